Context: an optimization exercise on an open-source flow, tuned for small area, a short achievable clock period and few clock cycles per item. The choices shown serve that exercise and are no tape-out recipe. Where RTL was checked, it was by simulation tests only, not by an equivalence proof against the original. The runs stand in the order in which they began. Some may have run side by side, so a run need not build on the results above it, and the first need not be the original design. The series may have gaps, and a smaller design here may also do less where the tests do not look. Only the layout flow was run in runs 1, 2, 5, 10 to 12 and 16; the RTL was not checked for function there. Power is estimated from default activity; no workload was simulated.

<file path="flow/config.mk">
export PLATFORM = sky130hd
export DESIGN_NAME = interval_set_table_top
export DESIGN_NICKNAME = interval_set_table_top
export VERILOG_FILES = /design/flow/design.v
export SDC_FILE = /design/flow/constraint.sdc
export NUM_CORES = 4
export LEC_CHECK = 0
export CAP_MARGIN = 20
export CORE_MARGIN = 2
export CORE_UTILIZATION = 50
export SETUP_SLACK_MARGIN = 3.0
export SLEW_MARGIN = 20
export TNS_END_PERCENT = 5
</file>
<file path="flow/design.v">
`timescale 1ns / 1ps
package ist_pkg;
  typedef enum logic [1:0] {
    CMD_ADD    = 2'd0,
    CMD_REMOVE = 2'd1,
    CMD_QUERY  = 2'd2,
    CMD_FILL   = 2'd3
  } ist_cmd_t;
  typedef enum logic [2:0] {
    ST_IDLE,
    ST_SCAN,
    ST_DRAIN,
    ST_APPLY,
    ST_WRITE2,
    ST_RESP
  } ist_state_t;
  typedef struct packed {
    logic holder;   
    logic left;     
    logic right;    
    logic free;     
  } ist_hits_t;
endpackage
`timescale 1ns / 1ps
module ist_mem #(
  parameter int DEPTH = 4,
  parameter int WIDTH = 7,
  parameter int CW    = 3
) (
  input  logic             clk,
  input  logic             rst,
  input  logic             push,
  input  logic [WIDTH-1:0] push_data,
  input  logic             pop,
  output logic             head_valid,
  output logic [WIDTH-1:0] head_data,
  output logic [CW-1:0]    count
);
  logic [WIDTH-1:0] q [DEPTH];
  logic [CW-1:0]    cnt, cnt_pop;
  assign count      = cnt;
  assign head_data  = q[0];
  assign cnt_pop    = cnt - CW'(pop);
  always_ff @(posedge clk) begin
    if (rst) begin
      cnt        <= '0;
      head_valid <= 1'b0;
    end else begin
      cnt        <= cnt_pop + CW'(push);
      head_valid <= (cnt_pop + CW'(push)) != '0;
    end
  end
  always_ff @(posedge clk) begin
    for (int k = 0; k < DEPTH; k++) begin
      if (push && cnt_pop == CW'(k)) begin
        q[k] <= push_data;
      end else if (pop && k < DEPTH - 1) begin
        q[k] <= q[k+1];
      end
    end
  end
endmodule
`timescale 1ns / 1ps
module ist_scan (
  input  logic [15:0] first,    
  input  logic [16:0] fin,      
  input  logic [16:0] x,        
  input  logic [16:0] y,        
  output logic        le1,      
  output logic        eq1,      
  output logic        ge2,      
  output logic        eq2       
);
  function automatic logic [1:0] cmp_gt_eq(input logic [16:0] a, input logic [16:0] b);
    logic [16:0] g, e;
    logic [4:0]  gg, ge;
    logic        gt, eq;
    g = a & ~b;
    e = ~(a ^ b);
    for (int j = 0; j < 4; j++) begin
      gg[j] = g[4*j+3] | (e[4*j+3] & g[4*j+2]) | (e[4*j+3] & e[4*j+2] & g[4*j+1]) |
              (e[4*j+3] & e[4*j+2] & e[4*j+1] & g[4*j]);
      ge[j] = e[4*j+3] & e[4*j+2] & e[4*j+1] & e[4*j];
    end
    gg[4] = g[16];
    ge[4] = e[16];
    gt = gg[4] | (ge[4] & gg[3]) | (ge[4] & ge[3] & gg[2]) | (ge[4] & ge[3] & ge[2] & gg[1]) |
         (ge[4] & ge[3] & ge[2] & ge[1] & gg[0]);
    eq = &ge;
    cmp_gt_eq = {gt, eq};
  endfunction
  logic [1:0] c1, c2;
  always_comb begin
    c1  = cmp_gt_eq({1'b0, first}, x);
    c2  = cmp_gt_eq(y, fin);
    le1 = ~c1[1];
    eq1 = c1[0];
    ge2 = ~c2[1];
    eq2 = c2[0];
  end
endmodule
`timescale 1ns / 1ps
module interval_set_table_top (
  input  logic        clk,
  input  logic        rst,
  input  logic        in_valid,
  output logic        in_stall,
  input  logic [1:0]  cmd,
  input  logic [15:0] position,
  input  logic [16:0] fill_length,
  output logic        out_valid,
  input  logic        out_stall,
  output logic        is_member,
  output logic        table_full_error,
  output logic [4:0]  range_total
);
  localparam int N = 16;
  logic        accept;
  logic [16:0] p_ext, p_inc;
  logic        a_v;
  logic [1:0]  a_cmd;
  logic [16:0] a_x;      
  logic [16:0] a_y;      
  logic [16:0] a_fl;
  always_comb begin
    p_ext = {1'b0, position};
    p_inc = p_ext + 17'd1;
  end
  always_ff @(posedge clk) begin
    if (rst) begin
      a_v <= 1'b0;
    end else begin
      a_v <= accept;
    end
    a_cmd <= cmd;
    a_x   <= (cmd == 2'd1) ? p_ext : p_inc;
    a_y   <= (cmd == 2'd1) ? p_inc : p_ext;
    a_fl  <= fill_length;
  end
  logic [N-1:0] v;
  logic [15:0]  first [N];
  logic [16:0]  fin   [N];
  logic [4:0]   cnt;
  logic [N-1:0] c_le1, c_eq1, c_ge2, c_eq2;
  logic         f_le1, f_eq1, f_ge2, f_eq2;
  logic [17:0]  fill_sum;
  logic [16:0]  fill_end;
  logic        d_v;
  logic [1:0]  d_cmd;
  logic [16:0] d_x;      
  logic [16:0] d_y;      
  logic        d_fnz;
  logic [N-1:0] r_le1, r_eq1, r_ge2, r_eq2;
  for (genvar i = 0; i < N; i++) begin : g_ent
    ist_scan u_cmp (
      .first (first[i]),
      .fin   (fin[i]),
      .x     (a_x),
      .y     (a_y),
      .le1   (c_le1[i]),
      .eq1   (c_eq1[i]),
      .ge2   (c_ge2[i]),
      .eq2   (c_eq2[i])
    );
  end
  ist_scan u_fix (
    .first (d_y[15:0]),
    .fin   (d_x),
    .x     (a_x),
    .y     (a_y),
    .le1   (f_le1),
    .eq1   (f_eq1),
    .ge2   (f_ge2),
    .eq2   (f_eq2)
  );
  always_comb begin
    fill_sum = {1'b0, a_y} + {1'b0, a_fl};
    fill_end = (fill_sum > 18'd65536) ? 17'd65536 : fill_sum[16:0];
  end
  logic [N-1:0] hold, left, right, free1, bsel;
  logic         is_add, is_rm, is_qry, is_fill;
  logic         lowv, any_h, any_l, any_r, split, full;
  logic [16:0]  bus_fin;
  logic         b_ge2, b_eq2;
  logic [N-1:0] v_nx, we_f, we_e, e_bus;
  logic [4:0]   cnt_nx;
  logic         r_mem, r_err;
  always_comb begin
    is_add  = d_cmd == 2'd0;
    is_rm   = d_cmd == 2'd1;
    is_qry  = d_cmd == 2'd2;
    is_fill = d_cmd == 2'd3;
    full    = cnt[4];
    lowv    = 1'b1;
    for (int i = 0; i < N; i++) begin
      hold[i]  = v[i] & r_le1[i] & r_ge2[i] & (is_rm | (~r_eq1[i] & ~r_eq2[i]));
      right[i] = v[i] & r_eq1[i];
      left[i]  = v[i] & r_eq2[i];
      bsel[i]  = hold[i] | right[i];
      free1[i] = ~v[i] & lowv;
      lowv     = lowv & v[i];
    end
    any_h = |hold;
    any_l = |left;
    any_r = |right;
    split = |(hold & ~r_eq1 & ~r_eq2);
    bus_fin = '0;
    b_ge2   = 1'b0;
    b_eq2   = 1'b0;
    for (int i = 0; i < N; i++) begin
      bus_fin = bus_fin | ({17{bsel[i]}} & fin[i]);
      b_ge2   = b_ge2 | (bsel[i] & c_ge2[i]);
      b_eq2   = b_eq2 | (bsel[i] & c_eq2[i]);
    end
    v_nx   = v;
    we_f   = '0;
    we_e   = '0;
    e_bus  = '0;
    cnt_nx = cnt;
    r_mem  = 1'b0;
    r_err  = 1'b0;
    if (is_add) begin
      if (!any_h) begin
        if (any_l && any_r) begin
          we_e   = left;
          e_bus  = left;
          v_nx   = v & ~right;
          cnt_nx = cnt - 5'd1;
        end else if (any_l) begin
          we_e = left;
        end else if (any_r) begin
          we_f = right;
        end else if (!full) begin
          we_f   = free1;
          we_e   = free1;
          v_nx   = v | free1;
          cnt_nx = cnt + 5'd1;
        end else begin
          r_err = 1'b1;
        end
      end
    end
    if (is_rm) begin
      if (split) begin
        if (!full) begin
          we_e   = hold | free1;
          e_bus  = free1;
          we_f   = free1;
          v_nx   = v | free1;
          cnt_nx = cnt + 5'd1;
        end else begin
          r_err = 1'b1;
        end
      end else begin
        we_f   = hold & r_eq1 & ~r_eq2;
        we_e   = hold & ~r_eq1 & r_eq2;
        v_nx   = v & ~(hold & r_eq1 & r_eq2);
        if (|(hold & r_eq1 & r_eq2)) begin
          cnt_nx = cnt - 5'd1;
        end
      end
    end
    if (is_qry) begin
      r_mem = any_h;
    end
    if (is_fill) begin
      we_f   = N'(1);
      we_e   = N'(1);
      v_nx   = N'(d_fnz);
      cnt_nx = 5'(d_fnz);
    end
    if (!d_v) begin
      we_f = '0;
      we_e = '0;
    end
  end
  always_ff @(posedge clk) begin
    if (rst) begin
      v   <= '0;
      cnt <= '0;
      d_v <= 1'b0;
    end else begin
      d_v <= a_v;
      if (d_v) begin
        v   <= v_nx;
        cnt <= cnt_nx;
      end
    end
  end
  always_ff @(posedge clk) begin
    d_cmd <= a_cmd;
    d_x   <= (a_cmd == 2'd3) ? fill_end : a_x;
    d_y   <= a_y;
    d_fnz <= a_fl != 17'd0;
    for (int i = 0; i < N; i++) begin
      if (we_f[i]) begin
        first[i] <= d_y[15:0];
      end
      if (we_e[i]) begin
        fin[i] <= e_bus[i] ? bus_fin : d_x;
      end
      r_le1[i] <= we_f[i] ? f_le1 : c_le1[i];
      r_eq1[i] <= we_f[i] ? f_eq1 : c_eq1[i];
      r_ge2[i] <= we_e[i] ? (e_bus[i] ? b_ge2 : f_ge2) : c_ge2[i];
      r_eq2[i] <= we_e[i] ? (e_bus[i] ? b_eq2 : f_eq2) : c_eq2[i];
    end
  end
  logic [2:0] q_cnt;
  logic [6:0] head;
  logic       pop;
  assign pop      = out_valid && !out_stall;
  assign in_stall = (q_cnt + 3'(a_v) + 3'(d_v)) >= 3'd4;
  assign accept   = in_valid && !in_stall;
  ist_mem #(
    .DEPTH (4),
    .WIDTH (7),
    .CW    (3)
  ) u_res (
    .clk        (clk),
    .rst        (rst),
    .push       (d_v),
    .push_data  ({r_mem, r_err, cnt_nx}),
    .pop        (pop),
    .head_valid (out_valid),
    .head_data  (head),
    .count      (q_cnt)
  );
  assign is_member        = head[6];
  assign table_full_error = head[5];
  assign range_total      = head[4:0];
endmodule
</file>
<file path="flow/run.sh">
#!/bin/bash
# synth_recipe.tcl (not shown) runs the flow's synth.tcl, then flattens the netlist and writes it again
# the make line also repeats each setting of config.mk as NAME=value (left out here)
make -C /OpenROAD-flow-scripts/flow DESIGN_CONFIG=/design/flow/config.mk WORK_HOME=/design/flow/orfs CLKGATE_MAP_FILE= SYNTH_SCRIPT=/design/flow/synth_recipe.tcl finish
</file>
<file path="flow/constraint.sdc">
create_clock -name core_clock -period 6.5 [get_ports {clk}]
set_input_delay 1.3000 -clock core_clock [delete_from_list [all_inputs] [get_ports {clk}]]
set_output_delay 1.3000 -clock core_clock [all_outputs]
set_load 0.01 [all_outputs]
</file>
==> out/qor.csv, run 1 <==
metric,value,unit
status,no timing/DRC/antenna violations,
critPathCaptureType,flop,
drtPass1Iterations,8,
worstPathRequired,6.87,ns
grt-ovfl-total,0,
fin_util,58.2,%
final_cell_mix,"586 x ha_1, 556 x edfxtp_1, 480 x a21oi_1",
synth_area,0.0454,mm2
clkSlewWorstSetupHoldPaths,0.07,ns
slew_violations,0,
fin_nets,5233,
period_needed,3.76,ns
ys_ff_latch,736,
slowest_delay,0.80,ns
antenna_found_initial,4,
start_util,50.4,%
crit_fanout,23,
p_per_area,232,mW/mm2
r2r_cells,9,
h-tree-depth,3,
fp.dieArea,0.0932,mm2
hold_depth,1,
hold_path.class,reg -> reg,
vias_per_cell,6.71,
synthToLayoutAreaGrowth,15.4,%
dp_hpwl,120000,um
worstMarginPinSlew,1.16,ns
fin_ws,2.74,ns
finalSetupTns,0,ns
synth_flop_cell,edfxtp_1,
grt_pass1_vias,36600,
drc,0,
synthXorXnorAreaFrac,0.927,%
synth_comb_area_leader,compound AO/OA/AOI/OAI gates,
synth_adder_area_share,16.2,%
muxShareOfSynthArea,1.95,%
p_total,12.1,mW
ys_warn_count,8,
placed_area,0.0481,mm2
synth_compound_area_share,18.9,%
synth_nets,5090,
crit_path_start_kind,flop,
setup_viol,0,
syn_inst,4464,
rsz0062_at_grt,yes,
cp_common_cell,buf_4,
n_antenna_cell,0,
worstSkewPairLatency,0.68,ns
drive_gt1_share,11.7,%
antenna_left,0,
die_h,305,um
io_pins,48,
rows,110,
clock_sinks,736,
crit_type,reg -> reg,
placed_cells,5632,
gp_congestion,1.06,
leakage,21.7,nW
finalHoldViolCount,0,
arrival,4.13,ns
ys_seq_area_share,44.7,%
slowest_stage,and3_1,
post-route-period-util,57.9,%
max_freq,266,MHz
grt_first_pass_wirelength,252000,um
cts_made_buffers,85,
grt_max_degree,39,
die_w,305,um
async_flop_share,0,%
final_common_cell,ha_1,
ir_drop,0.216,mV
routed_wl,178000,um
cts_tree,built,
drv_cap,0,
yosys.area_share.simple,12.2,%
hold_buffers,0,
hold-worst-slack,0.473,ns
drtIter0Drc,5125,
crit_chain,buf_4 > nor2b_1 > buf_4 > o21ai_2 > nand2_4 > a22o_1 > a221oi_1 > and3_1 > a21oi_1,
vias,39300,
final_cells,5855,
fin_area,0.0524,mm2
clockBufferDepth,3,
slew-limit-headroom,22.5,%
core,0.0900,mm2
place_ws,1.50,ns
synth-edff-count,556,
routedWlPerCell,30.4,um
root_buffer,clkbuf_16,
synthDistinctLibCells,96,
skew,0.0308,ns
avgSynthCellArea,10.2,um2
grt_usage,36.7,%
port_buffers,47,
-- worst max-delay path: cells and delay by family (launching register included) --
kind	cells	cell delay, ns
AOI/OAI and AO/OA	4	1.30
and+or+nand+nor	3	1.23
DFF	1	0.38
buffers and inverters	2	0.50
-- final timing paths --
check | from | to | slack [ns]
max reg2reg | d_cmd[0] | fin[13][1] | 2.74
max | d_cmd[0] | fin[13][1] | 2.74
min | a_v | d_v | 0.47
min reg2reg | a_v | d_v | 0.47
-- cells in the mapped netlist (all sizes together), types with 19 or more instances --
library cell | instances | area share (%)
buf | 33 | 0.39
edfxtp | 556 | 37
a221oi | 37 | 0.71
a31oi | 21 | 0.29
xor2 | 19 | 0.37
and4 | 24 | 0.46
dfxtp | 180 | 7.9
or3 | 21 | 0.29
xnor2 | 29 | 0.56
a22oi | 74 | 1.2
and3 | 26 | 0.36
a211oi | 34 | 0.60
nand4 | 107 | 1.5
mux2i | 66 | 1.5
inv | 385 | 3.2
ha | 586 | 16
a21o | 212 | 3.5
nand2 | 189 | 1.6
o21a | 23 | 0.38
nand3 | 124 | 1.4
o221ai | 21 | 0.41
o21ai | 118 | 1.3
nor2b | 34 | 0.47
o22ai | 94 | 1.4
nor2 | 390 | 3.2
a21oi | 486 | 5.4
or4 | 24 | 0.40
nor4 | 44 | 0.69
nor3 | 59 | 0.66
mux2 | 20 | 0.50
clkbuf | 177 | 1.5
-- logic make-up (layout without fill, tap and decap cells) --
kind of cell | count (synthesis) | after routing
adder cells (fa/ha/maj) | 587 | 587
flip-flops | 736 | 736
XOR/XNOR | 48 | 48
multiplexers | 86 | 86
AND/OR/NAND/NOR | 1112 | 1112
AO/OA/AOI/OAI | 1298 | 1313
buffers and inverters | 597 | 797
-- layer usage --
| layer | share of wire, % | global-route usage, % | vias to the layer above |
|---|---|---|---|
| li1 | - | - | 17200 |
| met1 | 38 | 48.0 | 18800 |
| met2 | 44 | 57.8 | 2673 |
| met3 | 11 | 6.88 | 607 |
| met4 | 6.8 | 20.2 | 6 |
| met5 | 0.023 | 0 | - |
-- flip-flops by register name, summed over array words and instances (netlist names) --
signal,cells
a_cmd,2
a_fl,17
u_res.q,28
d_x,17
u_res.head_valid,1
d_cmd,2
d_y,16
a_x,17
d_v,1
v,16
u_res.cnt,3
a_y,17
first,256
r_eq2,16
d_fnz,1
cnt,5
a_v,1
r_le1,16
r_eq1,16
fin,272
r_ge2,16
-- power breakdown --
group | leakage, nW | switching (mW) | internal [mW]
logic | 13.8 | 1.14 | 0.665
registers | 6.53 | 0.160 | 5.24
clock network | 1.38 | 2.08 | 2.86
total | 21.7 | 3.39 | 8.76
-- timing repair --
action                                  CTS  global route
gates resized for setup                  86            89
setup buffers                            29            20
endpoints found under the setup margin  924           808
cloned                                    9             6
pin swaps                                19            18
-- layout make-up --
type,count,area (um2)
multi-input cells,3146,23900
clock inverters,42,452
fillers,7723,37600
flip-flops and latches,736,20300
well taps,1176,1470
clock buffers,117,2380
repair buffers,251,2300
inverters,387,1480
==> inputs of run 2 (changes only) <==
--- a/flow/config.mk
+++ b/flow/config.mk
@@ -9,5 +9,5 @@
 export CORE_MARGIN = 2
 export CORE_UTILIZATION = 50
-export SETUP_SLACK_MARGIN = 3.0
+export SETUP_SLACK_MARGIN = 3.8
 export SLEW_MARGIN = 20
 export TNS_END_PERCENT = 5
==> out/qor.csv, run 2 <==
metric,value,unit
slowest_stage,or3_4,
dp_hpwl,116000,um
ys_ff_latch,736,
final_cell_mix,"567 x ha_1, 556 x edfxtp_1, 458 x a21oi_1",
io_pins,48,
timing.critical_path.buf_inv,4,
hold_path.class,reg -> reg,
setup_viol,0,
largestRegisters,"fin (272), first (256), u_res.q (28)",
skew,0.0569,ns
drtIter0Drc,6206,
r2r_cells,10,
synth_area_leaders,"edfxtp_1 37%, ha_1 16%, dfxtp_1 7.9%",
hold_depth,1,
drtPass1Iterations,10,
vias_per_cell,6.74,
arrival,3.75,ns
synth_nets,5090,
antenna_left,0,
worstMarginPinSlew,1.08,ns
placed_cells,5609,
die_w,305,um
hold_buffers,0,
grt_first_pass_wirelength,254000,um
rrSetupSlack,3.12,ns
cp_top_family,compound AO/OA/AOI/OAI gates,
hold-worst-slack,0.477,ns
critPathCaptureType,flop,
drv_cap,0,
antenna_found_initial,8,
grt-ovfl-total,0,
post-synth-top-count-cell,ha_1,
synth_flop_cell,edfxtp_1,
p_per_area,213,mW/mm2
ir_drop,0.229,mV
finalSetupTns,0,ns
placed_area,0.0480,mm2
hold_end,d_v,
routed_wl,189000,um
drc,0,
clock_sinks,736,
slew-limit-headroom,28.2,%
drive_gt1_share,22.0,%
final_cells,6187,
syn_inst,4464,
fp.dieArea,0.0932,mm2
regMostFlops,fin,
fin_nets,5562,
h-tree-depth,3,
finalHoldViolCount,0,
clockBufferDepth,3,
rows,110,
worstSkewPairLatency,0.73,ns
slew_violations,0,
synth_area,0.0454,mm2
largest_reg_flops,272,
worstPathRequired,6.87,ns
hp-start,a_v,
status,no timing/DRC/antenna violations,
crit_type,reg -> reg,
synth_common_cells,"586 x ha_1, 556 x edfxtp_1, 486 x a21oi_1",
gp_congestion,1.06,
cts_tree,built,
routedWlPerCell,30.5,um
crit_path_start_kind,flop,
cts_made_buffers,86,
die_h,305,um
async_flop_share,0,%
leakage,24.3,nW
vias,41700,
port_buffers,47,
crit_chain,a22oi_2 > nand4_1 > or3_4 > buf_4 > buf_4 > o41ai_1 > nand2_1 > a211oi_4 > buf_12 > buf_4,
root_buffer,clkbuf_16,
avgSynthCellArea,10.2,um2
period_needed,3.38,ns
r2r-start,v[15],
max_freq,296,MHz
r2r-end,fin[6][4],
ys_seq_area_share,44.7,%
ys_warn_count,8,
grt_pass1_vias,37800,
synthDistinctLibCells,96,
yosysTopAreaCellShare,36.8,%
cp_common_cell,buf_4,
grt_usage,37.0,%
synth-edff-count,556,
final_common_cell,ha_1,
synthToLayoutAreaGrowth,27.9,%
rsz0062_at_grt,yes,
grt_max_degree,39,
start_util,50.4,%
fin_area,0.0580,mm2
core,0.0900,mm2
post-route-period-util,52.0,%
yosys.area.top_type,edfxtp_1,
crit_fanout,13,
clkSlewWorstSetupHoldPaths,0.06,ns
slowest_delay,0.50,ns
[run 2: cell counts after synthesis]
Identical to the previous run, type by type.
[run 2: stage by stage]
step                      total power [mW]  worst slack [ns]  util [%]
after CTS                             12.1              3.28      60.5
after detailed placement              7.13              1.96      53.3
after global placement                7.10              1.95      53.3
after global routing                  12.7              3.12      64.4
final                                 12.3              3.12      64.5
after floorplan                       6.51              3.26         -
[run 2: layout make-up]
cell class	instances	area (um2)
Clock inverter	37	413
Tap cell	1176	1470
Fill cell	7016	32000
Timing Repair Buffer	583	6320
Inverter	387	1490
Sequential cell	736	20500
Multi-Input combinational cell	3142	25400
Clock buffer	122	2410
Antenna cell	4	10.0
[run 2: per-layer routing]
metal	vias to the layer above	share of wire [%]	GRT usage, %
met5	-	0.035	0.0517
li1	17900	-	-
met1	19900	36	46.2
met2	3057	44	58.9
met4	8	8.1	21.5
met3	907	12	8.50
[run 2: how the worst max path moves through the flow]
stage | start | endpoint | slack [ns] | depth (start not counted)
after floorplan | v[10] | r_ge2[12] | 3.26 | 10
after global placement | v[6] | r_le1[10] | 1.95 | 10
after detailed placement | v[6] | r_le1[10] | 1.96 | 10
after CTS | d_v | in_stall | 3.28 | 6
after global routing | v[1] | fin[6][4] | 3.12 | 11
final | v[15] | fin[6][4] | 3.12 | 10
[run 2: kinds of logic (layout without fill, tap and decap cells)]
logic type,after synthesis,in the layout,synth area share [%]
DFF,736,736,44.7
adders and majority gates,587,587,16.2
other,0,4,0
muxes,86,86,1.95
buffers and inverters,597,1129,5.06
and+or+nand+nor,1112,1116,12.2
AOI/OAI and AO/OA,1298,1305,18.9
xor gates and xnor gates,48,48,0.927
[run 2: where the power goes]
part / total, mW / internal (mW) / switching, mW
registers: 5.43 / 5.23 / 0.202
logic: 2.02 / 0.834 / 1.19
clock network: 4.89 / 2.74 / 2.14
[run 2: timing repair]
item | 4_1_cts | 5_1_grt
endpoints found under the setup margin | 967 | 969
cloned | 23 | 21
setup buffers | 180 | 191
gates resized for setup | 368 | 293
pin swaps | 74 | 113
==> inputs of run 3 (changes only) <==
--- a/flow/design.v
+++ b/flow/design.v
@@ -117,13 +117,16 @@
   localparam int N = 16;
   logic        accept;
-  logic [16:0] p_ext, p_inc;
+  logic [16:0] p_ext, p_inc, fill_end;
+  logic [16:0] fill_sum;
   logic        a_v;
   logic [1:0]  a_cmd;
   logic [16:0] a_x;      
   logic [16:0] a_y;      
-  logic [16:0] a_fl;
+  logic        a_fnz;    
   always_comb begin
-    p_ext = {1'b0, position};
-    p_inc = p_ext + 17'd1;
+    p_ext    = {1'b0, position};
+    p_inc    = p_ext + 17'd1;
+    fill_sum = p_ext + {1'b0, fill_length[15:0]};
+    fill_end = (fill_length[16] || fill_sum[16]) ? 17'd65536 : fill_sum;
   end
   always_ff @(posedge clk) begin
@@ -134,7 +137,11 @@
     end
     a_cmd <= cmd;
-    a_x   <= (cmd == 2'd1) ? p_ext : p_inc;
+    unique case (cmd)
+      2'd1:    a_x <= p_ext;
+      2'd3:    a_x <= fill_end;
+      default: a_x <= p_inc;
+    endcase
     a_y   <= (cmd == 2'd1) ? p_inc : p_ext;
-    a_fl  <= fill_length;
+    a_fnz <= fill_length != 17'd0;
   end
   logic [N-1:0] v;
@@ -144,6 +151,4 @@
   logic [N-1:0] c_le1, c_eq1, c_ge2, c_eq2;
   logic         f_le1, f_eq1, f_ge2, f_eq2;
-  logic [17:0]  fill_sum;
-  logic [16:0]  fill_end;
   logic        d_v;
   logic [1:0]  d_cmd;
@@ -151,5 +156,5 @@
   logic [16:0] d_y;      
   logic        d_fnz;
-  logic [N-1:0] r_le1, r_eq1, r_ge2, r_eq2;
+  logic [N-1:0] r_s1, r_e1, r_s2, r_e2;
   for (genvar i = 0; i < N; i++) begin : g_ent
     ist_scan u_cmp (
@@ -174,42 +179,48 @@
     .eq2   (f_eq2)
   );
-  always_comb begin
-    fill_sum = {1'b0, a_y} + {1'b0, a_fl};
-    fill_end = (fill_sum > 18'd65536) ? 17'd65536 : fill_sum[16:0];
-  end
   logic [N-1:0] hold, left, right, free1, bsel;
-  logic         is_add, is_rm, is_qry, is_fill;
-  logic         lowv, any_h, any_l, any_r, split, full;
+  logic         is_add, is_rm, is_fill, a_rm;
+  logic         lowv, any_h, any_l, any_r, split, split_ok, add_new, full;
   logic [16:0]  bus_fin;
-  logic         b_ge2, b_eq2;
+  logic         b_s2, b_e2;
+  logic [N-1:0] c_s1, c_s2;
+  logic         f_s1, f_s2;
   logic [N-1:0] v_nx, we_f, we_e, e_bus;
   logic [4:0]   cnt_nx;
   logic         r_mem, r_err;
   always_comb begin
+    a_rm = a_cmd == 2'd1;
+    c_s1 = a_rm ? c_le1 : (c_le1 & ~c_eq1);
+    c_s2 = a_rm ? c_ge2 : (c_ge2 & ~c_eq2);
+    f_s1 = a_rm ? f_le1 : (f_le1 & ~f_eq1);
+    f_s2 = a_rm ? f_ge2 : (f_ge2 & ~f_eq2);
+  end
+  always_comb begin
     is_add  = d_cmd == 2'd0;
     is_rm   = d_cmd == 2'd1;
-    is_qry  = d_cmd == 2'd2;
     is_fill = d_cmd == 2'd3;
     full    = cnt[4];
     lowv    = 1'b1;
     for (int i = 0; i < N; i++) begin
-      hold[i]  = v[i] & r_le1[i] & r_ge2[i] & (is_rm | (~r_eq1[i] & ~r_eq2[i]));
-      right[i] = v[i] & r_eq1[i];
-      left[i]  = v[i] & r_eq2[i];
+      hold[i]  = v[i] & r_s1[i] & r_s2[i];
+      right[i] = v[i] & r_e1[i];
+      left[i]  = v[i] & r_e2[i];
       bsel[i]  = hold[i] | right[i];
       free1[i] = ~v[i] & lowv;
       lowv     = lowv & v[i];
     end
-    any_h = |hold;
-    any_l = |left;
-    any_r = |right;
-    split = |(hold & ~r_eq1 & ~r_eq2);
-    bus_fin = '0;
-    b_ge2   = 1'b0;
-    b_eq2   = 1'b0;
+    any_h    = |hold;
+    any_l    = |left;
+    any_r    = |right;
+    split    = |(hold & ~r_e1 & ~r_e2);
+    split_ok = split & ~full;
+    add_new  = ~any_h & ~any_l & ~any_r & ~full;
+    bus_fin  = '0;
+    b_s2     = 1'b0;
+    b_e2     = 1'b0;
     for (int i = 0; i < N; i++) begin
       bus_fin = bus_fin | ({17{bsel[i]}} & fin[i]);
-      b_ge2   = b_ge2 | (bsel[i] & c_ge2[i]);
-      b_eq2   = b_eq2 | (bsel[i] & c_eq2[i]);
+      b_s2    = b_s2 | (bsel[i] & c_s2[i]);
+      b_e2    = b_e2 | (bsel[i] & c_eq2[i]);
     end
     v_nx   = v;
@@ -220,54 +231,31 @@
     r_mem  = 1'b0;
     r_err  = 1'b0;
-    if (is_add) begin
-      if (!any_h) begin
-        if (any_l && any_r) begin
-          we_e   = left;
-          e_bus  = left;
-          v_nx   = v & ~right;
-          cnt_nx = cnt - 5'd1;
-        end else if (any_l) begin
-          we_e = left;
-        end else if (any_r) begin
-          we_f = right;
-        end else if (!full) begin
-          we_f   = free1;
-          we_e   = free1;
-          v_nx   = v | free1;
-          cnt_nx = cnt + 5'd1;
-        end else begin
-          r_err = 1'b1;
-        end
-      end
-    end
-    if (is_rm) begin
-      if (split) begin
-        if (!full) begin
-          we_e   = hold | free1;
-          e_bus  = free1;
-          we_f   = free1;
-          v_nx   = v | free1;
-          cnt_nx = cnt + 5'd1;
-        end else begin
-          r_err = 1'b1;
-        end
-      end else begin
-        we_f   = hold & r_eq1 & ~r_eq2;
-        we_e   = hold & ~r_eq1 & r_eq2;
-        v_nx   = v & ~(hold & r_eq1 & r_eq2);
-        if (|(hold & r_eq1 & r_eq2)) begin
-          cnt_nx = cnt - 5'd1;
-        end
-      end
-    end
-    if (is_qry) begin
-      r_mem = any_h;
-    end
-    if (is_fill) begin
-      we_f   = N'(1);
-      we_e   = N'(1);
-      v_nx   = N'(d_fnz);
-      cnt_nx = 5'(d_fnz);
-    end
+    unique case (d_cmd)
+      2'd0: begin
+        we_e   = left | (free1 & {N{add_new}});
+        e_bus  = left & {N{any_r}};
+        we_f   = (right & {N{~any_l}}) | (free1 & {N{add_new}});
+        v_nx   = (v & ~(right & {N{any_l}})) | (free1 & {N{add_new}});
+        cnt_nx = (any_l & any_r) ? cnt - 5'd1 : (add_new ? cnt + 5'd1 : cnt);
+        r_err  = ~any_h & ~any_l & ~any_r & full;
+      end
+      2'd1: begin
+        we_f   = (hold & r_e1 & ~r_e2) | (free1 & {N{split_ok}});
+        we_e   = (hold & ~r_e1 & (r_e2 | {N{~full}})) | (free1 & {N{split_ok}});
+        e_bus  = free1;
+        v_nx   = (v & ~(hold & r_e1 & r_e2)) | (free1 & {N{split_ok}});
+        cnt_nx = (|(hold & r_e1 & r_e2)) ? cnt - 5'd1 : (split_ok ? cnt + 5'd1 : cnt);
+        r_err  = split & full;
+      end
+      2'd2: begin
+        r_mem = any_h;
+      end
+      default: begin
+        we_f   = N'(1);
+        we_e   = N'(1);
+        v_nx   = N'(d_fnz);
+        cnt_nx = 5'(d_fnz);
+      end
+    endcase
     if (!d_v) begin
       we_f = '0;
@@ -290,7 +278,7 @@
   always_ff @(posedge clk) begin
     d_cmd <= a_cmd;
-    d_x   <= (a_cmd == 2'd3) ? fill_end : a_x;
+    d_x   <= a_x;
     d_y   <= a_y;
-    d_fnz <= a_fl != 17'd0;
+    d_fnz <= a_fnz;
     for (int i = 0; i < N; i++) begin
       if (we_f[i]) begin
@@ -300,8 +288,8 @@
         fin[i] <= e_bus[i] ? bus_fin : d_x;
       end
-      r_le1[i] <= we_f[i] ? f_le1 : c_le1[i];
-      r_eq1[i] <= we_f[i] ? f_eq1 : c_eq1[i];
-      r_ge2[i] <= we_e[i] ? (e_bus[i] ? b_ge2 : f_ge2) : c_ge2[i];
-      r_eq2[i] <= we_e[i] ? (e_bus[i] ? b_eq2 : f_eq2) : c_eq2[i];
+      r_s1[i] <= we_f[i] ? f_s1 : c_s1[i];
+      r_e1[i] <= we_f[i] ? f_eq1 : c_eq1[i];
+      r_s2[i] <= we_e[i] ? (e_bus[i] ? b_s2 : f_s2) : c_s2[i];
+      r_e2[i] <= we_e[i] ? (e_bus[i] ? b_e2 : f_eq2) : c_eq2[i];
     end
   end
@@ -309,7 +297,16 @@
   logic [6:0] head;
   logic       pop;
+  logic [2:0] owed;       
   assign pop      = out_valid && !out_stall;
-  assign in_stall = (q_cnt + 3'(a_v) + 3'(d_v)) >= 3'd4;
   assign accept   = in_valid && !in_stall;
+  always_ff @(posedge clk) begin
+    if (rst) begin
+      owed     <= '0;
+      in_stall <= 1'b0;
+    end else begin
+      owed     <= owed + 3'(accept) - 3'(pop);
+      in_stall <= (owed + 3'(accept) - 3'(pop)) >= 3'd4;
+    end
+  end
   ist_mem #(
     .DEPTH (4),
==> flow/flow/run.sh (new file) <==
#!/bin/bash
# Standard layout, with the resizer free to change a cell's footprint.
set -o pipefail
bash standard.sh MATCH_CELL_FOOTPRINT=0 finish > standard_flow.log 2>&1
==> flow/standard.sh (new file) <==
#!/bin/bash
# synth_recipe.tcl (not shown) runs the flow's synth.tcl, then flattens the netlist and writes it again
# the make line also repeats each setting of config.mk as NAME=value (left out here)
make -C /OpenROAD-flow-scripts/flow DESIGN_CONFIG=/design/flow/config.mk WORK_HOME=/design/flow/orfs CLKGATE_MAP_FILE= SYNTH_SCRIPT=/design/flow/synth_recipe.tcl "${@:-finish}"
--- a/flow/config.mk
+++ b/flow/config.mk
@@ -9,5 +9,5 @@
 export CORE_MARGIN = 2
 export CORE_UTILIZATION = 50
-export SETUP_SLACK_MARGIN = 3.8
+export SETUP_SLACK_MARGIN = 4.0
 export SLEW_MARGIN = 20
 export TNS_END_PERCENT = 5
removed: flow/run.sh
==> out/qor.csv, run 3 <==
metric,value,unit
status,no timing/DRC/antenna violations,
drtPass1Iterations,9,
grt_max_degree,38,
timing.critical_path.buf_inv,1,
slowest_delay,0.46,ns
h-tree-depth,3,
vias,39300,
final_cells,5969,
core,0.0885,mm2
r2r_cells,10,
hold-worst-slack,0.326,ns
worstMarginPinSlew,0.866,ns
worstSkewPairLatency,0.70,ns
synthDistinctLibCells,92,
drtIter0Drc,5806,
slew-limit-headroom,41.7,%
fp.dieArea,0.0919,mm2
die_h,303,um
yosys.area.top_type,edfxtp_1,
synth_area,0.0448,mm2
drv_cap,0,
port_buffers,47,
crit_path_start_kind,flop,
finalSetupTns,0,ns
p_per_area,229,mW/mm2
start_util,50.6,%
place_ws,1.88,ns
crit_type,reg -> reg,
grt_first_pass_wirelength,251000,um
dp_hpwl,120000,um
yosysTopAreaCellShare,37.3,%
routedWlPerCell,30.0,um
finalHoldViolCount,0,
largest_reg_flops,272,
synth-edff-count,556,
synth_flop_cell,edfxtp_1,
met3_length,20400,um
max_freq,319,MHz
highest_layer,met5,
synthToLayoutAreaGrowth,19.8,%
cp_top_family,compound AO/OA/AOI/OAI gates,
root_buffer,clkbuf_16,
rows,109,
ys_ff_latch,723,
clkSlewWorstSetupHoldPaths,0.06,ns
antenna_left,0,
antenna_found_initial,5,
ys_seq_area_share,44.8,%
gp_congestion,1.04,
vias_per_cell,6.58,
clockBufferDepth,3,
routed_wl,179000,um
critPathCaptureType,flop,
grt_usage,38.0,%
async_flop_share,0,%
arrival,3.70,ns
grt_pass1_vias,36300,
grt-ovfl-total,0,
fin_nets,5358,
worstPathRequired,7.07,ns
io_pins,48,
crit_chain,ha_1 > nand4_1 > nor4_4 > a21boi_0 > a211oi_1 > a2bb2oi_1 > nand4_1 > buf_6 > o31a_1 > o22a_1,
ys_warn_count,8,
crit_fanout,18,
slowest_stage,dfxtp_4,
final_common_cell,ha_1,
final.fill_count,7424,
fin_area,0.0536,mm2
drt-met1-wl,68000,um
synth_area_leaders,"edfxtp_1 37%, ha_1 16%, dfxtp_1 7.5%",
cp.depth,10,
final_cell_mix,"575 x ha_1, 556 x edfxtp_1, 527 x a21oi_1",
die_w,303,um
placed_area,0.0473,mm2
skew,0.0375,ns
synth_common_cells,"587 x ha_1, 556 x edfxtp_1, 538 x a21oi_1",
cts_tree,built,
synth_nets,5132,
dr_wl_met2,78300,um
ir_drop,0.220,mV
clock_sinks,723,
drive_gt1_share,16.6,%
hold_path.class,reg -> reg,
avgSynthCellArea,9.94,um2
syn_inst,4504,
setup_viol,0,
largestRegisters,"fin (272), first (256), u_res.q (28)",
slew_violations,0,
drc,0,
fin_ws,3.36,ns
hold_depth,0,
post-synth-top-count-cell,ha_1,
hold_buffers,0,
cp_common_cell,nand4_1,
placed_cells,5626,
regMostFlops,fin,
cts_made_buffers,85,
leakage,21.8,nW
rsz0062_at_grt,yes,
post-route-period-util,48.2,%
period_needed,3.14,ns
==> run 3: timing repair <==
| item | in CTS | in global routing |
|---|---|---|
| gates resized for setup | 243 | 217 |
| setup endpoints to repair | 987 | 978 |
| pin swaps | 59 | 47 |
| gates cloned | 6 | 5 |
| setup buffers | 88 | 83 |
==> run 3: final cells by class <==
class / instances / area (um2) / share of cell area [%]
sequential: 723 / 20300 / 37.8
multi-input combinational: 3195 / 24200 / 45.1
timing repair buffer: 345 / 3350 / 6.25
clock inverter: 52 / 666 / 1.24
inverter: 380 / 1450 / 2.71
clock buffer: 104 / 2220 / 4.14
tap: 1165 / 1460 / 2.72
antenna: 5 / 12.5 / 0.0233
==> run 3: report_power, final <==
part	internal [mW]	leakage, nW	total, mW	switching (mW)
Combinational	0.769	13.9	1.94	1.17
Sequential	5.11	6.48	5.31	0.199
Clock	2.90	1.41	5.00	2.10
Total	8.78	21.8	12.3	3.48
==> run 3: metal layers <==
metal	GRT usage, %	up-vias
li1	-	17300
met1	48.8	18800
met2	58.8	2523
met3	9.38	690
met4	21.0	2
met5	0	-
==> run 3: cell families after synthesis <==
kind of cell | Yosys count | share of synthesized area [%]
AOI/OAI and AO/OA | 1300 | 18.5
xor gates and xnor gates | 33 | 0.646
and+or+nand+nor | 1190 | 12.7
DFF | 723 | 44.8
muxes | 80 | 1.88
adders and majority gates | 589 | 16.5
buffers and inverters | 589 | 5.06
==> run 3: per-stage QoR <==
step           util, %  power [mW]
6_report          60.6        12.3
2_1_floorplan        -        6.40
5_1_grt           60.6        12.6
4_1_cts           58.9        12.1
3_5_place_dp      53.4        7.07
3_3_place_gp      53.4        7.04
==> run 3: worst paths after layout <==
path                               from  slack [ns]  endpoint
worst max register to register  a_y[11]        3.36  r_s2[10]
worst min-delay path              a_fnz        0.33     d_fnz
worst max-delay path            a_y[11]        3.36  r_s2[10]
worst min register to register    a_fnz        0.33     d_fnz
Testbench counts for the RTL of run 3, summed over its fixed seeds: cycles 16,024, items 16,000.
==> inputs of run 4 (changes only) <==
==> flow/run.sh (new file) <==
#!/bin/bash
# synth_recipe.tcl (not shown) runs the flow's synth.tcl, then flattens the netlist and writes it again
# the make line also repeats each setting of config.mk as NAME=value (left out here)
make -C /OpenROAD-flow-scripts/flow DESIGN_CONFIG=/design/flow/config.mk WORK_HOME=/design/flow/orfs CLKGATE_MAP_FILE= SYNTH_SCRIPT=/design/flow/synth_recipe.tcl finish
removed: flow/flow/run.sh
removed: flow/standard.sh
==> out/qor.csv, run 4 <==
metric,value,unit
skew,0.0570,ns
critPathCaptureType,flop,
async_flop_share,0,%
slew_violations,0,
fin_nets,5455,
cts_made_buffers,85,
r2r_cells,12,
hold_path.class,reg -> reg,
p_per_area,220,mW/mm2
synth_nets,5132,
routedWlPerCell,30.7,um
synth-edff-count,556,
gp_congestion,1.05,
hp-start,a_x[7],
period_needed,3.13,ns
r2r-start,a_y[15],
port_buffers,47,
syn_inst,4504,
r2r-end,r_s2[1],
finalHoldViolCount,0,
yosys.area.top_type,edfxtp_1,
final_cell_mix,"560 x ha_1, 556 x edfxtp_1, 524 x a21oi_1",
drive_gt1_share,19.8,%
grt_pass1_vias,36700,
grt-ovfl-total,0,
io_pins,48,
ir_drop,0.207,mV
yosysTopAreaCellShare,37.3,%
grt_first_pass_wirelength,256000,um
drtIter0Drc,5619,
synthDistinctLibCells,92,
die_h,303,um
clockBufferDepth,3,
vias,40100,
largestRegisters,"fin (272), first (256), u_res.q (28)",
synth_area_leaders,"edfxtp_1 37%, ha_1 16%, dfxtp_1 7.5%",
hold_end,d_x[7],
rsz0062_at_grt,yes,
routed_wl,186000,um
start_util,50.6,%
worstMarginPinSlew,0.977,ns
ys_seq_area_share,44.8,%
worstSkewPairLatency,0.71,ns
post-route-period-util,48.1,%
synth_area,0.0448,mm2
ys_ff_latch,723,
crit_path_start_kind,flop,
avgSynthCellArea,9.94,um2
fp.dieArea,0.0919,mm2
final_common_cell,ha_1,
hold_depth,0,
hold_buffers,0,
crit_type,reg -> reg,
setup_viol,0,
drc,0,
largest_reg_flops,272,
n_antenna_cell,0,
rrSetupSlack,3.37,ns
ys_warn_count,8,
vias_per_cell,6.62,
synth_flop_cell,edfxtp_1,
clkSlewWorstSetupHoldPaths,0.06,ns
h-tree-depth,3,
finalSetupTns,0,ns
worstPathRequired,7.00,ns
hold-worst-slack,0.343,ns
drtPass1Iterations,6,
clock_sinks,723,
max_freq,320,MHz
synth_common_cells,"587 x ha_1, 556 x edfxtp_1, 538 x a21oi_1",
dp_hpwl,119000,um
slew-limit-headroom,34.2,%
crit_fanout,9,
root_buffer,clkbuf_16,
leakage,22.4,nW
grt_usage,38.7,%
die_w,303,um
antenna_found_initial,2,
status,no timing/DRC/antenna violations,
rows,109,
arrival,3.63,ns
cts_tree,built,
antenna_left,0,
post-synth-top-count-cell,ha_1,
regMostFlops,fin,
core,0.0885,mm2
drv_cap,0,
synthToLayoutAreaGrowth,23.0,%
grt_max_degree,38,
[run 4: cell types whose count changed in the layout (fill, tap and decap cells not counted), moves of 8 or more]
cell,delta
buf_4,+60
buf_12,+19
buf_6,+16
ha_1,-15
ha_4,+15
clkbuf_1,+10
nand2_1,-10
nand3_1,-9
bufinv_16,-8
mux2_4,+8
o22ai_2,+8
[run 4: layout make-up]
class	count	area (um2)
clock buffer	119	2360
clock inverter	39	327
fill	7303	33400
inverter	380	1450
multi-input combinational	3194	24700
sequential	723	20300
tap	1165	1460
timing repair buffer	443	4480
[run 4: cells by family after synthesis]
| family | Yosys count | synth area share, % |
|---|---|---|
| flip-flops | 723 | 44.8 |
| adder cells (fa/ha/maj) | 589 | 16.5 |
| AND/OR/NAND/NOR | 1190 | 12.7 |
| multiplexers | 80 | 1.88 |
| XOR/XNOR | 33 | 0.646 |
| AO/OA/AOI/OAI | 1300 | 18.5 |
| buffers and inverters | 589 | 5.06 |
[run 4: critical path: stages, from the launching register on]
cell	delay, ns
dfxtp_4	0.39
buf_12	0.16
ha_1	0.29
nand3_1	0.22
nor4_4	0.32
nand3_2	0.23
o221ai_4	0.28
o221a_2	0.23
nand4_1	0.14
buf_4	0.19
buf_6	0.14
o31ai_2	0.22
a22oi_1	0.09
[run 4: worst max-delay path by stage]
stage	from	endpoint	slack [ns]	cells after the start
after floorplan	position[0]	a_x[10]	3.33	11
after global placement	position[1]	a_y[12]	2.22	8
after detailed placement	v[1]	r_s1[12]	2.14	9
after CTS	a_y[5]	r_s2[10]	3.48	11
after global routing	a_y[15]	r_s2[4]	3.36	12
final	a_y[15]	r_s2[1]	3.37	12
[run 4: power by group]
group,total (mW),switching [mW],leakage (nW),internal [mW]
logic,2.10,1.24,14.6,0.854
clock network,4.73,2.06,1.31,2.67
registers,5.30,0.186,6.48,5.11
[run 4: what timing repair did]
action | CTS | global route
setup buffers | 124 | 125
gates cloned | 8 | 9
pin swaps | 64 | 82
endpoints found under the hold margin | 0 | 0
setup endpoints to repair | 984 | 981
resized for setup | 280 | 354
[run 4: metrics by stage]
stage                     util, %  setup WS, ns  std cells  area (um2)  power (mW)
final                        62.2          3.37       6063       55100        12.1
after global routing         62.2          3.36       6063       55100        12.5
after CTS                    59.3          3.48       5929       52500        11.9
after detailed placement     53.6          2.14       5639       47400        7.07
after global placement       53.5          2.22       5638       47400        7.04
after floorplan                 -          3.33       4504       45200        6.41
[run 4: metal layers]
metal / share of wire [%] / wire [um] / track usage (%)
met2: 43 / 80000 / 59.3
met3: 12 / 22600 / 9.95
met4: 7.2 / 13400 / 20.6
met1: 38 / 70100 / 50.5
met5: 0.0070 / 13 / 0
==> inputs of run 5 (changes only) <==
--- a/flow/design.v
+++ b/flow/design.v
@@ -286,10 +286,10 @@
       end
       if (we_e[i]) begin
-        fin[i] <= e_bus[i] ? bus_fin : d_x;
+        fin[i] <= d_x;
       end
       r_s1[i] <= we_f[i] ? f_s1 : c_s1[i];
       r_e1[i] <= we_f[i] ? f_eq1 : c_eq1[i];
-      r_s2[i] <= we_e[i] ? (e_bus[i] ? b_s2 : f_s2) : c_s2[i];
-      r_e2[i] <= we_e[i] ? (e_bus[i] ? b_e2 : f_eq2) : c_eq2[i];
+      r_s2[i] <= we_e[i] ? f_s2 : c_s2[i];
+      r_e2[i] <= we_e[i] ? f_eq2 : c_eq2[i];
     end
   end
--- a/flow/config.mk
+++ b/flow/config.mk
@@ -9,5 +9,5 @@
 export CORE_MARGIN = 2
 export CORE_UTILIZATION = 50
-export SETUP_SLACK_MARGIN = 4.0
+export SETUP_SLACK_MARGIN = 4.5
 export SLEW_MARGIN = 20
 export TNS_END_PERCENT = 5
==> out/qor.csv, run 5 <==
metric,value,unit
status,no timing/DRC/antenna violations,
drv_cap,0,
ff_latch_area,0.0202,mm2
io_pins,48,
p_int,8.49,mW
period_needed,3.02,ns
drtIter0Drc,2850,
max_freq,331,MHz
skew,0.0341,ns
antenna_left,0,
final_cells,4861,
crit_type,in -> reg,
slowest_delay,0.52,ns
arrival,3.57,ns
grt_first_pass_wirelength,189000,um
synth_flop_cell,edfxtp_1,
finalSetupTns,0,ns
gp_congestion,0.959,
leakage,20.1,nW
met3_length,7620,um
drt-met1-wl,53300,um
largestRegisters,"fin (272), first (256), u_res.q (28)",
synth_nets,4042,
synthDistinctLibCells,87,
yosysTopAreaCellShare,42.3,%
clockBufferDepth,3,
grt_max_degree,42,
synth-edff-count,556,
hold_path.class,reg -> reg,
p_seq_share,44.8,%
rows,103,
multi_input_area,0.0195,mm2
crit_fanout,6,
h-tree-depth,3,
start_util,50.2,%
crit_path_start_kind,primary input,
slew-limit-headroom,18.4,%
grt-ovfl-total,0,
cp_common_cell,a21oi_1,
ys_warn_count,8,
critPathCaptureType,flop,
avgSynthCellArea,11.6,um2
post-synth-top-count-cell,ha_1,
port_buffers,47,
final_cell_mix,"570 x ha_1, 556 x edfxtp_1, 336 x inv_1",
clock_sinks,723,
rsz0062_at_grt,yes,
vias,29900,
fp.dieArea,0.0813,mm2
clkSlewWorstSetupHoldPaths,0.06,ns
slew_violations,0,
ys_ff_latch,723,
fin_nets,4372,
async_flop_share,0,%
drc,0,
final_common_cell,ha_1,
die_w,285,um
p_per_area,241,mW/mm2
highest_layer,met5,
timing.critical_path.buf_inv,2,
final.fill_count,6237,
worstPathRequired,7.05,ns
routedWlPerCell,26.8,um
vias_per_cell,6.15,
cts_tree,built,
syn_inst,3414,
grt_pass1_vias,29700,
ys_seq_area_share,50.7,%
yosys.area.top_type,edfxtp_1,
die_h,285,um
synthToLayoutAreaGrowth,22.1,%
drtPass1Iterations,6,
cp_top_family,compound AO/OA/AOI/OAI gates,
grt_usage,31.3,%
placed_cells,4533,
worstMarginPinSlew,1.22,ns
routed_wl,130000,um
root_buffer,clkbuf_16,
post-route-period-util,46.5,%
cts_made_buffers,80,
setup_viol,0,
finalHoldViolCount,0,
crit_chain,clkdlybuf4s50_1 > ha_4 > a21oi_1 > o21ai_2 > a41oi_2 > nand3_2 > a311oi_4 > buf_6 > a31oi_1 > a21oi_1,
hold_buffers,0,
synth_area,0.0395,mm2
p_sw_share,27.0,%
slowest_stage,clkdlybuf4s50_1,
p_comb_share,16.4,%
synth_area_leaders,"edfxtp_1 42%, ha_1 19%, dfxtp_1 8.5%",
dr_wl_met2,62200,um
worstSkewPairLatency,0.64,ns
core,0.0786,mm2
drive_gt1_share,18.7,%
antenna_found_initial,3,
switching_power,3.14,mW
power.share.clock,38.9,%
ir_drop,0.221,mV
dp_hpwl,81800,um
synth_common_cells,"587 x ha_1, 556 x edfxtp_1, 343 x inv_1",
regMostFlops,fin,
largest_reg_flops,272,
-- run 5: changes by cell type in the layout (fill, tap and decap cells not counted), sizes merged, moves of 22 or more --
cell | previous run | this run
inv | 381 | 350
nand2 | 252 | 155
nand3 | 126 | 104
o21ai | 168 | 136
nand2b | 11 | 33
a21oi | 539 | 224
a21o | 117 | 180
a22oi | 127 | 30
buf | 390 | 256
o22ai | 61 | 38
nor2 | 473 | 149
nor2b | 46 | 68
-- run 5: layout make-up --
| type | count | share of cell area [%] |
|---|---|---|
| tap | 1050 | 2.72 |
| antenna | 1 | 0.00519 |
| inverter | 344 | 2.74 |
| clock inverter | 39 | 0.747 |
| multi-input combinational | 2283 | 40.5 |
| timing repair inverter | 3 | 0.0571 |
| sequential | 723 | 41.8 |
| clock buffer | 109 | 4.66 |
| timing repair buffer | 309 | 6.76 |
-- run 5: path summary, 6_finish.rpt --
| kind | startpoint | to | slack (ns) | depth (start not counted) |
|---|---|---|---|---|
| hold / removal | a_x[15] | d_x[15] | 0.35 | 0 |
| setup / recovery | fill_length[7] | a_x[1] | 3.48 | 10 |
| hold reg to reg | a_x[15] | d_x[15] | 0.35 | 0 |
| setup reg to reg | r_e2[14] | u_res.q[2][1] | 3.53 | 10 |
-- run 5: cells by family (layout without fill, tap and decap cells) --
group / count (synthesis) / count (layout) / share of synthesized area (%)
AO/OA/AOI/OAI: 784 / 787 / 13.1
AND/OR/NAND/NOR: 801 / 801 / 10.8
adder cells (fa/ha/maj): 589 / 589 / 18.7
XOR/XNOR: 31 / 31 / 0.687
buffers and inverters: 411 / 804 / 3.99
flip-flops: 723 / 723 / 50.7
multiplexers: 75 / 75 / 2.01
other: 0 / 1 / 0
-- run 5: per-stage QoR --
| stage | utilization [%] | hold slack, ns | worst slack [ns] | power [mW] | area, um2 |
|---|---|---|---|---|---|
| after floorplan | - | 0.310 | 3.16 | 6.19 | 39700 |
| after detailed placement | 53.3 | 0.344 | 1.76 | 6.85 | 41900 |
| after CTS | 59.3 | 0.350 | 3.53 | 11.5 | 46600 |
| after global routing | 61.4 | 0.361 | 3.46 | 12.0 | 48200 |
| final | 61.4 | 0.348 | 3.48 | 11.6 | 48200 |
| after global placement | 53.3 | 0.350 | 1.82 | 6.79 | 41900 |
-- run 5: what timing repair did --
| action | 4_1_cts | 5_1_grt |
|---|---|---|
| setup endpoints to repair | 720 | 719 |
| gates cloned | 7 | 11 |
| setup buffers | 99 | 62 |
| resized for setup | 258 | 211 |
| pin swaps | 59 | 51 |
-- run 5: power groups by stage --
stage	logic (mW)	registers [mW]	clock network, mW
3_3_place_gp	1.49	5.30	0
2_1_floorplan	0.867	5.33	0
4_1_cts	1.72	5.20	4.59
3_5_place_dp	1.55	5.30	0
6_report	1.90	5.21	4.52
5_1_grt	2.05	5.21	4.77
-- run 5: worst reg2reg max path, cell delays in order, from the launching register on --
cell,delay (ns)
dfxtp_1,0.53
nand2_1,0.21
nand3_2,0.18
nor4_4,0.09
buf_4,0.15
buf_4,0.24
or2_2,0.34
a21oi_1,0.15
a2111oi_0,0.08
or4_4,0.50
mux2_4,0.28
-- run 5: per-layer routing --
metal | up-vias | GRT usage [%]
met1 | 14800 | 39.8
met2 | 1193 | 52.9
li1 | 13500 | -
met4 | 4 | 15.3
met5 | - | 0
met3 | 397 | 3.93
==> inputs of run 6 (changes only) <==
--- a/flow/design.v
+++ b/flow/design.v
@@ -72,30 +72,9 @@
   output logic        eq2       
 );
-  function automatic logic [1:0] cmp_gt_eq(input logic [16:0] a, input logic [16:0] b);
-    logic [16:0] g, e;
-    logic [4:0]  gg, ge;
-    logic        gt, eq;
-    g = a & ~b;
-    e = ~(a ^ b);
-    for (int j = 0; j < 4; j++) begin
-      gg[j] = g[4*j+3] | (e[4*j+3] & g[4*j+2]) | (e[4*j+3] & e[4*j+2] & g[4*j+1]) |
-              (e[4*j+3] & e[4*j+2] & e[4*j+1] & g[4*j]);
-      ge[j] = e[4*j+3] & e[4*j+2] & e[4*j+1] & e[4*j];
-    end
-    gg[4] = g[16];
-    ge[4] = e[16];
-    gt = gg[4] | (ge[4] & gg[3]) | (ge[4] & ge[3] & gg[2]) | (ge[4] & ge[3] & ge[2] & gg[1]) |
-         (ge[4] & ge[3] & ge[2] & ge[1] & gg[0]);
-    eq = &ge;
-    cmp_gt_eq = {gt, eq};
-  endfunction
-  logic [1:0] c1, c2;
   always_comb begin
-    c1  = cmp_gt_eq({1'b0, first}, x);
-    c2  = cmp_gt_eq(y, fin);
-    le1 = ~c1[1];
-    eq1 = c1[0];
-    ge2 = ~c2[1];
-    eq2 = c2[0];
+    le1 = {1'b0, first} <= x;
+    eq1 = {1'b0, first} == x;
+    ge2 = fin >= y;
+    eq2 = fin == y;
   end
 endmodule
@@ -116,7 +95,15 @@
 );
   localparam int N = 16;
+  logic         hold;      
   logic        accept;
-  logic [16:0] p_ext, p_inc, fill_end;
+  logic [16:0] p_ext, p_inc;
   logic [16:0] fill_sum;
+  logic [1:0]  in_cmd;
+  logic [16:0] in_x, in_y;
+  logic        in_fnz, in_fhi;
+  logic        s_v;        
+  logic [1:0]  s_cmd;
+  logic [16:0] s_x, s_y;
+  logic        s_fnz, s_fhi;
   logic        a_v;
   logic [1:0]  a_cmd;
@@ -124,24 +111,56 @@
   logic [16:0] a_y;      
   logic        a_fnz;    
+  logic        a_fhi;    
+  logic        a_fsat;   
+  logic [16:0] a_xw;     
   always_comb begin
     p_ext    = {1'b0, position};
     p_inc    = p_ext + 17'd1;
     fill_sum = p_ext + {1'b0, fill_length[15:0]};
-    fill_end = (fill_length[16] || fill_sum[16]) ? 17'd65536 : fill_sum;
+    in_cmd   = cmd;
+    unique case (cmd)
+      2'd1:    in_x = p_ext;
+      2'd3:    in_x = fill_sum;
+      default: in_x = p_inc;
+    endcase
+    in_y   = (cmd == 2'd1) ? p_inc : p_ext;
+    in_fnz = fill_length != 17'd0;
+    in_fhi = fill_length[16];
   end
   always_ff @(posedge clk) begin
     if (rst) begin
       a_v <= 1'b0;
+      s_v <= 1'b0;
+    end else if (hold) begin
+      s_v <= accept;
     end else begin
-      a_v <= accept;
+      a_v <= s_v || accept;
+      s_v <= 1'b0;
     end
-    a_cmd <= cmd;
-    unique case (cmd)
-      2'd1:    a_x <= p_ext;
-      2'd3:    a_x <= fill_end;
-      default: a_x <= p_inc;
-    endcase
-    a_y   <= (cmd == 2'd1) ? p_inc : p_ext;
-    a_fnz <= fill_length != 17'd0;
+  end
+  always_ff @(posedge clk) begin
+    if (hold) begin
+      s_cmd <= in_cmd;
+      s_x   <= in_x;
+      s_y   <= in_y;
+      s_fnz <= in_fnz;
+      s_fhi <= in_fhi;
+    end else if (s_v) begin
+      a_cmd <= s_cmd;
+      a_x   <= s_x;
+      a_y   <= s_y;
+      a_fnz <= s_fnz;
+      a_fhi <= s_fhi;
+    end else begin
+      a_cmd <= in_cmd;
+      a_x   <= in_x;
+      a_y   <= in_y;
+      a_fnz <= in_fnz;
+      a_fhi <= in_fhi;
+    end
+  end
+  always_comb begin
+    a_fsat = (a_cmd == 2'd3) && (a_fhi || a_x[16]);
+    a_xw   = a_fsat ? 17'd65536 : a_x;
   end
   logic [N-1:0] v;
@@ -151,5 +170,9 @@
   logic [N-1:0] c_le1, c_eq1, c_ge2, c_eq2;
   logic         f_le1, f_eq1, f_ge2, f_eq2;
-  logic        d_v;
+  logic [N-1:0] c_s1, c_s2;
+  logic         f_s1, f_s2, a_rm;
+  logic        d_v;      
+  logic        d_bw;     
+  logic [N-1:0] d_dest;
   logic [1:0]  d_cmd;
   logic [16:0] d_x;      
@@ -179,14 +202,4 @@
     .eq2   (f_eq2)
   );
-  logic [N-1:0] hold, left, right, free1, bsel;
-  logic         is_add, is_rm, is_fill, a_rm;
-  logic         lowv, any_h, any_l, any_r, split, split_ok, add_new, full;
-  logic [16:0]  bus_fin;
-  logic         b_s2, b_e2;
-  logic [N-1:0] c_s1, c_s2;
-  logic         f_s1, f_s2;
-  logic [N-1:0] v_nx, we_f, we_e, e_bus;
-  logic [4:0]   cnt_nx;
-  logic         r_mem, r_err;
   always_comb begin
     a_rm = a_cmd == 2'd1;
@@ -196,36 +209,36 @@
     f_s2 = a_rm ? f_ge2 : (f_ge2 & ~f_eq2);
   end
+  logic [N-1:0] hold_e, left, right, free1, bsel;
+  logic         lowv, any_h, any_l, any_r, split, split_ok, add_new, full;
+  logic [16:0]  bus_fin;
+  logic [N-1:0] v_nx, we_f, we_e, dest;
+  logic [4:0]   cnt_nx;
+  logic         r_mem, r_err;
   always_comb begin
-    is_add  = d_cmd == 2'd0;
-    is_rm   = d_cmd == 2'd1;
-    is_fill = d_cmd == 2'd3;
-    full    = cnt[4];
-    lowv    = 1'b1;
+    full = cnt[4];
+    lowv = 1'b1;
     for (int i = 0; i < N; i++) begin
-      hold[i]  = v[i] & r_s1[i] & r_s2[i];
-      right[i] = v[i] & r_e1[i];
-      left[i]  = v[i] & r_e2[i];
-      bsel[i]  = hold[i] | right[i];
-      free1[i] = ~v[i] & lowv;
-      lowv     = lowv & v[i];
+      hold_e[i] = v[i] & r_s1[i] & r_s2[i];
+      right[i]  = v[i] & r_e1[i];
+      left[i]   = v[i] & r_e2[i];
+      bsel[i]   = hold_e[i] | right[i];
+      free1[i]  = ~v[i] & lowv;
+      lowv      = lowv & v[i];
     end
-    any_h    = |hold;
+    any_h    = |hold_e;
     any_l    = |left;
     any_r    = |right;
-    split    = |(hold & ~r_e1 & ~r_e2);
+    split    = |(hold_e & ~r_e1 & ~r_e2);
     split_ok = split & ~full;
     add_new  = ~any_h & ~any_l & ~any_r & ~full;
     bus_fin  = '0;
-    b_s2     = 1'b0;
-    b_e2     = 1'b0;
     for (int i = 0; i < N; i++) begin
       bus_fin = bus_fin | ({17{bsel[i]}} & fin[i]);
-      b_s2    = b_s2 | (bsel[i] & c_s2[i]);
-      b_e2    = b_e2 | (bsel[i] & c_eq2[i]);
     end
     v_nx   = v;
     we_f   = '0;
     we_e   = '0;
-    e_bus  = '0;
+    dest   = '0;
+    hold   = 1'b0;
     cnt_nx = cnt;
     r_mem  = 1'b0;
@@ -233,7 +246,8 @@
     unique case (d_cmd)
       2'd0: begin
-        we_e   = left | (free1 & {N{add_new}});
-        e_bus  = left & {N{any_r}};
+        we_e   = (left & {N{~any_r}}) | (free1 & {N{add_new}});
         we_f   = (right & {N{~any_l}}) | (free1 & {N{add_new}});
+        dest   = left;
+        hold   = any_l & any_r;
         v_nx   = (v & ~(right & {N{any_l}})) | (free1 & {N{add_new}});
         cnt_nx = (any_l & any_r) ? cnt - 5'd1 : (add_new ? cnt + 5'd1 : cnt);
@@ -241,9 +255,10 @@
       end
       2'd1: begin
-        we_f   = (hold & r_e1 & ~r_e2) | (free1 & {N{split_ok}});
-        we_e   = (hold & ~r_e1 & (r_e2 | {N{~full}})) | (free1 & {N{split_ok}});
-        e_bus  = free1;
-        v_nx   = (v & ~(hold & r_e1 & r_e2)) | (free1 & {N{split_ok}});
-        cnt_nx = (|(hold & r_e1 & r_e2)) ? cnt - 5'd1 : (split_ok ? cnt + 5'd1 : cnt);
+        we_f   = (hold_e & r_e1 & ~r_e2) | (free1 & {N{split_ok}});
+        we_e   = hold_e & ~r_e1 & (r_e2 | {N{~full}});
+        dest   = free1;
+        hold   = split_ok;
+        v_nx   = (v & ~(hold_e & r_e1 & r_e2)) | (free1 & {N{split_ok}});
+        cnt_nx = (|(hold_e & r_e1 & r_e2)) ? cnt - 5'd1 : (split_ok ? cnt + 5'd1 : cnt);
         r_err  = split & full;
       end
@@ -260,14 +275,17 @@
     if (!d_v) begin
       we_f = '0;
-      we_e = '0;
+      we_e = d_bw ? d_dest : '0;
+      hold = 1'b0;
     end
   end
   always_ff @(posedge clk) begin
     if (rst) begin
-      v   <= '0;
-      cnt <= '0;
-      d_v <= 1'b0;
+      v    <= '0;
+      cnt  <= '0;
+      d_v  <= 1'b0;
+      d_bw <= 1'b0;
     end else begin
-      d_v <= a_v;
+      d_v  <= a_v && !hold;
+      d_bw <= hold;
       if (d_v) begin
         v   <= v_nx;
@@ -277,8 +295,9 @@
   end
   always_ff @(posedge clk) begin
-    d_cmd <= a_cmd;
-    d_x   <= a_x;
-    d_y   <= a_y;
-    d_fnz <= a_fnz;
+    d_dest <= dest;
+    d_cmd  <= a_cmd;
+    d_x    <= hold ? bus_fin : a_xw;
+    d_y    <= a_y;
+    d_fnz  <= a_fnz;
     for (int i = 0; i < N; i++) begin
       if (we_f[i]) begin
@@ -306,5 +325,5 @@
     end else begin
       owed     <= owed + 3'(accept) - 3'(pop);
-      in_stall <= (owed + 3'(accept) - 3'(pop)) >= 3'd4;
+      in_stall <= ((owed + 3'(accept) - 3'(pop)) >= 3'd4) || (hold && accept);
     end
   end
==> flow/flow/run.sh (new file) <==
#!/bin/bash
# Standard layout, with the resizer free to change a cell's footprint.
set -o pipefail
bash standard.sh MATCH_CELL_FOOTPRINT=0 finish > standard_flow.log 2>&1
==> flow/standard.sh (new file) <==
#!/bin/bash
# synth_recipe.tcl (not shown) runs the flow's synth.tcl, then flattens the netlist and writes it again
# the make line also repeats each setting of config.mk as NAME=value (left out here)
make -C /OpenROAD-flow-scripts/flow DESIGN_CONFIG=/design/flow/config.mk WORK_HOME=/design/flow/orfs CLKGATE_MAP_FILE= SYNTH_SCRIPT=/design/flow/synth_recipe.tcl "${@:-finish}"
--- a/flow/config.mk
+++ b/flow/config.mk
@@ -9,5 +9,6 @@
 export CORE_MARGIN = 2
 export CORE_UTILIZATION = 50
-export SETUP_SLACK_MARGIN = 4.5
+export PLACE_DENSITY = 0.7
+export SETUP_SLACK_MARGIN = 4.3
 export SLEW_MARGIN = 20
 export TNS_END_PERCENT = 5
removed: flow/run.sh
==> out/qor.csv, run 6 <==
metric,value,unit
cts_tree,built,
skew,0.0406,ns
final_cells,5196,
ys_warn_count,8,
clock_sinks,781,
synth_common_cells,"632 x edfxtp_1, 587 x ha_1, 226 x a21oi_1, 226 x nor2_1, 204 x nand2_1",
drv_cap,0,
worstMarginPinSlew,1.17,ns
fin_nets,4609,
cp_top_family,simple AND/OR/NAND/NOR gates,
crit_fanout,19,
synth-edff-count,632,
io_pins,48,
routed_wl,151000,um
post-synth-top-count-cell,edfxtp_1,
die_w,298,um
finalHoldViolCount,0,
clkSlewWorstSetupHoldPaths,0.06,ns
slew-limit-headroom,21.6,%
yosys.area.top_type,edfxtp_1,
fp.dieArea,0.0886,mm2
crit_chain,nand3_2 > o32ai_1 > or4_4 > o31ai_4 > buf_6 > nor2_2 > o21ai_4 > buf_4 > buf_4 > buf_6 > nor3_1 > a21oi_1,
crit_path_start_kind,flop,
cts_made_buffers,85,
start_util,50.6,%
syn_inst,3675,
routedWlPerCell,29.1,um
rrSetupSlack,3.24,ns
async_flop_share,0,%
dp_hpwl,100000,um
timing.critical_path.buf_inv,4,
synthDistinctLibCells,81,
grt_max_degree,41,
antenna_found_initial,2,
vias,34400,
leakage,20.6,nW
critPathCaptureType,flop,
ff_latch_area,0.0220,mm2
synth_area_leaders,"edfxtp_1 44%, ha_1 17%, dfxtp_1 6.9%",
clockBufferDepth,3,
finalSetupTns,0,ns
largestRegisters,"fin (272), first (256), u_res.q (28)",
ys_ff_latch,781,
final_common_cell,edfxtp_1,
synth_flop_cell,edfxtp_1,
core,0.0853,mm2
period_needed,3.26,ns
rsz0062_at_grt,yes,
placed_cells,4843,
vias_per_cell,6.61,
hold_buffers,0,
slowest_delay,0.65,ns
worstSkewPairLatency,0.67,ns
root_buffer,clkbuf_16,
drive_gt1_share,19.2,%
grt_first_pass_wirelength,216000,um
post-route-period-util,50.2,%
p_per_area,252,mW/mm2
final_cell_mix,"632 x edfxtp_1, 568 x ha_1, 219 x buf_4",
arrival,3.76,ns
n_antenna_cell,0,
drtPass1Iterations,6,
drtIter0Drc,4572,
synth_nets,4303,
die_h,298,um
h-tree-depth,3,
slowest_stage,nor3_1,
synthToLayoutAreaGrowth,20.0,%
max_freq,307,MHz
final.fill_count,6759,
yosysTopAreaCellShare,44.0,%
slew_violations,0,
grt_pass1_vias,33100,
drc,0,
grt-ovfl-total,0,
antenna_left,0,
rows,107,
worstPathRequired,7.00,ns
port_buffers,47,
multi_input_area,0.0217,mm2
hold_path.class,reg -> reg,
ys_seq_area_share,50.9,%
grt_usage,32.9,%
status,no timing/DRC/antenna violations,
regMostFlops,fin,
crit_type,reg -> reg,
setup_viol,0,
ir_drop,0.231,mV
gp_congestion,1.04,
synth_area,0.0431,mm2
avgSynthCellArea,11.7,um2
largest_reg_flops,272,
==> run 6: cell count changes after synthesis, sizes merged, moves of 29 or more <==
cell    before  now
edfxtp     556  632
nand2      155  204
clkbuf      44   89
a22oi       30  107
o21a         9   38
o22ai       38    6
a21o       178  143
nor2       149  228
inv        344  136
mux2        24   60
==> run 6: through the flow <==
stage	power (mW)	cell area (um2)	worst slack (ns)	hold WS, ns	utilization, %
finish	13.0	51800	3.24	0.373	60.7
global route	13.4	51800	3.34	0.401	60.7
CTS	12.8	50300	3.33	0.376	59.0
detailed placement	7.61	45500	2.08	0.361	53.3
global placement	7.56	45400	2.00	0.359	53.3
floorplan	6.89	43300	2.93	0.323	-
==> run 6: kinds of logic (layout without fill, tap and decap cells) <==
group / after synthesis / in the layout / synth area share, %
simple gates: 956 / 957 / 11.4
compound gates: 954 / 954 / 14.8
flops: 781 / 781 / 50.9
fa+ha+maj: 589 / 589 / 17.1
buf+inv: 246 / 622 / 2.20
mux: 119 / 119 / 2.94
xor+xnor: 30 / 30 / 0.609
==> run 6: worst paths after layout <==
check,from,to,cells after the start
setup / recovery,v[12],d_x[4],12
hold / removal,a_y[5],d_y[5],0
setup reg to reg,v[12],d_x[4],12
hold reg to reg,a_y[5],d_y[5],0
==> run 6: layer usage <==
| metal | share of wire, % | global-route usage, % | routed length [um] |
|---|---|---|---|
| met5 | 0.0066 | 0 | 10 |
| met4 | 6.7 | 18.9 | 10200 |
| met3 | 12 | 7.37 | 17400 |
| met2 | 43 | 49.2 | 64400 |
| met1 | 39 | 44.1 | 59200 |
==> run 6: power by group <==
group | internal, mW | switching [mW] | leakage, nW
logic | 0.815 | 1.21 | 12.1
clock network | 3.09 | 2.09 | 1.45
registers | 5.62 | 0.202 | 7.03
==> run 6: layout make-up <==
cell class | instances | area share, %
Clock buffer | 104 | 4.45
Clock inverter | 54 | 1.30
Inverter | 138 | 1.14
Multi-Input combinational cell | 2649 | 41.9
Sequential cell | 781 | 42.6
Tap cell | 1144 | 2.77
Timing Repair Buffer | 326 | 5.91
==> run 6: repair_timing <==
item / CTS / global route
endpoints found under the setup margin: 858 / 854
cloned: 5 / 6
setup buffers: 115 / 69
resized for setup: 204 / 274
pin swaps: 35 / 82
Testbench counts for the RTL of run 6, summed over its fixed seeds: cycles 16,720, items 16,000.
==> inputs of run 7 (changes only) <==
--- a/flow/config.mk
+++ b/flow/config.mk
@@ -9,6 +9,6 @@
 export CORE_MARGIN = 2
 export CORE_UTILIZATION = 50
-export PLACE_DENSITY = 0.7
-export SETUP_SLACK_MARGIN = 4.3
+export CTS_BUF_LIST = sky130_fd_sc_hd__clkbuf_4 sky130_fd_sc_hd__clkbuf_8
+export SETUP_SLACK_MARGIN = 4.0
 export SLEW_MARGIN = 20
 export TNS_END_PERCENT = 5
==> out/qor.csv, run 7 <==
metric,value,unit
status,no timing/DRC/antenna violations,
post-route-period-util,46.6,%
avgSynthCellArea,11.7,um2
drive_gt1_share,23.0,%
timing.critical_path.buf_inv,5,
placed_area,0.0455,mm2
crit_path_start_kind,flop,
syn_inst,3675,
rows,107,
routedWlPerCell,31.3,um
synth_area,0.0431,mm2
final_cell_mix,"632 x edfxtp_1, 564 x ha_1, 232 x buf_4",
post-synth-top-count-cell,edfxtp_1,
start_util,50.6,%
largestRegisters,"fin (272), first (256), u_res.q (28)",
slew-limit-headroom,21.5,%
fin_ws,3.47,ns
fin_area,0.0523,mm2
grt_use_met3,7.89,%
p_total,12.7,mW
fin_nets,4690,
grt_busiest_layer,met2,
drv_cap,0,
async_flop_share,0,%
io_pins,48,
ys_warn_count,8,
slowest_delay,0.62,ns
cts_tree,built,
drtIter0Drc,4423,
antenna_found_initial,9,
hp-start,a_y[5],
final_common_cell,edfxtp_1,
hold_path.class,reg -> reg,
worstPathRequired,7.06,ns
grt_use_met1,48.8,%
vias_per_cell,6.65,
h-tree-depth,4,
ir_drop,0.205,mV
critPathCaptureType,flop,
synthDistinctLibCells,81,
die_w,298,um
max_freq,330,MHz
vias,35300,
worstMarginPinSlew,1.17,ns
finalHoldViolCount,0,
crit_type,reg -> reg,
use_met2,55.9,%
grt_max_degree,41,
cts_made_buffers,139,
die_h,298,um
grt_first_pass_wirelength,235000,um
crit_fanout,16,
yosys.area.top_type,edfxtp_1,
root_buffer,clkbuf_8,
hold_buffers,0,
crit_chain,nand3_1 > o32ai_2 > or4_4 > o31ai_4 > buf_12 > o32ai_4 > buf_4 > buf_6 > a21oi_4 > clkinvlp_4 > buf_6,
rsz0062_at_grt,yes,
period_needed,3.03,ns
fp.dieArea,0.0886,mm2
largest_reg_flops,272,
drc,0,
place_ws,2.06,ns
slowest_stage,or4_4,
dp_hpwl,113000,um
core,0.0853,mm2
worstSetupStartpoint,v[7],
synth_area_leaders,"edfxtp_1 44%, ha_1 17%, dfxtp_1 6.9%",
slew_violations,0,
clockBufferDepth,3,
grt-ovfl-total,0,
clkSlewWorstSetupHoldPaths,0.06,ns
ys_seq_area_share,50.9,%
grt_pass1_vias,34500,
finalSetupTns,0,ns
gp_congestion,1.02,
p_per_area,243,mW/mm2
ys_ff_latch,781,
worstSkewPairLatency,0.84,ns
synth_flop_cell,edfxtp_1,
drtPass1Iterations,6,
synth-edff-count,632,
routed_wl,166000,um
arrival,3.59,ns
clock_sinks,781,
regMostFlops,fin,
antenna_left,0,
synth_common_cells,"632 x edfxtp_1, 587 x ha_1, 226 x a21oi_1, 226 x nor2_1, 204 x nand2_1",
final.fill_count,6912,
yosysTopAreaCellShare,44.0,%
grt_usage,36.5,%
r2r-start,v[7],
setup_viol,0,
port_buffers,47,
fin_util,61.3,%
leakage,20.9,nW
synth_nets,4303,
cp_common_cell,buf_6,
synthToLayoutAreaGrowth,21.3,%
skew,0.0468,ns
cp_top_family,buffers and inverters,
## run 7: routing by layer
metal | vias to the layer above | wire length, um | share of wire (%)
met1 | 17600 | 66600 | 40
met5 | - | 26 | 0.016
met2 | 2091 | 74000 | 44
li1 | 15200 | - | -
met3 | 458 | 16700 | 10
met4 | 4 | 9040 | 5.4
## run 7: logic make-up after synthesis
family / after synthesis / share of synthesized area (%)
AOI/OAI and AO/OA: 954 / 14.8
DFF: 781 / 50.9
buffers and inverters: 246 / 2.20
and+or+nand+nor: 956 / 11.4
xor gates and xnor gates: 30 / 0.609
adders and majority gates: 589 / 17.1
muxes: 119 / 2.94
## run 7: timing repair
item,in CTS,in global routing
setup buffers,126,68
gates resized for setup,371,239
pin swaps,66,84
endpoints found under the setup margin,844,833
cloned,3,5
## run 7: final timing paths
check,slack [ns],end,cells past startpoint
setup / recovery,3.47,first[13][4],11
hold / removal,0.38,d_y[5],0
hold reg to reg,0.38,d_y[5],0
setup reg to reg,3.47,first[13][4],11
## run 7: through the flow
step           hold WS (ns)  instances
4_1_cts               0.377       5237
3_3_place_gp          0.366       4862
2_1_floorplan         0.323       3675
3_5_place_dp          0.358       4863
6_report              0.377       5311
5_1_grt               0.388       5311
## run 7: layout make-up
class                      instances  area (um2)  share of cell area, %
antenna                            1        2.50                0.00478
sequential                       781       22100                   42.2
tap                             1144        1430                   2.74
multi-input combinational       2648       21900                   41.9
clock buffer                     212        2570                   4.91
inverter                         138         632                   1.21
clock inverter                    33         214                  0.409
timing repair buffer             354        3460                   6.62
## run 7: where the power goes
part	switching, mW	leakage (nW)	internal (mW)	total [mW]
sequential	0.193	7.04	5.62	5.81
combinational	1.32	12.4	0.861	2.18
clock	2.11	1.49	2.59	4.69
## run 7: worst reg2reg max path: stages (launching register included)
cell and delay, ns:
dfxtp_4 0.38, nand3_1 0.12, o32ai_2 0.11, or4_4 0.62
o31ai_4 0.31, buf_12 0.16, o32ai_4 0.09, buf_4 0.17
buf_6 0.16, a21oi_4 0.30, clkinvlp_4 0.15, buf_6 0.18
==> inputs of run 8 (changes only) <==
--- a/flow/config.mk
+++ b/flow/config.mk
@@ -9,6 +9,5 @@
 export CORE_MARGIN = 2
 export CORE_UTILIZATION = 50
-export CTS_BUF_LIST = sky130_fd_sc_hd__clkbuf_4 sky130_fd_sc_hd__clkbuf_8
 export SETUP_SLACK_MARGIN = 4.0
 export SLEW_MARGIN = 20
-export TNS_END_PERCENT = 5
+export TNS_END_PERCENT = 0
==> out/qor.csv, run 8 <==
metric,value,unit
port_buffers,47,
yosysTopAreaCellShare,44.0,%
grt_max_degree,41,
post-synth-top-count-cell,edfxtp_1,
final_cell_mix,"632 x edfxtp_1, 577 x ha_1, 219 x nor2_1",
setup_viol,0,
cts_tree,built,
final.fill_count,6917,
routedWlPerCell,31.1,um
fin_util,59.3,%
leakage,20.0,nW
p_total,13.0,mW
largest_reg_flops,272,
die_w,298,um
crit_fanout,17,
placed_area,0.0454,mm2
h-tree-depth,3,
start_util,50.6,%
synth_area,0.0431,mm2
slew_violations,0,
die_h,298,um
final_common_cell,edfxtp_1,
hold_buffers,0,
synth_nets,4303,
crit_path_start_kind,flop,
synthToLayoutAreaGrowth,17.2,%
drc,0,
crit_chain,inv_1 > buf_6 > ha_1 > nor2b_1 > o21a_1 > o21ai_0 > a21boi_0 > o21ai_2 > o2111ai_1 > o211ai_1 > buf_4 > mux2i_2,
ir_drop,0.222,mV
fin_nets,4521,
ys_ff_latch,781,
synth_area_leaders,"edfxtp_1 44%, ha_1 17%, dfxtp_1 6.9%",
grt_pass1_vias,33800,
ff_latch_area,0.0220,mm2
yosys.area.top_type,edfxtp_1,
timing.critical_path.buf_inv,3,
ys_seq_area_share,50.9,%
finalSetupTns,0,ns
worstPathRequired,6.97,ns
drtPass1Iterations,8,
fp.dieArea,0.0886,mm2
hold_path.class,reg -> reg,
slowest_delay,0.43,ns
synth_common_cells,"632 x edfxtp_1, 587 x ha_1, 226 x a21oi_1, 226 x nor2_1, 204 x nand2_1",
hold-worst-slack,0.354,ns
synth_flop_cell,edfxtp_1,
gp_congestion,1.01,
worstSkewPairLatency,0.65,ns
largestRegisters,"fin (272), first (256), u_res.q (28)",
cts_made_buffers,89,
fin_area,0.0505,mm2
cp_top_family,compound AO/OA/AOI/OAI gates,
crit_type,reg -> reg,
arrival,3.64,ns
placed_cells,4850,
p_per_area,257,mW/mm2
routed_wl,159000,um
drive_gt1_share,15.2,%
skew,0.0333,ns
clockBufferDepth,3,
grt-ovfl-total,0,
io_pins,48,
rows,107,
slew-limit-headroom,19.2,%
post-route-period-util,48.8,%
clkSlewWorstSetupHoldPaths,0.06,ns
slowest_stage,edfxtp_1,
avgSynthCellArea,11.7,um2
critPathCaptureType,flop,
root_buffer,clkbuf_16,
grt_usage,35.3,%
rsz0062_at_grt,yes,
vias_per_cell,6.65,
n_antenna_cell,0,
antenna_left,0,
finalHoldViolCount,0,
async_flop_share,0,%
core,0.0853,mm2
max_freq,315,MHz
antenna_found_initial,5,
drv_cap,0,
clock_sinks,781,
vias,34000,
grt_first_pass_wirelength,229000,um
worstMarginPinSlew,1.21,ns
dp_hpwl,109000,um
synthDistinctLibCells,81,
final_cells,5110,
ys_warn_count,8,
regMostFlops,fin,
syn_inst,3675,
drtIter0Drc,4077,
multi_input_area,0.0212,mm2
period_needed,3.17,ns
place_ws,1.93,ns
synth-edff-count,632,
fin_ws,3.33,ns
status,no timing/DRC/antenna violations,
## run 8: changes by cell type in the layout (fill, tap and decap cells not counted), sizes merged
cell,change
buf,-129
bufinv,+11
clkbuf,-107
clkdlybuf4s50,+13
clkinv,+13
clkinvlp,-7
diode,-1
inv,+6
## run 8: path summary, 6_finish.rpt
check | startpoint | endpoint | slack (ns) | cells past startpoint
max reg2reg | a_y[1] | r_s2[9] | 3.33 | 12
min reg2reg | a_fnz | d_fnz | 0.35 | 0
max | a_y[1] | r_s2[9] | 3.33 | 12
min | a_fnz | d_fnz | 0.35 | 0
## run 8: kinds of logic after synthesis
logic type | Yosys count | share of synthesized area (%)
AOI/OAI and AO/OA | 954 | 14.8
xor gates and xnor gates | 30 | 0.609
adders and majority gates | 589 | 17.1
buffers and inverters | 246 | 2.20
DFF | 781 | 50.9
muxes | 119 | 2.94
and+or+nand+nor | 956 | 11.4
## run 8: timing repair
action                                  4_1_cts  5_1_grt
gates cloned                                  1        0
setup buffers                                79       16
pin swaps                                    34       20
endpoints found under the setup margin      852      847
gates resized for setup                     211       74
## run 8: where the power goes
part	switching [mW]	leakage [nW]	internal, mW
clock network	2.12	1.49	3.13
registers	0.197	7.02	5.62
logic	1.19	11.5	0.720
## run 8: worst reg2reg max path: stages (launching register included)
cell and delay, ns:
edfxtp_1 0.43, inv_1 0.09, buf_6 0.25, ha_1 0.30
nor2b_1 0.13, o21a_1 0.16, o21ai_0 0.16, a21boi_0 0.16
o21ai_2 0.25, o2111ai_1 0.33, o211ai_1 0.25, buf_4 0.33
mux2i_2 0.18
## run 8: area by class of cell
cell class | count | share of cell area (%)
clock inverter | 56 | 1.28
inverter | 138 | 1.21
clock buffer | 108 | 4.71
tap | 1144 | 2.83
sequential | 781 | 43.5
timing repair buffer | 235 | 4.46
multi-input combinational | 2648 | 42.0
## run 8: routing by layer
metal  wire, um  global-route usage, %
met3      14500                   5.91
met2      70400                   54.9
met1      65400                   48.3
met5          0                      0
met4       8440                   16.7
==> inputs of run 9 (changes only) <==
==> flow/run.sh (new file) <==
#!/bin/bash
# synth_recipe.tcl (not shown) runs the flow's synth.tcl, then flattens the netlist and writes it again
# the make line also repeats each setting of config.mk as NAME=value (left out here)
make -C /OpenROAD-flow-scripts/flow DESIGN_CONFIG=/design/flow/config.mk WORK_HOME=/design/flow/orfs CLKGATE_MAP_FILE= SYNTH_SCRIPT=/design/flow/synth_recipe.tcl finish
--- a/flow/config.mk
+++ b/flow/config.mk
@@ -11,3 +11,3 @@
 export SETUP_SLACK_MARGIN = 4.0
 export SLEW_MARGIN = 20
-export TNS_END_PERCENT = 0
+export TNS_END_PERCENT = 5
removed: flow/flow/run.sh
removed: flow/standard.sh
==> out/qor.csv, run 9 <==
metric,value,unit
status,no timing/DRC/antenna violations,
skew,0.0295,ns
routedWlPerCell,31.7,um
p_per_area,249,mW/mm2
largestRegisters,"fin (272), first (256), u_res.q (28)",
largest_reg_flops,272,
arrival,3.70,ns
post-route-period-util,48.8,%
p_total,12.9,mW
r2r-end,r_s2[1],
grt_usage,36.3,%
leakage,20.5,nW
dp_hpwl,112000,um
regMostFlops,fin,
max_freq,315,MHz
drv_cap,0,
drive_gt1_share,19.3,%
vias,34800,
die_h,298,um
crit_type,reg -> reg,
period_needed,3.17,ns
rrSetupSlack,3.33,ns
ys_seq_area_share,50.9,%
final.fill_count,6852,
rsz0062_at_grt,yes,
crit_path_start_kind,flop,
hp-start,a_y[8],
grt_max_degree,41,
cts_made_buffers,89,
worstSkewPairLatency,0.67,ns
drtIter0Drc,4487,
hold_depth,0,
power.share.clock,39.0,%
synthDistinctLibCells,81,
ys_warn_count,8,
r2r_cells,11,
clockBufferDepth,3,
worstSetupStartpoint,a_y[1],
routed_wl,165000,um
antenna_found_initial,5,
p_seq_share,45.1,%
fp.dieArea,0.0886,mm2
final_cell_mix,"632 x edfxtp_1, 572 x ha_1, 213 x a21oi_1",
ir_drop,0.220,mV
slew_violations,0,
synth_area,0.0431,mm2
clkSlewWorstSetupHoldPaths,0.06,ns
rows,107,
synth_area_leaders,"edfxtp_1 44%, ha_1 17%, dfxtp_1 6.9%",
antenna_left,0,
grt-ovfl-total,0,
critPathCaptureType,flop,
syn_inst,3675,
drtPass1Iterations,6,
die_w,298,um
io_pins,48,
post-synth-top-count-cell,edfxtp_1,
r2r-start,a_y[1],
synth-edff-count,632,
core,0.0853,mm2
n_antenna_cell,0,
final_common_cell,edfxtp_1,
synth_nets,4303,
fin_util,60.8,%
vias_per_cell,6.70,
crit_fanout,11,
grt_pass1_vias,34100,
p_sw_share,27.6,%
gp_congestion,1.00,
setup_viol,0,
clock_sinks,781,
hold_path.class,reg -> reg,
p_int,9.34,mW
synth_flop_cell,edfxtp_1,
worstPathRequired,7.03,ns
drc,0,
synthToLayoutAreaGrowth,20.2,%
hold_end,d_y[8],
synth_common_cells,"632 x edfxtp_1, 587 x ha_1, 226 x a21oi_1, 226 x nor2_1, 204 x nand2_1",
h-tree-depth,3,
yosys.area.top_type,edfxtp_1,
worstMarginPinSlew,1.21,ns
start_util,50.6,%
hold-worst-slack,0.372,ns
root_buffer,clkbuf_16,
switching_power,3.57,mW
async_flop_share,0,%
cts_tree,built,
hold_buffers,0,
finalHoldViolCount,0,
ys_ff_latch,781,
grt_first_pass_wirelength,234000,um
yosysTopAreaCellShare,44.0,%
avgSynthCellArea,11.7,um2
p_comb_share,15.9,%
port_buffers,47,
fin_nets,4615,
slew-limit-headroom,18.9,%
finalSetupTns,0,ns
[run 9: cells by family (layout without fill, tap and decap cells)]
group           after synthesis  count (layout)  share of synthesized area (%)
compound gates              954             955                           14.8
xor+xnor                     30              30                          0.609
fa+ha+maj                   589             589                           17.1
buf+inv                     246             629                           2.20
flops                       781             781                           50.9
mux                         119             119                           2.94
simple gates                956             956                           11.4
[run 9: final cells by class]
class	instances	area, um2	share of cell area, %
Sequential cell	781	22000	42.5
Tap cell	1144	1430	2.76
Inverter	138	649	1.25
Clock buffer	129	2570	4.96
Timing Repair Buffer	328	3220	6.22
Clock inverter	34	302	0.582
Multi-Input combinational cell	2649	21600	41.7
[run 9: through the flow]
stage / instances / setup slack (ns) / area [um2]
4_1_cts: 5131 / 3.39 / 50500
2_1_floorplan: 3675 / 2.93 / 43200
3_3_place_gp: 4857 / 2.03 / 45500
6_report: 5203 / 3.33 / 51800
5_1_grt: 5203 / 3.34 / 51800
3_5_place_dp: 4857 / 2.02 / 45500
[run 9: per-layer routing]
metal  GRT usage [%]  share of wire [%]  up-vias  routed length (um)
met3            6.56                9.6      470               15900
met4            19.4                6.4        2               10500
met1            49.0                 40    17300               66300
met2            55.7                 44     2020               72100
met5               0              0.034        -                  56
li1                -                  -    15000                   -
[run 9: worst max path at each step]
stage | to
global placement | a_x[10]
global route | a_x[10]
CTS | a_x[10]
detailed placement | a_x[10]
finish | r_s2[1]
floorplan | a_x[10]
[run 9: critical path, stage by stage, from the launching register on]
cell and delay, ns:
edfxtp_1 0.49, clkinvlp_4 0.19, buf_12 0.18, ha_1 0.30, nor2b_1 0.13, o21a_1 0.16, o21a_1 0.16, o21ai_0 0.59
a211o_1 0.22, o2111ai_1 0.24, o221ai_1 0.25, mux2i_1 0.13
[run 9: power by group through the flow]
stage / Sequential (mW) / Clock, mW / Combinational, mW
after detailed placement: 5.92 / 0 / 1.76
after floorplan: 5.83 / 0 / 1.06
after global placement: 5.91 / 0 / 1.70
after global routing: 5.84 / 5.27 / 2.22
after CTS: 5.82 / 5.07 / 1.90
final: 5.82 / 5.04 / 2.05
[run 9: what timing repair did]
action	in CTS	in global routing
pin swaps	40	62
gates resized for setup	265	231
cloned	9	5
endpoints found under the setup margin	850	840
setup buffers	102	66
==> inputs of run 10 (changes only) <==
==> flow/design.v (replaced) <==
`timescale 1ns / 1ps
package ist_pkg;
  typedef enum logic [1:0] {
    CMD_ADD    = 2'd0,
    CMD_REMOVE = 2'd1,
    CMD_QUERY  = 2'd2,
    CMD_FILL   = 2'd3
  } ist_cmd_t;
  typedef enum logic [2:0] {
    ST_IDLE,
    ST_SCAN,
    ST_DRAIN,
    ST_APPLY,
    ST_WRITE2,
    ST_RESP
  } ist_state_t;
  typedef struct packed {
    logic holder;   
    logic left;     
    logic right;    
    logic free;     
  } ist_hits_t;
endpackage
`timescale 1ns / 1ps
module ist_mem #(
  parameter int DEPTH = 4,
  parameter int WIDTH = 7,
  parameter int CW    = 3
) (
  input  logic             clk,
  input  logic             rst,
  input  logic             push,
  input  logic [WIDTH-1:0] push_data,
  input  logic             pop,
  output logic             head_valid,
  output logic [WIDTH-1:0] head_data,
  output logic [CW-1:0]    count
);
  logic [WIDTH-1:0] q [DEPTH];
  logic [CW-1:0]    cnt, cnt_pop;
  assign count      = cnt;
  assign head_data  = q[0];
  assign cnt_pop    = cnt - CW'(pop);
  always_ff @(posedge clk) begin
    if (rst) begin
      cnt        <= '0;
      head_valid <= 1'b0;
    end else begin
      cnt        <= cnt_pop + CW'(push);
      head_valid <= (cnt_pop + CW'(push)) != '0;
    end
  end
  always_ff @(posedge clk) begin
    for (int k = 0; k < DEPTH; k++) begin
      if (push && cnt_pop == CW'(k)) begin
        q[k] <= push_data;
      end else if (pop && k < DEPTH - 1) begin
        q[k] <= q[k+1];
      end
    end
  end
endmodule
`timescale 1ns / 1ps
module ist_scan (
  input  logic [15:0] first,    
  input  logic [16:0] fin,      
  input  logic [16:0] x,        
  input  logic [16:0] y,        
  output logic        le1,      
  output logic        eq1,      
  output logic        ge2,      
  output logic        eq2       
);
  always_comb begin
    le1 = {1'b0, first} <= x;
    eq1 = {1'b0, first} == x;
    ge2 = fin >= y;
    eq2 = fin == y;
  end
endmodule
`timescale 1ns / 1ps
module interval_set_table_top (
  input  logic        clk,
  input  logic        rst,
  input  logic        in_valid,
  output logic        in_stall,
  input  logic [1:0]  cmd,
  input  logic [15:0] position,
  input  logic [16:0] fill_length,
  output logic        out_valid,
  input  logic        out_stall,
  output logic        is_member,
  output logic        table_full_error,
  output logic [4:0]  range_total
);
  localparam int N = 16;
  logic        accept;
  logic [16:0] p_ext, p_inc, fill_sum;
  logic        a_v;
  logic [1:0]  a_cmd;
  logic [16:0] a_x;      
  logic [16:0] a_y;      
  logic        a_fnz;    
  logic        a_fhi;    
  logic [16:0] a_xw;     
  always_comb begin
    p_ext    = {1'b0, position};
    p_inc    = p_ext + 17'd1;
    fill_sum = p_ext + {1'b0, fill_length[15:0]};
  end
  always_ff @(posedge clk) begin
    if (rst) begin
      a_v <= 1'b0;
    end else begin
      a_v <= accept;
    end
    a_cmd <= cmd;
    unique case (cmd)
      2'd1:    a_x <= p_ext;
      2'd3:    a_x <= fill_sum;
      default: a_x <= p_inc;
    endcase
    a_y   <= (cmd == 2'd1) ? p_inc : p_ext;
    a_fnz <= fill_length != 17'd0;
    a_fhi <= fill_length[16];
  end
  always_comb begin
    a_xw = ((a_cmd == 2'd3) && (a_fhi || a_x[16])) ? 17'd65536 : a_x;
  end
  logic [N-1:0] vs, ve;           
  logic [15:0]  st  [N];          
  logic [16:0]  en  [N];          
  logic [4:0]   cnt;              
  logic [N-1:0] c_le1, c_eq1, c_ge2, c_eq2;
  logic         f_le1, f_eq1, f_ge2, f_eq2;
  logic [N-1:0] c_s1, c_e1;
  logic         f_s1, f_e1, a_rm;
  logic        d_v;
  logic [1:0]  d_cmd;
  logic [16:0] d_x;      
  logic [16:0] d_y;      
  logic        d_fnz;
  logic [N-1:0] r_sle, r_seq, r_ele, r_eeq;
  for (genvar i = 0; i < N; i++) begin : g_ent
    ist_scan u_cmp (
      .first (st[i]),
      .fin   (en[i]),
      .x     (a_x),
      .y     (a_y),
      .le1   (c_le1[i]),
      .eq1   (c_eq1[i]),
      .ge2   (c_ge2[i]),
      .eq2   (c_eq2[i])
    );
  end
  ist_scan u_fix (
    .first (d_y[15:0]),
    .fin   (d_x),
    .x     (a_x),
    .y     (a_y),
    .le1   (f_le1),
    .eq1   (f_eq1),
    .ge2   (f_ge2),
    .eq2   (f_eq2)
  );
  always_comb begin
    a_rm = a_cmd == 2'd1;
    c_s1 = a_rm ? c_le1 : (c_le1 & ~c_eq1);
    c_e1 = a_rm ? ~c_ge2 : (~c_ge2 | c_eq2);
    f_s1 = a_rm ? f_le1 : (f_le1 & ~f_eq1);
    f_e1 = a_rm ? ~f_ge2 : (~f_ge2 | f_eq2);
  end
  logic [N-1:0] hs, he, free_s, free_e;
  logic         lows, lowe, member, any_s, any_e, grow, full;
  logic         is_add, is_rm;
  logic [N-1:0] vs_nx, ve_nx, we_s, we_e;
  logic [4:0]   cnt_nx;
  logic         r_mem, r_err;
  always_comb begin
    is_add = d_cmd == 2'd0;
    is_rm  = d_cmd == 2'd1;
    full   = cnt[4];
    lows   = 1'b1;
    lowe   = 1'b1;
    for (int i = 0; i < N; i++) begin
      free_s[i] = ~vs[i] & lows;
      lows      = lows & vs[i];
      free_e[i] = ~ve[i] & lowe;
      lowe      = lowe & ve[i];
    end
    member = (^(vs & r_sle)) ^ (^(ve & r_ele));
    hs     = vs & r_seq;
    he     = ve & r_eeq;
    any_s  = |hs;
    any_e  = |he;
    grow   = ((is_add & ~member) | (is_rm & member)) & ~any_s & ~any_e;
    vs_nx  = vs;
    ve_nx  = ve;
    we_s   = '0;
    we_e   = '0;
    cnt_nx = cnt;
    r_mem  = 1'b0;
    r_err  = 1'b0;
    unique case (d_cmd)
      2'd0, 2'd1: begin
        we_s   = (hs & {N{~any_e}}) | (free_s & {N{grow & ~full}});
        we_e   = (he & {N{~any_s}}) | (free_e & {N{grow & ~full}});
        vs_nx  = (vs & ~(hs & {N{any_e}})) | (free_s & {N{grow & ~full}});
        ve_nx  = (ve & ~(he & {N{any_s}})) | (free_e & {N{grow & ~full}});
        cnt_nx = (any_s & any_e) ? cnt - 5'd1 : ((grow & ~full) ? cnt + 5'd1 : cnt);
        r_err  = grow & full;
      end
      2'd2: begin
        r_mem = member;
      end
      default: begin
        we_s   = N'(1);
        we_e   = N'(1);
        vs_nx  = N'(d_fnz);
        ve_nx  = N'(d_fnz);
        cnt_nx = 5'(d_fnz);
      end
    endcase
    if (!d_v) begin
      we_s = '0;
      we_e = '0;
    end
  end
  always_ff @(posedge clk) begin
    if (rst) begin
      vs  <= '0;
      ve  <= '0;
      cnt <= '0;
      d_v <= 1'b0;
    end else begin
      d_v <= a_v;
      if (d_v) begin
        vs  <= vs_nx;
        ve  <= ve_nx;
        cnt <= cnt_nx;
      end
    end
  end
  always_ff @(posedge clk) begin
    d_cmd <= a_cmd;
    d_x   <= a_xw;
    d_y   <= a_y;
    d_fnz <= a_fnz;
    for (int i = 0; i < N; i++) begin
      if (we_s[i]) begin
        st[i] <= d_y[15:0];
      end
      if (we_e[i]) begin
        en[i] <= d_x;
      end
      r_sle[i] <= we_s[i] ? f_s1 : c_s1[i];
      r_seq[i] <= we_s[i] ? f_eq1 : c_eq1[i];
      r_ele[i] <= we_e[i] ? f_e1 : c_e1[i];
      r_eeq[i] <= we_e[i] ? f_eq2 : c_eq2[i];
    end
  end
  logic [2:0] q_cnt;
  logic [6:0] head;
  logic       pop;
  logic [2:0] owed;       
  assign pop      = out_valid && !out_stall;
  assign accept   = in_valid && !in_stall;
  always_ff @(posedge clk) begin
    if (rst) begin
      owed     <= '0;
      in_stall <= 1'b0;
    end else begin
      owed     <= owed + 3'(accept) - 3'(pop);
      in_stall <= (owed + 3'(accept) - 3'(pop)) >= 3'd4;
    end
  end
  ist_mem #(
    .DEPTH (4),
    .WIDTH (7),
    .CW    (3)
  ) u_res (
    .clk        (clk),
    .rst        (rst),
    .push       (d_v),
    .push_data  ({r_mem, r_err, cnt_nx}),
    .pop        (pop),
    .head_valid (out_valid),
    .head_data  (head),
    .count      (q_cnt)
  );
  assign is_member        = head[6];
  assign table_full_error = head[5];
  assign range_total      = head[4:0];
endmodule
==> out/qor.csv, run 10 <==
metric,value,unit
finalSetupTns,0,ns
final_common_cell,ha_1,
post-synth-top-count-cell,ha_1,
rrSetupSlack,3.23,ns
antenna_found_initial,6,
vias,27400,
final_cell_mix,"575 x ha_1, 556 x edfxtp_1, 217 x a21oi_1",
grt_max_degree,42,
grt-ovfl-total,0,
rows,101,
regMostFlops,en,
worstMarginPinSlew,1.07,ns
routedWlPerCell,25.3,um
die_w,281,um
p_per_area,257,mW/mm2
die_h,281,um
slew_violations,0,
cts_tree,built,
crit_path_start_kind,primary input,
io_pins,48,
antenna_left,0,
gp_congestion,0.918,
clockBufferDepth,3,
ys_ff_latch,740,
yosysTopAreaCellShare,43.4,%
clock_sinks,740,
synth_area,0.0385,mm2
crit_type,in -> reg,
highest_layer,met4,
skew,0.0315,ns
async_flop_share,0,%
cp_top_family,compound AO/OA/AOI/OAI gates,
drtPass1Iterations,5,
critPathCaptureType,flop,
multi_input_area,0.0185,mm2
syn_inst,3113,
met3_length,8980,um
fin_nets,4007,
port_buffers,47,
ys_warn_count,8,
dp_hpwl,71300,um
hold_buffers,0,
slew-limit-headroom,28.8,%
synthDistinctLibCells,80,
arrival,3.82,ns
period_needed,3.32,ns
vias_per_cell,6.13,
synth_flop_cell,edfxtp_1,
worstSkewPairLatency,0.64,ns
grt_usage,28.4,%
drtIter0Drc,2620,
yosys.area.top_type,edfxtp_1,
largestRegisters,"en (272), st (256), u_res.q (28)",
worstPathRequired,7.00,ns
ys_seq_area_share,53.0,%
largest_reg_flops,272,
ir_drop,0.219,mV
post-route-period-util,51.1,%
max_freq,301,MHz
routed_wl,113000,um
slowest_delay,0.36,ns
clkSlewWorstSetupHoldPaths,0.06,ns
final.fill_count,6038,
drive_gt1_share,15.8,%
hold_path.class,reg -> reg,
synthToLayoutAreaGrowth,18.5,%
synth-edff-count,556,
grt_pass1_vias,27400,
synth_area_leaders,"edfxtp_1 43%, ha_1 19%, dfxtp_1 9.6%",
drc,0,
drt-met1-wl,48300,um
synth_common_cells,"587 x ha_1, 556 x edfxtp_1, 228 x a21oi_1",
core,0.0761,mm2
slowest_stage,a2111oi_2,
start_util,50.6,%
grt_first_pass_wirelength,167000,um
rsz0062_at_grt,yes,
setup_viol,0,
finalHoldViolCount,0,
status,no timing/DRC/antenna violations,
root_buffer,clkbuf_16,
crit_fanout,2,
p_total,11.7,mW
synth_nets,3741,
dr_wl_met2,52700,um
leakage,18.5,nW
cts_made_buffers,81,
drv_cap,0,
crit_chain,buf_8 > ha_4 > fa_2 > a21o_1 > a21oi_2 > nor2b_1 > o21a_1 > nor4_4 > o41ai_4 > a2111oi_2 > nor2_2 > a2111oi_4 > o22ai_1,
ff_latch_area,0.0205,mm2
timing.critical_path.buf_inv,1,
avgSynthCellArea,12.4,um2
fp.dieArea,0.0792,mm2
h-tree-depth,3,
-- run 10: cell types whose count changed in the layout (fill, tap and decap cells not counted), moves of 34 or more --
| cell | before | now |
|---|---|---|
| a22oi_1 | 98 | 11 |
| nand2_1 | 185 | 125 |
| nor2_1 | 210 | 124 |
| mux2_2 | 57 | 23 |
| edfxtp_1 | 632 | 556 |
| dfxtp_1 | 110 | 144 |
| buf_4 | 212 | 155 |
-- run 10: layout make-up --
type | count | share of cell area (%)
well taps | 1030 | 2.83
inverters | 105 | 0.928
repair buffers | 236 | 4.85
clock buffers | 121 | 5.32
clock inverters | 24 | 0.522
flip-flops and latches | 740 | 45.0
diodes | 2 | 0.0110
multi-input cells | 2215 | 40.5
-- run 10: where the power goes --
part           internal (mW)  switching (mW)
logic                  0.681            1.07
registers               5.23          0.0697
clock network           2.74            1.90
total                   8.65            3.04
-- run 10: metrics by stage --
stage	hold WS (ns)	instance area (um2)	setup slack, ns	std cells	util, %
global placement	0.333	40800	1.80	4220	53.6
global route	0.347	45600	3.08	4471	59.9
detailed placement	0.338	40800	1.82	4221	53.6
CTS	0.347	44500	3.13	4415	58.4
floorplan	0.310	38600	2.70	3113	-
finish	0.345	45600	3.18	4473	59.9
-- run 10: worst paths after layout --
kind	startpoint	end	cells past startpoint
worst min register to register	a_y[15]	d_y[15]	0
worst max register to register	r_seq[7]	en[4][13]	11
worst max-delay path	fill_length[0]	a_x[16]	13
worst min-delay path	a_y[15]	d_y[15]	0
-- run 10: cell families after synthesis --
family | synth area share (%)
buffers and inverters | 1.67
AOI/OAI and AO/OA | 12.0
muxes | 2.52
DFF | 53.0
and+or+nand+nor | 9.93
adders and majority gates | 19.2
xor gates and xnor gates | 1.68
-- run 10: layer usage --
layer	vias to the layer above	global-route usage, %
met4	0	8.37
met2	1069	46.3
met5	-	0
met3	235	4.37
met1	13600	39.3
li1	12500	-
-- run 10: repair_timing --
action / 4_1_cts / 5_1_grt
pin swaps: 30 / 62
setup endpoints to repair: 726 / 726
setup buffers: 44 / 49
gates cloned: 5 / 6
gates resized for setup: 162 / 155
==> inputs of run 11 (changes only) <==
--- a/flow/design.v
+++ b/flow/design.v
@@ -97,4 +97,5 @@
   logic        accept;
   logic [16:0] p_ext, p_inc, fill_sum;
+  logic [15:0] a_fl;     
   logic        a_v;
   logic [1:0]  a_cmd;
@@ -107,5 +108,4 @@
     p_ext    = {1'b0, position};
     p_inc    = p_ext + 17'd1;
-    fill_sum = p_ext + {1'b0, fill_length[15:0]};
   end
   always_ff @(posedge clk) begin
@@ -116,9 +116,6 @@
     end
     a_cmd <= cmd;
-    unique case (cmd)
-      2'd1:    a_x <= p_ext;
-      2'd3:    a_x <= fill_sum;
-      default: a_x <= p_inc;
-    endcase
+    a_x   <= (cmd == 2'd1 || cmd == 2'd3) ? p_ext : p_inc;
+    a_fl  <= fill_length[15:0];
     a_y   <= (cmd == 2'd1) ? p_inc : p_ext;
     a_fnz <= fill_length != 17'd0;
@@ -126,5 +123,12 @@
   end
   always_comb begin
-    a_xw = ((a_cmd == 2'd3) && (a_fhi || a_x[16])) ? 17'd65536 : a_x;
+    fill_sum = a_y + {1'b0, a_fl};
+    if (a_cmd != 2'd3) begin
+      a_xw = a_x;
+    end else if (a_fhi || fill_sum[16]) begin
+      a_xw = 17'd65536;
+    end else begin
+      a_xw = fill_sum;
+    end
   end
   logic [N-1:0] vs, ve;           
==> out/qor.csv, run 11 <==
metric,value,unit
arrival,3.74,ns
period_needed,3.41,ns
root_buffer,clkbuf_16,
grt_use_met3,4.99,%
syn_inst,3096,
die_h,282,um
finalSetupTns,0,ns
setup_viol,0,
multi_input_area,0.0181,mm2
power.share.clock,42.1,%
crit_fanout,12,
rrSetupSlack,3.09,ns
grt_pass1_vias,27300,
routed_wl,115000,um
clockBufferDepth,3,
leakage,18.6,nW
core,0.0763,mm2
synth-edff-count,556,
p_comb_share,11.3,%
synthToLayoutAreaGrowth,18.9,%
slew_violations,0,
antenna_found_initial,10,
switching_power,2.78,mW
grt_use_met1,40.0,%
routedWlPerCell,25.8,um
vias,27400,
synth_flop_cell,edfxtp_1,
p_per_area,250,mW/mm2
grt_usage,29.1,%
vias_per_cell,6.12,
yosys.area.top_type,edfxtp_1,
crit_path_start_kind,flop,
rows,101,
ys_seq_area_share,53.5,%
fin_nets,3998,
worstPathRequired,6.82,ns
port_buffers,47,
regMostFlops,en,
drtPass1Iterations,6,
grt-ovfl-total,0,
start_util,50.7,%
skew,0.0236,ns
use_met2,47.4,%
synth_area_leaders,"edfxtp_1 43%, ha_1 19%, dfxtp_1 10%",
largestRegisters,"en (272), st (256), u_res.q (28)",
largest_reg_flops,272,
io_pins,48,
gp_congestion,0.922,
p_sw_share,24.2,%
ys_ff_latch,756,
h-tree-depth,3,
drtIter0Drc,2875,
synth_nets,3723,
place_ws,2.22,ns
grt_busiest_layer,met2,
clkSlewWorstSetupHoldPaths,0.06,ns
final.fill_count,6051,
drv_cap,0,
post-synth-top-count-cell,ha_1,
hold_buffers,0,
fin_util,60.2,%
critPathCaptureType,flop,
r2r-end,st[4][6],
hold_path.class,reg -> reg,
synth_area,0.0387,mm2
dp_hpwl,71600,um
ys_warn_count,8,
max_freq,293,MHz
fp.dieArea,0.0796,mm2
grt_first_pass_wirelength,170000,um
crit_type,reg -> reg,
r2r-start,r_eeq[0],
antenna_left,0,
synth_common_cells,"586 x ha_1, 556 x edfxtp_1, 205 x a21oi_1",
slew-limit-headroom,25.3,%
p_seq_share,46.6,%
rsz0062_at_grt,yes,
status,no timing/DRC/antenna violations,
cts_made_buffers,83,
grt_max_degree,43,
synthDistinctLibCells,85,
die_w,282,um
ff_latch_area,0.0208,mm2
fin_ws,3.09,ns
worstSkewPairLatency,0.63,ns
avgSynthCellArea,12.5,um2
yosysTopAreaCellShare,43.2,%
endpoint,st[4][6],
ir_drop,0.183,mV
clock_sinks,756,
post-route-period-util,52.5,%
drc,0,
async_flop_share,0,%
final_common_cell,ha_1,
worstSetupStartpoint,r_eeq[0],
r2r_cells,13,
worstMarginPinSlew,1.12,ns
cts_tree,built,
p_int,8.73,mW
finalHoldViolCount,0,
final_cell_mix,"584 x ha_1, 556 x edfxtp_1, 192 x a21oi_1",
drive_gt1_share,15.1,%
[run 11: changes by cell type after synthesis, moves of 14 or more]
cell and change:
a22o_1 +18, and2_1 -14, dfxtp_1 +16, mux2i_1 -26, nand4b_1 +16, inv_1 +22
nor2_1 +16, a21oi_1 -23
[run 11: through the flow]
stage	total power [mW]	cells	hold WS [ns]	instance area [um2]
after floorplan	6.15	3096	0.310	38900
after global placement	6.65	4199	0.321	41000
after detailed placement	6.70	4199	0.321	41000
after CTS	11.6	4450	0.334	45500
after global routing	11.9	4470	0.338	46000
final	11.5	4471	0.338	46000
[run 11: layer usage]
layer	up-vias	part of all wire, %
met5	-	0
met4	0	2.8
met3	218	8.5
met2	1145	46
met1	13600	42
li1	12400	-
[run 11: cell type report]
cell class | instances | share of cell area, %
Clock buffer | 122 | 5.20
Timing Repair Buffer | 242 | 5.46
Antenna cell | 1 | 0.00544
Multi-Input combinational cell | 2163 | 39.3
Sequential cell | 756 | 45.2
Clock inverter | 32 | 0.871
Tap cell | 1030 | 2.80
Inverter | 125 | 1.13
[run 11: power groups by stage]
stage / clock [mW] / sequential [mW] / combinational, mW
3_3_place_gp: 0 / 5.47 / 1.18
6_report: 4.85 / 5.37 / 1.30
5_1_grt: 5.11 / 5.37 / 1.43
3_5_place_dp: 0 / 5.47 / 1.22
2_1_floorplan: 0 / 5.49 / 0.667
4_1_cts: 4.92 / 5.37 / 1.27
[run 11: worst max-delay path, cell delays in order (launching register included)]
cell and delay [ns]:
dfxtp_1 0.34, a22o_1 0.27, a221oi_2 0.19, nand4_1 0.16
or3_4 0.42, or2_4 0.28, nor3_4 0.18, buf_4 0.17
buf_6 0.11, nand2_8 0.09, or3_4 0.39, a21o_1 0.24
clkinvlp_4 0.12, buf_12 0.14
[run 11: worst min path at each step]
stage | start | end | slack [ns] | cells past startpoint
finish | a_fnz | d_fnz | 0.34 | 0
global route | a_fnz | d_fnz | 0.34 | 0
CTS | a_fnz | d_fnz | 0.33 | 0
detailed placement | a_fnz | d_fnz | 0.32 | 0
global placement | a_fnz | d_fnz | 0.32 | 0
floorplan | a_fnz | d_fnz | 0.31 | 0
[run 11: what timing repair did]
item | CTS | global route
gates cloned | 9 | 5
resized for setup | 155 | 87
setup buffers | 88 | 15
pin swaps | 39 | 36
setup endpoints to repair | 731 | 742
[run 11: cell families after synthesis]
kind of cell / synth area share [%]
xor gates and xnor gates: 2.01
adders and majority gates: 19.1
muxes: 2.02
buffers and inverters: 1.82
DFF: 53.5
AOI/OAI and AO/OA: 12.0
and+or+nand+nor: 9.58
==> inputs of run 12 (changes only) <==
--- a/flow/design.v
+++ b/flow/design.v
@@ -97,5 +97,9 @@
   logic        accept;
   logic [16:0] p_ext, p_inc, fill_sum;
-  logic [15:0] a_fl;     
+  logic [8:0]  fill_lo;
+  logic [8:0]  fill_hi;
+  logic [7:0]  a_fsl;    
+  logic        a_fc;     
+  logic [7:0]  a_flh;    
   logic        a_v;
   logic [1:0]  a_cmd;
@@ -108,4 +112,5 @@
     p_ext    = {1'b0, position};
     p_inc    = p_ext + 17'd1;
+    fill_lo  = {1'b0, position[7:0]} + {1'b0, fill_length[7:0]};
   end
   always_ff @(posedge clk) begin
@@ -117,5 +122,7 @@
     a_cmd <= cmd;
     a_x   <= (cmd == 2'd1 || cmd == 2'd3) ? p_ext : p_inc;
-    a_fl  <= fill_length[15:0];
+    a_fsl <= fill_lo[7:0];
+    a_fc  <= fill_lo[8];
+    a_flh <= fill_length[15:8];
     a_y   <= (cmd == 2'd1) ? p_inc : p_ext;
     a_fnz <= fill_length != 17'd0;
@@ -123,5 +130,6 @@
   end
   always_comb begin
-    fill_sum = a_y + {1'b0, a_fl};
+    fill_hi  = {1'b0, a_y[15:8]} + {1'b0, a_flh} + {8'd0, a_fc};
+    fill_sum = {fill_hi, a_fsl};
     if (a_cmd != 2'd3) begin
       a_xw = a_x;
@@ -208,6 +216,6 @@
     unique case (d_cmd)
       2'd0, 2'd1: begin
-        we_s   = (hs & {N{~any_e}}) | (free_s & {N{grow & ~full}});
-        we_e   = (he & {N{~any_s}}) | (free_e & {N{grow & ~full}});
+        we_s   = hs | free_s;
+        we_e   = he | free_e;
         vs_nx  = (vs & ~(hs & {N{any_e}})) | (free_s & {N{grow & ~full}});
         ve_nx  = (ve & ~(he & {N{any_s}})) | (free_e & {N{grow & ~full}});
==> out/qor.csv, run 12 <==
metric,value,unit
switching_power,2.81,mW
routedWlPerCell,24.5,um
synth-edff-count,556,
core,0.0759,mm2
hold_depth,0,
hold-worst-slack,0.353,ns
r2r_cells,15,
grt_first_pass_wirelength,161000,um
synth_nets,3673,
hp-start,a_y[4],
ys_warn_count,8,
synthToLayoutAreaGrowth,20.4,%
antenna_found_initial,3,
status,no timing/DRC/antenna violations,
synth_common_cells,"585 x ha_1, 556 x edfxtp_1, 206 x a21oi_1",
crit_fanout,6,
grt_use_met1,39.6,%
hold_end,d_y[4],
drv_cap,0,
synth_area_leaders,"edfxtp_1 44%, ha_1 19%, dfxtp_1 11%",
vias_per_cell,5.96,
power.share.clock,41.3,%
period_needed,2.93,ns
synth_area,0.0383,mm2
hold_buffers,0,
p_per_area,248,mW/mm2
grt_max_degree,43,
drive_gt1_share,19.1,%
r2r-end,r_ele[3],
p_int,8.63,mW
max_freq,341,MHz
die_w,281,um
drtIter0Drc,2281,
die_h,281,um
finalSetupTns,0,ns
io_pins,48,
cts_made_buffers,83,
synthDistinctLibCells,71,
fp.dieArea,0.0789,mm2
skew,0.0230,ns
yosys.area.top_type,edfxtp_1,
clkSlewWorstSetupHoldPaths,0.06,ns
vias,26200,
gp_congestion,0.873,
start_util,50.5,%
fin_nets,3929,
syn_inst,3045,
cts_tree,built,
synth_flop_cell,edfxtp_1,
ys_seq_area_share,54.1,%
slew_violations,0,
slew-limit-headroom,25.9,%
hold_path.class,reg -> reg,
h-tree-depth,3,
ys_ff_latch,757,
final_common_cell,ha_1,
rrSetupSlack,3.57,ns
drc,0,
final_cell_mix,"564 x ha_1, 556 x edfxtp_1, 166 x a21oi_1",
critPathCaptureType,flop,
async_flop_share,0,%
routed_wl,108000,um
grt_pass1_vias,26100,
dp_hpwl,70500,um
worstMarginPinSlew,1.11,ns
grt-ovfl-total,0,
placed_cells,4126,
crit_path_start_kind,flop,
ir_drop,0.222,mV
r2r-start,a_y[1],
regMostFlops,en,
clock_sinks,757,
p_seq_share,47.6,%
worstSkewPairLatency,0.64,ns
p_comb_share,11.1,%
rsz0062_at_grt,yes,
grt_use_met3,3.77,%
clockBufferDepth,3,
post-synth-top-count-cell,ha_1,
avgSynthCellArea,12.6,um2
worstPathRequired,7.05,ns
drtPass1Iterations,5,
post-route-period-util,45.1,%
grt_usage,27.2,%
setup_viol,0,
largest_reg_flops,272,
grt_busiest_layer,met2,
final_cells,4402,
leakage,18.5,nW
antenna_left,0,
largestRegisters,"en (272), st (256), u_res.q (28)",
root_buffer,clkbuf_16,
yosysTopAreaCellShare,43.6,%
crit_type,reg -> reg,
rows,101,
port_buffers,47,
arrival,3.48,ns
use_met2,42.9,%
p_sw_share,24.6,%
finalHoldViolCount,0,
run 12: changes by cell type after synthesis, sizes merged, moves of 9 or more:
cell,change
a211oi,-11
a21o,-9
nand3,-12
nor2,-36
o211ai,-9
o21a,+37
o21ai,+16
or3,-12
run 12: worst max-delay path: stages, from the launching register on:
cell and delay [ns]:
dfxtp_2 0.35, clkinvlp_4 0.11, buf_12 0.15, buf_8 0.12
buf_4 0.13, ha_4 0.23, nor2b_1 0.12, o21a_1 0.16
o21a_1 0.19, o21ai_2 0.21, a31oi_4 0.14, a211oi_2 0.29
o21ai_2 0.12, a221oi_2 0.28, nor2_1 0.09, mux2i_1 0.14
run 12: cells by family after synthesis:
logic type               count (synthesis)  synth area share (%)
flip-flops                             757                  54.1
multiplexers                            69                  1.87
XOR/XNOR                                78                  1.84
adder cells (fa/ha/maj)                589                  19.3
AND/OR/NAND/NOR                        653                  9.09
AO/OA/AOI/OAI                          717                  11.9
buffers and inverters                  182                  1.90
run 12: per-layer routing:
metal	vias up	wire length, um
li1	12200	-
met1	13100	50500
met2	755	48900
met3	170	6140
met4	0	2540
met5	-	0
run 12: worst max path at each step:
stage	slack (ns)	depth (start not counted)	startpoint	to
finish	3.57	15	a_y[1]	r_ele[3]
global route	3.40	15	a_y[1]	r_ele[3]
CTS	3.55	11	r_sle[3]	u_res.q[0][0]
detailed placement	2.87	11	position[0]	a_y[14]
global placement	2.70	6	d_x[4]	r_ele[15]
floorplan	3.54	7	out_stall	u_res.q[0][0]
run 12: through the flow:
step / power [mW] / cell area (um2) / setup slack [ns] / util (%)
floorplan: 6.17 / 38400 / 3.54 / -
global placement: 6.59 / 40400 / 2.70 / 53.2
detailed placement: 6.63 / 40500 / 2.87 / 53.3
CTS: 11.5 / 45200 / 3.55 / 59.5
global route: 11.8 / 46100 / 3.40 / 60.8
finish: 11.4 / 46200 / 3.57 / 60.8
run 12: power groups by stage:
stage | logic (mW) | registers [mW] | clock network (mW)
after floorplan | 0.663 | 5.51 | 0
after global placement | 1.03 | 5.56 | 0
after detailed placement | 1.08 | 5.56 | 0
after CTS | 1.23 | 5.45 | 4.79
after global routing | 1.41 | 5.46 | 4.99
final | 1.27 | 5.45 | 4.72
run 12: layout make-up:
class                           instances  area, um2
Antenna cell                            2       5.00
Clock buffer                          106       2340
Clock inverter                         48        387
Fill cell                            5986      29800
Inverter                              131        562
Multi-Input combinational cell       2109      18400
Sequential cell                       757      20900
Tap cell                             1030       1290
Timing Repair Buffer                  219       2270
run 12: what timing repair did:
item,CTS,global route
cloned,3,6
setup buffers,82,29
gates resized for setup,284,157
pin swaps,117,70
endpoints found under the setup margin,682,621
==> inputs of run 13 (changes only) <==
--- a/flow/design.v
+++ b/flow/design.v
@@ -97,9 +97,5 @@
   logic        accept;
   logic [16:0] p_ext, p_inc, fill_sum;
-  logic [8:0]  fill_lo;
-  logic [8:0]  fill_hi;
-  logic [7:0]  a_fsl;    
-  logic        a_fc;     
-  logic [7:0]  a_flh;    
+  logic [15:0] a_fl;     
   logic        a_v;
   logic [1:0]  a_cmd;
@@ -112,5 +108,4 @@
     p_ext    = {1'b0, position};
     p_inc    = p_ext + 17'd1;
-    fill_lo  = {1'b0, position[7:0]} + {1'b0, fill_length[7:0]};
   end
   always_ff @(posedge clk) begin
@@ -122,7 +117,5 @@
     a_cmd <= cmd;
     a_x   <= (cmd == 2'd1 || cmd == 2'd3) ? p_ext : p_inc;
-    a_fsl <= fill_lo[7:0];
-    a_fc  <= fill_lo[8];
-    a_flh <= fill_length[15:8];
+    a_fl  <= fill_length[15:0];
     a_y   <= (cmd == 2'd1) ? p_inc : p_ext;
     a_fnz <= fill_length != 17'd0;
@@ -130,6 +123,5 @@
   end
   always_comb begin
-    fill_hi  = {1'b0, a_y[15:8]} + {1'b0, a_flh} + {8'd0, a_fc};
-    fill_sum = {fill_hi, a_fsl};
+    fill_sum = a_y + {1'b0, a_fl};
     if (a_cmd != 2'd3) begin
       a_xw = a_x;
==> out/qor.csv, run 13 <==
metric,value,unit
cp_common_cell,xnor2_2,
synthDistinctLibCells,69,
status,no timing/DRC/antenna violations,
rsz0062_at_grt,yes,
grt_first_pass_wirelength,166000,um
rrSetupSlack,3.66,ns
routed_wl,111000,um
hold_end,d_y[10],
gp_congestion,0.861,
dp_hpwl,72900,um
antenna_left,0,
cp_top_family,XOR/XNOR gates,
hp-start,a_y[10],
routedWlPerCell,25.2,um
post-synth-top-count-cell,ha_1,
cts_tree,built,
clkSlewWorstSetupHoldPaths,0.06,ns
synth-edff-count,556,
avgSynthCellArea,12.6,um2
crit_fanout,5,
placed_cells,4147,
die_h,281,um
grt_usage,28.3,%
critPathCaptureType,flop,
fin_nets,3940,
synth_area_leaders,"edfxtp_1 44%, ha_1 19%, dfxtp_1 10%",
largestRegisters,"en (272), st (256), u_res.q (28)",
ys_seq_area_share,54.0,%
drtIter0Drc,2227,
crit_path_start_kind,flop,
hold_path.class,reg -> reg,
grt_pass1_vias,27100,
r2r-end,u_res.q[0][2],
finalSetupTns,0,ns
p_per_area,259,mW/mm2
skew,0.0252,ns
hold_buffers,0,
clock_sinks,756,
antenna_found_initial,4,
vias_per_cell,6.02,
die_w,281,um
worstMarginPinSlew,1.18,ns
regMostFlops,en,
worstSkewPairLatency,0.66,ns
clockBufferDepth,3,
largest_reg_flops,272,
slew_violations,0,
final_common_cell,ha_1,
h-tree-depth,3,
setup_viol,0,
synthToLayoutAreaGrowth,19.7,%
grt_max_degree,48,
r2r-start,ve[11],
final_cells,4418,
cts_made_buffers,86,
r2r_cells,11,
finalHoldViolCount,0,
ys_ff_latch,756,
slowest_delay,0.37,ns
synth_common_cells,"586 x ha_1, 556 x edfxtp_1, 200 x dfxtp_1",
root_buffer,clkbuf_16,
rows,101,
slew-limit-headroom,20.8,%
yosys.area.top_type,edfxtp_1,
synth_flop_cell,edfxtp_1,
ys_warn_count,8,
port_buffers,47,
io_pins,48,
final_cell_mix,"577 x ha_1, 556 x edfxtp_1, 169 x a21oi_1",
synth_nets,3667,
drv_cap,0,
drtPass1Iterations,6,
arrival,3.25,ns
worstPathRequired,6.90,ns
drc,0,
drive_gt1_share,16.9,%
vias,26600,
start_util,50.5,%
post-route-period-util,43.8,%
core,0.0759,mm2
ir_drop,0.209,mV
crit_type,reg -> reg,
period_needed,2.84,ns
synth_area,0.0383,mm2
slowest_stage,dfxtp_4,
max_freq,352,MHz
leakage,18.8,nW
async_flop_share,0,%
grt-ovfl-total,0,
hold_depth,0,
yosysTopAreaCellShare,43.6,%
fp.dieArea,0.0789,mm2
syn_inst,3040,
crit_chain,nand2_4 > xor2_2 > xnor2_2 > xnor2_2 > xnor2_2 > buf_4 > xnor3_2 > o31a_1 > a21boi_2 > o21ai_4 > mux2_4,
timing.critical_path.buf_inv,1,
-- run 13: logic make-up (layout without fill, tap and decap cells) --
logic type / Yosys count / after routing / share of synthesized area, %
flops: 756 / 756 / 54.0
compound gates: 733 / 734 / 12.4
simple gates: 649 / 650 / 9.03
fa+ha+maj: 588 / 588 / 19.2
buf+inv: 166 / 510 / 1.64
xor+xnor: 81 / 82 / 1.91
mux: 67 / 67 / 1.80
other cells: 0 / 1 / 0
-- run 13: metrics by stage --
| stage | hold WS (ns) | setup WS, ns | total power [mW] | instance area [um2] | utilization [%] |
|---|---|---|---|---|---|
| after floorplan | 0.310 | 3.69 | 6.20 | 38500 | - |
| after global placement | 0.381 | 2.68 | 6.64 | 40700 | 53.6 |
| after detailed placement | 0.380 | 2.77 | 6.68 | 40700 | 53.6 |
| after CTS | 0.389 | 3.72 | 11.9 | 45500 | 60.0 |
| after global routing | 0.399 | 3.46 | 12.3 | 45900 | 60.4 |
| final | 0.382 | 3.66 | 11.9 | 45900 | 60.4 |
-- run 13: worst max-delay path by stage --
stage	endpoint	from	cells past startpoint
floorplan	u_res.q[0][2]	out_stall	8
global placement	u_res.q[0][1]	vs[2]	9
detailed placement	u_res.q[2][0]	out_stall	8
CTS	d_x[11]	a_y[0]	13
global route	u_res.q[0][0]	ve[4]	11
finish	u_res.q[0][2]	ve[11]	11
-- run 13: routing by layer --
metal / part of all wire, % / track usage [%] / vias to the layer above
li1: - / - / 12300
met1: 44 / 39.9 / 13200
met2: 46 / 45.8 / 936
met3: 6.7 / 4.34 / 193
met4: 2.5 / 7.38 / 0
met5: 0 / 0 / -
-- run 13: final cells by class --
class | instances | area, um2
Multi-Input combinational cell | 2121 | 18100
Clock buffer | 125 | 2510
Sequential cell | 756 | 20800
Fill cell | 6004 | 30100
Antenna cell | 1 | 2.50
Clock inverter | 37 | 556
Inverter | 115 | 470
Tap cell | 1030 | 1290
Timing Repair Buffer | 233 | 2150
-- run 13: power by group --
group	switching [mW]	total [mW]	internal [mW]	leakage (nW)
logic	0.795	1.34	0.547	10.6
registers	0.0643	5.37	5.31	6.73
clock network	2.06	5.18	3.12	1.48
total	2.92	11.9	8.97	18.8
-- run 13: repair_timing --
action                     CTS  global route
gates cloned                 6             1
setup endpoints to repair  606           610
pin swaps                   73            27
setup buffers               89            12
resized for setup          250            59
-- run 13: worst register-to-register path, delay by kind of cell, from the launching register on --
kind,cells,cell delay (ns)
flip-flops,1,0.37
buffers and inverters,1,0.16
multiplexers,1,0.27
AND/OR/NAND/NOR,1,0.05
AO/OA/AOI/OAI,3,0.66
XOR/XNOR,5,1.08
Testbench counts for the RTL of run 13, summed over its fixed seeds: cycles 16,024, items 16,000.
==> inputs of run 14 (changes only) <==
--- a/flow/config.mk
+++ b/flow/config.mk
@@ -8,5 +8,5 @@
 export CAP_MARGIN = 20
 export CORE_MARGIN = 2
-export CORE_UTILIZATION = 50
+export CORE_UTILIZATION = 65
 export SETUP_SLACK_MARGIN = 4.0
 export SLEW_MARGIN = 20
==> out/qor.csv, run 14 <==
metric,value,unit
status,no timing/DRC/antenna violations,
drtIter0Drc,2247,
h-tree-depth,3,
antenna_left,0,
n_antenna_cell,0,
setup_viol,0,
async_flop_share,0,%
io_pins,48,
avgSynthCellArea,12.6,um2
crit_path_start_kind,flop,
finalHoldViolCount,0,
leakage,18.4,nW
synth_area_leaders,"edfxtp_1 44%, ha_1 19%, dfxtp_1 10%",
switching_power,2.76,mW
largestRegisters,"en (272), st (256), u_res.q (28)",
power.share.clock,40.1,%
slew-limit-headroom,32.4,%
timing.critical_path.buf_inv,2,
clock_sinks,756,
worstPathRequired,6.88,ns
hold_depth,0,
cp_top_family,simple AND/OR/NAND/NOR gates,
ys_ff_latch,756,
synthDistinctLibCells,69,
clockBufferDepth,3,
synthToLayoutAreaGrowth,17.5,%
grt-ovfl-total,0,
ys_warn_count,8,
ys_seq_area_share,54.0,%
antenna_found_initial,0,
p_sw_share,24.6,%
final_cell_mix,"568 x ha_1, 556 x edfxtp_1, 169 x a21oi_1",
cts_tree,built,
drv_cap,0,
slowest_delay,0.48,ns
r2r-end,u_res.q[0][2],
clkSlewWorstSetupHoldPaths,0.06,ns
start_util,65.3,%
p_int,8.46,mW
p_comb_share,11.5,%
drc,0,
critPathCaptureType,flop,
vias_per_cell,6.54,
cts_made_buffers,79,
worstMarginPinSlew,1.01,ns
finalSetupTns,0,ns
die_h,247,um
hold-worst-slack,0.368,ns
final_cells,4130,
routedWlPerCell,25.8,um
largest_reg_flops,272,
worstSkewPairLatency,0.65,ns
rows,89,
p_per_area,249,mW/mm2
hold_end,d_fnz,
core,0.0587,mm2
period_needed,2.94,ns
synth_flop_cell,edfxtp_1,
cp_common_cell,buf_4,
grt_pass1_vias,27900,
slew_violations,0,
arrival,3.32,ns
post-route-period-util,45.3,%
port_buffers,47,
syn_inst,3040,
fp.dieArea,0.0609,mm2
grt_max_degree,48,
root_buffer,clkbuf_16,
rsz0062_at_grt,yes,
vias,27000,
skew,0.0305,ns
drive_gt1_share,16.5,%
r2r_cells,11,
fin_util,76.8,%
placed_area,0.0402,mm2
slowest_stage,or3_4,
gp_congestion,0.942,
crit_fanout,6,
hold_path.class,reg -> reg,
yosysTopAreaCellShare,43.6,%
drtPass1Iterations,7,
dp_hpwl,69900,um
die_w,247,um
fin_area,0.0451,mm2
rrSetupSlack,3.56,ns
max_freq,340,MHz
crit_chain,buf_4 > nand2_1 > nand4_1 > nor4_2 > buf_4 > nand2_2 > or3_4 > o31a_1 > a21boi_2 > o21ai_4 > mux2_4,
p_total,11.2,mW
post-synth-top-count-cell,ha_1,
final_common_cell,ha_1,
hold_buffers,0,
place_ws,2.83,ns
hp-start,a_fnz,
synth-edff-count,556,
placed_cells,3868,
synth_area,0.0383,mm2
r2r-start,ve[10],
synth_common_cells,"586 x ha_1, 556 x edfxtp_1, 200 x dfxtp_1",
regMostFlops,en,
routed_wl,107000,um
grt_usage,35.3,%
ir_drop,0.350,mV
p_seq_share,48.4,%
fin_ws,3.56,ns
crit_type,reg -> reg,
synth_nets,3667,
fin_nets,3922,
yosys.area.top_type,edfxtp_1,
grt_first_pass_wirelength,161000,um
## run 14: kinds of logic (layout without fill, tap and decap cells)
kind of cell,Yosys count,in the layout,synth area share [%]
AND/OR/NAND/NOR,649,651,9.03
AO/OA/AOI/OAI,733,733,12.4
multiplexers,67,67,1.80
XOR/XNOR,81,81,1.91
adder cells (fa/ha/maj),588,588,19.2
buffers and inverters,166,481,1.64
flip-flops,756,756,54.0
## run 14: worst max-delay path by stage
stage | start | to | slack, ns | cells after the start
floorplan | out_stall | u_res.q[0][2] | 3.69 | 8
finish | ve[10] | u_res.q[0][2] | 3.56 | 11
global route | vs[8] | u_res.q[0][2] | 3.48 | 10
CTS | vs[13] | u_res.q[0][2] | 3.61 | 10
global placement | out_stall | u_res.q[2][4] | 2.91 | 8
detailed placement | out_stall | u_res.q[2][4] | 2.83 | 8
## run 14: power by group through the flow
stage | clock, mW | combinational (mW) | sequential, mW
floorplan | 0 | 0.699 | 5.50
global placement | 0 | 1.04 | 5.54
detailed placement | 0 | 1.11 | 5.54
CTS | 4.53 | 1.23 | 5.43
global route | 4.72 | 1.40 | 5.44
finish | 4.50 | 1.28 | 5.43
## run 14: final cells by class
type                       count  area (um2)
multi-input combinational   2120       18100
clock buffer                 108        2250
sequential                   756       20800
clock inverter                35         330
timing repair buffer         223        2100
fill                        3629       13600
inverter                     115         503
tap                          773         967
## run 14: layer usage
| metal | GRT usage (%) | share of wire [%] | vias up |
|---|---|---|---|
| met2 | 58.7 | 48 | 1152 |
| met1 | 45.9 | 40 | 13300 |
| met4 | 16.6 | 5.1 | 0 |
| met3 | 4.92 | 6.8 | 337 |
| met5 | 0 | 0 | - |
| li1 | - | - | 12200 |
## run 14: repair_timing
action / 4_1_cts / 5_1_grt
pin swaps: 65 / 42
gates resized for setup: 215 / 86
setup buffers: 95 / 19
setup endpoints to repair: 443 / 476
cloned: 4 / 1
==> inputs of run 15 (changes only) <==
==> flow/flow/run.sh (new file) <==
#!/bin/bash
# Standard layout, with the resizer free to change a cell's footprint.
set -o pipefail
bash standard.sh MATCH_CELL_FOOTPRINT=0 finish > standard_flow.log 2>&1
==> flow/standard.sh (new file) <==
#!/bin/bash
# synth_recipe.tcl (not shown) runs the flow's synth.tcl, then flattens the netlist and writes it again
# the make line also repeats each setting of config.mk as NAME=value (left out here)
make -C /OpenROAD-flow-scripts/flow DESIGN_CONFIG=/design/flow/config.mk WORK_HOME=/design/flow/orfs CLKGATE_MAP_FILE= SYNTH_SCRIPT=/design/flow/synth_recipe.tcl "${@:-finish}"
removed: flow/run.sh
==> out/qor.csv, run 15 <==
metric,value,unit
final_cells,4100,
power.share.clock,39.6,%
synth_flop_cell,edfxtp_1,
cts_tree,built,
vias_per_cell,6.49,
place_ws,2.81,ns
post-synth-top-count-cell,ha_1,
ir_drop,0.274,mV
arrival,3.32,ns
ys_warn_count,8,
switching_power,2.67,mW
setup_viol,0,
ys_ff_latch,756,
port_buffers,47,
dp_hpwl,69100,um
regMostFlops,en,
synthToLayoutAreaGrowth,15.8,%
drtIter0Drc,2202,
worstSkewPairLatency,0.62,ns
die_h,247,um
die_w,247,um
final_common_cell,ha_1,
skew,0.0131,ns
rsz0062_at_grt,yes,
fin_ws,3.54,ns
clkSlewWorstSetupHoldPaths,0.06,ns
crit_type,reg -> reg,
p_per_area,248,mW/mm2
p_int,8.36,mW
synth_area,0.0383,mm2
worstPathRequired,6.87,ns
vias,26600,
clockBufferDepth,3,
routed_wl,103000,um
rows,89,
final.fill_count,3716,
grt_usage,34.3,%
yosysTopAreaCellShare,43.6,%
h-tree-depth,3,
io_pins,48,
grt_max_degree,48,
synth_area_leaders,"edfxtp_1 44%, ha_1 19%, dfxtp_1 10%",
slew-limit-headroom,26.2,%
placed_cells,3878,
grt-ovfl-total,0,
hold_path.class,reg -> reg,
grt_pass1_vias,27000,
crit_fanout,8,
p_seq_share,48.9,%
drive_gt1_share,14.4,%
slew_violations,0,
core,0.0587,mm2
antenna_found_initial,1,
hold_buffers,0,
drc,0,
p_total,11.0,mW
syn_inst,3040,
ys_seq_area_share,54.0,%
yosys.area.top_type,edfxtp_1,
largestRegisters,"en (272), st (256), u_res.q (28)",
n_antenna_cell,0,
routedWlPerCell,25.2,um
async_flop_share,0,%
p_comb_share,11.4,%
drtPass1Iterations,5,
post-route-period-util,45.5,%
worstMarginPinSlew,1.10,ns
hold_depth,0,
status,no timing/DRC/antenna violations,
synth-edff-count,556,
grt_first_pass_wirelength,156000,um
cts_made_buffers,79,
synth_common_cells,"586 x ha_1, 556 x edfxtp_1, 200 x dfxtp_1",
critPathCaptureType,flop,
fp.dieArea,0.0609,mm2
gp_congestion,0.919,
crit_path_start_kind,flop,
fin_util,75.6,%
period_needed,2.96,ns
avgSynthCellArea,12.6,um2
hold-worst-slack,0.366,ns
max_freq,338,MHz
synth_nets,3667,
clock_sinks,756,
placed_area,0.0402,mm2
largest_reg_flops,272,
fin_nets,3893,
finalSetupTns,0,ns
r2r_cells,10,
fin_area,0.0444,mm2
final_cell_mix,"573 x ha_1, 556 x edfxtp_1, 171 x a21oi_1",
antenna_left,0,
drv_cap,0,
leakage,18.1,nW
p_sw_share,24.2,%
root_buffer,clkbuf_16,
finalHoldViolCount,0,
synthDistinctLibCells,69,
start_util,65.3,%
-- run 15: layout make-up --
cell class,count,area (um2),share of cell area (%)
well taps,773,967,2.18
inverters,115,477,1.07
flip-flops and latches,756,20800,46.9
multi-input cells,2119,17800,40.2
repair buffers,195,1760,3.97
clock inverters,30,238,0.536
clock buffers,112,2260,5.08
-- run 15: power groups by stage --
| stage | registers, mW | clock network (mW) | logic [mW] |
|---|---|---|---|
| detailed placement | 5.51 | 0 | 1.15 |
| global placement | 5.51 | 0 | 1.09 |
| global route | 5.40 | 4.61 | 1.38 |
| CTS | 5.40 | 4.41 | 1.23 |
| finish | 5.40 | 4.37 | 1.26 |
| floorplan | 5.50 | 0 | 0.698 |
-- run 15: path summary, 6_finish.rpt --
path	to	slack [ns]	startpoint
max reg2reg	u_res.q[1][2]	3.54	r_sle[8]
min reg2reg	d_fnz	0.37	a_fnz
min	d_fnz	0.37	a_fnz
max	u_res.q[1][2]	3.54	r_sle[8]
-- run 15: critical path: stages (launching register included) --
cell      delay (ns)
dfxtp_1         0.39
nand2_4         0.08
xor2_2          0.19
xnor2_2         0.15
xnor2_2         0.16
xnor2_2         0.27
xnor3_2         0.52
o31a_1          0.37
a21boi_2        0.21
o21ai_4         0.10
mux2_4          0.27
-- run 15: repair_timing --
| item | 4_1_cts | 5_1_grt |
|---|---|---|
| resized for setup | 151 | 74 |
| setup buffers | 58 | 21 |
| endpoints found under the setup margin | 442 | 642 |
| cloned | 1 | 0 |
| endpoints found under the hold margin | 0 | 0 |
| pin swaps | 58 | 28 |
-- run 15: routing by layer --
| metal | vias to the layer above | share of wire (%) | global-route usage, % |
|---|---|---|---|
| li1 | 12200 | - | - |
| met1 | 13000 | 41 | 45.5 |
| met2 | 1186 | 47 | 56.8 |
| met3 | 311 | 7.4 | 4.98 |
| met4 | 0 | 4.3 | 14.0 |
| met5 | - | 0 | 0 |
-- run 15: logic make-up after synthesis --
| group | Yosys count | share of synthesized area (%) |
|---|---|---|
| AOI/OAI and AO/OA | 733 | 12.4 |
| and+or+nand+nor | 649 | 9.03 |
| DFF | 756 | 54.0 |
| muxes | 67 | 1.80 |
| adders and majority gates | 588 | 19.2 |
| xor gates and xnor gates | 81 | 1.91 |
| buffers and inverters | 166 | 1.64 |
==> inputs of run 16 (changes only) <==
--- a/flow/design.v
+++ b/flow/design.v
@@ -72,9 +72,30 @@
   output logic        eq2       
 );
+  function automatic logic [1:0] cmp_gt_eq(input logic [16:0] a, input logic [16:0] b);
+    logic [16:0] g, e;
+    logic [4:0]  gg, ge;
+    logic        gt, eq;
+    g = a & ~b;
+    e = ~(a ^ b);
+    for (int j = 0; j < 4; j++) begin
+      gg[j] = g[4*j+3] | (e[4*j+3] & g[4*j+2]) | (e[4*j+3] & e[4*j+2] & g[4*j+1]) |
+              (e[4*j+3] & e[4*j+2] & e[4*j+1] & g[4*j]);
+      ge[j] = e[4*j+3] & e[4*j+2] & e[4*j+1] & e[4*j];
+    end
+    gg[4] = g[16];
+    ge[4] = e[16];
+    gt = gg[4] | (ge[4] & gg[3]) | (ge[4] & ge[3] & gg[2]) | (ge[4] & ge[3] & ge[2] & gg[1]) |
+         (ge[4] & ge[3] & ge[2] & ge[1] & gg[0]);
+    eq = &ge;
+    cmp_gt_eq = {gt, eq};
+  endfunction
+  logic [1:0] c1, c2;
   always_comb begin
-    le1 = {1'b0, first} <= x;
-    eq1 = {1'b0, first} == x;
-    ge2 = fin >= y;
-    eq2 = fin == y;
+    c1  = cmp_gt_eq({1'b0, first}, x);
+    c2  = cmp_gt_eq(y, fin);
+    le1 = ~c1[1];
+    eq1 = c1[0];
+    ge2 = ~c2[1];
+    eq2 = c2[0];
   end
 endmodule
==> flow/run.sh (new file) <==
#!/bin/bash
# synth_recipe.tcl (not shown) runs the flow's synth.tcl, then flattens the netlist and writes it again
# the make line also repeats each setting of config.mk as NAME=value (left out here)
make -C /OpenROAD-flow-scripts/flow DESIGN_CONFIG=/design/flow/config.mk WORK_HOME=/design/flow/orfs CLKGATE_MAP_FILE= SYNTH_SCRIPT=/design/flow/synth_recipe.tcl finish
--- a/flow/config.mk
+++ b/flow/config.mk
@@ -8,5 +8,5 @@
 export CAP_MARGIN = 20
 export CORE_MARGIN = 2
-export CORE_UTILIZATION = 65
+export CORE_UTILIZATION = 50
 export SETUP_SLACK_MARGIN = 4.0
 export SLEW_MARGIN = 20
removed: flow/flow/run.sh
removed: flow/standard.sh
==> out/qor.csv, run 16 <==
metric,value,unit
p_sw_share,25.0,%
vias,27400,
synth-edff-count,556,
drc,0,
worstPathRequired,6.87,ns
max_freq,351,MHz
worstSkewPairLatency,0.64,ns
die_h,283,um
routedWlPerCell,24.7,um
gp_congestion,0.887,
grt_max_degree,54,
yosysTopAreaCellShare,42.8,%
power.share.clock,40.6,%
p_per_area,246,mW/mm2
h-tree-depth,3,
synthToLayoutAreaGrowth,18.8,%
regMostFlops,en,
hold_depth,1,
drtIter0Drc,2096,
rows,102,
clkSlewWorstSetupHoldPaths,0.06,ns
largestRegisters,"en (272), st (256), u_res.q (28)",
rrSetupSlack,3.65,ns
r2r-end,u_res.q[0][1],
root_buffer,clkbuf_16,
synth_area_leaders,"edfxtp_1 43%, ha_1 19%, dfxtp_1 10%",
finalSetupTns,0,ns
io_pins,48,
placed_area,0.0414,mm2
final_common_cell,ha_1,
ys_ff_latch,756,
avgSynthCellArea,12.0,um2
period_needed,2.85,ns
p_comb_share,12.0,%
post-synth-top-count-cell,ha_1,
ys_warn_count,8,
grt_usage,28.4,%
hold_path.class,reg -> reg,
synth_flop_cell,edfxtp_1,
cts_made_buffers,83,
crit_path_start_kind,flop,
antenna_left,0,
skew,0.0281,ns
grt-ovfl-total,0,
switching_power,2.84,mW
largest_reg_flops,272,
grt_pass1_vias,28000,
port_buffers,47,
start_util,50.5,%
drive_gt1_share,16.1,%
arrival,3.22,ns
p_int,8.54,mW
final_cell_mix,"568 x ha_1, 556 x edfxtp_1, 332 x inv_1",
crit_type,reg -> reg,
fp.dieArea,0.0803,mm2
p_seq_share,47.4,%
fin_nets,4175,
synth_area,0.0390,mm2
ir_drop,0.192,mV
dp_hpwl,74700,um
finalHoldViolCount,0,
hp-start,a_v,
r2r_cells,10,
yosys.area.top_type,edfxtp_1,
critPathCaptureType,flop,
worstMarginPinSlew,1.06,ns
cts_tree,built,
rsz0062_at_grt,yes,
vias_per_cell,5.90,
clockBufferDepth,3,
final_cells,4651,
slew_violations,0,
syn_inst,3257,
grt_first_pass_wirelength,171000,um
leakage,19.9,nW
synthDistinctLibCells,78,
hold_buffers,0,
final.fill_count,6228,
ys_seq_area_share,53.0,%
fin_util,60.0,%
n_antenna_cell,0,
crit_fanout,4,
routed_wl,115000,um
slew-limit-headroom,28.9,%
drtPass1Iterations,5,
core,0.0773,mm2
status,no timing/DRC/antenna violations,
synth_common_cells,"586 x ha_1, 556 x edfxtp_1, 343 x inv_1",
drv_cap,0,
fin_area,0.0464,mm2
async_flop_share,0,%
r2r-start,r_ele[15],
setup_viol,0,
synth_nets,3884,
hold_end,d_v,
placed_cells,4382,
post-route-period-util,43.8,%
die_w,283,um
clock_sinks,756,
antenna_found_initial,4,
## run 16: changes by cell type in the layout (fill, tap and decap cells not counted), moves of 17 or more
cell	change
nor3_1	+26
buf_4	+24
a21o_1	+29
nand2_1	-28
mux2i_1	-25
buf_6	+17
o21a_1	-85
inv_1	+230
## run 16: cells by family after synthesis
| logic type | Yosys count | synth area share (%) |
|---|---|---|
| buffers and inverters | 385 | 3.74 |
| multiplexers | 51 | 1.39 |
| XOR/XNOR | 81 | 1.91 |
| AO/OA/AOI/OAI | 737 | 12.1 |
| AND/OR/NAND/NOR | 659 | 8.98 |
| adder cells (fa/ha/maj) | 588 | 18.9 |
| flip-flops | 756 | 53.0 |
## run 16: metal layers
metal  vias up  global-route usage [%]  share of wire [%]
met1     13500                    34.8                 40
met5         -                       0                  0
met2       907                    49.1                 49
li1      12700                       -                  -
met4         0                    13.6                5.1
met3       306                    4.58                6.0
## run 16: critical path, cell delays in order (launching register included)
cell	delay, ns
dfxtp_2	0.40
nand2_2	0.11
xnor2_2	0.16
xnor2_2	0.16
xnor2_2	0.25
xnor2_2	0.17
xnor3_2	0.40
and2_4	0.20
a211oi_4	0.27
o32ai_4	0.15
mux2_1	0.31
## run 16: final cells by class
class,instances,area (um2),share of cell area (%)
flip-flops and latches,756,20900,45.0
clock buffers,116,2310,4.99
clock inverters,32,327,0.704
multi-input cells,2118,18000,38.8
repair buffers,245,2280,4.91
well taps,1040,1300,2.81
inverters,344,1320,2.84
## run 16: timing repair
item,4_1_cts,5_1_grt
pin swaps,108,46
resized for setup,261,77
setup endpoints to repair,674,386
gates cloned,3,0
hold endpoints to repair,0,0
setup buffers,95,23
## run 16: metrics by stage
| stage | worst slack [ns] | hold WS (ns) | total power [mW] |
|---|---|---|---|
| 2_1_floorplan | 3.59 | 0.310 | 6.19 |
| 3_5_place_dp | 2.64 | 0.425 | 6.72 |
| 4_1_cts | 3.68 | 0.444 | 11.5 |
| 3_3_place_gp | 2.66 | 0.422 | 6.67 |
| 6_report | 3.65 | 0.441 | 11.4 |
| 5_1_grt | 3.47 | 0.467 | 11.8 |
## run 16: how the worst max path moves through the flow
| stage | start | end | slack, ns | depth (start not counted) |
|---|---|---|---|---|
| 3_5_place_dp | a_y[2] | d_x[5] | 2.64 | 11 |
| 6_report | r_ele[15] | u_res.q[0][1] | 3.65 | 10 |
| 5_1_grt | a_y[0] | d_x[1] | 3.47 | 13 |
| 4_1_cts | a_y[1] | d_x[15] | 3.68 | 12 |
| 3_3_place_gp | a_y[2] | d_x[12] | 2.66 | 11 |
| 2_1_floorplan | out_stall | u_res.q[0][1] | 3.59 | 7 |
## run 16: power by group through the flow
stage | Clock, mW | Combinational, mW | Sequential (mW)
after floorplan | 0 | 0.673 | 5.52
after global placement | 0 | 1.16 | 5.52
after global routing | 4.91 | 1.49 | 5.40
final | 4.63 | 1.37 | 5.39
after detailed placement | 0 | 1.20 | 5.52
after CTS | 4.71 | 1.34 | 5.40
==> inputs of run 17 (changes only) <==
--- a/flow/design.v
+++ b/flow/design.v
@@ -72,30 +72,9 @@
   output logic        eq2       
 );
-  function automatic logic [1:0] cmp_gt_eq(input logic [16:0] a, input logic [16:0] b);
-    logic [16:0] g, e;
-    logic [4:0]  gg, ge;
-    logic        gt, eq;
-    g = a & ~b;
-    e = ~(a ^ b);
-    for (int j = 0; j < 4; j++) begin
-      gg[j] = g[4*j+3] | (e[4*j+3] & g[4*j+2]) | (e[4*j+3] & e[4*j+2] & g[4*j+1]) |
-              (e[4*j+3] & e[4*j+2] & e[4*j+1] & g[4*j]);
-      ge[j] = e[4*j+3] & e[4*j+2] & e[4*j+1] & e[4*j];
-    end
-    gg[4] = g[16];
-    ge[4] = e[16];
-    gt = gg[4] | (ge[4] & gg[3]) | (ge[4] & ge[3] & gg[2]) | (ge[4] & ge[3] & ge[2] & gg[1]) |
-         (ge[4] & ge[3] & ge[2] & ge[1] & gg[0]);
-    eq = &ge;
-    cmp_gt_eq = {gt, eq};
-  endfunction
-  logic [1:0] c1, c2;
   always_comb begin
-    c1  = cmp_gt_eq({1'b0, first}, x);
-    c2  = cmp_gt_eq(y, fin);
-    le1 = ~c1[1];
-    eq1 = c1[0];
-    ge2 = ~c2[1];
-    eq2 = c2[0];
+    le1 = {1'b0, first} <= x;
+    eq1 = {1'b0, first} == x;
+    ge2 = fin >= y;
+    eq2 = fin == y;
   end
 endmodule
==> flow/flow/run.sh (new file) <==
#!/bin/bash
# Standard layout, with the resizer free to change a cell's footprint.
set -o pipefail
bash standard.sh MATCH_CELL_FOOTPRINT=0 finish > standard_flow.log 2>&1
==> flow/standard.sh (new file) <==
#!/bin/bash
# synth_recipe.tcl (not shown) runs the flow's synth.tcl, then flattens the netlist and writes it again
# the make line also repeats each setting of config.mk as NAME=value (left out here)
make -C /OpenROAD-flow-scripts/flow DESIGN_CONFIG=/design/flow/config.mk WORK_HOME=/design/flow/orfs CLKGATE_MAP_FILE= SYNTH_SCRIPT=/design/flow/synth_recipe.tcl "${@:-finish}"
removed: flow/run.sh
==> out/qor.csv, run 17 <==
metric,value,unit
ys_ff_latch,756,
n_antenna_cell,0,
period_needed,2.83,ns
largest_reg_flops,272,
yosysTopAreaCellShare,43.6,%
core,0.0759,mm2
clockBufferDepth,3,
yosys.area.top_type,edfxtp_1,
synthDistinctLibCells,69,
placed_cells,4137,
fin_util,59.9,%
max_freq,353,MHz
power.share.clock,41.3,%
synth_common_cells,"586 x ha_1, 556 x edfxtp_1, 200 x dfxtp_1",
ys_seq_area_share,54.0,%
avgSynthCellArea,12.6,um2
rsz0062_at_grt,yes,
post-synth-top-count-cell,ha_1,
status,no timing/DRC/antenna violations,
ir_drop,0.223,mV
cts_made_buffers,82,
die_h,281,um
crit_fanout,6,
p_per_area,252,mW/mm2
finalHoldViolCount,0,
port_buffers,47,
critPathCaptureType,flop,
vias,26600,
drv_cap,0,
gp_congestion,0.886,
drive_gt1_share,16.8,%
p_comb_share,11.5,%
largestRegisters,"en (272), st (256), u_res.q (28)",
drtPass1Iterations,5,
synth_nets,3667,
fin_nets,3913,
antenna_left,0,
worstMarginPinSlew,1.13,ns
cts_tree,built,
grt_usage,28.3,%
slew_violations,0,
r2r-end,ve[10],
hp-start,a_y[1],
final_cells,4384,
root_buffer,clkbuf_16,
p_int,8.62,mW
r2r_cells,12,
slew-limit-headroom,25.0,%
worstSkewPairLatency,0.65,ns
final_common_cell,ha_1,
p_seq_share,47.1,%
crit_type,reg -> reg,
drtIter0Drc,2428,
rows,101,
routedWlPerCell,25.4,um
setup_viol,0,
io_pins,48,
vias_per_cell,6.08,
grt-ovfl-total,0,
p_total,11.5,mW
synth_area,0.0383,mm2
fp.dieArea,0.0789,mm2
antenna_found_initial,1,
p_sw_share,24.7,%
finalSetupTns,0,ns
async_flop_share,0,%
worstSetupStartpoint,ve[12],
clock_sinks,756,
dp_hpwl,73400,um
rrSetupSlack,3.67,ns
final_cell_mix,"571 x ha_1, 556 x edfxtp_1, 166 x a21o_1",
synthToLayoutAreaGrowth,18.7,%
ys_warn_count,8,
final.fill_count,5976,
start_util,50.5,%
hold_buffers,0,
synth-edff-count,556,
drc,0,
post-route-period-util,43.6,%
h-tree-depth,3,
worstPathRequired,7.01,ns
crit_path_start_kind,flop,
clkSlewWorstSetupHoldPaths,0.06,ns
synth_area_leaders,"edfxtp_1 44%, ha_1 19%, dfxtp_1 10%",
regMostFlops,en,
routed_wl,111000,um
leakage,18.6,nW
endpoint,ve[10],
grt_first_pass_wirelength,166000,um
hold_path.class,reg -> reg,
synth_flop_cell,edfxtp_1,
arrival,3.35,ns
grt_max_degree,48,
r2r-start,ve[12],
syn_inst,3040,
skew,0.0284,ns
grt_pass1_vias,27000,
die_w,281,um
switching_power,2.83,mW
## run 17: changes by cell type in the layout (fill, tap and decap cells not counted), sizes merged, moves of 25 or more
cell	change
a21o	-29
o21a	+85
nor3	-27
mux2i	+25
buf	-35
inv	-226
## run 17: through the flow
step	setup WS [ns]	area [um2]	hold WS, ns
2_1_floorplan	3.71	38500	0.310
6_report	3.67	45500	0.397
4_1_cts	3.64	44800	0.393
3_3_place_gp	2.69	40600	0.406
5_1_grt	3.57	45500	0.396
3_5_place_dp	2.60	40600	0.411
## run 17: metal layers
| metal | track usage, % | wire length [um] | vias to the layer above |
|---|---|---|---|
| met5 | 0 | 0 | - |
| met4 | 8.08 | 3050 | 0 |
| met3 | 3.68 | 6220 | 200 |
| met2 | 46.2 | 51900 | 843 |
| met1 | 39.6 | 50200 | 13400 |
| li1 | - | - | 12200 |
## run 17: power groups by stage
| stage | sequential (mW) | combinational, mW | clock, mW |
|---|---|---|---|
| floorplan | 5.50 | 0.698 | 0 |
| global placement | 5.51 | 1.13 | 0 |
| detailed placement | 5.51 | 1.17 | 0 |
| CTS | 5.41 | 1.26 | 4.81 |
| global route | 5.41 | 1.44 | 4.98 |
| finish | 5.40 | 1.32 | 4.73 |
## run 17: repair_timing
action	4_1_cts	5_1_grt
endpoints found under the setup margin	417	543
pin swaps	83	41
gates cloned	4	2
resized for setup	229	116
setup buffers	60	28
## run 17: kinds of logic (layout without fill, tap and decap cells)
kind of cell    count (synthesis)  after routing  synth area share [%]
xor+xnor                       81             82                  1.91
flops                         756            756                  54.0
mux                            67             67                  1.80
simple gates                  649            650                  9.03
fa+ha+maj                     588            588                  19.2
compound gates                733            734                  12.4
buf+inv                       166            477                  1.64
## run 17: critical path, stage by stage, from the launching register on
cell and delay [ns]:
dfxtp_2 0.37, nand2_1 0.12, xnor2_2 0.17, xnor2_2 0.15, xnor2_2 0.16, xnor2_2 0.22
xnor3_2 0.47, buf_6 0.16, buf_6 0.10, nor3_4 0.30, buf_4 0.20, nand2_1 0.06
a221oi_1 0.24
## run 17: cell type report
type | count | area, um2 | share of cell area [%]
timing repair buffer | 210 | 1990 | 4.38
multi-input combinational | 2121 | 18200 | 40.0
sequential | 756 | 20800 | 45.8
clock buffer | 118 | 2360 | 5.18
tap | 1030 | 1290 | 2.83
inverter | 115 | 465 | 1.02
clock inverter | 34 | 360 | 0.792
## run 17: how the worst min path moves through the flow
stage	endpoint	cells after the start
4_1_cts	d_y[1]	0
3_3_place_gp	d_y[5]	0
2_1_floorplan	d_fnz	0
6_report	d_y[1]	0
5_1_grt	d_y[2]	0
3_5_place_dp	d_y[1]	0
Testbench counts for the RTL of run 17, summed over its fixed seeds: cycles 16,024, items 16,000.

[separate check: timing with driven ports]
In the flow no input, the clock included, has a driving cell. The finished layouts below were timed again as built, in two steps. Step 1: set_driving_cell puts a clkbuf_16 on clk and a buf_2 on each other input, an assumption about the parent block. Step 2, shift: input delay + t, output delay - t, t = (earliest + latest rising clock arrival at the registers) / 2. This alone moves slack from input paths to output paths. Slacks: no drivers / after step 1 / after step 2; pairs: no drivers / after step 1.
run	shift t [ns]	setup slack, ns	hold WS [ns]	worst register clock-pin slew, ns	worst data-port slew with drivers (ns)
run 1	0.730	2.737 / 2.737 / 2.544	0.473 / 0.473 / 0.473	0.07 / 0.07	0.06
run 2	0.774	3.122 / 3.122 / 2.710	0.477 / 0.477 / 0.477	0.08 / 0.08	0.05
run 3	0.755	3.365 / 3.365 / 2.958	0.326 / 0.326 / 0.326	0.07 / 0.07	0.06
run 4	0.744	3.371 / 3.371 / 3.017	0.343 / 0.343 / 0.343	0.07 / 0.07	0.06
run 5	0.689	3.478 / 3.518 / 2.830	0.348 / 0.348 / 0.348	0.07 / 0.07	0.07
run 6	0.715	3.240 / 3.240 / 2.702	0.373 / 0.373 / 0.373	0.07 / 0.07	0.05
run 7	0.879	3.471 / 3.471 / 2.636	0.377 / 0.377 / 0.377	0.07 / 0.07	0.06
run 8	0.708	3.327 / 3.327 / 2.689	0.354 / 0.354 / 0.354	0.07 / 0.07	0.05
run 9	0.733	3.327 / 3.327 / 2.738	0.372 / 0.372 / 0.372	0.07 / 0.07	0.05
run 10	0.691	3.179 / 3.210 / 2.519	0.345 / 0.345 / 0.345	0.07 / 0.07	0.05
run 11	0.686	3.085 / 3.085 / 2.756	0.338 / 0.338 / 0.338	0.06 / 0.06	0.05
run 12	0.696	3.569 / 3.569 / 3.184	0.353 / 0.353 / 0.353	0.06 / 0.06	0.07
run 13	0.714	3.655 / 3.655 / 3.083	0.382 / 0.382 / 0.382	0.06 / 0.06	0.04
run 14	0.700	3.557 / 3.557 / 3.060	0.368 / 0.368 / 0.368	0.07 / 0.07	0.05
run 15	0.681	3.543 / 3.543 / 3.049	0.366 / 0.366 / 0.366	0.06 / 0.06	0.04
run 16	0.698	3.651 / 3.651 / 3.054	0.441 / 0.441 / 0.441	0.06 / 0.06	0.05
run 17	0.700	3.667 / 3.623 / 3.077	0.397 / 0.397 / 0.397	0.06 / 0.06	0.08
After both steps setup and hold are still met in every run listed. The setup slack of run 7, which loses most, moves by 0.000 ns with the drivers and by -0.835 ns with both steps.
